Context: an optimization exercise on an open-source flow, tuned for small area, a short achievable clock period and few clock cycles per item. The choices shown serve that exercise and are no tape-out recipe.
Where RTL was checked, it was by simulation tests only, not by an equivalence proof against the original.
Order is by start time. A run may have started before the one above it ended, and the first run may already hold edits.
The series may have gaps, and a smaller design here may also do less where the tests do not look.
For runs 1 and 6, only the layout was checked, not whether the RTL still works.
Power is estimated from default activity; no workload was simulated.

## flow/design.v

```verilog
package trvp_pkg;
  localparam int MinutesPerDay = 24 * 60;
  localparam int MagW          = 62;
  localparam logic [3:0] ErrNone      = 4'd0;
  localparam logic [3:0] ErrNoTime    = 4'd1;
  localparam logic [3:0] ErrMissing   = 4'd2;
  localparam logic [3:0] ErrNoTerm    = 4'd3;
  localparam logic [3:0] ErrTooLong   = 4'd4;
  localparam logic [3:0] ErrBadMinute = 4'd5;
  localparam logic [3:0] ErrNegCount  = 4'd6;
  localparam logic [3:0] ErrOverflow  = 4'd7;
  localparam logic [3:0] ErrNegPrice  = 4'd8;
endpackage
module trade_record_varint_parser (
  input  logic                clk_i,
  input  logic                rst_ni,
  input  logic                in_valid_i,
  output logic                in_stall_o,
  input  logic [8:0]          in_data_i,
  output logic                out_valid_o,
  input  logic                out_stall_i,
  output logic [430:0]        out_data_o,
  input  logic                psel,
  input  logic                penable,
  input  logic                pwrite,
  input  logic [2:0]          paddr,
  input  logic [31:0]         pwdata,
  output logic [31:0]         prdata,
  output logic                pready
);
  localparam int MagW = trvp_pkg::MagW;
  localparam int PTLo = 0;
  localparam int PTHi = 1;
  localparam int PF0  = 2;    
  localparam int PF1  = 3;    
  localparam int PF2  = 4;    
  localparam int PF3  = 5;    
  localparam int PF4  = 6;    
  logic [15:0] rc_q, start_q, prd_q;
  assign pready = 1'b1;
  assign prdata = {16'b0, prd_q};
  always_ff @(posedge clk_i or negedge rst_ni) begin
    if (!rst_ni) begin
      rc_q    <= '0;
      start_q <= '0;
    end else if (psel && penable && pwrite) begin
      if (paddr[2]) start_q <= pwdata[15:0];
      else          rc_q    <= pwdata[15:0];
    end
  end
  always_ff @(posedge clk_i) begin
    prd_q <= paddr[2] ? start_q : rc_q;
  end
  logic [8:0] ib_q, sk_q;
  logic       ib_v_q, sk_v_q;
  logic       accept, take, ib_load;
  assign in_stall_o = sk_v_q;
  assign accept     = in_valid_i && !sk_v_q;
  assign ib_load    = !ib_v_q || take;
  always_ff @(posedge clk_i or negedge rst_ni) begin
    if (!rst_ni) begin
      ib_v_q <= 1'b0;
      sk_v_q <= 1'b0;
    end else begin
      if (ib_load) ib_v_q <= sk_v_q || accept;
      sk_v_q <= sk_v_q ? !ib_load : (accept && !ib_load);
    end
  end
  always_ff @(posedge clk_i) begin
    if (ib_load) ib_q <= sk_v_q ? sk_q : in_data_i;
    if (!sk_v_q) sk_q <= in_data_i;
  end
  logic [6:0]      ph_q;
  logic [7:0]      tlow_q;
  logic [10:0]     minute_q;
  logic [63:0]     acc_q;         
  logic            sign_q, invar_q;
  logic [8:0]      g_q;           
  logic [63:0]     f0_q, f3_q;
  logic [MagW-1:0] f1_q, f2_q;
  logic            vneg_q, oneg_q, ovf_q, negp_q, upd_q, pz_q;
  logic [63:0]     price_q;
  logic [15:0]     cnt_q;
  logic            halted_q;
  logic            ov_q, olast_q;
  logic [3:0]      oerr_q;
  logic [15:0]     orn_q;
  logic [16:0]     oabs_q;
  logic [10:0]     omin_q;
  logic [7:0]      b;
  logic            be, cont, first, toolong, live, more, act, vph, fend;
  logic [15:0]     t_word;
  logic [MagW-1:0] acc_nx, mag_z;
  logic            sign_nx;
  logic [63:0]     val_z;
  logic [3:0]      err;
  logic            errany, rec_done, res, block, proc, replay, pe_reset;
  logic [64:0]     sum;
  assign b       = ib_q[8:1];
  assign be      = ib_q[0];
  assign cont    = b[7];
  assign first   = !invar_q;
  assign toolong = invar_q && g_q[8];
  assign live    = !halted_q && (cnt_q < rc_q);
  assign more    = (cnt_q + 16'd1) < rc_q;
  assign act     = ib_v_q && live;
  assign vph     = |ph_q[PF4:PF0];
  assign fend    = vph && !toolong && !cont;
  assign t_word  = {b, tlow_q};
  always_comb begin
    acc_nx[5:0] = first ? b[5:0] : acc_q[5:0];
    for (int j = 1; j <= 8; j++) begin
      acc_nx[6 + 7 * (j - 1) +: 7] = (!first && g_q[j - 1]) ? b[6:0]
                                   : (first ? 7'b0 : acc_q[6 + 7 * (j - 1) +: 7]);
    end
  end
  assign sign_nx = first ? b[6] : sign_q;
  always_comb begin
    err      = trvp_pkg::ErrNone;
    rec_done = 1'b0;
    if (ph_q[PTLo]) begin
      if (be) err = trvp_pkg::ErrNoTime;
    end else if (ph_q[PTHi]) begin
      if (t_word >= 16'(trvp_pkg::MinutesPerDay)) err = trvp_pkg::ErrBadMinute;
      else if (be)                                 err = trvp_pkg::ErrMissing;
    end else if (toolong) begin
      err = trvp_pkg::ErrTooLong;
    end else if (cont) begin
      if (be) err = trvp_pkg::ErrNoTerm;
    end else if (!ph_q[PF4]) begin
      if (be) err = trvp_pkg::ErrMissing;
    end else if (vneg_q || oneg_q) begin
      err = trvp_pkg::ErrNegCount;
    end else if (ovf_q) begin
      err = trvp_pkg::ErrOverflow;
    end else if (negp_q) begin
      err = trvp_pkg::ErrNegPrice;
    end else begin
      rec_done = 1'b1;
    end
  end
  assign errany   = act && (err != trvp_pkg::ErrNone);
  assign res      = act && (errany || rec_done);
  assign block    = ov_q && (res || (act && vph) || be);
  assign proc     = act && !block;
  assign replay   = rec_done && be && more;
  assign take     = ib_v_q && !block && !(act && replay);
  assign pe_reset = take && be;
  assign mag_z = errany ? '0 : acc_nx;
  assign val_z = sign_nx ? -{2'b00, mag_z} : {2'b00, mag_z};
  assign sum = {price_q[63], price_q} + {f0_q[63], f0_q};
  always_ff @(posedge clk_i or negedge rst_ni) begin
    if (!rst_ni) begin
      ph_q     <= 7'b1 << PTLo;
      invar_q  <= 1'b0;
      cnt_q    <= '0;
      halted_q <= 1'b0;
      upd_q    <= 1'b0;
      ov_q     <= 1'b0;
      pz_q     <= 1'b0;
    end else begin
      if (!ov_q) pz_q <= 1'b0;
      if (ov_q && !out_stall_i) ov_q <= 1'b0;
      upd_q <= 1'b0;
      if (proc) begin
        if (ph_q[PTLo]) begin
          ph_q <= 7'b1 << PTHi;
        end else if (ph_q[PTHi]) begin
          ph_q    <= 7'b1 << PF0;
          invar_q <= 1'b0;
        end else if (!toolong) begin
          invar_q <= cont;
          if (!cont) ph_q <= ph_q[PF4] ? 7'(1 << PTLo) : (ph_q << 1);
          if (!cont && ph_q[PF0] && !be) upd_q <= 1'b1;
        end
        if (rec_done) cnt_q <= cnt_q + 16'd1;
        if (errany) halted_q <= 1'b1;
        if (res) ov_q <= 1'b1;
      end
      if (pe_reset) begin
        ph_q     <= 7'b1 << PTLo;
        invar_q  <= 1'b0;
        cnt_q    <= '0;
        halted_q <= 1'b0;
        upd_q    <= 1'b0;
        pz_q     <= 1'b1;
      end
    end
  end
  always_ff @(posedge clk_i) begin
    if (proc && ph_q[PTLo]) tlow_q <= b;
    if (proc && ph_q[PTHi]) minute_q <= t_word[10:0];
    if (proc && vph && !toolong) begin
      sign_q <= sign_nx;
      g_q    <= first ? 9'b1 : (g_q << 1);
    end
    if (proc && (vph || errany)) begin
      acc_q <= (ph_q[PF4] && fend) ? val_z : {2'b00, mag_z};
    end
    if (proc && ((fend && ph_q[PF0]) || errany)) f0_q <= val_z;
    if (proc && ((fend && ph_q[PF1]) || errany)) begin
      f1_q   <= mag_z;
      vneg_q <= sign_nx && (|acc_nx);
    end
    if (proc && ((fend && ph_q[PF2]) || errany)) begin
      f2_q   <= mag_z;
      oneg_q <= sign_nx && (|acc_nx);
    end
    if (proc && ((fend && ph_q[PF3]) || errany)) f3_q <= val_z;
    if (upd_q) begin
      ovf_q  <= (price_q[63] == f0_q[63]) && (sum[63] != price_q[63]);
      negp_q <= sum[63];
    end
    if (!rst_ni || (pz_q && !ov_q) || (proc && errany)) price_q <= '0;
    else if (upd_q)                              price_q <= sum[63:0];
    if (proc && res) begin
      oerr_q  <= err;
      olast_q <= !(rec_done && replay);
      orn_q   <= cnt_q;
      oabs_q  <= 17'(start_q) + 17'(cnt_q);
      omin_q  <= rec_done ? minute_q : 11'd0;
    end
  end
  assign out_valid_o = ov_q;
  assign out_data_o  = {orn_q, oabs_q, omin_q, f0_q, price_q, 1'b0, f1_q, 1'b0, f2_q, f3_q,
                        acc_q, oerr_q, olast_q};
endmodule
```

## flow/run.sh

```bash
#!/bin/bash
# synth_recipe.tcl (not shown) runs the flow's synth.tcl, then flattens the netlist and writes it again
# the make line also repeats each setting of config.mk as NAME=value (left out here)
make -C /OpenROAD-flow-scripts/flow DESIGN_CONFIG=/design/flow/config.mk WORK_HOME=/design/flow/orfs CLKGATE_MAP_FILE= SYNTH_SCRIPT=/design/flow/synth_recipe.tcl finish
```

## flow/config.mk

```make
export PLATFORM = sky130hd
export DESIGN_NAME = trade_record_varint_parser
export DESIGN_NICKNAME = trade_record_varint_parser
export VERILOG_FILES = /design/flow/design.v
export SDC_FILE = /design/flow/constraint.sdc
export NUM_CORES = 4
export LEC_CHECK = 0
export CAP_MARGIN = 20
export CORE_MARGIN = 2
export CORE_UTILIZATION = 40
export SLEW_MARGIN = 20
```

## flow/constraint.sdc

```tcl
create_clock -name core_clock -period 10.0 [get_ports {clk_i}]
set_input_delay 2.0000 -clock core_clock [delete_from_list [all_inputs] [get_ports {clk_i}]]
set_output_delay 2.0000 -clock core_clock [all_outputs]
set_load 0.01 [all_outputs]
```

==> results of run 1 <==
-- worst max-delay path by stage --
stage                              from                  to  slack [ns]  depth (start not counted)
floorplan           ph_q[1]$_DFFE_PN0P_   f0_q[0]$_DFFE_PP_        3.96                         10
global placement      ib_q[6]$_DFFE_PN_  f0_q[52]$_DFFE_PP_        3.94                         17
detailed placement    ib_q[7]$_DFFE_PN_  f0_q[52]$_DFFE_PP_        3.95                         17
CTS                   ib_q[7]$_DFFE_PN_  f0_q[52]$_DFFE_PP_        3.91                         17
global route          ib_q[7]$_DFFE_PN_  f3_q[52]$_DFFE_PP_        3.46                         17
finish                ib_q[7]$_DFFE_PN_  f3_q[52]$_DFFE_PP_        3.69                         17
-- state kept, by name (all words and copies together), names as in the netlist, 4 cells and up --
register,count
f2_q,62
minute_q,11
f3_q,64
omin_q,11
orn_q,16
cnt_q,16
acc_q,64
tlow_q,8
f1_q,62
start_q,16
f0_q,64
oerr_q,4
price_q,64
prd_q,16
oabs_q,17
g_q,9
ph_q,7
ib_q,9
sk_q,9
rc_q,16
-- power groups by stage --
| stage | combinational [uW] | clock, uW | sequential (uW) |
|---|---|---|---|
| CTS | 4390 | 2520 | 4140 |
| global route | 4670 | 2600 | 4200 |
| global placement | 4340 | 0 | 4170 |
| finish | 4400 | 2470 | 4140 |
| detailed placement | 4380 | 0 | 4170 |
| floorplan | 1830 | 0 | 4280 |
-- metrics by stage --
step	total power, uW	util	instance area [um2]
after global routing	11500	0.516	36000
after detailed placement	8550	0.485	33800
after global placement	8510	0.485	33800
after floorplan	6110	-	28200
after CTS	11100	0.517	36000
final	11000	0.517	36000
-- layout make-up --
cell class	instances	area, um2
diodes	2	5.00
clock buffers	83	1790
clock inverters	35	423
fillers	6111	33700
inverters	80	300
multi-input cells	1726	11800
flip-flops and latches	558	15600
well taps	940	1180
repair buffers	510	5020
-- synth_stat cells (5+ instances only) --
| cell type | n | area [um2] |
|---|---|---|
| a31oi_1 | 19 | 119 |
| a31o_2 | 5 | 43.8 |
| o21ai_0 | 94 | 470 |
| o21ai_1 | 10 | 50.1 |
| and3_1 | 29 | 181 |
| nor2_2 | 9 | 56.3 |
| buf_1 | 11 | 41.3 |
| a211o_1 | 9 | 78.8 |
| a21o_1 | 50 | 375 |
| nor3_1 | 43 | 215 |
| dfrtp_1 | 61 | 1530 |
| a211oi_1 | 23 | 173 |
| ha_1 | 111 | 1390 |
| or3_1 | 10 | 62.6 |
| a21boi_0 | 5 | 37.5 |
| or2_2 | 5 | 31.3 |
| nand2b_1 | 21 | 131 |
| xor2_1 | 76 | 666 |
| nand2_1 | 202 | 758 |
| clkbuf_1 | 65 | 244 |
| dfxtp_1 | 89 | 1780 |
| a21oi_1 | 121 | 606 |
| or4_1 | 6 | 45.0 |
| and2_1 | 37 | 231 |
| buf_2 | 30 | 150 |
| inv_1 | 80 | 300 |
| o22ai_1 | 15 | 93.8 |
| nor3b_1 | 8 | 60.1 |
| edfxtp_1 | 407 | 12200 |
| nand3_1 | 71 | 355 |
| o21a_1 | 17 | 128 |
| mux2i_1 | 64 | 641 |
| o41ai_1 | 6 | 52.6 |
| nor2b_1 | 13 | 81.3 |
| xnor2_1 | 126 | 1100 |
| o211ai_1 | 16 | 120 |
| o21bai_1 | 19 | 143 |
| mux2_2 | 89 | 1000 |
| nor2_1 | 259 | 972 |
| o31ai_1 | 8 | 60.1 |
| buf_4 | 21 | 158 |
| nand4_1 | 24 | 150 |
-- layer usage --
layer / track usage / share of wire / up-vias
met1: 0.368 / 0.43 / 10900
met3: 0.0507 / 0.078 / 137
met2: 0.423 / 0.46 / 985
li1: - / - / 9879
met4: 0.0692 / 0.026 / 0
met5: 0 / 0 / -
-- logic make-up (layout without fill, tap and decap cells) --
| group | after synthesis | count (layout) | share of synthesized area |
|---|---|---|---|
| AND/OR/NAND/NOR | 771 | 771 | 0.131 |
| adder cells (fa/ha/maj) | 113 | 113 | 0.0508 |
| XOR/XNOR | 202 | 202 | 0.0629 |
| other | 2 | 21 | 0.000267 |
| AO/OA/AOI/OAI | 467 | 467 | 0.110 |
| buffers and inverters | 212 | 708 | 0.0336 |
| multiplexers | 154 | 154 | 0.0588 |
| flip-flops | 558 | 558 | 0.553 |
==> impl_metrics.csv, run 1 <==
group,metric,value,unit
setup_path,critPathKind,"reg2reg",
timing,max_slew_margin,0.254,
timing,fmax,158,MHz
setup_path,endpoint_kind,"flip-flop",
setup_path,r2r_slack,3.69,ns
detailed_routing,viasPerCell,5.56,
global_routing,grt_pass1_wl,144,mm
detailed_routing,drc,0,
die,coreArea,69800,um2
clock_network,post_cts.repair.setup_buffers,0,
power,power_frac_seq,0.376,
die,start_util,0.403,
place,place_hpwl,73.5,mm
setup_path,reg2reg_depth,17,
global_routing,grt_max_degree,73,
place,gp_congestion,0.907,
timing,final_hold_viol_count,0,
timing,tns,0,ns
detailed_routing,vias,21900,
finish,instances_no_fill,3934,
setup_path,slowest_stage,"edfxtp_1",
setup_path,reg2reg_to,"f3_q[52]$_DFFE_PP_",
detailed_routing,drt_wl_total,97.8,mm
synthesis,syn-cell-area,28100,um2
timing,setup_viol,0,
detailed_routing,final_antenna_net_count,0,
detailed_routing,first_pass_iters,5,
place,io_buffers,479,
job,max_cap_violations,0,
power,intPower,6830,uW
timing,slew_violations,0,
hold_path,worstHoldPathCells,0,
hold_path,hp-start,"tlow_q[0]$_DFFE_PP_",
setup_path,cp_cell_sequence,"nor2_2, and4b_1, and2_1, o31ai_2, a2111oi_4, buf_4, or3_1, buf_4, nand2_1, ha_1, inv_1, nor2_1, and3_1, nand2_1, nor3_1, o22ai_1, xnor2_1",
clock_network,clockBufferDepth,3,
synthesis,avgSynthCellArea,11.3,um2
status,status,"complete, no violations",
power,powerDensity,306,nW/um2
clock_network,cts_buffers,66,
die,dieArea,72400,um2
setup_path,worst-endpoint-arrival,6.64,ns
clock_network,clk_pin_slew,0.06,ns
finish,layout_commonest_cell,"clkdlybuf4s50_1",
timing,finalCriticalPeriod,6.31,ns
setup_path,critPathLaunchType,"flip-flop",
synthesis,synthCells,2479,
timing,worstMarginPinSlew,1.11,ns
setup_path,regToRegStartpoint,"ib_q[7]$_DFFE_PN_",
place,place_inst,3814,
timing,rsz0062_at_grt,"false",
setup_path,critPathTopFamily,"simple AND/OR/NAND/NOR gates",
power,vdd_drop_max,194,uV
timing,fin_crit_sh,0.631,
clock_network,cts_root_buffer,"clkbuf_16",
power,power_frac_comb,0.399,
clock_network,cts.sinks,558,
power,swShare,0.380,
setup_path,critPathRequiredTime,10.33,ns
die,row_count,97,
synthesis,synth_ff_type,"edfxtp_1",
die,die_x,269,um
finish,final_cell_mix,"477 x clkdlybuf4s50_1, 407 x edfxtp_1, 258 x nor2_1, 202 x nand2_1, 126 x xnor2_1",
finish,nets,3106,
hold_path,holdPathEnd,"minute_q[0]$_DFFE_PP_",
synthesis,yosys_warnings,1,
synthesis,async_reset_ff_frac,0.111,
power,power_leakage,0.0140,uW
synthesis,seq_area_frac_synth,0.553,
global_routing,grt_pass1_vias,21200,
finish,drive_gt1_frac,0.0953,
timing,skew,0.0274,ns
clock_network,post_cts.resized_instances,0,
die,ios,517,
timing,whs,0.392,ns
clock_network,htree_levels,3,
clock_network,cts_tree,"done",
timing,fin_ws,3.69,ns
synthesis,synth_edf_count,407,
power,p_switching,4190,uW
global_routing,grt_overflow,0,
global_routing,antenna_found_initial,4,
synthesis,ys_types,97,
setup_path,path_buf_inv,3,
clock_network,clock_latency,0.60,ns
global_routing,grt.total_usage,0.264,
power,clkPwrFrac,0.225,
die,die_y,269,um
place,place_worst_setup_slack,3.95,ns
hold_path,min_path_type,"reg2reg",
setup_path,critPathMaxStageDelay,0.89,ns
setup_path,cp_max_fo,38,
clock_network,cts_hold_buf,0,
synthesis,ys_seq_elements,558,
finish,area_delta_synth_final,28.2,%
detailed_routing,wl_per_cell,24.9,um
detailed_routing,drt_iter0_drc,2293,
==> run 2: changes to the inputs <==
--- a/flow/design.v
+++ b/flow/design.v
@@ -12,4 +12,56 @@
   localparam logic [3:0] ErrNegPrice  = 4'd8;
 endpackage
+module trvp_add #(
+  parameter int W = 16
+) (
+  input  logic [W-1:0] a_i,
+  input  logic [W-1:0] b_i,
+  input  logic         ci_i,
+  output logic [W-1:0] s_o,
+  output logic         co_o
+);
+  localparam int L = $clog2(W);
+  logic [W-1:0] p, g0;
+  logic [W-1:0] g [L+1];
+  logic [W-1:0] pp [L+1];
+  assign p  = a_i ^ b_i;
+  assign g0 = a_i & b_i;
+  always_comb begin
+    g[0]  = g0;
+    pp[0] = p;
+    g[0][0] = g0[0] | (p[0] & ci_i);
+    for (int l = 0; l < L; l++) begin
+      g[l + 1]  = g[l];
+      pp[l + 1] = pp[l];
+      for (int i = 0; i < W; i++) begin
+        if ((i >> l) & 1) begin
+          g[l + 1][i]  = g[l][i] | (pp[l][i] & g[l][((i >> l) << l) - 1]);
+          pp[l + 1][i] = pp[l][i] & pp[l][((i >> l) << l) - 1];
+        end
+      end
+    end
+  end
+  assign s_o  = p ^ {g[L][W-2:0], ci_i};
+  assign co_o = g[L][W-1];
+endmodule
+module trvp_por #(
+  parameter int W = 64
+) (
+  input  logic [W-1:0] x_i,
+  output logic [W-1:0] o_o
+);
+  localparam int L = $clog2(W);
+  logic [W-1:0] r [L+1];
+  always_comb begin
+    r[0] = x_i;
+    for (int l = 0; l < L; l++) begin
+      r[l + 1] = r[l];
+      for (int i = 0; i < W; i++) begin
+        if ((i >> l) & 1) r[l + 1][i] = r[l][i] | r[l][((i >> l) << l) - 1];
+      end
+    end
+  end
+  assign o_o = {r[L][W-2:0], 1'b0};
+endmodule
 module trade_record_varint_parser (
   input  logic                clk_i,
@@ -38,6 +90,8 @@
   localparam int PF4  = 6;    
   logic [15:0] rc_q, start_q, prd_q;
+  logic        cfg_wr_rc;
   assign pready = 1'b1;
   assign prdata = {16'b0, prd_q};
+  assign cfg_wr_rc = psel && penable && pwrite && !paddr[2];
   always_ff @(posedge clk_i or negedge rst_ni) begin
     if (!rst_ni) begin
@@ -82,6 +136,7 @@
   logic [63:0]     price_q;
   logic [15:0]     cnt_q;
-  logic            halted_q;
-  logic            ov_q, olast_q;
+  logic            live_q;        
+  logic            more_q;        
+  logic            ov_q, olast_q, clr_q;
   logic [3:0]      oerr_q;
   logic [15:0]     orn_q;
@@ -91,10 +146,13 @@
   logic            be, cont, first, toolong, live, more, act, vph, fend;
   logic [15:0]     t_word;
-  logic [MagW-1:0] acc_nx, mag_z;
+  logic [MagW-1:0] acc_nx;
   logic            sign_nx;
-  logic [63:0]     val_z;
   logic [3:0]      err;
   logic            errany, rec_done, res, block, proc, replay, pe_reset;
-  logic [64:0]     sum;
+  logic [63:0]     sum, val, por;
+  logic            tbad, ovf;
+  logic [15:0]     cnt_inc;
+  logic [16:0]     cnt_inc2, abs_sum;
+  logic            lt2;
   assign b       = ib_q[8:1];
   assign be      = ib_q[0];
@@ -102,6 +160,6 @@
   assign first   = !invar_q;
   assign toolong = invar_q && g_q[8];
-  assign live    = !halted_q && (cnt_q < rc_q);
-  assign more    = (cnt_q + 16'd1) < rc_q;
+  assign live    = live_q;
+  assign more    = more_q;
   assign act     = ib_v_q && live;
   assign vph     = |ph_q[PF4:PF0];
@@ -122,5 +180,5 @@
       if (be) err = trvp_pkg::ErrNoTime;
     end else if (ph_q[PTHi]) begin
-      if (t_word >= 16'(trvp_pkg::MinutesPerDay)) err = trvp_pkg::ErrBadMinute;
+      if (tbad)                                    err = trvp_pkg::ErrBadMinute;
       else if (be)                                 err = trvp_pkg::ErrMissing;
     end else if (toolong) begin
@@ -142,12 +200,21 @@
   assign errany   = act && (err != trvp_pkg::ErrNone);
   assign res      = act && (errany || rec_done);
-  assign block    = ov_q && (res || (act && vph) || be);
+  assign tbad     = t_word >= 16'(trvp_pkg::MinutesPerDay);
+  assign block    = (ov_q || clr_q) && (be || (act && (vph || (ph_q[PTHi] && tbad))));
   assign proc     = act && !block;
   assign replay   = rec_done && be && more;
   assign take     = ib_v_q && !block && !(act && replay);
   assign pe_reset = take && be;
-  assign mag_z = errany ? '0 : acc_nx;
-  assign val_z = sign_nx ? -{2'b00, mag_z} : {2'b00, mag_z};
-  assign sum = {price_q[63], price_q} + {f0_q[63], f0_q};
+  trvp_por #(.W(64)) u_por (.x_i({2'b00, acc_nx}), .o_o(por));
+  assign val   = {2'b00, acc_nx} ^ ({64{sign_nx}} & por);
+  trvp_add #(.W(64)) u_sum (.a_i(price_q), .b_i(f0_q), .ci_i(1'b0), .s_o(sum), .co_o());
+  assign ovf = (price_q[63] == f0_q[63]) && (sum[63] != price_q[63]);
+  trvp_add #(.W(16)) u_cinc (.a_i(cnt_q), .b_i(16'd1), .ci_i(1'b0), .s_o(cnt_inc), .co_o());
+  trvp_add #(.W(17)) u_cinc2 (.a_i({1'b0, cnt_q}), .b_i(17'd2), .ci_i(1'b0), .s_o(cnt_inc2),
+                              .co_o());
+  trvp_add #(.W(17)) u_lt2 (.a_i({1'b0, rc_q}), .b_i(~cnt_inc2), .ci_i(1'b0), .s_o(),
+                            .co_o(lt2));
+  trvp_add #(.W(17)) u_abs (.a_i({1'b0, start_q}), .b_i({1'b0, cnt_q}), .ci_i(1'b0),
+                            .s_o(abs_sum), .co_o());
   always_ff @(posedge clk_i or negedge rst_ni) begin
     if (!rst_ni) begin
@@ -155,11 +222,15 @@
       invar_q  <= 1'b0;
       cnt_q    <= '0;
-      halted_q <= 1'b0;
+      live_q   <= 1'b0;
+      more_q   <= 1'b0;
       upd_q    <= 1'b0;
       ov_q     <= 1'b0;
+      clr_q    <= 1'b0;
       pz_q     <= 1'b0;
     end else begin
       if (!ov_q) pz_q <= 1'b0;
       if (ov_q && !out_stall_i) ov_q <= 1'b0;
+      clr_q <= 1'b0;
+      if (clr_q) ov_q <= 1'b1;
       upd_q <= 1'b0;
       if (proc) begin
@@ -174,7 +245,12 @@
           if (!cont && ph_q[PF0] && !be) upd_q <= 1'b1;
         end
-        if (rec_done) cnt_q <= cnt_q + 16'd1;
-        if (errany) halted_q <= 1'b1;
-        if (res) ov_q <= 1'b1;
+        if (rec_done) begin
+          cnt_q  <= cnt_inc;
+          live_q <= more_q;
+          more_q <= lt2;
+        end
+        if (errany) live_q <= 1'b0;
+        if (rec_done) ov_q <= 1'b1;
+        if (errany) clr_q <= 1'b1;
       end
       if (pe_reset) begin
@@ -182,7 +258,12 @@
         invar_q  <= 1'b0;
         cnt_q    <= '0;
-        halted_q <= 1'b0;
+        live_q   <= (rc_q != 16'd0);
+        more_q   <= (rc_q > 16'd1);
         upd_q    <= 1'b0;
         pz_q     <= 1'b1;
+      end
+      if (cfg_wr_rc) begin
+        live_q <= (pwdata[15:0] != 16'd0);
+        more_q <= (pwdata[15:1] != 15'd0);
       end
     end
@@ -195,22 +276,28 @@
       g_q    <= first ? 9'b1 : (g_q << 1);
     end
-    if (proc && (vph || errany)) begin
-      acc_q <= (ph_q[PF4] && fend) ? val_z : {2'b00, mag_z};
-    end
-    if (proc && ((fend && ph_q[PF0]) || errany)) f0_q <= val_z;
-    if (proc && ((fend && ph_q[PF1]) || errany)) begin
-      f1_q   <= mag_z;
-      vneg_q <= sign_nx && (|acc_nx);
-    end
-    if (proc && ((fend && ph_q[PF2]) || errany)) begin
-      f2_q   <= mag_z;
-      oneg_q <= sign_nx && (|acc_nx);
-    end
-    if (proc && ((fend && ph_q[PF3]) || errany)) f3_q <= val_z;
+    if (clr_q) begin
+      acc_q <= '0;
+      f0_q  <= '0;
+      f1_q  <= '0;
+      f2_q  <= '0;
+      f3_q  <= '0;
+    end else begin
+      if (proc && vph) acc_q <= (ph_q[PF4] && fend) ? val : {2'b00, acc_nx};
+      if (proc && fend && ph_q[PF0]) f0_q <= val;
+      if (proc && fend && ph_q[PF1]) begin
+        f1_q   <= acc_nx;
+        vneg_q <= sign_nx && (|acc_nx);
+      end
+      if (proc && fend && ph_q[PF2]) begin
+        f2_q   <= acc_nx;
+        oneg_q <= sign_nx && (|acc_nx);
+      end
+      if (proc && fend && ph_q[PF3]) f3_q <= val;
+    end
     if (upd_q) begin
-      ovf_q  <= (price_q[63] == f0_q[63]) && (sum[63] != price_q[63]);
+      ovf_q  <= ovf;
       negp_q <= sum[63];
     end
-    if (!rst_ni || (pz_q && !ov_q) || (proc && errany)) price_q <= '0;
+    if (!rst_ni || (pz_q && !ov_q) || clr_q) price_q <= '0;
     else if (upd_q)                              price_q <= sum[63:0];
     if (proc && res) begin
@@ -218,5 +305,5 @@
       olast_q <= !(rec_done && replay);
       orn_q   <= cnt_q;
-      oabs_q  <= 17'(start_q) + 17'(cnt_q);
+      oabs_q  <= abs_sum;
       omin_q  <= rec_done ? minute_q : 11'd0;
     end
--- a/flow/config.mk
+++ b/flow/config.mk
@@ -8,4 +8,5 @@
 export CAP_MARGIN = 20
 export CORE_MARGIN = 2
-export CORE_UTILIZATION = 40
+export CORE_UTILIZATION = 50
+export SETUP_SLACK_MARGIN = 5
 export SLEW_MARGIN = 20
==> run 2 against run 1 <==
Still clean. Global-route usage is 4.2 points higher. Register-to-register slack better by 1.6 ns. Routed wire length is 13% lower. Largest cell class is now multi-input gates.
==> impl_metrics.csv, run 2 <==
group,metric,value,unit
timing,slew_violations,0,
setup_path,reg2reg_depth,10,
synthesis,synth_most_common_cell,"nor2_1",
die,start_util,0.509,
finish,final_cell_mix,"575 x nor2_1, 478 x clkdlybuf4s50_1, 402 x dfxtp_1, 230 x nand2_1, 229 x a21oi_1",
timing,finalCriticalPeriod,4.76,ns
synthesis,syn-cell-area,26300,um2
timing,final_hold_viol_count,0,
finish,area_delta_synth_final,27.3,%
synthesis,synth_edf_count,91,
timing,max_slew_margin,0.243,
die,dieArea,54400,um2
hold_path,holdPathEnd,"minute_q[3]$_DFFE_PP_",
detailed_routing,drt_wl_total,85.3,mm
finish,nets,3416,
timing,whs,0.420,ns
synthesis,synthCells,2869,
global_routing,antenna_found_initial,0,
finish,drive_gt1_frac,0.0814,
synthesis,ys_seq_elements,557,
finish,largest_reg_flops,64,
global_routing,grt_pass1_wl,128,mm
detailed_routing,final_antenna_net_count,0,
clock_network,cts.sinks,557,
synthesis,yosys_warnings,12,
detailed_routing,viasPerCell,5.64,
setup_path,cp_max_fo,24,
die,ios,517,
finish,final_cell_area,33400,um2
global_routing,grt_max_degree,113,
timing,fmax,210,MHz
setup_path,regToRegStartpoint,"invar_q$_DFFE_PN0P_",
clock_network,cts_buffers,58,
timing,fin_crit_sh,0.476,
synthesis,synth_top_cells_by_count,"576 x nor2_1, 402 x dfxtp_1, 230 x nand2_1, 229 x a21oi_1, 165 x a211oi_1",
finish,num_antenna_cells,0,
synthesis,ys_types,82,
clock_network,post_cts.resized_instances,0,
place,place_area,31400,um2
timing,worstMarginPinSlew,1.14,ns
timing,setup_viol,0,
place,io_buffers,479,
detailed_routing,wl_per_cell,21.4,um
die,die_x,233,um
setup_path,worst-endpoint-arrival,5.28,ns
power,power_leakage,0.0127,uW
finish,layout_commonest_cell,"nor2_1",
power,powerDensity,225,nW/um2
place,place_hpwl,62.9,mm
place,place_inst,3873,
synthesis,synth.largest_area_cell,"dfxtp_1",
synthesis,synth_ff_type,"dfxtp_1",
clock_network,clockBufferDepth,3,
clock_network,clock_latency,0.63,ns
die,row_count,83,
clock_network,cts_tree,"done",
setup_path,critPathRequiredTime,10.53,ns
synthesis,synth_area_leaders,"dfxtp_1 31%, edfxtp_1 10%, nor2_1 8.2%",
detailed_routing,drt_iter0_drc,1758,
synthesis,avgSynthCellArea,9.15,um2
global_routing,grt_pass1_vias,21100,
die,coreArea,51600,um2
setup_path,endpoint_kind,"flip-flop",
die,die_y,233,um
setup_path,critPathKind,"reg2reg",
power,vdd_drop_max,158,uV
synthesis,synth_top_cell_area_share,0.306,
detailed_routing,vias,22500,
timing,skew,0.0339,ns
setup_path,reg2reg_to,"f3_q[56]$_SDFFE_PP0P_",
finish,instances_no_fill,3985,
hold_path,min_path_type,"reg2reg",
setup_path,critPathLaunchType,"flip-flop",
detailed_routing,drc,0,
synthesis,seq_area_frac_synth,0.472,
status,status,"complete, no violations",
clock_network,htree_levels,2,
finish,top_register,"price_q",
global_routing,grt_overflow,0,
setup_path,r2r_slack,5.24,ns
timing,rsz0062_at_grt,"false",
clock_network,clk_pin_slew,0.07,ns
detailed_routing,first_pass_iters,5,
hold_path,hp-start,"tlow_q[3]$_DFFE_PP_",
job,max_cap_violations,0,
clock_network,cts_root_buffer,"clkbuf_16",
clock_network,cts_hold_buf,0,
timing,tns,0,ns
place,gp_congestion,0.897,
synthesis,async_reset_ff_frac,0.115,
global_routing,grt.total_usage,0.307,
hold_path,worstHoldPathCells,0,
-- run 2: cell type report --
class	count	area, um2
clock inverter	20	223
inverter	48	180
multi-input combinational	2082	12900
fill	4344	18200
timing repair buffer	509	5060
tap	680	851
sequential	557	12400
clock buffer	89	1780
-- run 2: report_power, final --
group          switching [uW]  total, uW  internal, uW
sequential                233       2830          2600
clock                     914       2260          1350
combinational            1570       2410           847
-- run 2: worst max path at each step --
stage                             start                    end  slack [ns]  cells past startpoint
floorplan             ib_q[3]$_DFFE_PN_  f0_q[61]$_SDFFE_PP0P_        6.38                     13
global placement               paddr[2]     live_q$_DFFE_PN0P_        5.12                      4
detailed placement             paddr[2]     live_q$_DFFE_PN0P_        5.01                      4
CTS                 invar_q$_DFFE_PN0P_  f3_q[56]$_SDFFE_PP0P_        5.19                     10
global route        invar_q$_DFFE_PN0P_  f3_q[56]$_SDFFE_PP0P_        5.08                     10
finish              invar_q$_DFFE_PN0P_  f3_q[56]$_SDFFE_PP0P_        5.24                     10
-- run 2: per-stage QoR --
stage	util	setup WS, ns	power, uW
6_report	0.648	5.24	7510
5_1_grt	0.648	5.08	7820
4_1_cts	0.646	5.19	7490
3_5_place_dp	0.608	5.01	5230
3_3_place_gp	0.608	5.12	5170
2_1_floorplan	-	6.38	4210
-- run 2: cell families (layout without fill, tap and decap cells) --
family,count (synthesis),after routing,synth area share
other,2,19,0.000286
multiplexers,141,141,0.0591
buffers and inverters,247,666,0.0396
flip-flops,557,557,0.472
AND/OR/NAND/NOR,1021,1021,0.166
adder cells (fa/ha/maj),109,109,0.0548
XOR/XNOR,193,193,0.0649
AO/OA/AOI/OAI,599,599,0.143
-- run 2: worst max-delay path, cell delays in order (launching register included) --
cell     delay (ns)
dfrtp_4        0.66
mux2i_2        0.50
o211a_1        0.30
nand4_2        0.20
or4b_1         0.79
or4_4          0.71
or3_1          0.54
o21ai_2        0.17
xor2_1         0.45
nor2_1         0.14
nor3_2         0.20
-- run 2: routing by layer --
layer	global-route usage	vias to the layer above	wire length [um]
met5	0	-	0
met1	0.435	10900	38500
met3	0.0720	138	7170
met4	0.101	0	2750
li1	-	10700	-
met2	0.459	795	36900
-- run 2: timing repair --
| action | CTS | global route |
|---|---|---|
| setup buffers | 0 | 1 |
| endpoints found under the hold margin | 0 | 0 |
| endpoints found under the setup margin | 0 | 5 |
Testbench counts for the RTL of run 2, summed over its fixed seeds: cycles 19,190, bytes 19,095.
==> run 3: changes to the inputs <==
--- a/flow/design.v
+++ b/flow/design.v
@@ -131,7 +131,8 @@
   logic            sign_q, invar_q;
   logic [8:0]      g_q;           
+  logic [8:1]      nzb_q, nzb_d;
   logic [63:0]     f0_q, f3_q;
   logic [MagW-1:0] f1_q, f2_q;
-  logic            vneg_q, oneg_q, ovf_q, negp_q, upd_q, pz_q;
+  logic            vneg_q, oneg_q, ovf_q, negp_q, upd_q, upd2_q, cy_q, pz_q;
   logic [63:0]     price_q;
   logic [15:0]     cnt_q;
@@ -150,5 +151,7 @@
   logic [3:0]      err;
   logic            errany, rec_done, res, block, proc, replay, pe_reset;
-  logic [63:0]     sum, val, por;
+  logic [31:0]     sum_lo, sum_hi;
+  logic            cy_lo;
+  logic [63:0]     val, por;
   logic            tbad, ovf;
   logic [15:0]     cnt_inc;
@@ -206,8 +209,43 @@
   assign take     = ib_v_q && !block && !(act && replay);
   assign pe_reset = take && be;
-  trvp_por #(.W(64)) u_por (.x_i({2'b00, acc_nx}), .o_o(por));
-  assign val   = {2'b00, acc_nx} ^ ({64{sign_nx}} & por);
-  trvp_add #(.W(64)) u_sum (.a_i(price_q), .b_i(f0_q), .ci_i(1'b0), .s_o(sum), .co_o());
-  assign ovf = (price_q[63] == f0_q[63]) && (sum[63] != price_q[63]);
+  logic [MagW-1:0] por_acc, por_nx;
+  logic [6:0]      pw;            
+  logic            orb;
+  always_comb begin
+    for (int i = 0; i < MagW; i++) begin
+      if (i < 6) por_acc[i] = |(acc_q[5:0] & ((6'b1 << i) - 6'b1));
+      else       por_acc[i] = nzb_q[(i - 6) / 7 + 1]
+                            | (|(acc_q[6 + 7 * ((i - 6) / 7) +: 7] & ((7'b1 << ((i - 6) % 7)) - 7'b1)));
+    end
+  end
+  always_comb begin
+    pw[0] = 1'b0;
+    for (int k = 1; k < 7; k++) pw[k] = pw[k - 1] | b[k - 1];
+    orb = pw[6] | b[6];
+    for (int i = 0; i < MagW; i++) begin
+      if (first) begin
+        por_nx[i] = (i < 6) ? pw[i] : pw[6];
+      end else if (i < 6) begin
+        por_nx[i] = por_acc[i];
+      end else begin
+        por_nx[i] = por_acc[i]
+                  | (g_q[(i - 6) / 7] & pw[(i - 6) % 7])
+                  | ((|(g_q[8:0] & ((9'b1 << ((i - 6) / 7)) - 9'b1))) & orb);
+      end
+    end
+  end
+  assign por   = {1'b0, 1'b0, por_nx};
+  always_comb begin
+    for (int k = 1; k <= 8; k++) begin
+      nzb_d[k] = first ? pw[6] : (nzb_q[k] | (orb & (|(g_q & ((9'b1 << (k - 1)) - 9'b1)))));
+    end
+  end
+  assign val   = {2'b00, acc_nx} ^ ({{2{sign_nx & (|por_nx[MagW-1:MagW-1] | acc_nx[MagW-1])}},
+                                      {MagW{sign_nx}} & por_nx});
+  trvp_add #(.W(32)) u_sum_lo (.a_i(price_q[31:0]), .b_i(f0_q[31:0]), .ci_i(1'b0),
+                               .s_o(sum_lo), .co_o(cy_lo));
+  trvp_add #(.W(32)) u_sum_hi (.a_i(price_q[63:32]), .b_i(f0_q[63:32]), .ci_i(cy_q),
+                               .s_o(sum_hi), .co_o());
+  assign ovf = (price_q[63] == f0_q[63]) && (sum_hi[31] != price_q[63]);
   trvp_add #(.W(16)) u_cinc (.a_i(cnt_q), .b_i(16'd1), .ci_i(1'b0), .s_o(cnt_inc), .co_o());
   trvp_add #(.W(17)) u_cinc2 (.a_i({1'b0, cnt_q}), .b_i(17'd2), .ci_i(1'b0), .s_o(cnt_inc2),
@@ -225,4 +263,5 @@
       more_q   <= 1'b0;
       upd_q    <= 1'b0;
+      upd2_q   <= 1'b0;
       ov_q     <= 1'b0;
       clr_q    <= 1'b0;
@@ -233,5 +272,6 @@
       clr_q <= 1'b0;
       if (clr_q) ov_q <= 1'b1;
-      upd_q <= 1'b0;
+      upd_q  <= 1'b0;
+      upd2_q <= upd_q;
       if (proc) begin
         if (ph_q[PTLo]) begin
@@ -261,4 +301,5 @@
         more_q   <= (rc_q > 16'd1);
         upd_q    <= 1'b0;
+        upd2_q   <= 1'b0;
         pz_q     <= 1'b1;
       end
@@ -275,4 +316,5 @@
       sign_q <= sign_nx;
       g_q    <= first ? 9'b1 : (g_q << 1);
+      nzb_q  <= nzb_d;
     end
     if (clr_q) begin
@@ -295,10 +337,15 @@
       if (proc && fend && ph_q[PF3]) f3_q <= val;
     end
-    if (upd_q) begin
+    if (upd_q) cy_q <= cy_lo;
+    if (upd2_q) begin
       ovf_q  <= ovf;
-      negp_q <= sum[63];
+      negp_q <= sum_hi[31];
+    end
+    if (!rst_ni || (pz_q && !ov_q) || clr_q) begin
+      price_q <= '0;
+    end else begin
+      if (upd_q)  price_q[31:0]  <= sum_lo;
+      if (upd2_q) price_q[63:32] <= sum_hi;
     end
-    if (!rst_ni || (pz_q && !ov_q) || clr_q) price_q <= '0;
-    else if (upd_q)                              price_q <= sum[63:0];
     if (proc && res) begin
       oerr_q  <= err;
--- a/flow/config.mk
+++ b/flow/config.mk
@@ -8,5 +8,5 @@
 export CAP_MARGIN = 20
 export CORE_MARGIN = 2
-export CORE_UTILIZATION = 50
+export CORE_UTILIZATION = 55
 export SETUP_SLACK_MARGIN = 5
 export SLEW_MARGIN = 20
==> run 3 against run 2 <==
Still clean. Core utilization up 6.1 points. Sequential share of layout area up 0.26 points. Final area up 1.7%. Synthesized cell count up 2.5%. Area after synthesis up 2.2%. First-iteration DRC count up 36%. Register-to-register slack better by 0.48 ns. Worst setup slack better by 0.48 ns. Maximum frequency up 11%. Combinational power up 14%. Largest power group unchanged. Highest routed layer unchanged.
==> impl_metrics.csv, run 3 <==
group,metric,value,unit
status,status,"complete, no violations",
finish,largest_reg_flops,64,
clock_network,cts_root_buffer,"clkbuf_16",
setup_path,endpoint_kind,"flip-flop",
die,die_x,225,um
setup_path,cp_max_fo,52,
clock_network,htree_levels,2,
timing,fin_ws,5.72,ns
synthesis,syn-cell-area,26800,um2
timing,setup_viol,0,
clock_network,post_cts.resized_instances,0,
timing,finalCriticalPeriod,4.28,ns
synthesis,async_reset_ff_frac,0.115,
synthesis,synth_most_common_cell,"nor2_1",
clock_network,cts_buffers,58,
setup_path,critPathRequiredTime,10.50,ns
synthesis,yosys_warnings,10,
timing,tns,0,ns
finish,top_register,"price_q",
synthesis,synth_top_cell_area_share,0.300,
hold_path,min_path_type,"reg2reg",
synthesis,synth_ff_type,"dfxtp_1",
timing,rsz0062_at_grt,"false",
place,io_buffers,479,
detailed_routing,vias,23400,
timing,skew,0.0149,ns
die,ios,517,
global_routing,grt.total_usage,0.339,
timing,fin_crit_sh,0.428,
finish,instances_no_fill,3979,
place,place_inst,3870,
synthesis,synthCells,2940,
timing,worstMarginPinSlew,1.14,ns
setup_path,worst-endpoint-arrival,4.78,ns
clock_network,cts.sinks,567,
synthesis,synth_edf_count,100,
place,place_hpwl,63.8,mm
power,clkPwrFrac,0.289,
clock_network,clockBufferDepth,3,
setup_path,crit_start,"invar_q$_DFFE_PN0P_",
timing,slew_violations,0,
synthesis,synth.largest_area_cell,"dfxtp_1",
finish,nets,3480,
finish,area_delta_synth_final,26.7,%
synthesis,ys_seq_elements,567,
clock_network,clock_latency,0.62,ns
die,coreArea,47900,um2
detailed_routing,final_antenna_net_count,0,
synthesis,ys_types,75,
detailed_routing,drt_wl_total,88.3,mm
setup_path,regToRegStartpoint,"invar_q$_DFFE_PN0P_",
power,p_switching,3020,uW
power,intPower,5180,uW
global_routing,grt_pass1_wl,131,mm
power,vdd_drop_max,248,uV
detailed_routing,first_pass_iters,5,
finish,final_cell_mix,"571 x nor2_1, 478 x clkdlybuf4s50_1, 402 x dfxtp_1, 272 x nand2_1, 244 x a21oi_1",
clock_network,clk_pin_slew,0.06,ns
setup_path,critPathLaunchType,"flip-flop",
detailed_routing,viasPerCell,5.88,
finish,drive_gt1_frac,0.0758,
global_routing,use_met3,0.0822,
detailed_routing,drc,0,
timing,final_hold_viol_count,0,
job,max_cap_violations,0,
global_routing,use_met2,0.517,
power,swShare,0.368,
synthesis,synth_top_cells_by_count,"572 x nor2_1, 402 x dfxtp_1, 272 x nand2_1, 247 x a21oi_1, 178 x a211oi_1",
global_routing,antenna_found_initial,0,
detailed_routing,wl_per_cell,22.2,um
synthesis,avgSynthCellArea,9.13,um2
die,die_y,225,um
global_routing,met1_usage,0.472,
clock_network,post_cts.repair.setup_buffers,0,
finish,num_antenna_cells,0,
synthesis,synth_area_leaders,"dfxtp_1 30%, edfxtp_1 11%, nor2_1 8.0%",
power,power_leakage,0.0128,uW
global_routing,grt_max_degree,112,
synthesis,seq_area_frac_synth,0.473,
power,power_frac_seq,0.376,
power,power_frac_comb,0.335,
place,gp_congestion,0.949,
die,start_util,0.560,
hold_path,hp-start,"tlow_q[1]$_DFFE_PP_",
clock_network,cts_hold_buf,0,
finish,layout_commonest_cell,"nor2_1",
place,place_worst_setup_slack,5.06,ns
timing,whs,0.418,ns
die,row_count,80,
global_routing,grt_pass1_vias,21700,
die,dieArea,50600,um2
timing,max_slew_margin,0.238,
global_routing,globalRoute.busiestLayer,"met2",
setup_path,critPathKind,"reg2reg",
clock_network,cts_tree,"done",
detailed_routing,drt_iter0_drc,2386,
global_routing,grt_overflow,0,
timing,fmax,234,MHz
power,powerDensity,241,nW/um2
==> run 3: cell types whose count changed after synthesis, moves of 7 or more <==
| cell | delta |
|---|---|
| edfxtp_1 | +9 |
| clkbuf_1 | +16 |
| o21ai_0 | -22 |
| nand4_1 | +16 |
| and2_1 | +7 |
| nor3_1 | -18 |
| a21oi_1 | +18 |
| nand2b_1 | +8 |
| mux2_2 | -21 |
| o21bai_1 | -8 |
| a211oi_1 | +13 |
| nand3b_1 | +11 |
| o22ai_1 | +7 |
| nand2_1 | +42 |
==> run 3: path summary, 6_finish.rpt <==
path | endpoint | slack [ns] | cells after the start
max | cnt_q[15]$_DFFE_PN0P_ | 5.72 | 9
min | minute_q[1]$_DFFE_PP_ | 0.42 | 0
max reg2reg | cnt_q[15]$_DFFE_PN0P_ | 5.72 | 9
min reg2reg | minute_q[1]$_DFFE_PP_ | 0.42 | 0
max in group asynchronous | clr_q$_DFF_PN0_ | 7.76 | 2
min in group asynchronous | start_q[2]$_DFFE_PN0P_ | 1.57 | 2
==> run 3: layout make-up <==
cell class	count	area [um2]
Timing Repair Buffer	506	5020
Inverter	45	169
Fill cell	3718	14000
Clock buffer	86	1790
Sequential cell	567	12700
Tap cell	615	769
Multi-Input combinational cell	2139	13200
Clock inverter	21	314
==> run 3: power by group through the flow <==
stage | sequential (uW) | clock (uW) | combinational (uW)
final | 3080 | 2370 | 2750
after detailed placement | 3110 | 0 | 2680
after global routing | 3120 | 2490 | 2910
after floorplan | 3090 | 0 | 1430
after CTS | 3070 | 2400 | 2690
after global placement | 3100 | 0 | 2630
==> run 3: per-stage QoR <==
step,cell area (um2),power (uW),utilization
final,34000,8210,0.709
after global routing,34000,8520,0.709
after CTS,33900,8160,0.708
after detailed placement,31800,5790,0.664
after global placement,31800,5730,0.664
after floorplan,26900,4520,-
==> run 3: cells by family after synthesis <==
logic type / count (synthesis) / synth area share
and+or+nand+nor: 1086 / 0.175
adders and majority gates: 112 / 0.0564
AOI/OAI and AO/OA: 610 / 0.145
other: 2 / 0.000280
muxes: 124 / 0.0504
xor gates and xnor gates: 188 / 0.0614
buffers and inverters: 251 / 0.0388
DFF: 567 / 0.473
==> run 3: critical path, cell delays in order (launching register included) <==
cell     delay [ns]
dfrtp_2        0.67
buf_4          0.45
a21oi_2        0.24
nand3_1        0.23
nor2_1         0.83
nand4_1        0.60
nor3_1         0.66
nand4_1        0.21
xor2_1         0.17
nor2_1         0.05
==> run 3: metal layers <==
metal  wire length (um)  part of all wire
met5                  0                 0
met4               3090             0.035
met3               9030              0.10
met2              38800              0.44
met1              37300              0.42
Testbench counts for the RTL of run 3, summed over its fixed seeds: cycles 19,190, bytes 19,095.
==> run 4: changes to the inputs <==
==> flow/flow/run.sh (new file) <==
#!/bin/bash
# The standard layout, with plain buffers on the ports and timing repair aimed well past
# the clock period. Each step's own log stays in orfs/logs; make's output goes to
# flow_make.log here.
set -euo pipefail
bash standard.sh \
  "BUFFER_PORTS_ARGS=-buffer_cell sky130_fd_sc_hd__buf_2" \
  SETUP_SLACK_MARGIN=7 \
  finish > flow_make.log 2>&1
==> flow/standard.sh (new file) <==
#!/bin/bash
# synth_recipe.tcl (not shown) runs the flow's synth.tcl, then flattens the netlist and writes it again
# the make line also repeats each setting of config.mk as NAME=value (left out here)
make -C /OpenROAD-flow-scripts/flow DESIGN_CONFIG=/design/flow/config.mk WORK_HOME=/design/flow/orfs CLKGATE_MAP_FILE= SYNTH_SCRIPT=/design/flow/synth_recipe.tcl "${@:-finish}"
--- a/flow/config.mk
+++ b/flow/config.mk
@@ -9,4 +9,3 @@
 export CORE_MARGIN = 2
 export CORE_UTILIZATION = 55
-export SETUP_SLACK_MARGIN = 5
 export SLEW_MARGIN = 20
removed: flow/run.sh
==> run 4 against run 3 <==
Maximum frequency rose by 31%. Highest routed layer unchanged. Non-clock buffer count rose by 313. Via count rose by 9.7%. Core utilization rose by 9.0 points. Global-route usage rose by 3.6 points. Clock power fell by 8%. Sequential power barely moved. Largest power group is now combinational cells. Die area did not move. First-iteration DRC count rose by 19%. Critical path type unchanged. Routed wire length rose by 14%. Worst setup slack improved by 1.0 ns.
==> impl_metrics.csv, run 4 <==
group,metric,value,unit
synthesis,synth_ff_type,"dfxtp_1",
synthesis,synth_adder_area_share,0.0564,
synthesis,synthCells,2940,
finish,ff_latch_area,13300,um2
finish,final_cell_mix,"556 x nor2_1, 408 x buf_6, 322 x dfxtp_2, 306 x buf_4, 252 x nand2_1",
setup_path,regToRegStartpoint,"g_q[7]$_SDFFCE_PN0P_",
timing,setup_viol,0,
place,gp_congestion,0.928,
die,dieArea,50600,um2
setup_path,critPathLaunchType,"flip-flop",
finish,multi_input_area,14400,um2
timing,final_hold_viol_count,0,
place,place_hpwl,63.5,mm
timing,max_slew_margin,0.291,
global_routing,grt.total_usage,0.375,
detailed_routing,first_pass_iters,8,
setup_path,reg2reg_depth,5,
setup_path,critPathMaxStageDelay,0.79,ns
finish,largest_reg_flops,64,
setup_path,slowest_stage,"o21ai_1",
detailed_routing,drc,0,
timing,rsz0062_at_grt,"true",
synthesis,synth_edf_count,100,
synthesis,synthXorXnorAreaFrac,0.0614,
die,start_util,0.560,
power,power_leakage,0.0161,uW
finish,area_delta_synth_final,42.8,%
global_routing,antenna_found_initial,0,
place,place_area,29500,um2
timing,slew_violations,0,
detailed_routing,drt_iter0_drc,2834,
synthesis,synth_most_common_cell,"nor2_1",
setup_path,cp_cell_sequence,"and2_1, o21ai_1, nand4_1, nor4_1, a31oi_2",
synthesis,ys_types,75,
die,die_y,225,um
clock_network,cts_buffers,59,
detailed_routing,final_antenna_net_count,0,
hold_path,hp-start,"tlow_q[2]$_DFFE_PP_",
synthesis,synth_top_cell_area_share,0.300,
clock_network,clockBufferDepth,3,
synthesis,yosys-mux-area-fraction,0.0504,
global_routing,grt_pass1_vias,23800,
timing,finalCriticalPeriod,3.26,ns
setup_path,cp_max_fo,14,
timing,fin_ws,6.74,ns
synthesis,yosys.area_share.simple,0.175,
timing,tns,0,ns
detailed_routing,drt_wl_total,101,mm
setup_path,critPathRequiredTime,10.31,ns
detailed_routing,viasPerCell,5.97,
timing,fin_crit_sh,0.326,
timing,whs,0.426,ns
clock_network,cts.sinks,567,
synthesis,yosys_warnings,10,
place,io_buffers,479,
setup_path,critPathKind,"reg2reg",
finish,num_antenna_cells,0,
hold_path,holdPathEnd,"minute_q[2]$_DFFE_PP_",
finish,final_util,0.799,
die,row_count,80,
global_routing,grt_pass1_wl,144,mm
synthesis,async_reset_ff_frac,0.115,
clock_network,htree_levels,2,
setup_path,endpoint_kind,"flip-flop",
finish,top_register,"price_q",
timing,fmax,307,MHz
finish,layout_commonest_cell,"nor2_1",
clock_network,cts_root_buffer,"clkbuf_16",
power,powerDensity,233,nW/um2
status,status,"complete, no violations",
synthesis,synth.largest_area_cell,"dfxtp_1",
finish,drive_gt1_frac,0.434,
job,max_cap_violations,0,
finish,nets,3796,
setup_path,critPathTopFamily,"simple AND/OR/NAND/NOR gates",
timing,worstMarginPinSlew,1.06,ns
clock_network,clock_latency,0.64,ns
synthesis,seq_area_frac_synth,0.473,
synthesis,ys_seq_elements,567,
setup_path,path_buf_inv,0,
die,die_x,225,um
place,place_worst_setup_slack,5.72,ns
clock_network,cts_hold_buf,0,
detailed_routing,vias,25700,
die,ios,517,
setup_path,r2r_slack,6.74,ns
setup_path,reg2reg_to,"oneg_q$_DFFE_PP_",
hold_path,min_path_type,"reg2reg",
synthesis,synth_area_leaders,"dfxtp_1 30%, edfxtp_1 11%, nor2_1 8.0%",
hold_path,worstHoldPathCells,0,
global_routing,grt_max_degree,108,
synthesis,synth_compound_area_frac,0.145,
clock_network,cts_tree,"done",
finish,nFillCells,3111,
timing,skew,0.0297,ns
clock_network,clk_pin_slew,0.07,ns
synthesis,synth_comb_area_leader,"simple AND/OR/NAND/NOR gates",
synthesis,syn-cell-area,26800,um2
synthesis,synth_top_cells_by_count,"572 x nor2_1, 402 x dfxtp_1, 272 x nand2_1, 247 x a21oi_1, 178 x a211oi_1",
power,vdd_drop_max,221,uV
synthesis,avgSynthCellArea,9.13,um2
global_routing,grt_overflow,0,
detailed_routing,wl_per_cell,23.4,um
die,coreArea,47900,um2
setup_path,worst-endpoint-arrival,3.57,ns
finish,final_cell_area,38300,um2
## run 4: where the power goes
| group | leakage [uW] | internal, uW | total (uW) | switching (uW) |
|---|---|---|---|---|
| Combinational | 0.00990 | 1440 | 3670 | 2230 |
| Sequential | 0.00520 | 2770 | 3050 | 284 |
| Clock | 0.000951 | 1240 | 2190 | 950 |
## run 4: worst max path at each step
stage / start / depth (start not counted) / to
floorplan: ib_q[5]$_DFFE_PN_ / 9 / live_q$_DFFE_PN0P_
global placement: invar_q$_DFFE_PN0P_ / 11 / f3_q[39]$_SDFFE_PP0P_
detailed placement: invar_q$_DFFE_PN0P_ / 11 / f0_q[39]$_SDFFE_PP0P_
CTS: ib_q[5]$_DFFE_PN_ / 12 / f0_q[39]$_SDFFE_PP0P_
global route: f0_q[32]$_SDFFE_PP0P_ / 16 / price_q[60]$_SDFFE_PP0P_
finish: g_q[7]$_SDFFCE_PN0P_ / 5 / oneg_q$_DFFE_PP_
## run 4: final cells by class
cell class	count	area share
Inverter	45	0.00457
Sequential cell	567	0.348
Timing Repair Buffer	819	0.200
Tap cell	615	0.0201
Clock inverter	31	0.00562
Clock buffer	80	0.0445
Multi-Input combinational cell	2141	0.377
## run 4: repair_timing
item,4_1_cts,5_1_grt
hold endpoints to repair,0,0
resized for setup,1065,164
pin swaps,41,91
cloned,4,1
setup buffers,238,73
setup endpoints to repair,885,723
## run 4: metrics by stage
stage	total power (uW)	cells
after detailed placement	5560	3871
final	8920	4298
after global routing	9180	4298
after CTS	8430	4224
after global placement	5490	3871
after floorplan	4540	2957
## run 4: cells by family after synthesis
group | count (synthesis)
compound gates | 610
xor+xnor | 188
fa+ha+maj | 112
buf+inv | 251
flops | 567
mux | 124
other cells | 2
simple gates | 1086
## run 4: metal layers
layer	GRT usage	vias up	part of all wire
met3	0.0972	313	0.12
met2	0.567	1425	0.44
met5	0	-	0
met1	0.516	12400	0.39
li1	-	11500	-
met4	0.147	0	0.047
==> run 5: changes to the inputs <==
--- a/flow/design.v
+++ b/flow/design.v
@@ -126,20 +126,19 @@
   end
   logic [6:0]      ph_q;
-  logic [7:0]      tlow_q;
-  logic [10:0]     minute_q;
-  logic [63:0]     acc_q;         
+  logic [10:0]     minute_q;      
+  logic [62:0]     acc_q;         
   logic            sign_q, invar_q;
   logic [8:0]      g_q;           
   logic [8:1]      nzb_q, nzb_d;
-  logic [63:0]     f0_q, f3_q;
+  logic [62:0]     f0_q, f3_q;
   logic [MagW-1:0] f1_q, f2_q;
   logic            vneg_q, oneg_q, ovf_q, negp_q, upd_q, upd2_q, cy_q, pz_q;
-  logic [63:0]     price_q;
+  logic [62:0]     price_q;       
   logic [15:0]     cnt_q;
+  logic            cpi_q, cpz_q;  
   logic            live_q;        
   logic            more_q;        
   logic            ov_q, olast_q, clr_q;
   logic [3:0]      oerr_q;
-  logic [15:0]     orn_q;
   logic [16:0]     oabs_q;
   logic [10:0]     omin_q;
@@ -168,13 +167,13 @@
   assign vph     = |ph_q[PF4:PF0];
   assign fend    = vph && !toolong && !cont;
-  assign t_word  = {b, tlow_q};
+  assign t_word  = {b, minute_q[7:0]};
   always_comb begin
-    acc_nx[5:0] = first ? b[5:0] : acc_q[5:0];
+    acc_nx[5:0] = clr_q ? 6'b0 : (first ? b[5:0] : acc_q[5:0]);
     for (int j = 1; j <= 8; j++) begin
-      acc_nx[6 + 7 * (j - 1) +: 7] = (!first && g_q[j - 1]) ? b[6:0]
-                                   : (first ? 7'b0 : acc_q[6 + 7 * (j - 1) +: 7]);
+      acc_nx[6 + 7 * (j - 1) +: 7] = (clr_q || (first && j > 0)) ? 7'b0
+                                   : (g_q[j - 1] ? b[6:0] : acc_q[6 + 7 * (j - 1) +: 7]);
     end
   end
-  assign sign_nx = first ? b[6] : sign_q;
+  assign sign_nx = !clr_q && (first ? b[6] : sign_q);
   always_comb begin
     err      = trvp_pkg::ErrNone;
@@ -245,7 +244,7 @@
   trvp_add #(.W(32)) u_sum_lo (.a_i(price_q[31:0]), .b_i(f0_q[31:0]), .ci_i(1'b0),
                                .s_o(sum_lo), .co_o(cy_lo));
-  trvp_add #(.W(32)) u_sum_hi (.a_i(price_q[63:32]), .b_i(f0_q[63:32]), .ci_i(cy_q),
-                               .s_o(sum_hi), .co_o());
-  assign ovf = (price_q[63] == f0_q[63]) && (sum_hi[31] != price_q[63]);
+  trvp_add #(.W(32)) u_sum_hi (.a_i({1'b0, price_q[62:32]}), .b_i({f0_q[62], f0_q[62:32]}),
+                               .ci_i(cy_q), .s_o(sum_hi), .co_o());
+  assign ovf = !f0_q[62] && sum_hi[31];
   trvp_add #(.W(16)) u_cinc (.a_i(cnt_q), .b_i(16'd1), .ci_i(1'b0), .s_o(cnt_inc), .co_o());
   trvp_add #(.W(17)) u_cinc2 (.a_i({1'b0, cnt_q}), .b_i(17'd2), .ci_i(1'b0), .s_o(cnt_inc2),
@@ -260,4 +259,6 @@
       invar_q  <= 1'b0;
       cnt_q    <= '0;
+      cpi_q    <= 1'b0;
+      cpz_q    <= 1'b0;
       live_q   <= 1'b0;
       more_q   <= 1'b0;
@@ -269,5 +270,11 @@
     end else begin
       if (!ov_q) pz_q <= 1'b0;
-      if (ov_q && !out_stall_i) ov_q <= 1'b0;
+      if (ov_q && !out_stall_i) begin
+        ov_q  <= 1'b0;
+        cpi_q <= 1'b0;
+        cpz_q <= 1'b0;
+        if (cpz_q)      cnt_q <= '0;
+        else if (cpi_q) cnt_q <= cnt_inc;
+      end
       clr_q <= 1'b0;
       if (clr_q) ov_q <= 1'b1;
@@ -286,5 +293,5 @@
         end
         if (rec_done) begin
-          cnt_q  <= cnt_inc;
+          cpi_q  <= 1'b1;
           live_q <= more_q;
           more_q <= lt2;
@@ -297,5 +304,6 @@
         ph_q     <= 7'b1 << PTLo;
         invar_q  <= 1'b0;
-        cnt_q    <= '0;
+        if (proc && res) cpz_q <= 1'b1;
+        else             cnt_q <= '0;
         live_q   <= (rc_q != 16'd0);
         more_q   <= (rc_q > 16'd1);
@@ -311,6 +319,6 @@
   end
   always_ff @(posedge clk_i) begin
-    if (proc && ph_q[PTLo]) tlow_q <= b;
-    if (proc && ph_q[PTHi]) minute_q <= t_word[10:0];
+    if (proc && ph_q[PTLo]) minute_q[7:0]  <= b;
+    if (proc && ph_q[PTHi]) minute_q[10:8] <= b[2:0];
     if (proc && vph && !toolong) begin
       sign_q <= sign_nx;
@@ -318,23 +326,15 @@
       nzb_q  <= nzb_d;
     end
-    if (clr_q) begin
-      acc_q <= '0;
-      f0_q  <= '0;
-      f1_q  <= '0;
-      f2_q  <= '0;
-      f3_q  <= '0;
-    end else begin
-      if (proc && vph) acc_q <= (ph_q[PF4] && fend) ? val : {2'b00, acc_nx};
-      if (proc && fend && ph_q[PF0]) f0_q <= val;
-      if (proc && fend && ph_q[PF1]) begin
-        f1_q   <= acc_nx;
-        vneg_q <= sign_nx && (|acc_nx);
-      end
-      if (proc && fend && ph_q[PF2]) begin
-        f2_q   <= acc_nx;
-        oneg_q <= sign_nx && (|acc_nx);
-      end
-      if (proc && fend && ph_q[PF3]) f3_q <= val;
+    if ((proc && vph) || clr_q) acc_q <= (ph_q[PF4] && fend) ? val[62:0] : {1'b0, acc_nx};
+    if ((proc && fend && ph_q[PF0]) || clr_q) f0_q <= val[62:0];
+    if ((proc && fend && ph_q[PF1]) || clr_q) begin
+      f1_q   <= acc_nx;
+      vneg_q <= sign_nx && (|acc_nx);
+    end
+    if ((proc && fend && ph_q[PF2]) || clr_q) begin
+      f2_q   <= acc_nx;
+      oneg_q <= sign_nx && (|acc_nx);
     end
+    if ((proc && fend && ph_q[PF3]) || clr_q) f3_q <= val[62:0];
     if (upd_q) cy_q <= cy_lo;
     if (upd2_q) begin
@@ -346,10 +346,9 @@
     end else begin
       if (upd_q)  price_q[31:0]  <= sum_lo;
-      if (upd2_q) price_q[63:32] <= sum_hi;
+      if (upd2_q) price_q[62:32] <= sum_hi[30:0];
     end
     if (proc && res) begin
       oerr_q  <= err;
       olast_q <= !(rec_done && replay);
-      orn_q   <= cnt_q;
       oabs_q  <= abs_sum;
       omin_q  <= rec_done ? minute_q : 11'd0;
@@ -357,5 +356,5 @@
   end
   assign out_valid_o = ov_q;
-  assign out_data_o  = {orn_q, oabs_q, omin_q, f0_q, price_q, 1'b0, f1_q, 1'b0, f2_q, f3_q,
-                        acc_q, oerr_q, olast_q};
+  assign out_data_o  = {cnt_q, oabs_q, omin_q, f0_q[62], f0_q, 1'b0, price_q, 1'b0, f1_q,
+                        1'b0, f2_q, f3_q[62], f3_q, acc_q[62], acc_q, oerr_q, olast_q};
 endmodule
==> flow/flow/run.sh (replaced) <==
#!/bin/bash
set -euo pipefail
bash standard.sh \
  "BUFFER_PORTS_ARGS=-buffer_cell sky130_fd_sc_hd__buf_1" \
  SETUP_SLACK_MARGIN=6.6 \
  finish > flow_make.log 2>&1
--- a/flow/config.mk
+++ b/flow/config.mk
@@ -8,4 +8,6 @@
 export CAP_MARGIN = 20
 export CORE_MARGIN = 2
-export CORE_UTILIZATION = 55
+export CORE_UTILIZATION = 65
+export CTS_CLUSTER_DIAMETER = 60
+export CTS_CLUSTER_SIZE = 25
 export SLEW_MARGIN = 20
==> run 5 against run 4 <==
Worst hold slack improved by 0.049 ns. Largest cell class is now sequential cells. Critical path type is now reg2out. Maximum frequency fell by 2.4%. Sequential cell count fell by 23. Register-to-register slack worse by 0.08 ns.
==> impl_metrics.csv, run 5 <==
group,metric,value,unit
detailed_routing,viasPerCell,6.06,
synthesis,ys_types,73,
power,clkPwrFrac,0.196,
synthesis,synth_top_cell_area_share,0.464,
synthesis,synth_most_common_cell,"edfxtp_1",
setup_path,critPathRequiredTime,8.00,ns
place,io_buffers,478,
power,p_switching,3390,uW
setup_path,slowest_stage,"dfrtp_1",
finish,drive_gt1_frac,0.0964,
timing,tns,0,ns
finish,num_antenna_cells,0,
clock_network,cts_hold_buf,0,
timing,final_hold_viol_count,0,
power,swShare,0.401,
setup_path,worst-endpoint-arrival,1.34,ns
synthesis,syn-cell-area,25200,um2
power,power_leakage,0.0111,uW
global_routing,grt_overflow,0,
die,die_y,201,um
synthesis,synth.largest_area_cell,"edfxtp_1",
setup_path,critPathMaxStageDelay,0.54,ns
detailed_routing,drt_iter0_drc,1817,
hold_path,min_path_type,"reg2reg",
synthesis,synth_top_cells_by_count,"389 x edfxtp_1, 208 x nor2_1, 172 x nand2_1, 115 x xnor2_1, 98 x ha_1",
clock_network,cts_root_buffer,"clkbuf_16",
setup_path,endpoint_kind,"output pin",
detailed_routing,vias,18500,
power,intPower,5070,uW
timing,fmax,300,MHz
timing,finalCriticalPeriod,3.34,ns
die,dieArea,40300,um2
synthesis,ys_seq_elements,544,
die,row_count,72,
power,power_frac_comb,0.354,
finish,area_delta_synth_final,16.4,%
synthesis,seq_area_frac_synth,0.601,
die,start_util,0.654,
timing,setup_viol,0,
finish,instances_no_fill,3050,
setup_path,cp_max_fo,8,
place,place_hpwl,52.8,mm
setup_path,critPathKind,"reg2out",
status,status,"complete, no violations",
global_routing,grt.total_usage,0.356,
clock_network,htree_levels,2,
detailed_routing,first_pass_iters,6,
finish,final_cell_mix,"476 x buf_1, 389 x edfxtp_1, 203 x nor2_1, 172 x nand2_1, 114 x xnor2_1",
global_routing,grt_pass1_wl,107,mm
detailed_routing,final_antenna_net_count,0,
detailed_routing,wl_per_cell,23.9,um
timing,fin_crit_sh,0.334,
clock_network,clockBufferDepth,3,
clock_network,cts.sinks,544,
die,ios,517,
die,coreArea,38500,um2
timing,skew,0.0155,ns
timing,rsz0062_at_grt,"true",
global_routing,grt_pass1_vias,17200,
clock_network,cts_buffers,38,
timing,slew_violations,0,
synthesis,synthCells,2014,
synthesis,synth_ff_type,"edfxtp_1",
synthesis,avgSynthCellArea,12.5,um2
setup_path,critPathLaunchType,"flip-flop",
timing,worstMarginPinSlew,1.05,ns
power,power_frac_seq,0.450,
die,die_x,201,um
setup_path,path_buf_inv,1,
synthesis,async_reset_ff_frac,0.123,
place,place_inst,2941,
global_routing,grt_max_degree,66,
detailed_routing,drc,0,
synthesis,yosys_warnings,10,
job,max_cap_violations,0,
setup_path,critPathTopFamily,"flip-flops",
timing,max_slew_margin,0.298,
finish,nets,2668,
finish,layout_commonest_cell,"buf_1",
clock_network,clock_latency,0.57,ns
synthesis,synth_area_leaders,"edfxtp_1 46%, dfxtp_1 7.0%, dfrtp_1 6.6%",
detailed_routing,drt_wl_total,73.0,mm
setup_path,cp_cell_sequence,"buf_1",
synthesis,synth_edf_count,389,
power,powerDensity,289,nW/um2
clock_network,cts_tree,"done",
clock_network,clk_pin_slew,0.08,ns
place,gp_congestion,0.921,
global_routing,antenna_found_initial,0,
power,vdd_drop_max,207,uV
-- run 5: repair_timing --
| item | in CTS | in global routing |
|---|---|---|
| endpoints found under the setup margin | 506 | 398 |
| pin swaps | 7 | 6 |
| gates resized for setup | 29 | 37 |
| setup buffers | 13 | 27 |
| cloned | 0 | 1 |
-- run 5: per-layer routing --
metal	vias up	part of all wire	GRT usage
met4	0	0.047	0.150
met5	-	0	0
li1	8190	-	-
met3	201	0.11	0.0722
met2	1050	0.44	0.534
met1	9031	0.40	0.512
-- run 5: path summary, 6_finish.rpt --
kind	from	end	slack (ns)	cells past startpoint
worst max-delay path	cnt_q[13]$_DFF_PN0_	out_data_o[428]	6.66	1
worst min-delay path	sk_q[5]$_DFF_P_	sk_q[5]$_DFF_P_	0.48	1
worst max register to register	ib_q[3]$_DFFE_PN_	acc_q[40]$_DFFE_PP_	6.66	11
worst min register to register	sk_q[5]$_DFF_P_	sk_q[5]$_DFF_P_	0.48	1
max in group asynchronous	rst_ni	upd_q$_DFF_PN0_	7.59	2
min in group asynchronous	rst_ni	sk_v_q$_DFF_PN0_	1.25	1
-- run 5: power by group through the flow --
| stage | Combinational, uW | Sequential [uW] | Clock (uW) |
|---|---|---|---|
| after floorplan | 1410 | 3960 | 0 |
| after global placement | 2690 | 3860 | 0 |
| after detailed placement | 2760 | 3880 | 0 |
| after CTS | 2830 | 3820 | 1670 |
| after global routing | 3170 | 3870 | 1750 |
| final | 3000 | 3810 | 1660 |
-- run 5: cells by family after synthesis --
kind of cell             after synthesis  share of synthesized area
AND/OR/NAND/NOR                      611                      0.115
flip-flops                           544                      0.601
AO/OA/AOI/OAI                        255                     0.0675
XOR/XNOR                             190                     0.0661
multiplexers                         153                     0.0637
buffers and inverters                146                     0.0263
adder cells (fa/ha/maj)              113                     0.0607
other                                  2                   0.000298
-- run 5: stage by stage --
step / hold slack (ns) / utilization / total power, uW / instance area, um2 / worst slack (ns)
floorplan: 0.441 / - / 5370 / 25300 / 6.63
global placement: 0.456 / 0.711 / 6550 / 27400 / 5.37
detailed placement: 0.462 / 0.711 / 6640 / 27400 / 5.29
CTS: 0.478 / 0.752 / 8330 / 28900 / 6.60
global route: 0.496 / 0.761 / 8780 / 29300 / 6.48
finish: 0.476 / 0.761 / 8470 / 29300 / 6.66
-- run 5: area by class of cell --
type | instances | area [um2]
clock inverters | 25 | 337
repair buffers | 538 | 2360
clock buffers | 43 | 991
flip-flops and latches | 544 | 15100
multi-input cells | 1343 | 9680
well taps | 518 | 648
fillers | 2607 | 9180
inverters | 39 | 146
-- run 5: worst register-to-register path, cell delays in order, from the launching register on --
cell	delay [ns]
edfxtp_1	0.42
buf_12	0.17
or3_4	0.43
buf_6	0.14
or2_4	0.28
o21ai_4	0.15
nand3b_4	0.13
or4_4	0.45
or3_4	0.37
a211oi_4	0.25
nor2_1	0.11
xor2_1	0.18
Testbench counts for the RTL of run 5, summed over its fixed seeds: cycles 19,190, bytes 19,095.
==> run 6: changes to the inputs <==
--- a/flow/design.v
+++ b/flow/design.v
@@ -267,5 +267,5 @@
       ov_q     <= 1'b0;
       clr_q    <= 1'b0;
-      pz_q     <= 1'b0;
+      pz_q     <= 1'b1;       
     end else begin
       if (!ov_q) pz_q <= 1'b0;
@@ -342,5 +342,5 @@
       negp_q <= sum_hi[31];
     end
-    if (!rst_ni || (pz_q && !ov_q) || clr_q) begin
+    if ((pz_q && !ov_q) || clr_q) begin
       price_q <= '0;
     end else begin
==> flow/flow/run.sh (replaced) <==
#!/bin/bash
set -euo pipefail
bash standard.sh \
  "BUFFER_PORTS_ARGS=-buffer_cell sky130_fd_sc_hd__buf_1" \
  SETUP_SLACK_MARGIN=6.8 \
  finish > flow_make.log 2>&1
==> run 6 against run 5 <==
Still clean. Worst setup slack worse by 0.014 ns. Sequential share of layout area down 3.2 points. Register-to-register slack about the same. Critical path type is now reg2reg. Largest power group unchanged.
==> impl_metrics.csv, run 6 <==
group,metric,value,unit
synthesis,seq_area_frac_synth,0.600,
detailed_routing,wl_per_cell,25.9,um
global_routing,use_met2,0.568,
timing,slew_violations,0,
finish,layout_commonest_cell,"edfxtp_1",
clock_network,clock_latency,0.59,ns
place,io_buffers,478,
clock_network,cts.sinks,544,
hold_path,hp-start,"sk_q[7]$_DFF_P_",
synthesis,async_reset_ff_frac,0.123,
synthesis,synth.largest_area_cell,"edfxtp_1",
setup_path,endpoint_kind,"flip-flop",
global_routing,grt.total_usage,0.376,
setup_path,critPathKind,"reg2reg",
synthesis,synth_top_cell_area_share,0.463,
detailed_routing,drc,0,
clock_network,cts_hold_buf,0,
synthesis,yosys_warnings,10,
hold_path,worstHoldPathCells,1,
job,max_cap_violations,0,
finish,final_cell_mix,"389 x edfxtp_1, 382 x buf_1, 199 x nor2_1, 147 x buf_4, 138 x nand2_1",
setup_path,reg2reg_to,"f0_q[26]$_DFFE_PP_",
hold_path,min_path_type,"reg2reg",
global_routing,grt_pass1_vias,18200,
finish,drive_gt1_frac,0.211,
timing,rsz0062_at_grt,"true",
hold_path,holdPathEnd,"sk_q[7]$_DFF_P_",
power,power_leakage,0.0122,uW
synthesis,avgSynthCellArea,12.5,um2
setup_path,worst-endpoint-arrival,3.73,ns
power,vdd_drop_max,238,uV
die,die_y,201,um
timing,setup_viol,0,
global_routing,grt_max_degree,68,
place,gp_congestion,0.951,
die,die_x,201,um
setup_path,reg2reg_depth,11,
timing,skew,0.0239,ns
global_routing,use_met3,0.112,
timing,worstMarginPinSlew,1.09,ns
global_routing,met1_usage,0.509,
die,dieArea,40400,um2
synthesis,ys_types,73,
clock_network,htree_levels,2,
place,place_hpwl,52.9,mm
die,coreArea,38500,um2
finish,nets,2787,
detailed_routing,vias,19600,
status,status,"complete, no violations",
timing,max_slew_margin,0.273,
die,start_util,0.655,
setup_path,r2r_slack,6.65,ns
place,place_worst_setup_slack,5.47,ns
synthesis,synth_most_common_cell,"edfxtp_1",
die,row_count,72,
global_routing,globalRoute.busiestLayer,"met2",
synthesis,syn-cell-area,25200,um2
setup_path,critPathRequiredTime,10.38,ns
timing,tns,0,ns
detailed_routing,first_pass_iters,6,
timing,finalCriticalPeriod,3.35,ns
detailed_routing,drt_iter0_drc,2262,
global_routing,grt_pass1_wl,113,mm
synthesis,synth_top_cells_by_count,"389 x edfxtp_1, 206 x nor2_1, 144 x nand2_1, 111 x xnor2_1, 98 x ha_1",
global_routing,antenna_found_initial,2,
die,ios,517,
power,powerDensity,304,nW/um2
timing,fin_crit_sh,0.335,
synthesis,ys_seq_elements,544,
global_routing,grt_overflow,0,
timing,fmax,298,MHz
clock_network,cts_root_buffer,"clkbuf_16",
setup_path,regToRegStartpoint,"ib_q[1]$_DFFE_PN_",
detailed_routing,drt_wl_total,82.1,mm
clock_network,cts_tree,"done",
synthesis,synth_edf_count,389,
setup_path,cp_max_fo,5,
clock_network,clk_pin_slew,0.09,ns
finish,area_delta_synth_final,24.2,%
setup_path,critPathLaunchType,"flip-flop",
timing,fin_ws,6.65,ns
timing,final_hold_viol_count,0,
detailed_routing,viasPerCell,6.17,
detailed_routing,final_antenna_net_count,0,
clock_network,cts_buffers,37,
synthesis,synthCells,2012,
clock_network,clockBufferDepth,3,
synthesis,synth_area_leaders,"edfxtp_1 46%, dfxtp_1 7.0%, dfrtp_1 6.5%",
finish,final_util,0.814,
synthesis,synth_ff_type,"edfxtp_1",
==> run 6: power by group <==
part / switching (uW) / internal [uW] / total (uW)
clock network: 838 / 815 / 1650
registers: 470 / 3460 / 3930
logic: 2600 / 1320 / 3920
==> run 6: area by class of cell <==
class                   count  area, um2
diodes                      2       5.00
clock buffers              48       1090
clock inverters            20        193
fillers                  2319       7170
inverters                  41        154
multi-input cells        1350      10500
flip-flops and latches    544      15200
well taps                 518        648
repair buffers            649       3580
==> run 6: routing by layer <==
layer / vias to the layer above / routed length [um]
li1: 8497 / -
met1: 9601 / 30400
met2: 1238 / 36900
met3: 246 / 10400
met4: 2 / 4380
met5: - / 18
==> run 6: cell families (layout without fill, tap and decap cells) <==
family,after synthesis,after routing,share of synthesized area
and+or+nand+nor,593,593,0.113
adders and majority gates,113,113,0.0606
AOI/OAI and AO/OA,266,283,0.0706
DFF,544,544,0.600
other,2,22,0.000298
muxes,152,152,0.0632
xor gates and xnor gates,189,189,0.0657
buffers and inverters,153,758,0.0268
==> run 6: through the flow <==
step,hold WS (ns),power [uW],area [um2],instances
4_1_cts,0.480,8920,29900,3088
3_5_place_dp,0.459,7010,27400,2930
6_report,0.480,9500,31300,3172
5_1_grt,0.496,9800,31300,3170
3_3_place_gp,0.453,6920,27400,2930
2_1_floorplan,0.441,5630,25300,2030
==> run 6: critical path, cell delays in order (launching register included) <==
cell and delay, ns:
edfxtp_1 0.44, buf_12 0.17, or3_4 0.41, or2_4 0.30, buf_6 0.14, o22ai_2 0.08, nand3b_1 0.16, or4_4 0.47
or3_4 0.36, a211oi_4 0.26, nor2_2 0.07, xor2_2 0.30
==> run 6: timing repair <==
| action | 4_1_cts | 5_1_grt |
|---|---|---|
| setup endpoints to repair | 703 | 568 |
| pin swaps | 24 | 34 |
| setup buffers | 89 | 65 |
| gates resized for setup | 157 | 169 |
| cloned | 1 | 17 |
==> run 6: worst max-delay path by stage <==
stage                                  start                       to  slack (ns)  cells past startpoint
final                      ib_q[1]$_DFFE_PN_       f0_q[26]$_DFFE_PP_        6.65                     11
after global routing      f0_q[32]$_DFFE_PP_         negp_q$_DFFE_PP_        6.56                     15
after CTS                  ib_q[5]$_DFFE_PN_       f1_q[56]$_DFFE_PP_        6.50                      7
after detailed placement            paddr[2]  start_q[14]$_DFFE_PN0P_        5.47                      3
after global placement              paddr[2]  start_q[10]$_DFFE_PN0P_        5.49                      3
after floorplan            ib_q[6]$_DFFE_PN_       acc_q[0]$_DFFE_PP_        6.82                      9
==> run 7: changes to the inputs <==
--- a/flow/design.v
+++ b/flow/design.v
@@ -155,6 +155,6 @@
   logic            tbad, ovf;
   logic [15:0]     cnt_inc;
-  logic [16:0]     cnt_inc2, abs_sum;
-  logic            lt2;
+  logic [16:0]     abs_sum;
+  logic [15:0]     cnt_inc2;
   assign b       = ib_q[8:1];
   assign be      = ib_q[0];
@@ -248,8 +248,5 @@
   assign ovf = !f0_q[62] && sum_hi[31];
   trvp_add #(.W(16)) u_cinc (.a_i(cnt_q), .b_i(16'd1), .ci_i(1'b0), .s_o(cnt_inc), .co_o());
-  trvp_add #(.W(17)) u_cinc2 (.a_i({1'b0, cnt_q}), .b_i(17'd2), .ci_i(1'b0), .s_o(cnt_inc2),
-                              .co_o());
-  trvp_add #(.W(17)) u_lt2 (.a_i({1'b0, rc_q}), .b_i(~cnt_inc2), .ci_i(1'b0), .s_o(),
-                            .co_o(lt2));
+  trvp_add #(.W(16)) u_cinc2 (.a_i(cnt_q), .b_i(16'd2), .ci_i(1'b0), .s_o(cnt_inc2), .co_o());
   trvp_add #(.W(17)) u_abs (.a_i({1'b0, start_q}), .b_i({1'b0, cnt_q}), .ci_i(1'b0),
                             .s_o(abs_sum), .co_o());
@@ -295,5 +292,5 @@
           cpi_q  <= 1'b1;
           live_q <= more_q;
-          more_q <= lt2;
+          more_q <= more_q && (cnt_inc2 != rc_q);
         end
         if (errany) live_q <= 1'b0;
==> flow/flow/run.sh (replaced) <==
#!/bin/bash
set -euo pipefail
bash standard.sh \
  "BUFFER_PORTS_ARGS=-buffer_cell sky130_fd_sc_hd__buf_1" \
  SETUP_SLACK_MARGIN=6.3 \
  finish > flow_make.log 2>&1
==> run 7 against run 6 <==
Combinational power decreased by 35%. Total power down 16%. Routed wire length decreased by 9.5%. Critical path type unchanged. Largest power group unchanged. Sequential share of layout area up 4.0 points. Core utilization down 6.2 points.
==> impl_metrics.csv, run 7 <==
group,metric,value,unit
finish,final_cell_area,28800,um2
setup_path,endpoint_kind,"flip-flop",
power,powerDensity,276,nW/um2
power,power_leakage,0.0109,uW
timing,fmax,275,MHz
synthesis,async_reset_ff_frac,0.123,
finish,ff_latch_area,15100,um2
synthesis,synth_comb_area_leader,"simple AND/OR/NAND/NOR gates",
power,power_frac_seq,0.469,
finish,layout_commonest_cell,"buf_1",
global_routing,grt_max_degree,68,
synthesis,synth.largest_area_cell,"edfxtp_1",
clock_network,clk_pin_slew,0.08,ns
timing,worstMarginPinSlew,1.04,ns
detailed_routing,vias,18700,
global_routing,grt_overflow,0,
global_routing,grt_pass1_vias,17500,
timing,tns,0,ns
clock_network,cts.sinks,544,
hold_path,min_path_type,"reg2reg",
synthesis,yosys-mux-area-fraction,0.0531,
die,die_y,201,um
setup_path,reg2reg_to,"f0_q[26]$_DFFE_PP_",
setup_path,critPathCapture,"f0_q[26]$_DFFE_PP_",
clock_network,cts_tree,"done",
synthesis,synthXorXnorAreaFrac,0.0652,
place,gp_congestion,0.925,
setup_path,critPathLaunchType,"flip-flop",
synthesis,synth_adder_area_share,0.0533,
timing,max_slew_margin,0.309,
synthesis,synth_top_cell_area_share,0.465,
die,start_util,0.655,
synthesis,synth_edf_count,389,
finish,multi_input_area,9480,um2
clock_network,cts_buffers,38,
timing,final_hold_viol_count,0,
timing,rsz0062_at_grt,"false",
power,clkPwrFrac,0.212,
detailed_routing,first_pass_iters,9,
synthesis,synth_compound_area_frac,0.0767,
setup_path,critPathRequiredTime,10.32,ns
power,p_switching,3130,uW
setup_path,crit_start,"ib_q[3]$_DFFE_PN_",
clock_network,clockBufferDepth,3,
finish,final_util,0.752,
synthesis,yosys_warnings,10,
synthesis,avgSynthCellArea,12.2,um2
power,swShare,0.393,
synthesis,syn-cell-area,25100,um2
power,power_frac_comb,0.318,
synthesis,ys_types,71,
place,place_area,27400,um2
setup_path,cp_max_fo,13,
setup_path,reg2reg_depth,9,
detailed_routing,final_antenna_net_count,0,
global_routing,met1_usage,0.499,
synthesis,synth_most_common_cell,"edfxtp_1",
finish,final_cell_mix,"476 x buf_1, 389 x edfxtp_1, 215 x nand2_1, 195 x nor2_1, 108 x xnor2_1",
place,place_hpwl,54.5,mm
place,io_buffers,478,
global_routing,grt_pass1_wl,109,mm
die,dieArea,40300,um2
timing,slew_violations,0,
die,ios,517,
synthesis,synth_area_leaders,"edfxtp_1 46%, dfxtp_1 7.0%, dfrtp_1 6.5%",
finish,nets,2669,
die,coreArea,38400,um2
finish,num_antenna_cells,0,
die,row_count,72,
detailed_routing,wl_per_cell,24.2,um
setup_path,worst-endpoint-arrival,3.96,ns
synthesis,synthCells,2057,
detailed_routing,drt_wl_total,74.3,mm
clock_network,htree_levels,2,
clock_network,cts_root_buffer,"clkbuf_16",
synthesis,synth_top_cells_by_count,"389 x edfxtp_1, 215 x nand2_1, 197 x nor2_1, 108 x xnor2_1, 88 x dfxtp_1",
power,intPower,4840,uW
die,die_x,201,um
timing,setup_viol,0,
status,status,"complete, no violations",
detailed_routing,drt_iter0_drc,2006,
detailed_routing,drc,0,
timing,fin_crit_sh,0.364,
timing,finalCriticalPeriod,3.64,ns
job,max_cap_violations,0,
setup_path,regToRegStartpoint,"ib_q[3]$_DFFE_PN_",
power,vdd_drop_max,223,uV
synthesis,synth_ff_type,"edfxtp_1",
clock_network,clock_latency,0.58,ns
synthesis,ys_seq_elements,544,
global_routing,globalRoute.busiestLayer,"met2",
global_routing,antenna_found_initial,1,
detailed_routing,viasPerCell,6.08,
timing,skew,0.0168,ns
synthesis,yosys.area_share.simple,0.123,
finish,area_delta_synth_final,14.8,%
finish,drive_gt1_frac,0.0730,
global_routing,use_met3,0.107,
synthesis,seq_area_frac_synth,0.602,
global_routing,use_met2,0.555,
setup_path,critPathKind,"reg2reg",
global_routing,grt.total_usage,0.364,
finish,nFillCells,2641,
setup_path,r2r_slack,6.36,ns
power,finalPower,7970,uW
-- run 7: cell types whose count changed after synthesis, sizes merged, moves of 10 or more --
| cell | delta |
|---|---|
| ha | -15 |
| nand2 | +71 |
| nand2b | -10 |
| nor3 | +22 |
| nor2 | -10 |
| clkbuf | -13 |
| mux2 | -15 |
| inv | +11 |
-- run 7: layout make-up --
cell class,count,share of cell area
Sequential cell,544,0.524
Clock buffer,41,0.0341
Multi-Input combinational cell,1376,0.329
Clock inverter,28,0.0128
Inverter,53,0.00690
Tap cell,518,0.0225
Timing Repair Buffer,507,0.0706
-- run 7: worst min-delay path by stage --
stage | from | endpoint | slack, ns | cells after the start
after global placement | sk_q[4]$_DFF_P_ | sk_q[4]$_DFF_P_ | 0.45 | 1
final | sk_q[8]$_DFF_P_ | sk_q[8]$_DFF_P_ | 0.48 | 1
after floorplan | ib_q[6]$_DFFE_PN_ | minute_q[5]$_DFFE_PP_ | 0.42 | 0
after detailed placement | sk_q[5]$_DFF_P_ | sk_q[5]$_DFF_P_ | 0.46 | 1
after CTS | sk_q[8]$_DFF_P_ | sk_q[8]$_DFF_P_ | 0.48 | 1
after global routing | sk_q[8]$_DFF_P_ | sk_q[8]$_DFF_P_ | 0.49 | 1
-- run 7: logic make-up (layout without fill, tap and decap cells) --
logic type,count (synthesis),in the layout
compound gates,285,285
xor+xnor,187,187
fa+ha+maj,98,98
buf+inv,155,629
flops,544,544
mux,128,128
other cells,2,20
simple gates,658,658
-- run 7: power groups by stage --
stage	sequential [uW]	clock, uW	combinational [uW]
floorplan	3880	0	1170
global placement	3770	0	2380
detailed placement	3790	0	2430
CTS	3730	1710	2470
global route	3800	1780	2680
finish	3740	1690	2540
-- run 7: through the flow --
stage,instances,hold slack [ns],setup WS [ns]
floorplan,2075,0.421,6.68
global placement,2992,0.453,5.37
detailed placement,2992,0.461,5.34
CTS,3064,0.481,6.31
global route,3067,0.493,6.32
finish,3067,0.481,6.36
-- run 7: per-layer routing --
layer	up-vias	part of all wire	wire [um]
met2	1046	0.45	33400
met1	9103	0.39	28600
met3	178	0.12	9020
li1	8323	-	-
met5	-	0	0
met4	0	0.043	3190
-- run 7: repair_timing --
action,4_1_cts,5_1_grt
hold buffers,0,0
endpoints found under the setup margin,270,282
hold endpoints to repair,0,0
pin swaps,1,3
resized for setup,10,6
setup buffers,3,3
-- run 7: worst max-delay path, stage by stage (launching register included) --
cell	delay, ns
edfxtp_1	0.36
buf_4	0.23
or3_1	0.53
nor3_4	0.33
o21ai_1	0.25
or4_1	0.51
or3_1	0.35
a211oi_1	0.32
nor2_1	0.10
xor2_1	0.41
Testbench counts for the RTL of run 7, summed over its fixed seeds: cycles 19,190, bytes 19,095.
==> run 8: changes to the inputs <==
==> flow/flow/run.sh (replaced) <==
#!/bin/bash
set -euo pipefail
bash standard.sh \
  "BUFFER_PORTS_ARGS=-buffer_cell sky130_fd_sc_hd__buf_1" \
  SETUP_SLACK_MARGIN=6.45 \
  finish > flow_make.log 2>&1
==> run 8 against run 7 <==
Highest routed layer is now met5. Routed wire length rose by 0.39%. Register-to-register slack improved by 0.16 ns. Worst hold slack barely moved. Largest power group unchanged. Final area rose by 0.43%. Combinational power barely moved. Sequential share of layout area fell by 0.23 points. Sequential cell count did not move.
==> impl_metrics.csv, run 8 <==
group,metric,value,unit
synthesis,synth_edf_count,389,
clock_network,cts.sinks,544,
setup_path,worst-endpoint-arrival,3.76,ns
detailed_routing,vias,18800,
hold_path,min_path_type,"reg2reg",
synthesis,synth.largest_area_cell,"edfxtp_1",
setup_path,reg2reg_to,"f0_q[26]$_DFFE_PP_",
die,coreArea,38400,um2
synthesis,synthCells,2057,
global_routing,grt_max_degree,68,
timing,finalCriticalPeriod,3.48,ns
global_routing,grt_pass1_vias,17600,
global_routing,grt_pass1_wl,110,mm
setup_path,reg2reg_depth,9,
finish,final_cell_area,29000,um2
status,status,"complete, no violations",
clock_network,cts_buffers,38,
global_routing,antenna_found_initial,1,
hold_path,hp-start,"sk_q[8]$_DFF_P_",
clock_network,clockBufferDepth,3,
setup_path,crit_path_frequent_cell,"or3_1",
synthesis,yosys_warnings,10,
setup_path,critPathLaunchType,"flip-flop",
timing,tns,0,ns
power,power_leakage,0.0109,uW
synthesis,seq_area_frac_synth,0.602,
detailed_routing,viasPerCell,6.10,
synthesis,synth_top_cells_by_count,"389 x edfxtp_1, 215 x nand2_1, 197 x nor2_1, 108 x xnor2_1, 88 x dfxtp_1",
setup_path,regToRegStartpoint,"ib_q[3]$_DFFE_PN_",
setup_path,critPathMaxStageDelay,0.53,ns
finish,nets,2679,
finish,drive_gt1_frac,0.0778,
finish,layout_commonest_cell,"buf_1",
detailed_routing,final_antenna_net_count,0,
place,place_area,27400,um2
setup_path,critPathRequiredTime,10.29,ns
clock_network,clock_latency,0.58,ns
clock_network,cts_tree,"done",
timing,fin_crit_sh,0.348,
synthesis,avgSynthCellArea,12.2,um2
clock_network,htree_levels,2,
hold_path,worstHoldPathCells,1,
detailed_routing,drt_iter0_drc,2024,
synthesis,synth_ff_type,"edfxtp_1",
setup_path,critPathKind,"reg2reg",
setup_path,cp_cell_sequence,"buf_4, or3_1, nor3_4, o21ai_1, or4_1, or3_1, a211oi_1, nor2_1, xor2_2",
setup_path,endpoint_kind,"flip-flop",
die,ios,517,
finish,num_antenna_cells,0,
hold_path,holdPathEnd,"sk_q[8]$_DFF_P_",
die,start_util,0.655,
synthesis,synth_top_cell_area_share,0.465,
timing,worstMarginPinSlew,1.00,ns
synthesis,synth_area_leaders,"edfxtp_1 46%, dfxtp_1 7.0%, dfrtp_1 6.5%",
timing,skew,0.0178,ns
detailed_routing,drt_wl_total,74.5,mm
detailed_routing,first_pass_iters,5,
clock_network,cts_root_buffer,"clkbuf_16",
detailed_routing,drc,0,
detailed_routing,wl_per_cell,24.2,um
die,die_x,201,um
die,dieArea,40300,um2
global_routing,grt.total_usage,0.365,
synthesis,async_reset_ff_frac,0.123,
place,gp_congestion,0.925,
synthesis,syn-cell-area,25100,um2
power,vdd_drop_max,222,uV
place,io_buffers,478,
setup_path,slowest_stage,"or3_1",
setup_path,cp_max_fo,13,
finish,area_delta_synth_final,15.3,%
timing,final_hold_viol_count,0,
timing,fmax,288,MHz
timing,rsz0062_at_grt,"false",
clock_network,cts_hold_buf,0,
die,die_y,201,um
finish,final_cell_mix,"476 x buf_1, 389 x edfxtp_1, 215 x nand2_1, 194 x nor2_1, 108 x xnor2_1",
synthesis,synth_most_common_cell,"edfxtp_1",
power,powerDensity,276,nW/um2
setup_path,critPathTopFamily,"simple AND/OR/NAND/NOR gates",
die,row_count,72,
timing,setup_viol,0,
setup_path,path_buf_inv,1,
timing,slew_violations,0,
setup_path,r2r_slack,6.52,ns
global_routing,grt_overflow,0,
place,place_hpwl,54.5,mm
timing,max_slew_margin,0.331,
clock_network,clk_pin_slew,0.08,ns
synthesis,ys_types,71,
synthesis,ys_seq_elements,544,
job,max_cap_violations,0,
[run 8: cell count changes in the layout (fill, tap and decap cells not counted), sizes merged]
cell | previous run | this run
clkbuf | 42 | 44
buf | 506 | 514
[run 8: worst register-to-register path, cell delays in order (launching register included)]
cell and delay (ns):
edfxtp_1 0.36, buf_4 0.22, or3_1 0.54, nor3_4 0.33
o21ai_1 0.25, or4_1 0.51, or3_1 0.35, a211oi_1 0.31
nor2_1 0.12, xor2_2 0.20
[run 8: layout make-up]
cell class	count	area (um2)
Inverter	53	199
Clock buffer	41	983
Timing Repair Buffer	517	2130
Sequential cell	544	15100
Tap cell	518	648
Fill cell	2630	9410
Multi-Input combinational cell	1376	9520
Clock inverter	28	368
[run 8: per-stage QoR]
step | instances | total power [uW] | hold WS (ns) | setup slack, ns | utilization
after global placement | 2992 | 6150 | 0.453 | 5.37 | 0.713
after CTS | 3068 | 7930 | 0.481 | 6.42 | 0.751
final | 3077 | 7990 | 0.481 | 6.52 | 0.755
after floorplan | 2075 | 5050 | 0.421 | 6.68 | -
after global routing | 3077 | 8290 | 0.493 | 6.43 | 0.755
after detailed placement | 2992 | 6220 | 0.461 | 5.34 | 0.713
[run 8: how the worst max path moves through the flow]
stage	slack, ns	to	start	cells after the start
2_1_floorplan	6.68	more_q$_DFFE_PN0P_	paddr[2]	6
3_3_place_gp	5.37	start_q[15]$_DFFE_PN0P_	paddr[2]	3
3_5_place_dp	5.34	start_q[8]$_DFFE_PN0P_	paddr[2]	3
4_1_cts	6.42	f2_q[25]$_DFFE_PP_	ib_q[6]$_DFFE_PN_	8
5_1_grt	6.43	negp_q$_DFFE_PP_	f0_q[32]$_DFFE_PP_	15
6_report	6.52	f0_q[26]$_DFFE_PP_	ib_q[3]$_DFFE_PN_	9
[run 8: repair_timing]
item                                   CTS  global route
gates resized for setup                  9            18
pin swaps                                2             3
setup endpoints to repair              305           243
gates cloned                             0             0
setup buffers                            7             9
endpoints found under the hold margin    0             0
[run 8: cell families after synthesis]
| group | synth area share |
|---|---|
| AO/OA/AOI/OAI | 0.0767 |
| XOR/XNOR | 0.0652 |
| adder cells (fa/ha/maj) | 0.0533 |
| buffers and inverters | 0.0271 |
| flip-flops | 0.602 |
| multiplexers | 0.0531 |
| other | 0.000299 |
| AND/OR/NAND/NOR | 0.123 |
[run 8: per-layer routing]
metal	part of all wire	up-vias	global-route usage
met3	0.13	191	0.109
li1	-	8352	-
met2	0.45	1156	0.560
met5	0.00016	-	0
met4	0.044	2	0.138
met1	0.38	9057	0.497
[run 8: report_power, final]
| group | leakage, uW | switching, uW | internal [uW] |
|---|---|---|---|
| sequential | 0.00521 | 431 | 3290 |
| combinational | 0.00508 | 1840 | 731 |
| clock | 0.000656 | 871 | 825 |
==> run 9: changes to the inputs <==
==> flow/flow/run.sh (replaced) <==
#!/bin/bash
set -euo pipefail
bash standard.sh \
  "BUFFER_PORTS_ARGS=-buffer_cell sky130_fd_sc_hd__buf_1" \
  SETUP_SLACK_MARGIN=6.6 \
  finish > flow_make.log 2>&1
==> run 9 against run 8 <==
Largest power group unchanged. Die area is the same. Clock power is essentially flat. Synthesized cell count is the same.
==> impl_metrics.csv, run 9 <==
group,metric,value,unit
synthesis,avgSynthCellArea,12.2,um2
die,die_x,201,um
die,start_util,0.655,
synthesis,synthCells,2057,
global_routing,grt_max_degree,68,
timing,setup_viol,0,
timing,max_slew_margin,0.324,
hold_path,min_path_type,"reg2reg",
clock_network,htree_levels,2,
power,vdd_drop_max,223,uV
synthesis,yosys-mux-area-fraction,0.0531,
clock_network,cts_tree,"done",
setup_path,critPathRequiredTime,8.00,ns
setup_path,slowest_stage,"edfxtp_1",
setup_path,cp_cell_sequence,"buf_1",
setup_path,critPathKind,"reg2out",
global_routing,antenna_found_initial,2,
synthesis,synth_compound_area_frac,0.0767,
synthesis,synth_area_leaders,"edfxtp_1 46%, dfxtp_1 7.0%, dfrtp_1 6.5%",
place,place_hpwl,54.5,mm
synthesis,synth_edf_count,389,
timing,worstMarginPinSlew,1.01,ns
synthesis,synth_most_common_cell,"edfxtp_1",
detailed_routing,wl_per_cell,24.2,um
timing,fin_ws,6.64,ns
clock_network,cts_buffers,38,
detailed_routing,first_pass_iters,6,
place,gp_congestion,0.925,
timing,skew,0.0188,ns
setup_path,worst-endpoint-arrival,1.36,ns
setup_path,endpoint_kind,"output pin",
finish,num_antenna_cells,0,
finish,drive_gt1_frac,0.0901,
synthesis,synth.largest_area_cell,"edfxtp_1",
timing,finalCriticalPeriod,3.36,ns
power,power_leakage,0.0110,uW
finish,layout_commonest_cell,"buf_1",
die,die_y,201,um
finish,area_delta_synth_final,16.1,%
timing,fmax,298,MHz
finish,nets,2696,
setup_path,critPathMaxStageDelay,0.48,ns
detailed_routing,viasPerCell,6.10,
clock_network,cts.sinks,544,
place,io_buffers,478,
synthesis,async_reset_ff_frac,0.123,
synthesis,syn-cell-area,25100,um2
job,max_cap_violations,0,
clock_network,clk_pin_slew,0.09,ns
clock_network,clock_latency,0.58,ns
die,row_count,72,
timing,tns,0,ns
timing,fin_crit_sh,0.336,
global_routing,grt_overflow,0,
global_routing,grt_pass1_wl,110,mm
die,coreArea,38400,um2
global_routing,grt_pass1_vias,17600,
clock_network,cts_hold_buf,0,
synthesis,yosys.area_share.simple,0.123,
detailed_routing,drt_iter0_drc,1882,
global_routing,grt.total_usage,0.366,
synthesis,synth_adder_area_share,0.0533,
synthesis,synth_ff_type,"edfxtp_1",
synthesis,ys_seq_elements,544,
detailed_routing,drc,0,
detailed_routing,drt_wl_total,74.9,mm
synthesis,synthXorXnorAreaFrac,0.0652,
setup_path,critPathLaunchType,"flip-flop",
place,place_worst_setup_slack,5.34,ns
finish,nFillCells,2611,
synthesis,ys_types,71,
clock_network,clockBufferDepth,3,
timing,slew_violations,0,
die,ios,517,
detailed_routing,vias,18900,
synthesis,yosys_warnings,10,
setup_path,path_buf_inv,1,
finish,final_cell_mix,"476 x buf_1, 389 x edfxtp_1, 215 x nand2_1, 194 x nor2_1, 108 x xnor2_1",
timing,rsz0062_at_grt,"true",
synthesis,synth_top_cell_area_share,0.465,
synthesis,synth_top_cells_by_count,"389 x edfxtp_1, 215 x nand2_1, 197 x nor2_1, 108 x xnor2_1, 88 x dfxtp_1",
setup_path,critPathTopFamily,"flip-flops",
timing,final_hold_viol_count,0,
status,status,"complete, no violations",
power,finalPower,8030,uW
setup_path,cp_max_fo,6,
die,dieArea,40300,um2
synthesis,synth_comb_area_leader,"simple AND/OR/NAND/NOR gates",
synthesis,seq_area_frac_synth,0.602,
clock_network,cts_root_buffer,"clkbuf_16",
detailed_routing,final_antenna_net_count,0,
power,powerDensity,275,nW/um2
run 9: cell counts after synthesis:
No cell type changed its count.
run 9: cells by family after synthesis:
group,count (synthesis)
AND/OR/NAND/NOR,658
flip-flops,544
AO/OA/AOI/OAI,285
XOR/XNOR,187
buffers and inverters,155
multiplexers,128
adder cells (fa/ha/maj),98
other,2
run 9: worst register-to-register path: stages (launching register included):
cell	delay [ns]
edfxtp_1	0.46
or3_4	0.47
nor3_1	0.21
a21bo_2	0.19
nor3b_1	0.28
o211a_2	0.33
nand2_1	0.20
nand2b_4	0.40
buf_6	0.42
run 9: timing repair:
item / 4_1_cts / 5_1_grt
pin swaps: 3 / 6
setup buffers: 14 / 19
endpoints found under the setup margin: 373 / 289
cloned: 0 / 0
resized for setup: 21 / 31
run 9: path summary, 6_finish.rpt:
kind | from | end | slack [ns] | cells past startpoint
max in group asynchronous | rst_ni | cnt_q[8]$_DFF_PN0_ | 7.72 | 2
max reg2reg | ib_q[6]$_DFFE_PN_ | acc_q[47]$_DFFE_PP_ | 6.67 | 8
min | sk_q[8]$_DFF_P_ | sk_q[8]$_DFF_P_ | 0.48 | 1
min reg2reg | sk_q[8]$_DFF_P_ | sk_q[8]$_DFF_P_ | 0.48 | 1
max | acc_q[56]$_DFFE_PP_ | out_data_o[61] | 6.64 | 1
min in group asynchronous | rst_ni | ph_q[1]$_DFFE_PN0P_ | 1.60 | 2
run 9: stage by stage:
step	utilization	cells	hold WS, ns	area [um2]
2_1_floorplan	-	2075	0.421	25200
3_3_place_gp	0.713	2992	0.453	27400
3_5_place_dp	0.713	2992	0.461	27400
4_1_cts	0.754	3075	0.481	28900
5_1_grt	0.760	3094	0.493	29200
6_report	0.760	3094	0.479	29200
run 9: power breakdown:
group	leakage [uW]	internal (uW)	switching [uW]	total [uW]
logic	0.00518	759	1850	2610
clock network	0.000656	825	869	1690
registers	0.00521	3290	431	3720
total	0.0110	4880	3150	8030
run 9: metal layers:
metal | track usage | part of all wire | up-vias | wire length (um)
li1 | - | - | 8396 | -
met1 | 0.498 | 0.39 | 9190 | 29000
met2 | 0.561 | 0.45 | 1092 | 33500
met3 | 0.114 | 0.12 | 187 | 9140
met4 | 0.135 | 0.044 | 0 | 3260
met5 | 0 | 0 | - | 0
run 9: area by class of cell:
class                           count  area, um2  area share
Tap cell                          518        648      0.0222
Inverter                           53        199     0.00682
Clock inverter                     28        368      0.0126
Sequential cell                   544      15100       0.518
Timing Repair Buffer              534       2290      0.0784
Multi-Input combinational cell   1376       9570       0.328
Clock buffer                       41        983      0.0337
==> run 10: changes to the inputs <==
--- a/flow/config.mk
+++ b/flow/config.mk
@@ -8,5 +8,5 @@
 export CAP_MARGIN = 20
 export CORE_MARGIN = 2
-export CORE_UTILIZATION = 65
+export CORE_UTILIZATION = 72
 export CTS_CLUSTER_DIAMETER = 60
 export CTS_CLUSTER_SIZE = 25
==> run 10 against run 9 <==
Via count increased by 2.6%. Core utilization is 8.2 points higher. First-iteration DRC count is 23% higher. Worst setup slack got worse by 0.0048 ns. Critical path depth did not move. Sequential share of layout area increased by 0.28 points. Routed wire length rose by 1.7%. Die area fell by 9.5%. Area after synthesis did not move. Clock power down 5%. Final area down 0.53%. Clock skew grew 0.0043 ns. Largest cell class unchanged.
==> impl_metrics.csv, run 10 <==
group,metric,value,unit
status,status,"complete, no violations",
clock_network,clock_latency,0.56,ns
die,row_count,68,
setup_path,endpoint_kind,"output pin",
power,power_frac_seq,0.472,
finish,nets,2693,
setup_path,critPathKind,"reg2out",
synthesis,synth_area_leaders,"edfxtp_1 46%, dfxtp_1 7.0%, dfrtp_1 6.5%",
clock_network,cts_tree,"done",
power,power_frac_comb,0.326,
timing,setup_viol,0,
die,coreArea,34500,um2
finish,instances_no_fill,3025,
global_routing,grt_pass1_wl,110,mm
setup_path,slowest_stage,"dfrtp_1",
power,clkPwrFrac,0.202,
synthesis,synth_most_common_cell,"edfxtp_1",
power,swShare,0.395,
detailed_routing,first_pass_iters,5,
finish,num_antenna_cells,0,
detailed_routing,vias,19400,
die,ios,517,
finish,nFillCells,1873,
global_routing,grt_overflow,0,
finish,layout_commonest_cell,"buf_1",
global_routing,grt_pass1_vias,18100,
hold_path,min_path_type,"reg2reg",
clock_network,htree_levels,2,
finish,drive_gt1_frac,0.0891,
timing,worstMarginPinSlew,0.927,ns
power,powerDensity,275,nW/um2
clock_network,cts_buffers,36,
die,die_x,191,um
timing,fin_crit_sh,0.336,
synthesis,syn-cell-area,25100,um2
power,p_switching,3160,uW
finish,final_util,0.842,
synthesis,yosys.area_share.simple,0.123,
clock_network,cts_root_buffer,"clkbuf_16",
detailed_routing,drt_iter0_drc,2306,
timing,max_slew_margin,0.366,
job,max_cap_violations,0,
synthesis,synth_comb_area_leader,"simple AND/OR/NAND/NOR gates",
place,place_hpwl,53.6,mm
synthesis,synth_ff_type,"edfxtp_1",
detailed_routing,drt_wl_total,76.2,mm
synthesis,synth_top_cell_area_share,0.465,
place,io_buffers,478,
global_routing,grt_max_degree,68,
timing,rsz0062_at_grt,"true",
power,power_leakage,0.0110,uW
timing,fin_ws,6.64,ns
place,gp_congestion,0.973,
clock_network,clk_pin_slew,0.09,ns
synthesis,synth_top_cells_by_count,"389 x edfxtp_1, 215 x nand2_1, 197 x nor2_1, 108 x xnor2_1, 88 x dfxtp_1",
synthesis,ys_types,71,
synthesis,seq_area_frac_synth,0.602,
synthesis,yosys_warnings,10,
setup_path,path_buf_inv,1,
synthesis,synth_compound_area_frac,0.0767,
place,place_worst_setup_slack,5.39,ns
timing,fmax,298,MHz
setup_path,cp_max_fo,8,
synthesis,synth_edf_count,389,
global_routing,grt.total_usage,0.409,
finish,area_delta_synth_final,15.5,%
power,finalPower,7990,uW
detailed_routing,wl_per_cell,25.2,um
synthesis,ys_seq_elements,544,
detailed_routing,final_antenna_net_count,0,
finish,final_cell_mix,"475 x buf_1, 389 x edfxtp_1, 215 x nand2_1, 194 x nor2_1, 107 x xnor2_1",
synthesis,synth.largest_area_cell,"edfxtp_1",
setup_path,critPathRequiredTime,8.00,ns
setup_path,cp_cell_sequence,"buf_1",
clock_network,clockBufferDepth,3,
clock_network,cts.sinks,544,
synthesis,synth_adder_area_share,0.0533,
synthesis,async_reset_ff_frac,0.123,
synthesis,synthCells,2057,
timing,final_hold_viol_count,0,
power,vdd_drop_max,236,uV
setup_path,critPathMaxStageDelay,0.60,ns
die,start_util,0.729,
synthesis,yosys-mux-area-fraction,0.0531,
setup_path,critPathLaunchType,"flip-flop",
power,intPower,4830,uW
detailed_routing,viasPerCell,6.40,
detailed_routing,drc,0,
synthesis,avgSynthCellArea,12.2,um2
setup_path,critPathTopFamily,"flip-flops",
die,dieArea,36400,um2
timing,finalCriticalPeriod,3.36,ns
timing,skew,0.0232,ns
die,die_y,191,um
place,place_inst,2928,
timing,tns,0,ns
timing,slew_violations,0,
synthesis,synthXorXnorAreaFrac,0.0652,
setup_path,worst-endpoint-arrival,1.36,ns
global_routing,antenna_found_initial,0,
run 10: cell counts after synthesis:
No cell type changed its count.
run 10: through the flow:
step                hold slack [ns]  cell area, um2
detailed placement            0.459           27300
global placement              0.452           27300
global route                  0.503           29000
finish                        0.480           29000
CTS                           0.479           28800
floorplan                     0.421           25200
run 10: path summary, 6_finish.rpt:
path | from | to | slack, ns | cells past startpoint
max in group asynchronous | rst_ni | invar_q$_DFFE_PN0P_ | 7.72 | 2
hold / removal | sk_q[5]$_DFF_P_ | sk_q[5]$_DFF_P_ | 0.48 | 1
hold reg to reg | sk_q[5]$_DFF_P_ | sk_q[5]$_DFF_P_ | 0.48 | 1
setup / recovery | cnt_q[8]$_DFF_PN0_ | out_data_o[423] | 6.64 | 1
min in group asynchronous | rst_ni | ib_v_q$_DFFE_PN0N_ | 1.63 | 2
setup reg to reg | f0_q[43]$_DFFE_PP_ | negp_q$_DFFE_PP_ | 6.65 | 11
run 10: metal layers:
layer,track usage,vias to the layer above,wire [um]
met3,0.132,258,11200
met1,0.545,9288,27000
met4,0.204,0,4190
li1,-,8376,-
met2,0.609,1436,33800
met5,0,-,0
run 10: kinds of logic after synthesis:
kind of cell / Yosys count
xor+xnor: 187
mux: 128
simple gates: 658
other cells: 2
buf+inv: 155
fa+ha+maj: 98
compound gates: 285
flops: 544
run 10: power groups by stage:
stage          Sequential [uW]  Clock [uW]  Combinational [uW]
2_1_floorplan             3880           0                1170
3_3_place_gp              3790           0                2320
3_5_place_dp              3820           0                2390
4_1_cts                   3750        1610                2470
5_1_grt                   3810        1690                2750
6_report                  3780        1610                2600
run 10: layout make-up:
class	instances	area, um2	share of cell area
Sequential cell	544	15100	0.521
Multi-Input combinational cell	1378	9570	0.330
Timing Repair Buffer	531	2300	0.0793
Clock buffer	38	930	0.0320
Tap cell	455	569	0.0196
Clock inverter	26	327	0.0112
Inverter	53	203	0.00698
run 10: timing repair:
action                                  4_1_cts  5_1_grt
endpoints found under the setup margin      493      279
pin swaps                                     7       14
gates resized for setup                      23       32
hold buffers                                  0        0
cloned                                        2        1
endpoints found under the hold margin         0        0
setup buffers                                16       14
==> run 11: changes to the inputs <==
--- a/flow/design.v
+++ b/flow/design.v
@@ -106,8 +106,11 @@
     prd_q <= paddr[2] ? start_q : rc_q;
   end
-  logic [8:0] ib_q, sk_q;
+  logic [8:0] ib_q, sk_q, ib_d;
+  logic [6:1] ibpw_q;             
+  logic       iborb_q;            
   logic       ib_v_q, sk_v_q;
   logic       accept, take, ib_load;
   assign in_stall_o = sk_v_q;
+  assign ib_d       = sk_v_q ? sk_q : in_data_i;
   assign accept     = in_valid_i && !sk_v_q;
   assign ib_load    = !ib_v_q || take;
@@ -122,5 +125,9 @@
   end
   always_ff @(posedge clk_i) begin
-    if (ib_load) ib_q <= sk_v_q ? sk_q : in_data_i;
+    if (ib_load) begin
+      ib_q    <= ib_d;
+      iborb_q <= |ib_d[7:1];
+      for (int k = 1; k < 7; k++) ibpw_q[k] <= |(ib_d[7:1] & ((7'b1 << k) - 7'b1));
+    end
     if (!sk_v_q) sk_q <= in_data_i;
   end
@@ -219,7 +226,6 @@
   end
   always_comb begin
-    pw[0] = 1'b0;
-    for (int k = 1; k < 7; k++) pw[k] = pw[k - 1] | b[k - 1];
-    orb = pw[6] | b[6];
+    pw  = {ibpw_q, 1'b0};
+    orb = iborb_q;
     for (int i = 0; i < MagW; i++) begin
       if (first) begin
==> flow/flow/run.sh (replaced) <==
#!/bin/bash
set -euo pipefail
bash standard.sh \
  "BUFFER_PORTS_ARGS=-buffer_cell sky130_fd_sc_hd__buf_1" \
  SETUP_SLACK_MARGIN=6.9 \
  finish > flow_make.log 2>&1
--- a/flow/config.mk
+++ b/flow/config.mk
@@ -8,5 +8,5 @@
 export CAP_MARGIN = 20
 export CORE_MARGIN = 2
-export CORE_UTILIZATION = 72
+export CORE_UTILIZATION = 65
 export CTS_CLUSTER_DIAMETER = 60
 export CTS_CLUSTER_SIZE = 25
==> run 11 against run 10 <==
Final cell count grew 6.0%. Sequential share of layout area shrank 4.3 points. Still clean. Maximum frequency shrank 1.1%. First-iteration DRC count grew 0.30%. Routed wire length grew 9.4%. Largest cell class unchanged. Synthesized cell count shrank 3.9%. Total power grew 16%. Sequential power is essentially flat. Critical endpoint is now negp_q$_DFFE_PP_. Count of clock-buffer cells in the layout grew 5. Critical path depth grew 13.
==> impl_metrics.csv, run 11 <==
group,metric,value,unit
die,die_x,200,um
timing,whs,0.484,ns
synthesis,synth_area_leaders,"edfxtp_1 47%, dfxtp_1 7.0%, dfrtp_1 6.5%",
synthesis,synth_ff_type,"edfxtp_1",
power,power_frac_comb,0.403,
synthesis,syn-cell-area,25100,um2
global_routing,grt_pass1_vias,19000,
synthesis,synth_edf_count,395,
synthesis,synth_top_cell_area_share,0.473,
clock_network,clock_latency,0.59,ns
place,place_hpwl,51.2,mm
die,row_count,71,
clock_network,htree_levels,2,
finish,num_antenna_cells,0,
power,power_frac_seq,0.410,
power,powerDensity,288,nW/um2
global_routing,grt_overflow,0,
clock_network,clk_pin_slew,0.09,ns
global_routing,antenna_found_initial,0,
clock_network,cts_root_buffer,"clkbuf_16",
power,p_switching,3650,uW
setup_path,cp_max_fo,2,
place,place_area,27300,um2
finish,final_cell_mix,"395 x edfxtp_1, 225 x buf_4, 215 x nor2_1, 177 x clkbuf_2, 145 x nand2_1",
die,coreArea,37800,um2
global_routing,grt_max_degree,68,
place,place_worst_setup_slack,5.26,ns
die,start_util,0.662,
global_routing,grt_pass1_wl,119,mm
timing,slew_violations,0,
setup_path,endpoint_kind,"flip-flop",
detailed_routing,drt_wl_total,83.3,mm
place,io_buffers,478,
detailed_routing,drt_iter0_drc,2313,
place,gp_congestion,0.909,
status,status,"complete, no violations",
finish,layout_commonest_cell,"edfxtp_1",
timing,skew,0.0350,ns
power,power_leakage,0.0137,uW
power,vdd_drop_max,226,uV
synthesis,async_reset_ff_frac,0.122,
power,swShare,0.393,
die,ios,517,
finish,final_cell_area,32200,um2
setup_path,critPathKind,"reg2reg",
synthesis,seq_area_frac_synth,0.611,
die,dieArea,40100,um2
synthesis,synthCells,1977,
setup_path,critPathLaunchType,"flip-flop",
clock_network,cts.sinks,550,
power,clkPwrFrac,0.187,
timing,tns,0,ns
timing,worstMarginPinSlew,1.15,ns
power,intPower,5640,uW
finish,nFillCells,1999,
synthesis,yosys_warnings,10,
finish,drive_gt1_frac,0.350,
die,die_y,200,um
timing,fin_ws,6.60,ns
timing,setup_viol,0,
synthesis,synth_top_cells_by_count,"395 x edfxtp_1, 218 x nor2_1, 147 x nand2_1, 104 x xnor2_1, 102 x xor2_1",
timing,fmax,294,MHz
timing,max_slew_margin,0.232,
clock_network,clockBufferDepth,3,
timing,fin_crit_sh,0.340,
timing,finalCriticalPeriod,3.40,ns
timing,final_hold_viol_count,0,
synthesis,ys_seq_elements,550,
job,max_cap_violations,0,
detailed_routing,final_antenna_net_count,0,
timing,rsz0062_at_grt,"true",
setup_path,critPathRequiredTime,10.36,ns
finish,area_delta_synth_final,28.6,%
clock_network,cts_buffers,37,
detailed_routing,vias,19900,
detailed_routing,viasPerCell,6.22,
global_routing,grt.total_usage,0.397,
synthesis,synth.largest_area_cell,"edfxtp_1",
detailed_routing,drc,0,
detailed_routing,wl_per_cell,26.0,um
finish,nets,2814,
synthesis,avgSynthCellArea,12.7,um2
clock_network,cts_tree,"done",
hold_path,min_path_type,"reg2reg",
setup_path,worst-endpoint-arrival,3.76,ns
detailed_routing,first_pass_iters,6,
synthesis,synth_most_common_cell,"edfxtp_1",
synthesis,ys_types,71,
run 11: changes by cell type in the layout (fill, tap and decap cells not counted), sizes merged, moves of 12 or more:
cell | before | now
nor2 | 197 | 218
nand2 | 215 | 147
a21o | 34 | 48
nand3 | 37 | 25
clkbuf | 40 | 220
xor2 | 79 | 102
buf | 528 | 541
mux2 | 43 | 59
nor3 | 46 | 22
run 11: worst max-delay path, cell delays in order (launching register included):
cell and delay, ns:
edfxtp_1 0.41, inv_2 0.07, fa_2 0.20, inv_2 0.04
fa_2 0.39, a211oi_4 0.24, o211ai_1 0.24, a31oi_4 0.31
o31a_1 0.24, o31ai_4 0.09, a311oi_2 0.28, a21oi_2 0.11
a21o_1 0.22, ha_1 0.29, inv_1 0.04
run 11: repair_timing:
action,in CTS,in global routing
hold endpoints to repair,0,0
hold buffers,0,0
setup endpoints to repair,848,716
gates cloned,15,1
setup buffers,161,66
pin swaps,23,26
resized for setup,404,329
run 11: per-layer routing:
layer | wire length [um] | vias to the layer above | share of wire | global-route usage
met5 | 0 | - | 0 | 0
met1 | 29700 | 9737 | 0.36 | 0.520
li1 | - | 8511 | - | -
met3 | 9620 | 332 | 0.12 | 0.0887
met4 | 5420 | 0 | 0.065 | 0.220
met2 | 38600 | 1362 | 0.46 | 0.622
run 11: logic make-up after synthesis:
group / after synthesis / synth area share
compound gates: 258 / 0.0686
flops: 550 / 0.611
simple gates: 567 / 0.106
buf+inv: 144 / 0.0258
other cells: 2 / 0.000300
mux: 152 / 0.0637
fa+ha+maj: 98 / 0.0534
xor+xnor: 206 / 0.0720
run 11: final timing paths:
path	end	from	slack, ns	cells past startpoint
worst max-delay path	negp_q$_DFFE_PP_	f0_q[32]$_DFFE_PP_	6.60	14
worst min-delay path	sk_q[0]$_DFF_P_	sk_q[0]$_DFF_P_	0.48	1
worst max register to register	negp_q$_DFFE_PP_	f0_q[32]$_DFFE_PP_	6.60	14
worst min register to register	sk_q[0]$_DFF_P_	sk_q[0]$_DFF_P_	0.48	1
max in group asynchronous	cnt_q[10]$_DFF_PN0_	rst_ni	7.68	2
min in group asynchronous	more_q$_DFFE_PN0P_	rst_ni	1.62	2
run 11: power by group through the flow:
| stage | Sequential [uW] | Combinational (uW) | Clock (uW) |
|---|---|---|---|
| CTS | 3800 | 3360 | 1740 |
| global route | 3850 | 3890 | 1820 |
| detailed placement | 3930 | 2710 | 0 |
| floorplan | 3970 | 1420 | 0 |
| global placement | 3900 | 2660 | 0 |
| finish | 3810 | 3750 | 1740 |
run 11: final cells by class:
type,count,area [um2],share of cell area
Clock buffer,43,991,0.0307
Clock inverter,25,377,0.0117
Inverter,41,154,0.00477
Multi-Input combinational cell,1317,9880,0.306
Sequential cell,550,15400,0.479
Tap cell,511,639,0.0198
Timing Repair Buffer,718,4770,0.148
run 11: through the flow:
step            util  power (uW)  std cells
5_1_grt        0.852        9560       3205
4_1_cts        0.820        8900       3138
6_report       0.852        9290       3205
3_3_place_gp   0.721        6560       2894
2_1_floorplan      -        5390       1995
3_5_place_dp   0.721        6640       2894
Testbench counts for the RTL of run 11, summed over its fixed seeds: cycles 19,190, bytes 19,095.
==> run 12: changes to the inputs <==
==> flow/flow/run.sh (replaced) <==
#!/bin/bash
set -euo pipefail
bash standard.sh \
  "BUFFER_PORTS_ARGS=-buffer_cell sky130_fd_sc_hd__buf_1" \
  SETUP_SLACK_MARGIN=6.6 \
  finish > flow_make.log 2>&1
==> run 12 against run 11 <==
Via count down 9.4%. Clock power down 6%. Maximum frequency up 1.5%. Worst setup slack better by 0.049 ns. Final area down 10%. Global-route usage down 3.5 points. Die area unchanged. Critical path depth down 7. Largest cell class unchanged. Core utilization down 8.9 points. First-iteration DRC count down 20%. Still clean. Area after synthesis unchanged.
==> impl_metrics.csv, run 12 <==
group,metric,value,unit
setup_path,cp_cell_sequence,"nand2b_2, buf_6, nor2_1, nor4_1, nand4_1, nor4_1, nor2_1",
synthesis,synth.largest_area_cell,"edfxtp_1",
finish,num_antenna_cells,0,
clock_network,clk_pin_slew,0.09,ns
finish,final_cell_mix,"476 x buf_1, 395 x edfxtp_1, 217 x nor2_1, 147 x nand2_1, 104 x xnor2_1",
finish,multi_input_area,9330,um2
setup_path,slowest_stage,"dfrtp_2",
finish,area_delta_synth_final,15.2,%
hold_path,holdPathEnd,"sk_q[0]$_DFF_P_",
synthesis,yosys_warnings,10,
place,place_worst_setup_slack,6.07,ns
setup_path,endpoint_kind,"flip-flop",
detailed_routing,drt_iter0_drc,1841,
synthesis,async_reset_ff_frac,0.122,
synthesis,seq_area_frac_synth,0.611,
die,die_x,200,um
finish,layout_commonest_cell,"buf_1",
finish,ff_latch_area,15300,um2
timing,fmax,299,MHz
place,place_area,27300,um2
hold_path,min_path_type,"reg2reg",
clock_network,htree_levels,2,
setup_path,critPathKind,"reg2reg",
power,powerDensity,292,nW/um2
synthesis,synth_top_cells_by_count,"395 x edfxtp_1, 218 x nor2_1, 147 x nand2_1, 104 x xnor2_1, 102 x xor2_1",
timing,fin_ws,6.65,ns
synthesis,syn-cell-area,25100,um2
setup_path,critPathRequiredTime,10.30,ns
power,power_frac_comb,0.349,
detailed_routing,first_pass_iters,6,
job,max_cap_violations,0,
finish,drive_gt1_frac,0.0883,
power,clkPwrFrac,0.194,
hold_path,worstHoldPathCells,1,
die,dieArea,40100,um2
clock_network,cts_tree,"done",
finish,nFillCells,2533,
synthesis,ys_seq_elements,550,
synthesis,synth_area_leaders,"edfxtp_1 47%, dfxtp_1 7.0%, dfrtp_1 6.5%",
global_routing,grt.total_usage,0.362,
setup_path,regToRegStartpoint,"clr_q$_DFF_PN0_",
timing,setup_viol,0,
clock_network,cts_root_buffer,"clkbuf_16",
power,vdd_drop_max,331,uV
clock_network,cts_hold_buf,0,
timing,skew,0.0222,ns
power,intPower,5020,uW
power,p_switching,3410,uW
clock_network,cts_buffers,37,
global_routing,grt_pass1_wl,109,mm
place,place_hpwl,53.6,mm
die,ios,517,
timing,final_hold_viol_count,0,
timing,finalCriticalPeriod,3.35,ns
status,status,"complete, no violations",
setup_path,worst-endpoint-arrival,3.65,ns
hold_path,hp-start,"sk_q[0]$_DFF_P_",
setup_path,critPathLaunchType,"flip-flop",
synthesis,synth_edf_count,395,
global_routing,grt_max_degree,68,
detailed_routing,final_antenna_net_count,0,
synthesis,avgSynthCellArea,12.7,um2
timing,worstMarginPinSlew,1.06,ns
die,die_y,200,um
setup_path,cp_max_fo,56,
timing,slew_violations,0,
setup_path,reg2reg_to,"oneg_q$_DFFE_PP_",
setup_path,r2r_slack,6.65,ns
global_routing,grt_pass1_vias,17300,
detailed_routing,drc,0,
synthesis,ys_types,71,
finish,nets,2599,
die,start_util,0.662,
detailed_routing,wl_per_cell,24.6,um
detailed_routing,vias,18100,
place,gp_congestion,0.951,
power,power_frac_seq,0.456,
die,coreArea,37800,um2
timing,fin_crit_sh,0.335,
synthesis,synth_most_common_cell,"edfxtp_1",
place,place_inst,2900,
global_routing,grt_overflow,0,
finish,instances_no_fill,2990,
synthesis,synth_top_cell_area_share,0.473,
clock_network,clockBufferDepth,3,
clock_network,clock_latency,0.58,ns
global_routing,antenna_found_initial,2,
power,power_leakage,0.0110,uW
synthesis,synth_ff_type,"edfxtp_1",
die,row_count,71,
setup_path,critPathMaxStageDelay,0.65,ns
clock_network,cts.sinks,550,
detailed_routing,drt_wl_total,73.4,mm
setup_path,reg2reg_depth,7,
power,swShare,0.405,
finish,final_cell_area,28900,um2
place,io_buffers,478,
timing,rsz0062_at_grt,"true",
timing,max_slew_margin,0.289,
detailed_routing,viasPerCell,6.05,
timing,tns,0,ns
synthesis,synthCells,1977,
timing,whs,0.481,ns
[run 12: cell count changes in the layout (fill, tap and decap cells not counted), sizes merged, moves of 2 or more]
cell,delta
nand2b,-2
bufinv,-3
a21o,-12
clkinv,-4
buf,-23
clkbuf,-174
clkinvlp,+3
[run 12: worst max path at each step]
stage	from	endpoint	slack [ns]
floorplan	in_data_i[3]	iborb_q$_DFFE_PN_	6.48
global placement	paddr[2]	more_q$_DFFE_PN0P_	5.62
detailed placement	paddr[2]	start_q[3]$_DFFE_PN0P_	6.07
CTS	ib_q[1]$_DFFE_PN_	f3_q[45]$_DFFE_PP_	6.47
global route	f0_q[32]$_DFFE_PP_	negp_q$_DFFE_PP_	6.54
finish	clr_q$_DFF_PN0_	oneg_q$_DFFE_PP_	6.65
[run 12: area by class of cell]
| class | instances | share of cell area |
|---|---|---|
| flip-flops and latches | 550 | 0.530 |
| repair buffers | 518 | 0.0746 |
| multi-input cells | 1302 | 0.323 |
| clock buffers | 46 | 0.0351 |
| well taps | 511 | 0.0221 |
| clock inverters | 22 | 0.00941 |
| inverters | 41 | 0.00533 |
[run 12: power groups by stage]
stage / clock network, uW / logic (uW) / registers [uW]
2_1_floorplan: 0 / 1400 / 3980
3_3_place_gp: 0 / 2710 / 3900
3_5_place_dp: 0 / 2780 / 3920
4_1_cts: 1650 / 2860 / 3840
5_1_grt: 1740 / 3120 / 3900
6_report: 1640 / 2950 / 3850
[run 12: stage by stage]
stage	total power [uW]	util
final	8430	0.763
after global routing	8750	0.763
after CTS	8360	0.759
after detailed placement	6710	0.721
after global placement	6610	0.721
after floorplan	5380	-
[run 12: routing by layer]
layer | part of all wire | GRT usage | up-vias
met4 | 0.051 | 0.161 | 0
met2 | 0.45 | 0.556 | 988
met1 | 0.38 | 0.492 | 8852
li1 | - | - | 8042
met3 | 0.11 | 0.0947 | 195
met5 | 0 | 0 | -
[run 12: cells by family (layout without fill, tap and decap cells)]
logic type,count (synthesis),in the layout,share of synthesized area
compound gates,258,259,0.0686
xor+xnor,206,206,0.0720
fa+ha+maj,98,98,0.0534
buf+inv,144,627,0.0258
flops,550,550,0.611
mux,152,152,0.0637
other cells,2,20,0.000300
simple gates,567,567,0.106
[run 12: repair_timing]
item                                    CTS  global route
setup buffers                             9            12
gates cloned                              1             0
resized for setup                        19            19
pin swaps                                 4            12
endpoints found under the setup margin  323           361
endpoints found under the hold margin     0             0
[run 12: critical path: cells and delay by family (launching register included)]
family        cells  cell delay, ns
simple gates      6            2.02
flops             1            0.65
buf+inv           1            0.37
==> run 13: changes to the inputs <==
==> flow/run.sh (new file) <==
#!/bin/bash
# synth_recipe.tcl (not shown) runs the flow's synth.tcl, then flattens the netlist and writes it again
# the make line also repeats each setting of config.mk as NAME=value (left out here)
make -C /OpenROAD-flow-scripts/flow DESIGN_CONFIG=/design/flow/config.mk WORK_HOME=/design/flow/orfs CLKGATE_MAP_FILE= SYNTH_SCRIPT=/design/flow/synth_recipe.tcl finish
--- a/flow/config.mk
+++ b/flow/config.mk
@@ -11,3 +11,4 @@
 export CTS_CLUSTER_DIAMETER = 60
 export CTS_CLUSTER_SIZE = 25
+export SETUP_SLACK_MARGIN = 5
 export SLEW_MARGIN = 20
removed: flow/flow/run.sh
removed: flow/standard.sh
==> run 13 against run 12 <==
Register-to-register slack got worse by 0.75 ns. Sequential cell count unchanged. Final area increased by 9.2%. Clock power about the same. Core utilization increased by 7.1 points. Final cell count decreased by 0.64%. Critical path depth decreased by 4. Combinational power increased by 18%. Worst setup slack got worse by 0.93 ns. Non-clock buffer count decreased by 20. Synthesized cell count unchanged. Critical endpoint is now start_q[10]$_DFFE_PN0P_. Largest power group unchanged.
==> impl_metrics.csv, run 13 <==
group,metric,value,unit
status,status,"complete, no violations",
timing,fin_crit_sh,0.427,
die,dieArea,40100,um2
global_routing,grt_max_degree,68,
hold_path,min_path_type,"reg2reg",
timing,tns,0,ns
synthesis,synthCells,1977,
setup_path,worst-endpoint-arrival,4.74,ns
clock_network,cts_tree,"done",
global_routing,grt.total_usage,0.384,
detailed_routing,drt_iter0_drc,2054,
power,vdd_drop_max,220,uV
die,die_x,200,um
timing,max_slew_margin,0.288,
finish,nFillCells,2087,
hold_path,worstHoldPathCells,1,
clock_network,post_cts.repair.setup_buffers,0,
setup_path,crit_start,"paddr[2]",
finish,layout_commonest_cell,"clkdlybuf4s50_1",
setup_path,cp_max_fo,18,
setup_path,critPathKind,"in2reg",
hold_path,hp-start,"sk_q[8]$_DFF_P_",
synthesis,synth.largest_area_cell,"edfxtp_1",
finish,ff_latch_area,15300,um2
timing,fin_ws,5.73,ns
setup_path,regToRegStartpoint,"ib_q[2]$_DFFE_PN_",
global_routing,grt_pass1_wl,115,mm
synthesis,ys_seq_elements,550,
synthesis,avgSynthCellArea,12.7,um2
synthesis,syn-cell-area,25100,um2
clock_network,cts_root_buffer,"clkbuf_16",
finish,final_cell_mix,"477 x clkdlybuf4s50_1, 395 x edfxtp_1, 218 x nor2_1, 147 x nand2_1, 104 x xnor2_1",
setup_path,critPathLaunchType,"input port",
timing,skew,0.0223,ns
global_routing,grt_overflow,0,
clock_network,clockBufferDepth,3,
synthesis,synth_comb_area_leader,"simple AND/OR/NAND/NOR gates",
detailed_routing,viasPerCell,6.24,
detailed_routing,drt_wl_total,77.2,mm
synthesis,synth_top_cell_area_share,0.473,
synthesis,synth_ff_type,"edfxtp_1",
place,place_inst,2901,
finish,instances_no_fill,2971,
global_routing,antenna_found_initial,2,
clock_network,cts_buffers,37,
detailed_routing,wl_per_cell,26.0,um
place,place_worst_setup_slack,5.12,ns
place,io_buffers,478,
timing,slew_violations,0,
detailed_routing,vias,18500,
power,powerDensity,287,nW/um2
clock_network,cts.sinks,550,
timing,setup_viol,0,
synthesis,synth_area_leaders,"edfxtp_1 47%, dfxtp_1 7.0%, dfrtp_1 6.5%",
setup_path,r2r_slack,5.90,ns
clock_network,cts_hold_buf,0,
synthesis,yosys.area_share.simple,0.106,
synthesis,synth_top_cells_by_count,"395 x edfxtp_1, 218 x nor2_1, 147 x nand2_1, 104 x xnor2_1, 102 x xor2_1",
synthesis,async_reset_ff_frac,0.122,
detailed_routing,drc,0,
place,place_hpwl,55.9,mm
finish,nets,2578,
synthesis,yosys-mux-area-fraction,0.0637,
synthesis,seq_area_frac_synth,0.611,
die,row_count,71,
die,ios,517,
job,max_cap_violations,0,
setup_path,endpoint_kind,"flip-flop",
timing,finalCriticalPeriod,4.27,ns
synthesis,synth_edf_count,395,
finish,area_delta_synth_final,25.8,%
synthesis,synth_most_common_cell,"edfxtp_1",
clock_network,post_cts.resized_instances,0,
synthesis,synth_compound_area_frac,0.0686,
die,coreArea,37800,um2
setup_path,reg2reg_to,"f1_q[35]$_DFFE_PP_",
detailed_routing,first_pass_iters,6,
die,start_util,0.662,
setup_path,critPathRequiredTime,10.47,ns
clock_network,clk_pin_slew,0.08,ns
clock_network,clock_latency,0.59,ns
clock_network,htree_levels,2,
synthesis,synth_adder_area_share,0.0534,
setup_path,reg2reg_depth,9,
timing,worstMarginPinSlew,1.06,ns
synthesis,synthXorXnorAreaFrac,0.0720,
die,die_y,200,um
finish,multi_input_area,9220,um2
hold_path,holdPathEnd,"sk_q[8]$_DFF_P_",
timing,rsz0062_at_grt,"false",
synthesis,ys_types,71,
synthesis,yosys_warnings,10,
global_routing,grt_pass1_vias,18200,
timing,fmax,234,MHz
timing,final_hold_viol_count,0,
power,power_leakage,0.0122,uW
finish,drive_gt1_frac,0.0736,
detailed_routing,final_antenna_net_count,0,
place,gp_congestion,0.922,
[run 13: cell counts after synthesis]
Identical to the previous run, type by type.
[run 13: cell type report]
type / count / share of cell area
sequential: 550 / 0.485
multi-input combinational: 1301 / 0.292
timing repair buffer: 498 / 0.156
clock buffer: 40 / 0.0311
tap: 511 / 0.0203
clock inverter: 28 / 0.00952
inverter: 41 / 0.00488
antenna: 2 / 0.000159
[run 13: how the worst max path moves through the flow]
| stage | end | slack (ns) | cells past startpoint |
|---|---|---|---|
| finish | start_q[10]$_DFFE_PN0P_ | 5.73 | 3 |
| global placement | more_q$_DFFE_PN0P_ | 4.79 | 5 |
| floorplan | cnt_q[10]$_DFF_PN0_ | 5.70 | 9 |
| CTS | start_q[10]$_DFFE_PN0P_ | 5.77 | 3 |
| detailed placement | start_q[10]$_DFFE_PN0P_ | 5.12 | 3 |
| global route | start_q[10]$_DFFE_PN0P_ | 5.57 | 3 |
[run 13: worst max-delay path, stage by stage]
cell             delay [ns]
clkdlybuf4s50_1        1.07
nand4_1                1.04
mux2_2                 0.62
[run 13: power breakdown]
group	internal [uW]	leakage (uW)	switching (uW)	total, uW
Sequential	3440	0.00525	479	3920
Clock	806	0.000635	854	1660
Combinational	1340	0.00629	2140	3480
Total	5590	0.0122	3470	9060
[run 13: per-layer routing]
metal  routed length [um]  part of all wire  up-vias  global-route usage
li1                     -                 -     7989                   -
met1                27900              0.36     9028               0.500
met2                34800              0.45     1242               0.597
met3                 9890              0.13      269               0.105
met4                 4620             0.060        0               0.197
met5                    0                 0        -                   0
[run 13: cells by family after synthesis]
logic type	Yosys count
other	2
buffers and inverters	144
AO/OA/AOI/OAI	258
multiplexers	152
XOR/XNOR	206
flip-flops	550
AND/OR/NAND/NOR	567
adder cells (fa/ha/maj)	98
[run 13: through the flow]
step,total power [uW],utilization,hold slack (ns),cell area [um2]
2_1_floorplan,5390,-,0.424,25100
3_3_place_gp,7190,0.799,0.456,30200
3_5_place_dp,7310,0.799,0.464,30200
4_1_cts,8980,0.833,0.483,31500
5_1_grt,9360,0.833,0.493,31500
6_report,9060,0.833,0.479,31500
==> run 14: changes to the inputs <==
--- a/flow/design.v
+++ b/flow/design.v
@@ -217,4 +217,5 @@
   logic [MagW-1:0] por_acc, por_nx;
   logic [6:0]      pw;            
+  logic            nz_nx;
   logic            orb;
   always_comb begin
@@ -246,6 +247,6 @@
     end
   end
-  assign val   = {2'b00, acc_nx} ^ ({{2{sign_nx & (|por_nx[MagW-1:MagW-1] | acc_nx[MagW-1])}},
-                                      {MagW{sign_nx}} & por_nx});
+  assign nz_nx = por_nx[MagW-1] | acc_nx[MagW-1];    
+  assign val   = {2'b00, acc_nx} ^ ({{2{sign_nx & nz_nx}}, {MagW{sign_nx}} & por_nx});
   trvp_add #(.W(32)) u_sum_lo (.a_i(price_q[31:0]), .b_i(f0_q[31:0]), .ci_i(1'b0),
                                .s_o(sum_lo), .co_o(cy_lo));
@@ -333,9 +334,9 @@
     if ((proc && fend && ph_q[PF1]) || clr_q) begin
       f1_q   <= acc_nx;
-      vneg_q <= sign_nx && (|acc_nx);
+      vneg_q <= sign_nx && nz_nx;
     end
     if ((proc && fend && ph_q[PF2]) || clr_q) begin
       f2_q   <= acc_nx;
-      oneg_q <= sign_nx && (|acc_nx);
+      oneg_q <= sign_nx && nz_nx;
     end
     if ((proc && fend && ph_q[PF3]) || clr_q) f3_q <= val[62:0];
==> flow/flow/run.sh (new file) <==
#!/bin/bash
set -euo pipefail
bash standard.sh \
  "BUFFER_PORTS_ARGS=-buffer_cell sky130_fd_sc_hd__buf_1" \
  SETUP_SLACK_MARGIN=6.6 \
  finish > flow_make.log 2>&1
==> flow/standard.sh (new file) <==
#!/bin/bash
# synth_recipe.tcl (not shown) runs the flow's synth.tcl, then flattens the netlist and writes it again
# the make line also repeats each setting of config.mk as NAME=value (left out here)
make -C /OpenROAD-flow-scripts/flow DESIGN_CONFIG=/design/flow/config.mk WORK_HOME=/design/flow/orfs CLKGATE_MAP_FILE= SYNTH_SCRIPT=/design/flow/synth_recipe.tcl "${@:-finish}"
--- a/flow/config.mk
+++ b/flow/config.mk
@@ -11,4 +11,3 @@
 export CTS_CLUSTER_DIAMETER = 60
 export CTS_CLUSTER_SIZE = 25
-export SETUP_SLACK_MARGIN = 5
 export SLEW_MARGIN = 20
removed: flow/run.sh
==> run 14 against run 13 <==
Still clean on timing, DRC and antenna. Total power decreased by 8.5%. Area after synthesis decreased by 0.30%. Final cell count increased by 1.3%. Core utilization decreased by 7.5 points. Sequential share of layout area increased by 4.9 points. Register-to-register slack improved by 0.84 ns. Final area decreased by 9.2%. Clock power about the same. Clock skew decreased by 0.0055 ns. Highest routed layer is now met5.
==> impl_metrics.csv, run 14 <==
group,metric,value,unit
finish,area_delta_synth_final,14.6,%
die,die_x,200,um
die,dieArea,40000,um2
synthesis,synth_area_leaders,"edfxtp_1 47%, dfxtp_1 7.1%, dfrtp_1 6.5%",
timing,slew_violations,0,
clock_network,cts.sinks,550,
setup_path,critPathTopFamily,"flip-flops",
setup_path,endpoint_kind,"output pin",
setup_path,critPathLaunchType,"flip-flop",
synthesis,syn-cell-area,25000,um2
finish,final_util,0.758,
clock_network,clockBufferDepth,3,
synthesis,synth.largest_area_cell,"edfxtp_1",
die,ios,517,
place,io_buffers,478,
timing,rsz0062_at_grt,"false",
setup_path,worst-endpoint-arrival,1.35,ns
finish,instances_no_fill,3009,
setup_path,path_buf_inv,1,
finish,layout_commonest_cell,"buf_1",
synthesis,avgSynthCellArea,12.4,um2
timing,fin_crit_sh,0.335,
power,power_leakage,0.0111,uW
global_routing,antenna_found_initial,1,
setup_path,critPathMaxStageDelay,0.48,ns
place,place_worst_setup_slack,5.39,ns
finish,final_cell_mix,"476 x buf_1, 395 x edfxtp_1, 234 x nor2_1, 186 x nand2_1, 104 x xor2_1",
finish,nets,2618,
clock_network,clock_latency,0.58,ns
setup_path,critPathRequiredTime,8.00,ns
die,start_util,0.662,
status,status,"complete, no violations",
timing,fmax,299,MHz
timing,tns,0,ns
setup_path,cp_max_fo,2,
setup_path,slowest_stage,"edfxtp_1",
finish,drive_gt1_frac,0.0705,
detailed_routing,drt_iter0_drc,1451,
clock_network,cts_hold_buf,0,
detailed_routing,drt_wl_total,71.3,mm
detailed_routing,drc,0,
die,row_count,71,
synthesis,ys_seq_elements,550,
detailed_routing,final_antenna_net_count,0,
power,vdd_drop_max,246,uV
setup_path,cp_cell_sequence,"buf_1",
global_routing,grt.total_usage,0.350,
synthesis,seq_area_frac_synth,0.612,
timing,worstMarginPinSlew,1.13,ns
job,max_cap_violations,0,
timing,max_slew_margin,0.247,
clock_network,cts_root_buffer,"clkbuf_16",
synthesis,synth_top_cell_area_share,0.475,
detailed_routing,wl_per_cell,23.7,um
place,place_inst,2931,
synthesis,synthCells,2012,
timing,whs,0.491,ns
hold_path,min_path_type,"reg2reg",
timing,fin_ws,6.65,ns
global_routing,grt_pass1_vias,16800,
die,coreArea,37800,um2
timing,final_hold_viol_count,0,
power,powerDensity,290,nW/um2
global_routing,grt_pass1_wl,103,mm
place,gp_congestion,0.984,
setup_path,critPathKind,"reg2out",
finish,num_antenna_cells,0,
global_routing,grt_max_degree,68,
clock_network,cts_tree,"done",
synthesis,yosys_warnings,10,
synthesis,synth_ff_type,"edfxtp_1",
place,place_hpwl,51.4,mm
timing,setup_viol,0,
clock_network,htree_levels,2,
timing,skew,0.0167,ns
synthesis,async_reset_ff_frac,0.122,
synthesis,synth_most_common_cell,"edfxtp_1",
synthesis,ys_types,67,
die,die_y,200,um
timing,finalCriticalPeriod,3.35,ns
detailed_routing,first_pass_iters,6,
detailed_routing,viasPerCell,5.99,
detailed_routing,vias,18000,
global_routing,grt_overflow,0,
synthesis,synth_edf_count,395,
clock_network,cts_buffers,38,
synthesis,synth_top_cells_by_count,"395 x edfxtp_1, 234 x nor2_1, 186 x nand2_1, 104 x xor2_1, 102 x xnor2_1",
clock_network,clk_pin_slew,0.08,ns
## run 14: cell count changes after synthesis, moves of 4 or more
cell,before,now
nand2_1,147,186
a21o_1,35,30
nor4_1,27,13
nand2b_1,15,19
nor2_1,218,234
mux2_2,59,43
inv_1,41,47
a21oi_1,72,82
nor3_1,22,27
## run 14: final timing paths
kind                                           from                       end  slack [ns]  cells after the start
setup / recovery                 f0_q[61]$_DFFE_PP_           out_data_o[384]        6.65                      1
hold / removal             price_q[62]$_SDFFE_PP0P_  price_q[62]$_SDFFE_PP0P_        0.49                      2
setup reg to reg                 f0_q[32]$_DFFE_PP_          negp_q$_DFFE_PP_        6.74                     14
hold reg to reg            price_q[62]$_SDFFE_PP0P_  price_q[62]$_SDFFE_PP0P_        0.49                      2
max in group asynchronous                    rst_ni        cnt_q[2]$_DFF_PN0_        7.74                      2
min in group asynchronous                    rst_ni          sk_v_q$_DFF_PN0_        1.61                      2
## run 14: layout make-up
cell class | instances | area (um2)
clock buffer | 41 | 983
timing repair buffer | 501 | 1970
tap | 511 | 639
multi-input combinational | 1331 | 9240
clock inverter | 28 | 315
fill | 2612 | 9120
inverter | 47 | 176
sequential | 550 | 15300
## run 14: power breakdown
part	internal [uW]	switching, uW	total (uW)	leakage [uW]
registers	3410	479	3890	0.00529
clock network	828	842	1670	0.000629
logic	764	1970	2740	0.00516
## run 14: through the flow
step	area (um2)	power [uW]
floorplan	25100	5340
global placement	27200	6480
detailed placement	27200	6570
CTS	28500	8230
global route	28600	8620
finish	28600	8300
## run 14: cell families (layout without fill, tap and decap cells)
| logic type | count (synthesis) | after routing | synth area share |
|---|---|---|---|
| AO/OA/AOI/OAI | 259 | 259 | 0.0678 |
| XOR/XNOR | 206 | 206 | 0.0722 |
| adder cells (fa/ha/maj) | 98 | 98 | 0.0536 |
| buffers and inverters | 149 | 617 | 0.0266 |
| flip-flops | 550 | 550 | 0.612 |
| multiplexers | 137 | 137 | 0.0570 |
| other | 2 | 20 | 0.000301 |
| AND/OR/NAND/NOR | 611 | 611 | 0.110 |
## run 14: timing repair
action,4_1_cts,5_1_grt
resized for setup,11,11
setup buffers,6,3
endpoints found under the setup margin,51,43
pin swaps,1,4
## run 14: worst register-to-register path, cell delays in order (launching register included)
cell,delay (ns)
edfxtp_1,0.38
inv_1,0.09
fa_1,0.18
inv_1,0.06
fa_2,0.38
a211oi_2,0.28
o21bai_2,0.15
o2111ai_4,0.28
a2111oi_4,0.13
o21ai_2,0.21
o21ai_2,0.11
o31a_1,0.28
a21o_1,0.20
ha_1,0.27
inv_1,0.03
## run 14: layer usage
layer	up-vias	share of wire	global-route usage
li1	8067	-	-
met1	8779	0.40	0.491
met2	967	0.44	0.529
met3	196	0.11	0.0709
met4	2	0.052	0.169
met5	-	0.00015	0
Testbench counts for the RTL of run 14, summed over its fixed seeds: cycles 19,190, bytes 19,095.
==> run 15: changes to the inputs <==
==> flow/flow/run.sh (replaced) <==
#!/bin/bash
set -euo pipefail
bash standard.sh \
  "BUFFER_PORTS_ARGS=-buffer_cell sky130_fd_sc_hd__buf_1" \
  SETUP_SLACK_MARGIN=6.6 \
  "CTS_ARGS=-sink_clustering_enable -repair_clock_nets -sink_clustering_size 25 -sink_clustering_max_diameter 60 -dont_use_dummy_load" \
  finish > flow_make.log 2>&1
==> run 15 against run 14 <==
Still clean on timing, DRC and antenna. Critical path type unchanged. Final cell count down 0.93%. Count of clock-buffer cells in the layout down 3. Sequential cell count unchanged. Maximum frequency down 0.33%. First-iteration DRC count up 4.8%. Total power down 3.2%. Synthesized cell count unchanged. Area after synthesis unchanged. Worst hold slack worse by 0.018 ns. Sequential power about the same. Critical path depth unchanged.
==> impl_metrics.csv, run 15 <==
group,metric,value,unit
synthesis,synth_area_leaders,"edfxtp_1 47%, dfxtp_1 7.1%, dfrtp_1 6.5%",
timing,skew,0.0494,ns
synthesis,synth_top_cell_area_share,0.475,
power,p_switching,3180,uW
timing,finalCriticalPeriod,3.36,ns
clock_network,clk_pin_slew,0.07,ns
timing,setup_viol,0,
power,swShare,0.396,
detailed_routing,wl_per_cell,23.9,um
setup_path,crit_start,"f0_q[61]$_DFFE_PP_",
finish,layout_commonest_cell,"buf_1",
setup_path,critPathTopFamily,"flip-flops",
die,dieArea,40000,um2
finish,final_cell_mix,"476 x buf_1, 395 x edfxtp_1, 234 x nor2_1, 186 x nand2_1, 104 x xor2_1",
clock_network,cts_buffers,38,
place,io_buffers,478,
detailed_routing,final_antenna_net_count,0,
job,max_cap_violations,0,
global_routing,grt_pass1_vias,16800,
power,power_frac_comb,0.342,
die,coreArea,37800,um2
synthesis,synth_edf_count,395,
detailed_routing,drc,0,
synthesis,ys_types,67,
finish,nets,2620,
setup_path,endpoint_kind,"output pin",
setup_path,cp_max_fo,2,
die,row_count,71,
timing,final_hold_viol_count,0,
die,die_x,200,um
synthesis,ys_seq_elements,550,
die,ios,517,
power,finalPower,8030,uW
global_routing,grt.total_usage,0.350,
detailed_routing,drt_iter0_drc,1521,
setup_path,cp_cell_sequence,"buf_1",
synthesis,synthCells,2012,
synthesis,synth_ff_type,"edfxtp_1",
finish,area_delta_synth_final,13.3,%
setup_path,slowest_stage,"edfxtp_1",
setup_path,critPathRequiredTime,8.00,ns
synthesis,syn-cell-area,25000,um2
power,intPower,4850,uW
synthesis,seq_area_frac_synth,0.612,
clock_network,cts_tree,"done",
power,power_leakage,0.0109,uW
power,vdd_drop_max,241,uV
setup_path,regToRegStartpoint,"g_q[4]$_SDFFCE_PN0P_",
power,power_frac_seq,0.484,
finish,final_util,0.750,
clock_network,cts_root_buffer,"clkbuf_16",
finish,drive_gt1_frac,0.0616,
timing,tns,0,ns
clock_network,clock_latency,0.58,ns
timing,rsz0062_at_grt,"false",
timing,worstMarginPinSlew,1.13,ns
global_routing,grt_max_degree,68,
place,place_hpwl,51.4,mm
setup_path,critPathMaxStageDelay,0.48,ns
synthesis,synth_top_cells_by_count,"395 x edfxtp_1, 234 x nor2_1, 186 x nand2_1, 104 x xor2_1, 102 x xnor2_1",
clock_network,htree_levels,2,
global_routing,antenna_found_initial,0,
die,start_util,0.662,
clock_network,cts.sinks,550,
detailed_routing,first_pass_iters,5,
status,status,"complete, no violations",
power,powerDensity,284,nW/um2
place,gp_congestion,0.984,
global_routing,grt_pass1_wl,102,mm
synthesis,avgSynthCellArea,12.4,um2
timing,max_slew_margin,0.248,
hold_path,min_path_type,"reg2reg",
timing,fin_crit_sh,0.336,
setup_path,path_buf_inv,1,
synthesis,synth_most_common_cell,"edfxtp_1",
hold_path,hp-start,"sk_q[8]$_DFF_P_",
synthesis,synth.largest_area_cell,"edfxtp_1",
synthesis,yosys_warnings,10,
detailed_routing,vias,17900,
setup_path,worst-endpoint-arrival,1.36,ns
detailed_routing,drt_wl_total,71.2,mm
power,clkPwrFrac,0.174,
timing,slew_violations,0,
detailed_routing,viasPerCell,6.00,
clock_network,clockBufferDepth,3,
timing,fmax,298,MHz
die,die_y,200,um
setup_path,critPathLaunchType,"flip-flop",
synthesis,async_reset_ff_frac,0.122,
setup_path,critPathKind,"reg2out",
global_routing,grt_overflow,0,
## run 15: cell types whose count changed in the layout (fill, tap and decap cells not counted), moves of 2 or more
cell,previous run,this run
clkinv_1,3,0
clkinv_4,5,0
inv_6,9,0
clkinvlp_4,2,0
bufinv_16,3,0
buf_4,22,24
inv_8,2,0
clkbuf_1,2,0
clkinv_8,2,0
## run 15: kinds of logic after synthesis
logic type | count (synthesis) | synth area share
multiplexers | 137 | 0.0570
adder cells (fa/ha/maj) | 98 | 0.0536
XOR/XNOR | 206 | 0.0722
AND/OR/NAND/NOR | 611 | 0.110
other | 2 | 0.000301
flip-flops | 550 | 0.612
buffers and inverters | 149 | 0.0266
AO/OA/AOI/OAI | 259 | 0.0678
## run 15: what timing repair did
| action | in CTS | in global routing |
|---|---|---|
| hold buffers | 0 | 0 |
| setup buffers | 5 | 6 |
| setup endpoints to repair | 50 | 44 |
| resized for setup | 10 | 12 |
| hold endpoints to repair | 0 | 0 |
| pin swaps | 2 | 4 |
## run 15: worst paths after layout
kind                            slack [ns]                 end  cells after the start
worst min register to register        0.47     sk_q[8]$_DFF_P_                      1
max in group asynchronous             7.75  cnt_q[4]$_DFF_PN0_                      2
worst max register to register        6.75  f3_q[60]$_DFFE_PP_                      7
worst max-delay path                  6.64     out_data_o[384]                      1
min in group asynchronous             1.62  ib_v_q$_DFFE_PN0N_                      2
worst min-delay path                  0.47     sk_q[8]$_DFF_P_                      1
## run 15: area by class of cell
cell class,count,area (um2)
Sequential cell,550,15300
Multi-Input combinational cell,1331,9240
Antenna cell,1,2.50
Timing Repair Buffer,503,1990
Clock buffer,38,951
Tap cell,511,639
Fill cell,2662,9450
Inverter,47,176
## run 15: power by group through the flow
| stage | clock (uW) | combinational [uW] | sequential [uW] |
|---|---|---|---|
| after floorplan | 0 | 1370 | 3970 |
| after global routing | 1470 | 2930 | 3940 |
| final | 1400 | 2750 | 3890 |
| after detailed placement | 0 | 2620 | 3950 |
| after CTS | 1410 | 2660 | 3890 |
| after global placement | 0 | 2550 | 3930 |
## run 15: per-stage QoR
stage	std cells	hold slack, ns	area, um2	setup WS [ns]
after global routing	2980	0.491	28300	6.57
final	2981	0.474	28300	6.64
after CTS	2974	0.477	28200	6.60
after global placement	2931	0.455	27200	5.46
after floorplan	2030	0.424	25100	6.48
after detailed placement	2931	0.462	27200	5.39
## run 15: metal layers
| metal | wire (um) | global-route usage | part of all wire | vias up |
|---|---|---|---|---|
| li1 | - | - | - | 8034 |
| met1 | 28400 | 0.486 | 0.40 | 8739 |
| met2 | 31400 | 0.528 | 0.44 | 919 |
| met3 | 7580 | 0.0778 | 0.11 | 195 |
| met4 | 3780 | 0.172 | 0.053 | 0 |
| met5 | 0 | 0 | 0 | - |

port drivers added, routing unchanged:
Ports are ideal in the flow. The routed layouts listed here were re-timed in OpenROAD.
Step 1: set_driving_cell puts a clkbuf_16 on clk_i and a buf_2 on each other input, an assumption about the parent block.
Step 2 adds t to the input delays and takes it off the output delays; t is the mean of the earliest and latest rising clock arrival at the registers after step 1. Input paths then give back, and output paths get back, about the clock's delay inside the block.
Slacks: ideal / step 1 / step 2; pairs: ideal / step 1.
run	t, ns	slack for setup (ns)	worst setup path at the end
run 1	0.656	3.688 / 3.688 / 3.688	register to register
run 2	0.678	5.244 / 5.244 / 5.102	input to register
run 3	0.673	5.721 / 5.721 / 5.464	input to register
run 4	0.683	6.743 / 6.743 / 6.380	input to register
run 5	0.625	6.663 / 6.606 / 6.110	input to register
run 6	0.636	6.649 / 6.605 / 6.329	input to register
run 7	0.628	6.361 / 6.361 / 5.944	input to register
run 8	0.629	6.523 / 6.523 / 5.956	input to register
run 9	0.631	6.645 / 6.589 / 6.132	input to register
run 10	0.603	6.640 / 6.586 / 6.182	input to register
run 11	0.633	6.603 / 6.603 / 6.335	input to register
run 12	0.626	6.652 / 6.618 / 6.155	input to register
run 13	0.639	5.726 / 5.746 / 5.107	input to register
run 14	0.629	6.653 / 6.593 / 6.284	input to register
run 15	0.611	6.642 / 6.584 / 6.268	input to register
After both steps every run listed still meets setup and hold. The setup slack of run 13, which loses most, moves by +0.020 ns with the drivers and by -0.619 ns with both steps.
